Background: an optimization exercise with open tools, aiming at small area, a short achievable clock period and few clock cycles per item. Do not read the settings as production practice.
In this exercise RTL edits were held to simulation tests only and were not proved equivalent to the original.
The runs stand in the order in which they began. Some may have run side by side, so a run need not build on the results above it, and the first need not be the original design.
The series may have gaps, and a smaller design here may also do less where the tests do not look.
Power and IR drop assume default switching activity.

$ cat flow/config.mk
export PLATFORM = sky130hd
export DESIGN_NAME = sorted_list_insert_remove
export DESIGN_NICKNAME = sorted_list_insert_remove
export VERILOG_FILES = /design/flow/design.v
export SDC_FILE = /design/flow/constraint.sdc
export NUM_CORES = 4
export LEC_CHECK = 0
export CAP_MARGIN = 20
export CORE_MARGIN = 2
export CORE_UTILIZATION = 40
export SLEW_MARGIN = 20
$ cat flow/design.v
`timescale 1ns / 1ps
`default_nettype none
package sli_pkg;
   localparam int FUNC_W   = 2;
   localparam int ITEM_W   = 32;
   localparam int STATUS_W = 2;
   localparam int POS_W    = 5;
   localparam int CNT_W    = 6;
   typedef enum logic [FUNC_W-1:0] {
      FUNC_INSERT = 2'd0,
      FUNC_REMOVE = 2'd1,
      FUNC_CLEAR  = 2'd2
   } func_type;
   typedef enum logic [STATUS_W-1:0] {
      STATUS_DONE      = 2'd0,
      STATUS_FULL      = 2'd1,
      STATUS_NOT_FOUND = 2'd2
   } status_type;
   typedef struct packed {
      logic ins;
      logic rem;
      logic clr;
   } cmd_type;
endpackage
`default_nettype wire
`timescale 1ns / 1ps
`default_nettype none
module sli_enc #(
   parameter int CAPACITY = 32
) (
   input  wire  [CAPACITY-1:0]                          hit,
   output logic [(CAPACITY > 1 ? $clog2(CAPACITY) : 1)-1:0] index
);
   localparam int IDX_W = (CAPACITY > 1) ? $clog2(CAPACITY) : 1;
   always_comb begin
      index = '0;
      for (int i = 0; i < CAPACITY; i++) begin
         if (hit[i]) begin
            index = index | IDX_W'(i);
         end
      end
   end
endmodule
`default_nettype wire
`timescale 1ns / 1ps
`default_nettype none
module sli_cell #(
   parameter int VALUE_WIDTH = 32
) (
   input  wire                    clock,
   input  wire                    reset,
   input  wire sli_pkg::cmd_type  cmd,
   input  wire  [VALUE_WIDTH-1:0] item,
   input  wire  [VALUE_WIDTH-1:0] prev_value,
   input  wire                    prev_valid,
   input  wire                    prev_ge,
   input  wire                    prev_seen,
   input  wire  [VALUE_WIDTH-1:0] next_value,
   input  wire                    next_valid,
   output logic [VALUE_WIDTH-1:0] value,
   output logic                   valid,
   output logic                   ge,
   output logic                   seen,
   output logic                   ins_hit,
   output logic                   rem_hit
);
   logic [VALUE_WIDTH-1:0] value_ff;
   logic [VALUE_WIDTH-1:0] value_in;
   logic                   valid_ff;
   logic                   valid_in;
   logic                   eq;
   assign ge      = !valid_ff || ($signed(value_ff) >= $signed(item));
   assign eq      = valid_ff && (value_ff == item);
   assign seen    = prev_seen || eq;
   assign ins_hit = ge && !prev_ge;
   assign rem_hit = eq && !prev_seen;
   assign value   = value_ff;
   assign valid   = valid_ff;
   always_comb begin
      value_in = value_ff;
      valid_in = valid_ff;
      if (cmd.clr) begin
         valid_in = 1'b0;
      end else if (cmd.ins) begin
         if (ge) begin
            value_in = prev_ge ? prev_value : item;
            valid_in = valid_ff || prev_valid;
         end
      end else if (cmd.rem) begin
         if (seen) begin
            value_in = next_value;
            valid_in = next_valid;
         end
      end
   end
   always_ff @(posedge clock) begin
      value_ff <= value_in;
   end
   always_ff @(posedge clock) begin
      if (reset) begin
         valid_ff <= 1'b0;
      end else begin
         valid_ff <= valid_in;
      end
   end
endmodule
`default_nettype wire
`timescale 1ns / 1ps
`default_nettype none
module sorted_list_insert_remove #(
   parameter int CAPACITY    = 32,
   parameter int VALUE_WIDTH = 32
) (
   input  wire                                clock,
   input  wire                                reset,
   input  wire                                req_valid,
   output logic                               req_ready,
   input  wire  [sli_pkg::FUNC_W-1:0]         req_func,
   input  wire  signed [sli_pkg::ITEM_W-1:0]  req_item_value,
   output logic                               rsp_valid,
   input  wire                                rsp_ready,
   output logic [sli_pkg::STATUS_W-1:0]       rsp_status,
   output logic [sli_pkg::POS_W-1:0]          rsp_position,
   output logic [sli_pkg::CNT_W-1:0]          rsp_comparisons,
   output logic [sli_pkg::CNT_W-1:0]          rsp_moves,
   output logic [sli_pkg::CNT_W-1:0]          rsp_entry_count,
   output logic                               rsp_is_empty,
   output logic                               rsp_is_full
);
   localparam int IDX_W = (CAPACITY > 1) ? $clog2(CAPACITY) : 1;
   localparam int NUM_W = $clog2(CAPACITY + 1);
   logic                   accept;
   logic [VALUE_WIDTH-1:0] item;
   logic                   full;
   sli_pkg::cmd_type                cmd;
   logic [VALUE_WIDTH-1:0] cell_value [CAPACITY];
   logic [CAPACITY-1:0]    cell_valid;
   logic [CAPACITY-1:0]    cell_ge;
   logic [CAPACITY-1:0]    cell_seen;
   logic [CAPACITY-1:0]    cell_ins_hit;
   logic [CAPACITY-1:0]    cell_rem_hit;
   logic                   found;
   logic [NUM_W-1:0]       count_ff;
   logic [NUM_W-1:0]       count_in;
   logic                   pend_ff;
   logic                   pend_in;
   logic [CAPACITY-1:0]    pend_hit_ff;
   logic [CAPACITY-1:0]    pend_hit_in;
   sli_pkg::status_type             pend_status_ff;
   sli_pkg::status_type             pend_status_in;
   logic                   pend_ins_ff;
   logic                   pend_ins_in;
   logic [NUM_W-1:0]       pend_count_ff;
   logic                   pend_move;
   logic [IDX_W-1:0]       hit_index;
   logic [NUM_W-1:0]       moves_num;
   logic                   rsp_valid_ff;
   logic                   rsp_valid_in;
   logic [sli_pkg::STATUS_W-1:0]    rsp_status_ff;
   logic [sli_pkg::POS_W-1:0]       rsp_position_ff;
   logic [sli_pkg::CNT_W-1:0]       rsp_comparisons_ff;
   logic [sli_pkg::CNT_W-1:0]       rsp_moves_ff;
   logic [sli_pkg::CNT_W-1:0]       rsp_entry_count_ff;
   logic                   rsp_is_empty_ff;
   logic                   rsp_is_full_ff;
   assign pend_move = pend_ff && (!rsp_valid_ff || rsp_ready);
   assign req_ready = !reset && (!pend_ff || pend_move);
   assign accept    = req_valid && req_ready;
   assign item      = VALUE_WIDTH'(req_item_value);
   assign full      = (count_ff == NUM_W'(CAPACITY));
   assign cmd.ins = accept && (req_func == sli_pkg::FUNC_INSERT) && !full;
   assign cmd.rem = accept && (req_func == sli_pkg::FUNC_REMOVE);
   assign cmd.clr = accept && (req_func == sli_pkg::FUNC_CLEAR);
   for (genvar i = 0; i < CAPACITY; i++) begin : g_cell
      logic [VALUE_WIDTH-1:0] prev_value;
      logic                   prev_valid;
      logic                   prev_ge;
      logic                   prev_seen;
      logic [VALUE_WIDTH-1:0] next_value;
      logic                   next_valid;
      if (i == 0) begin : g_head
         assign prev_value = item;
         assign prev_valid = 1'b1;
         assign prev_ge    = 1'b0;
         assign prev_seen  = 1'b0;
      end else begin : g_link
         assign prev_value = cell_value[i-1];
         assign prev_valid = cell_valid[i-1];
         assign prev_ge    = cell_ge[i-1];
         assign prev_seen  = cell_seen[i-1];
      end
      if (i == CAPACITY - 1) begin : g_tail
         assign next_value = cell_value[i];
         assign next_valid = 1'b0;
      end else begin : g_body
         assign next_value = cell_value[i+1];
         assign next_valid = cell_valid[i+1];
      end
      sli_cell #(
         .VALUE_WIDTH(VALUE_WIDTH)
      ) u_cell (
         .clock      (clock),
         .reset      (reset),
         .cmd        (cmd),
         .item       (item),
         .prev_value (prev_value),
         .prev_valid (prev_valid),
         .prev_ge    (prev_ge),
         .prev_seen  (prev_seen),
         .next_value (next_value),
         .next_valid (next_valid),
         .value      (cell_value[i]),
         .valid      (cell_valid[i]),
         .ge         (cell_ge[i]),
         .seen       (cell_seen[i]),
         .ins_hit    (cell_ins_hit[i]),
         .rem_hit    (cell_rem_hit[i])
      );
   end
   assign found = cell_seen[CAPACITY-1];
   always_comb begin
      count_in = count_ff;
      if (cmd.clr) begin
         count_in = '0;
      end else if (cmd.ins) begin
         count_in = count_ff + NUM_W'(1);
      end else if (cmd.rem && found) begin
         count_in = count_ff - NUM_W'(1);
      end
   end
   always_comb begin
      pend_in        = pend_ff && !pend_move;
      pend_hit_in    = '0;
      pend_status_in = sli_pkg::STATUS_DONE;
      pend_ins_in    = cmd.ins;
      if (accept) begin
         pend_in = 1'b1;
      end
      if (cmd.ins) begin
         pend_hit_in = cell_ins_hit;
      end else if (cmd.rem) begin
         pend_hit_in = cell_rem_hit;
      end
      case (req_func)
         sli_pkg::FUNC_INSERT: begin
            if (full) begin
               pend_status_in = sli_pkg::STATUS_FULL;
            end
         end
         sli_pkg::FUNC_REMOVE: begin
            if (!found) begin
               pend_status_in = sli_pkg::STATUS_NOT_FOUND;
            end
         end
         default: begin
            pend_status_in = sli_pkg::STATUS_DONE;
         end
      endcase
   end
   always_ff @(posedge clock) begin
      if (reset) begin
         count_ff <= '0;
         pend_ff  <= 1'b0;
      end else begin
         count_ff <= count_in;
         pend_ff  <= pend_in;
      end
   end
   always_ff @(posedge clock) begin
      if (accept) begin
         pend_hit_ff    <= pend_hit_in;
         pend_status_ff <= pend_status_in;
         pend_ins_ff    <= pend_ins_in;
         pend_count_ff  <= count_in;
      end
   end
   sli_enc #(
      .CAPACITY(CAPACITY)
   ) u_enc (
      .hit   (pend_hit_ff),
      .index (hit_index)
   );
   assign moves_num    = pend_count_ff - NUM_W'(1) - NUM_W'(hit_index);
   assign rsp_valid_in = pend_move || (rsp_valid_ff && !rsp_ready);
   always_ff @(posedge clock) begin
      if (reset) begin
         rsp_valid_ff <= 1'b0;
      end else begin
         rsp_valid_ff <= rsp_valid_in;
      end
   end
   always_ff @(posedge clock) begin
      if (pend_move) begin
         rsp_status_ff      <= pend_status_ff;
         rsp_position_ff    <= sli_pkg::POS_W'(hit_index);
         rsp_comparisons_ff <= pend_ins_ff ? sli_pkg::CNT_W'(hit_index) : '0;
         rsp_moves_ff       <= pend_ins_ff ? sli_pkg::CNT_W'(moves_num) : '0;
         rsp_entry_count_ff <= sli_pkg::CNT_W'(pend_count_ff);
         rsp_is_empty_ff    <= (pend_count_ff == '0);
         rsp_is_full_ff     <= (pend_count_ff == NUM_W'(CAPACITY));
      end
   end
   assign rsp_valid       = rsp_valid_ff;
   assign rsp_status      = rsp_status_ff;
   assign rsp_position    = rsp_position_ff;
   assign rsp_comparisons = rsp_comparisons_ff;
   assign rsp_moves       = rsp_moves_ff;
   assign rsp_entry_count = rsp_entry_count_ff;
   assign rsp_is_empty    = rsp_is_empty_ff;
   assign rsp_is_full     = rsp_is_full_ff;
endmodule
`default_nettype wire
$ cat flow/run.sh
#!/bin/bash
# synth_recipe.tcl (not shown) runs the flow's synth.tcl, then flattens the netlist and writes it again
# the make line also repeats each setting of config.mk as NAME=value (left out here)
make -C /OpenROAD-flow-scripts/flow DESIGN_CONFIG=/design/flow/config.mk WORK_HOME=/design/flow/orfs CLKGATE_MAP_FILE= SYNTH_SCRIPT=/design/flow/synth_recipe.tcl finish
$ cat flow/constraint.sdc
create_clock -name core_clock -period 5.5 [get_ports {clock}]
set_input_delay 1.1000 -clock core_clock [delete_from_list [all_inputs] [get_ports {clock}]]
set_output_delay 1.1000 -clock core_clock [all_outputs]
set_load 0.01 [all_outputs]
==> results of run 1 <==
## final timing paths
kind / endpoint / startpoint / cells after the start
worst max-delay path: g_cell[28].u_cell.value_ff[14] / req_item_value[14] / 14
worst min register to register: rsp_status_ff[0] / pend_status_ff[0] / 0
worst min-delay path: rsp_status_ff[0] / pend_status_ff[0] / 0
worst max register to register: g_cell[28].u_cell.value_ff[14] / g_cell[11].u_cell.value_ff[29] / 13
## through the flow
| step | setup slack (ns) | util [%] | hold slack (ns) |
|---|---|---|---|
| after detailed placement | -0.0907 | 43.0 | 0.485 |
| after CTS | 0.749 | 45.3 | 0.496 |
| after global placement | -0.0325 | 43.0 | 0.482 |
| after global routing | 0.700 | 45.4 | 0.492 |
| after floorplan | -0.570 | - | 0.400 |
| final | 0.680 | 45.4 | 0.477 |
## sequential cells by signal (all words and copies together), names as in the netlist
register and cells:
rsp_entry_count_ff 6, pend_count_ff 6, pend_ins_ff 1, rsp_status_ff 2, g_cell.u_cell.value_ff 1024, rsp_valid_ff 1
rsp_is_empty_ff 1, rsp_comparisons_ff 5, count_ff 6, g_cell.u_cell.valid_ff 32, rsp_position_ff 5, pend_ff 1
rsp_moves_ff 6, rsp_is_full_ff 1, pend_status_ff 2, pend_hit_ff 31
## routing by layer
metal,up-vias,track usage (%),wire length [um]
met5,-,0,89
met1,34327,40.2,127000
met3,1007,7.63,33900
met2,3787,48.5,145000
met4,12,19.9,24900
li1,30502,-,-
## cells in the mapped netlist (all sizes together) (10+ instances only)
library cell / count / area, um^2
o31ai: 20 / 150
buf: 148 / 712
nand4: 258 / 1610
or2: 17 / 106
mux2i: 468 / 4680
inv: 135 / 507
o211ai: 459 / 3450
o21ai: 602 / 3020
a31oi: 24 / 156
a21o: 306 / 2300
nand3: 500 / 2520
clkbuf: 374 / 1410
nor3: 87 / 440
edfxtp: 1090 / 32700
or4: 11 / 86.3
o22ai: 11 / 68.8
and2: 23 / 146
mux2: 34 / 383
o221ai: 13 / 114
o311ai: 13 / 114
nor2b: 53 / 339
nand2: 1193 / 4490
and4: 21 / 184
a2111oi: 10 / 93.8
o21a: 43 / 324
nor2: 228 / 858
a221oi: 13 / 120
or3: 13 / 81.3
nor4: 55 / 372
ha: 1032 / 12900
a21oi: 415 / 2090
nor3b: 10 / 75.1
and3: 23 / 144
dfxtp: 40 / 801
nand2b: 22 / 138
a211oi: 41 / 308
a221o: 15 / 150
## worst register-to-register path, cell delays in order (launching register included)
cell	delay (ns)
edfxtp_1	0.57
ha_1	0.39
nand4_1	0.24
nor4_1	0.63
buf_4	0.23
nand3_1	0.07
buf_4	0.18
nand4_1	0.35
nor2_1	0.16
nand4b_1	0.34
nor4bb_1	0.11
buf_4	0.17
nor2_1	0.16
o21bai_4	0.47
## area by class of cell
type,count,area (um^2),area share (%)
antenna,3,7.51,0.00838
clock buffer,193,3930,4.38
clock inverter,66,707,0.789
inverter,135,514,0.574
multi-input combinational,6163,43700,48.7
sequential,1130,33500,37.4
tap,2640,3300,3.69
timing repair buffer,376,3940,4.39
## layout by cell type, fill, tap and decap left out, types with 79 or more instances in the layout
cell | synthesis | layout
o21ai_0 | 588 | 580
buf_12 | 0 | 79
nand3_1 | 498 | 495
mux2i_1 | 468 | 452
edfxtp_1 | 1090 | 1090
nor2_1 | 227 | 223
clkbuf_16 | 0 | 144
nor3_1 | 86 | 83
inv_1 | 134 | 103
nand4_1 | 258 | 258
buf_4 | 10 | 227
a21o_1 | 306 | 306
a21oi_1 | 413 | 413
nand2_1 | 1192 | 1191
ha_1 | 1032 | 1032
o211ai_1 | 459 | 459
## report_power, final
group	switching [mW]	internal, mW	leakage (nW)
sequential	0.212	9.62	10.3
combinational	1.83	0.949	23.2
clock	4.11	5.58	2.26
total	6.15	16.2	35.8
## kinds of logic (layout without fill, tap and decap cells)
group / count (synthesis) / in the layout / share of synthesized area (%)
simple gates: 2551 / 2551 / 15.0
compound gates: 2068 / 2068 / 16.6
flops: 1130 / 1130 / 42.3
fa+ha+maj: 1033 / 1033 / 16.3
buf+inv: 657 / 770 / 3.31
mux: 502 / 502 / 6.39
xor+xnor: 8 / 8 / 0.0883
other cells: 1 / 4 / 0.00473
==> results.toml, run 1 <==
[worst_setup_path]
worstPathArrival_ns = 5.23
cp_slowest_cell = "inv_2"
path_cells = "buf_2, inv_2, buf_12, ha_1, nand4_1, nor4_2, nand4_1, and3_1, and4bb_4, nand4b_1, nor4bb_1, buf_4, nor2_1, o21bai_4"
slowest_delay_ns = 0.63
critPathMostFrequentCell = "nand4_1"
crit_path_max_fanout = 32
crit_type = "input port to flop"
path_delay_family = "simple AND/OR/NAND/NOR gates"
critPathLaunchType = "input port"
cp.required_ns = 5.91
crit_buf_inv = 4
critPathCaptureType = "flop"
r2r_slack_ns = 1.02

[pwr]
total_power_mw = 22.3
p_per_area_mw_per_mm2 = 249
p_leak_nw = 35.8
worst_ir_drop_vdd_v = 0.000350

[detailed_routing]
drt_first_iter_violations = 9051
routedWlPerCell_um = 30.9
via_per_inst = 6.50
firstDrtPassIters = 6
antenna_left = 0
vias = 69635
drc_errors = 0
wl_um = 331000

[yosys]
syn_inst = 7950
synthArstFlopShare_pct = 0
synth_edf_count = 1090
synth.ff_latch_count = 1130
syn_nets = 9021
syn_avg_cell_area_um2 = 9.98
synth_cell_type_count = 98
ys_seq_area_share_pct = 42.3
synthFlopType = "edfxtp_1"
yosys_warnings = 4
netlist_area_mm2 = 0.0793

[worst_hold_path]
hold_class = "flop to flop"

[sta]
setup_violations = 0
fmax_ghz = 0.207
slew_headroom_pct = 14.7
min_period_ns = 4.82
grt_setup_unrepaired = "no"
maxSlewViolCount = 0
finClkSkew_ns = 0.0363
fin_crit_sh_pct = 87.6
setup_tns_ns = 0
worstMarginPinSlew_ns = 1.27
hold_viol_final = 0

[place]
hpwl_um = 238000
routabilityCongestion = 0.985
postPlaceCellArea_mm2 = 0.0848
port_buffers = 65
post-place-cells = 10438

[clocking]
ctsRootBufferMaster = "clkbuf_16"
cts_max_path_buffers = 3
insertion_delay_ns = 0.82
clkSinkCount = 1130
cts_max_level = 4
cts_made_buffers = 141
path_clk_slew_ns = 0.06
cts_setup_buffers = 0
cts_tree = "built"
cts_resized = 0
ctsHoldBuffers = 0

[floorplan]
fp.dieArea_mm2 = 0.202
ioPinCount = 67
rows = 163
start_util_pct = 40.2
die_w_um = 449
die_y_um = 449
core_region_area_mm2 = 0.197

[outcome]
status = "complete, no violations"

[final_layout]
fillers = 18613
stdcell_count = 10706
fin_nets = 9018
final_cell_area_mm2 = 0.0896
area_growth_pct = 12.9
drive_gt1_share_pct = 8.74

[global_routing]
grt_first_pass_wirelength_um = 471000
grt_pass1_vias = 67889
grt_use_total_pct = 31.7
grt_max_degree = 252
grt_overflow_total = 0
grt_antenna_before_repair = 18

[flow_run]
maxCapViolations = 0
Testbench counts, summed over its fixed seeds: cycles 12,016, items 12,000.
==> inputs of run 2 (changes only) <==
==> flow/design.v (replaced) <==
`timescale 1ns / 1ps
`default_nettype none
package sli_pkg;
   localparam int FUNC_W   = 2;
   localparam int ITEM_W   = 32;
   localparam int STATUS_W = 2;
   localparam int POS_W    = 5;
   localparam int CNT_W    = 6;
   typedef enum logic [FUNC_W-1:0] {
      FUNC_INSERT = 2'd0,
      FUNC_REMOVE = 2'd1,
      FUNC_CLEAR  = 2'd2
   } func_type;
   typedef enum logic [STATUS_W-1:0] {
      STATUS_DONE      = 2'd0,
      STATUS_FULL      = 2'd1,
      STATUS_NOT_FOUND = 2'd2
   } status_type;
endpackage
`default_nettype wire
`timescale 1ns / 1ps
`default_nettype none
module sli_enc #(
   parameter int WIDTH = 8
) (
   input  wire  [WIDTH-1:0]              hit,
   output logic [$clog2(WIDTH+1)-1:0]    count
);
   localparam int CW = $clog2(WIDTH + 1);
   if (WIDTH == 1) begin : g_leaf
      assign count = hit;
   end else begin : g_node
      localparam int LW = WIDTH / 2;
      localparam int RW = WIDTH - LW;
      logic [$clog2(LW+1)-1:0] lo;
      logic [$clog2(RW+1)-1:0] hi;
      sli_enc #(.WIDTH(LW)) u_lo (.hit(hit[LW-1:0]),     .count(lo));
      sli_enc #(.WIDTH(RW)) u_hi (.hit(hit[WIDTH-1:LW]), .count(hi));
      assign count = CW'(lo) + CW'(hi);
   end
endmodule
`default_nettype wire
`timescale 1ns / 1ps
`default_nettype none
module sli_cell #(
   parameter int VALUE_WIDTH = 32
) (
   input  wire                    clock,
   input  wire                    reset,
   input  wire  [VALUE_WIDTH-1:0] wr_item,    
   input  wire  [VALUE_WIDTH-1:0] nxt_item,   
   input  wire                    nxt_lt,     
   input  wire                    nxt_eq,     
   input  wire                    adv,        
   input  wire                    load,
   input  wire                    set,
   input  wire                    kill,
   output logic                   valid,
   output logic                   lt,
   output logic                   eq
);
   logic [VALUE_WIDTH-1:0] value_ff;
   logic                   valid_ff;
   logic                   lt_ff;
   logic                   eq_ff;
   logic                   c_lt;
   logic                   c_eq;
   assign valid = valid_ff;
   assign lt    = lt_ff;
   assign eq    = eq_ff;
   assign c_lt  = valid_ff && ($signed(value_ff) < $signed(nxt_item));
   assign c_eq  = valid_ff && (value_ff == nxt_item);
   always_ff @(posedge clock) begin
      if (load) begin
         value_ff <= wr_item;
      end
   end
   always_ff @(posedge clock) begin
      if (reset || kill) begin
         valid_ff <= 1'b0;
      end else if (set) begin
         valid_ff <= 1'b1;
      end
   end
   always_ff @(posedge clock) begin
      if (adv) begin
         if (kill) begin
            lt_ff <= 1'b0;
            eq_ff <= 1'b0;
         end else if (set) begin
            lt_ff <= nxt_lt;
            eq_ff <= nxt_eq;
         end else begin
            lt_ff <= c_lt;
            eq_ff <= c_eq;
         end
      end
   end
endmodule
`default_nettype wire
`timescale 1ns / 1ps
`default_nettype none
module sorted_list_insert_remove #(
   parameter int CAPACITY    = 32,
   parameter int VALUE_WIDTH = 32
) (
   input  wire                                clock,
   input  wire                                reset,
   input  wire                                req_valid,
   output logic                               req_ready,
   input  wire  [sli_pkg::FUNC_W-1:0]         req_func,
   input  wire  signed [sli_pkg::ITEM_W-1:0]  req_item_value,
   output logic                               rsp_valid,
   input  wire                                rsp_ready,
   output logic [sli_pkg::STATUS_W-1:0]       rsp_status,
   output logic [sli_pkg::POS_W-1:0]          rsp_position,
   output logic [sli_pkg::CNT_W-1:0]          rsp_comparisons,
   output logic [sli_pkg::CNT_W-1:0]          rsp_moves,
   output logic [sli_pkg::CNT_W-1:0]          rsp_entry_count,
   output logic                               rsp_is_empty,
   output logic                               rsp_is_full
);
   localparam int NUM_W  = $clog2(CAPACITY + 1);           
   localparam int GROUPS = 4;
   localparam int GW     = CAPACITY / GROUPS;              
   localparam int GC_W   = $clog2(GW + 1);                 
   localparam int PC_W   = $clog2(2 * GW + 1);             
   localparam int CTL_W  = sli_pkg::STATUS_W + 2 + NUM_W;  
   localparam int WORD_W = sli_pkg::STATUS_W + sli_pkg::POS_W + 3 * sli_pkg::CNT_W + 2;
   localparam int POST   = 4;                              
   function automatic logic [CAPACITY-1:0] prefix_or(input logic [CAPACITY-1:0] x);
      logic [CAPACITY-1:0] p;
      p = x;
      for (int d = 1; d < CAPACITY; d = d * 2) begin
         for (int i = CAPACITY - 1; i >= 0; i--) begin
            if ((i / d) % 2 == 1) begin
               p[i] = p[i] | p[(i / d) * d - 1];
            end
         end
      end
      prefix_or = {p[CAPACITY-2:0], 1'b0};
   endfunction
   logic                        ready_ff;
   logic                        in_vld_ff;
   logic [sli_pkg::FUNC_W-1:0]  in_func_ff;
   logic [VALUE_WIDTH-1:0]      in_item_ff;
   logic                        nxt_lt;
   logic                        nxt_eq;
   logic                        ex_vld_ff;
   logic [sli_pkg::FUNC_W-1:0]  ex_func_ff;
   logic [VALUE_WIDTH-1:0]      ex_item_ff;
   logic                        adv;
   logic                        fire;
   logic                        full;
   logic                        f_ins;
   logic                        f_rem;
   logic                        f_clr;
   logic                        found;
   logic [CAPACITY-1:0]         slot_valid;
   logic [CAPACITY-1:0]         slot_lt;
   logic [CAPACITY-1:0]         slot_eq;
   logic [CAPACITY-1:0]         free_sel;
   logic [CAPACITY-1:0]         rem_sel;
   logic [NUM_W-1:0]            count_ff;
   logic [NUM_W-1:0]            count_in;
   logic [CTL_W-1:0]            ex_ctl;
   logic [GC_W-1:0]             g_cnt [GROUPS];
   logic                        r1_vld_ff, r2_vld_ff;
   logic                        r1_hold, r2_hold;
   logic [CTL_W-1:0]            r1_ctl_ff, r2_ctl_ff;
   logic [GC_W-1:0]             r1_g_ff [GROUPS];
   logic [PC_W-1:0]             r2_lo_ff, r2_hi_ff;
   logic [sli_pkg::STATUS_W-1:0] w_status;
   logic                        w_posen;
   logic                        w_ins;
   logic [NUM_W-1:0]            w_count;
   logic [NUM_W-1:0]            rank;
   logic [NUM_W-1:0]            shift;
   logic [NUM_W-1:0]            lo_n;
   logic [NUM_W-1:0]            hi_n;
   logic [sli_pkg::POS_W-1:0]   pos;
   logic [WORD_W-1:0]           word;
   logic [2:0]                  post_ff;
   logic [2:0]                  post_in;
   logic                        take;
   logic                        push;
   logic                        q_full;
   logic                        q0_vld_ff, q1_vld_ff;
   logic [WORD_W-1:0]           q0_word_ff, q1_word_ff;
   logic                        in_vld_in;
   logic                        ex_vld_in;
   logic                        space_in;
   assign full  = count_ff[NUM_W-1];
   assign fire  = ex_vld_ff && (post_ff != 3'(POST));
   assign adv   = !ex_vld_ff || (post_ff != 3'(POST));
   assign f_ins = (ex_func_ff == sli_pkg::FUNC_INSERT);
   assign f_rem = (ex_func_ff == sli_pkg::FUNC_REMOVE);
   assign f_clr = (ex_func_ff == sli_pkg::FUNC_CLEAR);
   assign take  = q0_vld_ff && rsp_ready;
   assign req_ready = ready_ff;
   assign post_in   = post_ff + 3'(fire) - 3'(take);
   assign space_in  = (post_in != 3'(POST));
   assign in_vld_in = ready_ff ? req_valid : (in_vld_ff && !adv);
   assign ex_vld_in = adv ? in_vld_ff : ex_vld_ff;
   always_ff @(posedge clock) begin
      if (reset) begin
         ready_ff  <= 1'b1;
         in_vld_ff <= 1'b0;
         ex_vld_ff <= 1'b0;
         post_ff   <= '0;
      end else begin
         ready_ff  <= !in_vld_in || !ex_vld_in || space_in;
         in_vld_ff <= in_vld_in;
         ex_vld_ff <= ex_vld_in;
         post_ff   <= post_in;
      end
   end
   always_ff @(posedge clock) begin
      if (ready_ff) begin
         in_func_ff <= req_func;
         in_item_ff <= VALUE_WIDTH'(req_item_value);
      end
      if (adv) begin
         ex_func_ff <= in_func_ff;
         ex_item_ff <= in_item_ff;
      end
   end
   assign nxt_lt   = $signed(ex_item_ff) < $signed(in_item_ff);
   assign nxt_eq   = (ex_item_ff == in_item_ff);
   assign free_sel = ~slot_valid & ~prefix_or(~slot_valid);
   assign rem_sel  = slot_eq & ~prefix_or(slot_eq);
   assign found    = |slot_eq;
   for (genvar i = 0; i < CAPACITY; i++) begin : g_slot
      sli_cell #(
         .VALUE_WIDTH(VALUE_WIDTH)
      ) u_cell (
         .clock    (clock),
         .reset    (reset),
         .wr_item  (ex_item_ff),
         .nxt_item (in_item_ff),
         .nxt_lt   (nxt_lt),
         .nxt_eq   (nxt_eq),
         .adv      (adv),
         .load     (free_sel[i]),
         .set      (fire && f_ins && free_sel[i]),
         .kill     ((fire && f_clr) || (fire && f_rem && rem_sel[i])),
         .valid    (slot_valid[i]),
         .lt       (slot_lt[i]),
         .eq       (slot_eq[i])
      );
   end
   always_comb begin
      count_in = count_ff;
      if (fire && f_clr) begin
         count_in = '0;
      end else if (fire && f_ins && !full) begin
         count_in = count_ff + NUM_W'(1);
      end else if (fire && f_rem && found) begin
         count_in = count_ff - NUM_W'(1);
      end
   end
   always_ff @(posedge clock) begin
      if (reset) begin
         count_ff <= '0;
      end else begin
         count_ff <= count_in;
      end
   end
   assign ex_ctl = {(f_ins && full)  ? sli_pkg::STATUS_FULL :
                    (f_rem && !found) ? sli_pkg::STATUS_NOT_FOUND : sli_pkg::STATUS_DONE,
                    f_ins ? !full : (f_rem && found),
                    f_ins && !full,
                    count_in};
   for (genvar g = 0; g < GROUPS; g++) begin : g_grp
      sli_enc #(
         .WIDTH(GW)
      ) u_cnt (
         .hit   (slot_lt[g*GW +: GW]),
         .count (g_cnt[g])
      );
   end
   assign q_full  = q0_vld_ff && q1_vld_ff;
   assign r2_hold = r2_vld_ff && q_full && !rsp_ready;
   assign r1_hold = r1_vld_ff && r2_hold;
   assign push    = r2_vld_ff && !r2_hold;
   always_ff @(posedge clock) begin
      if (reset) begin
         r1_vld_ff <= 1'b0;
         r2_vld_ff <= 1'b0;
      end else begin
         if (!r1_hold) r1_vld_ff <= fire;
         if (!r2_hold) r2_vld_ff <= r1_vld_ff;
      end
   end
   always_ff @(posedge clock) begin
      if (!r1_hold) begin
         for (int g = 0; g < GROUPS; g++) begin
            r1_g_ff[g] <= g_cnt[g];
         end
         r1_ctl_ff <= ex_ctl;
      end
      if (!r2_hold) begin
         r2_lo_ff  <= PC_W'(r1_g_ff[0]) + PC_W'(r1_g_ff[1]);
         r2_hi_ff  <= PC_W'(r1_g_ff[2]) + PC_W'(r1_g_ff[3]);
         r2_ctl_ff <= r1_ctl_ff;
      end
   end
   assign {w_status, w_posen, w_ins, w_count} = r2_ctl_ff;
   assign rank  = NUM_W'(r2_lo_ff) + NUM_W'(r2_hi_ff);
   assign lo_n  = ~{{(NUM_W-PC_W){1'b0}}, r2_lo_ff};
   assign hi_n  = ~{{(NUM_W-PC_W){1'b0}}, r2_hi_ff};
   assign shift = w_count + lo_n + hi_n + NUM_W'(1);
   assign pos   = w_posen ? sli_pkg::POS_W'(rank) : '0;
   assign word  = {w_status,
                   pos,
                   w_ins ? sli_pkg::CNT_W'(rank) : sli_pkg::CNT_W'(0),
                   w_ins ? sli_pkg::CNT_W'(shift) : sli_pkg::CNT_W'(0),
                   sli_pkg::CNT_W'(w_count),
                   w_count == '0,
                   w_count == NUM_W'(CAPACITY)};
   always_ff @(posedge clock) begin
      if (reset) begin
         q0_vld_ff <= 1'b0;
         q1_vld_ff <= 1'b0;
      end else begin
         q0_vld_ff <= (q0_vld_ff && !take) || q1_vld_ff || push;
         q1_vld_ff <= take ? (q1_vld_ff && push) : (q1_vld_ff || (q0_vld_ff && push));
      end
   end
   always_ff @(posedge clock) begin
      if (take) begin
         q0_word_ff <= q1_vld_ff ? q1_word_ff : word;
      end else if (!q0_vld_ff) begin
         q0_word_ff <= word;
      end
      if (!q1_vld_ff || take) begin
         q1_word_ff <= word;
      end
   end
   assign rsp_valid = q0_vld_ff;
   assign {rsp_status, rsp_position, rsp_comparisons, rsp_moves,
           rsp_entry_count, rsp_is_empty, rsp_is_full} = q0_word_ff;
endmodule
`default_nettype wire
==> results.toml, run 2 <==
[outcome]
status = "complete, no violations"

[floorplan]
start_util_pct = 40.4
fp.dieArea_mm2 = 0.170
die_w_um = 412
ioPinCount = 67
rows = 149
die_y_um = 412
core_region_area_mm2 = 0.165

[final_layout]
fillers = 14668
final_cell_area_mm2 = 0.0760
largest_reg_flops = 1024
layout_commonest_cell = "edfxtp_1"
area_growth_pct = 14.1
largest-register = "g_slot.u_cell.value_ff"
seq_area_mm2 = 0.0387
fin_nets = 6309
layout_common_cells = "1,256 x edfxtp_1, 1,091 x ha_1, 426 x a21oi_1"
drive_gt1_share_pct = 9.37
multiInputGateArea_mm2 = 0.0274

[worst_setup_path]
critPathCaptureType = "flop"
r2r_slack_ns = 1.56
crit_start = "in_item_ff[11]"
ff2ff_path_depth = 10
regToRegStartpoint = "in_item_ff[11]"
critPathLaunchType = "flop"
crit_path_max_fanout = 32
cp.required_ns = 6.11
worstPathArrival_ns = 4.54
crit_type = "flop to flop"

[place]
port_buffers = 66
hpwl_um = 127000
place_ws_ns = 1.53
routabilityCongestion = 0.888
postPlaceCellArea_mm2 = 0.0712

[sta]
finClkSkew_ns = 0.0349
grt_setup_unrepaired = "no"
hold_viol_final = 0
fmax_ghz = 0.254
min_period_ns = 3.94
slew_headroom_pct = 24.9
setup_violations = 0
fin_crit_sh_pct = 71.6
maxSlewViolCount = 0
layout_setup_ws_ns = 1.56
setup_tns_ns = 0
hold_slack_ns = 0.418
worstMarginPinSlew_ns = 1.12

[detailed_routing]
via_per_inst = 5.75
wl_um = 188000
drt_first_iter_violations = 3771
routedWlPerCell_um = 25.1
drc_errors = 0
firstDrtPassIters = 8
antenna_left = 0
vias = 42930

[yosys]
synth_commonest_cells = "1,256 x edfxtp_1, 1,091 x ha_1, 426 x a21oi_1"
synth_cell_type_count = 70
syn_nets = 5994
yosys_warnings = 5
syn_inst = 4840
synth.ff_latch_count = 1304
ys_seq_area_share_pct = 58.0
syn_avg_cell_area_um2 = 13.8
netlist_top_cells_area = "edfxtp_1 57%, ha_1 20%, a21oi_1 3.2%"
synth_edf_count = 1256
yosysTopAreaCell = "edfxtp_1"
synth_top_area_share_pct = 56.6
yosysMostFrequentCell = "edfxtp_1"
netlist_area_mm2 = 0.0667
synthFlopType = "edfxtp_1"
synthArstFlopShare_pct = 0

[pwr]
p_leak_nw = 29.5
worst_ir_drop_vdd_v = 0.000316
p_per_area_mw_per_mm2 = 298
total_power_mw = 22.7

[clocking]
cts_max_level = 4
cts_max_path_buffers = 3
cts_tree = "built"
path_clk_slew_ns = 0.06
clkSinkCount = 1304
cts_setup_buffers = 0
ctsHoldBuffers = 0
ctsRootBufferMaster = "clkbuf_16"
insertion_delay_ns = 0.78
cts_resized = 0
cts_made_buffers = 146

[worst_hold_path]
hold_class = "flop to flop"
hold_path_startpoint = "r1_ctl_ff[1]"
hold_path_depth = 0

[global_routing]
grt_pass1_vias = 43142
grt_first_pass_wirelength_um = 276000
grt_use_total_pct = 22.1
grt_overflow_total = 0
grt_max_degree = 53
grt_antenna_before_repair = 3

[flow_run]
maxCapViolations = 0
==> run 2: changes by cell type after synthesis, sizes merged, moves of 331 or more <==
cell / before / now
nand2: 1193 / 281
o211ai: 459 / 35
clkbuf: 374 / 39
nand3: 500 / 169
o21ai: 602 / 104
mux2i: 468 / 15
==> run 2: cell type report <==
type                       instances  share of cell area, %
tap                             2189                   3.60
clock inverter                    85                   1.00
timing repair buffer             212                   2.50
inverter                         167                  0.824
sequential                      1304                   50.9
multi-input combinational       3324                   36.1
antenna                            2                0.00658
clock buffer                     181                   5.13
==> run 2: through the flow <==
step                utilization [%]  cells
floorplan                         -   4840
global placement               43.1   7188
detailed placement             43.1   7189
CTS                            45.9   7455
global route                   46.0   7462
finish                         46.0   7464
==> run 2: path summary, 6_finish.rpt <==
check | to
setup / recovery | g_slot[25].u_cell.lt_ff
hold / removal | r2_ctl_ff[1]
setup reg to reg | g_slot[25].u_cell.lt_ff
hold reg to reg | r2_ctl_ff[1]
==> run 2: critical path, stage by stage (launching register included) <==
cell and delay (ns):
edfxtp_1 0.42, inv_2 0.43, buf_4 0.36, ha_1 0.30, a21oi_1 0.16, o21a_1 0.13
o2bb2ai_1 0.09, o41ai_1 0.60, a31o_2 0.87, nand4b_1 0.17, a21oi_1 0.20
==> run 2: power breakdown <==
group / internal [mW] / switching, mW
Combinational: 0.660 / 1.23
Clock: 5.56 / 4.07
Sequential: 11.1 / 0.0834
==> run 2: layer usage <==
metal  track usage, %  vias up  routed length, um
met5                0        -                  0
li1                 -    19875                  -
met1             28.3    21367              79100
met3             2.96      351               9980
met4             8.86        0               7760
met2             37.7     1337              90800
==> run 2: kinds of logic (layout without fill, tap and decap cells) <==
group,Yosys count,count (layout),share of synthesized area [%]
flip-flops,1304,1304,58.0
AND/OR/NAND/NOR,1233,1233,10.0
adder cells (fa/ha/maj),1116,1116,21.2
AO/OA/AOI/OAI,902,902,8.40
buffers and inverters,212,645,1.21
multiplexers,48,48,0.783
XOR/XNOR,25,25,0.328
other,0,2,0
Testbench counts for the RTL of run 2, summed over its fixed seeds: cycles 12,040, items 12,000.
==> inputs of run 3 (changes only) <==
--- a/flow/config.mk
+++ b/flow/config.mk
@@ -10,2 +10,3 @@
 export CORE_UTILIZATION = 40
+export SETUP_SLACK_MARGIN = 3.0
 export SLEW_MARGIN = 20
==> results.toml, run 3 <==
[detailed_routing]
wl_um = 209000
drt_first_iter_violations = 3967
firstDrtPassIters = 6
routedWlPerCell_um = 27.2
antenna_left = 0
vias = 45424
via_per_inst = 5.89
drc_errors = 0

[sta]
fin_crit_sh_pct = 58.0
worstMarginPinSlew_ns = 1.10
maxSlewViolCount = 0
setup_violations = 0
slew_headroom_pct = 26.7
hold_slack_ns = 0.420
hold_viol_final = 0
fmax_ghz = 0.313
finClkSkew_ns = 0.0244
grt_setup_unrepaired = "yes"
setup_tns_ns = 0
min_period_ns = 3.19

[final_layout]
layout_commonest_cell = "edfxtp_1"
drive_gt1_share_pct = 20.2
fillers = 13901
area_growth_pct = 23.5
fin_nets = 6559
layout_common_cells = "1,256 x edfxtp_1, 1,015 x ha_1, 373 x a21oi_1"
final_util_pct = 49.8
largest_reg_flops = 1024
largest-register = "g_slot.u_cell.value_ff"

[floorplan]
fp.dieArea_mm2 = 0.170
core_region_area_mm2 = 0.165
die_y_um = 412
rows = 149
ioPinCount = 67
start_util_pct = 40.4
die_w_um = 412

[yosys]
synth.ff_latch_count = 1304
netlist_top_cells_area = "edfxtp_1 57%, ha_1 20%, a21oi_1 3.2%"
synth_cell_type_count = 70
ys_seq_area_share_pct = 58.0
yosysTopAreaCell = "edfxtp_1"
synth_commonest_cells = "1,256 x edfxtp_1, 1,091 x ha_1, 426 x a21oi_1"
synth_edf_count = 1256
syn_avg_cell_area_um2 = 13.8
yosysMostFrequentCell = "edfxtp_1"
syn_nets = 5994
netlist_area_mm2 = 0.0667
yosys_warnings = 5
synth_top_area_share_pct = 56.6
synthFlopType = "edfxtp_1"
syn_inst = 4840
synthArstFlopShare_pct = 0

[worst_setup_path]
crit_type = "flop to flop"
worstPathArrival_ns = 3.72
critPathLaunchType = "flop"
critPathCaptureType = "flop"
cp.required_ns = 6.03
crit_path_max_fanout = 4

[pwr]
p_int_mw = 17.3
p_leak_nw = 32.0
sw_frac_of_total_pct = 24.5
p_sw_mw = 5.62
sequentialPowerShare_pct = 48.6
clockPowerShare_pct = 41.1
combinationalPowerShare_pct = 10.3
p_per_area_mw_per_mm2 = 278
worst_ir_drop_vdd_v = 0.000345

[place]
port_buffers = 66
routabilityCongestion = 0.913
hpwl_um = 128000

[global_routing]
grt_max_degree = 67
grt_first_pass_wirelength_um = 301000
grt_overflow_total = 0
grt_pass1_vias = 44648
grt_antenna_before_repair = 5
grt_use_total_pct = 24.4

[worst_hold_path]
hold_class = "flop to flop"

[flow_run]
maxCapViolations = 0

[clocking]
path_clk_slew_ns = 0.06
insertion_delay_ns = 0.79
ctsRootBufferMaster = "clkbuf_16"
cts_max_level = 4
cts_max_path_buffers = 3
cts_tree = "built"
cts_made_buffers = 146
ctsHoldBuffers = 0
clkSinkCount = 1304

[outcome]
status = "complete, no violations"
run 3: final cells by class:
cell class	instances	area, um^2	area share (%)
sequential	1304	38700	47.1
multi-input combinational	3338	30200	36.7
timing repair buffer	447	5120	6.22
clock buffer	181	3880	4.71
tap	2189	2740	3.33
inverter	167	933	1.13
clock inverter	83	626	0.760
timing repair inverter	1	8.76	0.0106
antenna	3	7.51	0.00912
run 3: critical path, stage by stage (launching register included):
cell	delay (ns)
edfxtp_1	0.39
clkinvlp_4	0.12
buf_12	0.14
buf_12	0.14
buf_6	0.11
buf_8	0.12
ha_4	0.21
nand4_1	0.11
nor3_2	0.08
a21boi_2	0.16
or4b_4	0.59
a2111oi_4	0.45
mux2i_1	0.23
nand2_1	0.07
run 3: what timing repair did:
action	in CTS	in global routing
pin swaps	131	138
gates cloned	40	4
hold endpoints to repair	0	0
endpoints found under the setup margin	867	451
setup buffers	181	46
resized for setup	597	196
run 3: cell families (layout without fill, tap and decap cells):
group           Yosys count  after routing  share of synthesized area (%)
compound gates          902            905                           8.40
xor+xnor                 25             25                          0.328
fa+ha+maj              1116           1116                           21.2
buf+inv                 212            879                           1.21
flops                  1304           1304                           58.0
mux                      48             48                          0.783
other cells               0              3                              0
simple gates           1233           1244                           10.0
run 3: final timing paths:
path / from / to / slack, ns / depth (start not counted)
min reg2reg: r1_ctl_ff[4] / r2_ctl_ff[4] / 0.42 / 0
max: in_item_ff[10] / g_slot[6].u_cell.lt_ff / 2.31 / 13
max reg2reg: in_item_ff[10] / g_slot[6].u_cell.lt_ff / 2.31 / 13
min: r1_ctl_ff[4] / r2_ctl_ff[4] / 0.42 / 0
run 3: layer usage:
metal  wire length [um]  vias to the layer above  track usage, %  share of wire [%]
met4              11200                        2            11.9                5.4
met3              14100                      460            3.78                6.7
met2              98000                     1758            39.7                 47
met5                  8                        -               0             0.0038
li1                   -                    20399               -                  -
met1              86100                    22805            31.8                 41
run 3: power groups by stage:
stage,logic [mW],clock network (mW),registers [mW]
finish,2.35,9.42,11.1
global route,2.56,9.95,11.1
CTS,2.26,9.57,11.1
detailed placement,1.92,0,11.4
global placement,1.87,0,11.4
floorplan,1.02,0,11.4
run 3: metrics by stage:
step	instance area, um^2	power [mW]	instances	setup slack [ns]
6_report	82300	22.9	7713	2.31
5_1_grt	82300	23.6	7711	2.20
4_1_cts	80800	23.0	7657	2.29
3_5_place_dp	71600	13.3	7172	1.36
3_3_place_gp	71500	13.2	7168	0.822
2_1_floorplan	67400	12.4	4840	2.32
==> inputs of run 4 (changes only) <==
--- a/flow/design.v
+++ b/flow/design.v
@@ -51,4 +51,4 @@
    input  wire  [VALUE_WIDTH-1:0] nxt_item,   
-   input  wire                    nxt_lt,     
-   input  wire                    nxt_eq,     
+   input  wire  [1:0]             nxt_lt,     
+   input  wire  [1:0]             nxt_eq,     
    input  wire                    adv,        
@@ -61,13 +61,16 @@
 );
+   localparam int HW = VALUE_WIDTH / 2;
    logic [VALUE_WIDTH-1:0] value_ff;
    logic                   valid_ff;
-   logic                   lt_ff;
-   logic                   eq_ff;
-   logic                   c_lt;
-   logic                   c_eq;
+   logic [1:0]             lt_ff;
+   logic [1:0]             eq_ff;
+   logic [1:0]             c_lt;
+   logic [1:0]             c_eq;
    assign valid = valid_ff;
-   assign lt    = lt_ff;
-   assign eq    = eq_ff;
-   assign c_lt  = valid_ff && ($signed(value_ff) < $signed(nxt_item));
-   assign c_eq  = valid_ff && (value_ff == nxt_item);
+   assign lt    = lt_ff[1] || (eq_ff[1] && lt_ff[0]);
+   assign eq    = eq_ff[1] && eq_ff[0];
+   assign c_lt[1] = valid_ff && ($signed(value_ff[VALUE_WIDTH-1:HW]) < $signed(nxt_item[VALUE_WIDTH-1:HW]));
+   assign c_eq[1] = valid_ff && (value_ff[VALUE_WIDTH-1:HW] == nxt_item[VALUE_WIDTH-1:HW]);
+   assign c_lt[0] = (value_ff[HW-1:0] < nxt_item[HW-1:0]);
+   assign c_eq[0] = (value_ff[HW-1:0] == nxt_item[HW-1:0]);
    always_ff @(posedge clock) begin
@@ -87,4 +90,4 @@
          if (kill) begin
-            lt_ff <= 1'b0;
-            eq_ff <= 1'b0;
+            lt_ff <= 2'b00;
+            eq_ff <= 2'b00;
          end else if (set) begin
@@ -146,4 +149,4 @@
    logic [VALUE_WIDTH-1:0]      in_item_ff;
-   logic                        nxt_lt;
-   logic                        nxt_eq;
+   logic [1:0]                  nxt_lt;
+   logic [1:0]                  nxt_eq;
    logic                        ex_vld_ff;
@@ -227,4 +230,6 @@
    end
-   assign nxt_lt   = $signed(ex_item_ff) < $signed(in_item_ff);
-   assign nxt_eq   = (ex_item_ff == in_item_ff);
+   assign nxt_lt[1] = $signed(ex_item_ff[VALUE_WIDTH-1:VALUE_WIDTH/2]) < $signed(in_item_ff[VALUE_WIDTH-1:VALUE_WIDTH/2]);
+   assign nxt_eq[1] = (ex_item_ff[VALUE_WIDTH-1:VALUE_WIDTH/2] == in_item_ff[VALUE_WIDTH-1:VALUE_WIDTH/2]);
+   assign nxt_lt[0] = (ex_item_ff[VALUE_WIDTH/2-1:0] < in_item_ff[VALUE_WIDTH/2-1:0]);
+   assign nxt_eq[0] = (ex_item_ff[VALUE_WIDTH/2-1:0] == in_item_ff[VALUE_WIDTH/2-1:0]);
    assign free_sel = ~slot_valid & ~prefix_or(~slot_valid);
==> results.toml, run 4 <==
[outcome]
status = "complete, no violations"

[clocking]
cts_max_level = 4
clkSinkCount = 1368
path_clk_slew_ns = 0.06
insertion_delay_ns = 0.81
cts_max_path_buffers = 3
ctsHoldBuffers = 0
cts_tree = "built"
ctsRootBufferMaster = "clkbuf_16"
cts_made_buffers = 156

[global_routing]
grt_antenna_before_repair = 2
grt_use_total_pct = 24.3
grt_pass1_vias = 46021
grt_overflow_total = 0
grt_max_degree = 91
grt_first_pass_wirelength_um = 311000

[yosys]
synth_xor_area_share_pct = 0.279
yosys_warnings = 5
netlist_area_mm2 = 0.0691
synth_top_area_share_pct = 57.3
synth_compound_area_share_pct = 9.35
synth_comb_area_leader = "adder cells"
synthFlopType = "edfxtp_1"
synthAdderAreaFrac_pct = 20.5
synth_simple_gate_area_share_pct = 9.17
yosysTopAreaCell = "edfxtp_1"
synthMuxAreaShare_pct = 0.756
synthArstFlopShare_pct = 0
synth_cell_type_count = 73
syn_avg_cell_area_um2 = 13.6
synth_commonest_cells = "1,320 x edfxtp_1, 1,091 x ha_1, 429 x a21oi_1"
syn_inst = 5093
netlist_top_cells_area = "edfxtp_1 57%, ha_1 20%, a21oi_1 3.1%"
synth.ff_latch_count = 1368
synth_edf_count = 1320
yosysMostFrequentCell = "edfxtp_1"
syn_nets = 6247
ys_seq_area_share_pct = 58.7

[pwr]
sequentialPowerShare_pct = 47.8
sw_frac_of_total_pct = 24.3
total_power_mw = 24.4
combinationalPowerShare_pct = 9.9
p_per_area_mw_per_mm2 = 283
p_int_mw = 18.5
clockPowerShare_pct = 42.3
p_sw_mw = 5.93
p_leak_nw = 33.9
worst_ir_drop_vdd_v = 0.000315

[floorplan]
die_y_um = 420
start_util_pct = 40.3
die_w_um = 420
ioPinCount = 67
rows = 152
fp.dieArea_mm2 = 0.176
core_region_area_mm2 = 0.172

[final_layout]
layout_commonest_cell = "edfxtp_1"
area_growth_pct = 24.8
seq_area_mm2 = 0.0406
largest_reg_flops = 1024
layout_common_cells = "1,320 x edfxtp_1, 1,047 x ha_1, 365 x a21oi_1"
fillers = 14414
reg_top3 = "g_slot.u_cell.value_ff (1024), g_slot.u_cell.eq_ff (64), g_slot.u_cell.lt_ff (64)"
drive_gt1_share_pct = 21.9
largest-register = "g_slot.u_cell.value_ff"
fin_nets = 6932
multiInputGateArea_mm2 = 0.0313

[worst_setup_path]
crit_type = "flop to flop"
critPathLaunchType = "flop"
cp.required_ns = 6.06
path_cells = "a21o_1, fa_2, fa_1, inv_2, fa_2, inv_2, ha_4, inv_2, fa_2, inv_2"
worstPathArrival_ns = 3.77
slowest_delay_ns = 0.65
critPathMostFrequentCell = "inv_2"
crit_path_max_fanout = 2
critPathCaptureType = "flop"
cp_slowest_cell = "fa_2"

[place]
routabilityCongestion = 0.889
hpwl_um = 134000
port_buffers = 66

[sta]
setup_violations = 0
setup_tns_ns = 0
worstMarginPinSlew_ns = 1.04
hold_viol_final = 0
fin_crit_sh_pct = 58.5
grt_setup_unrepaired = "yes"
fmax_ghz = 0.311
min_period_ns = 3.22
finClkSkew_ns = 0.0328
maxSlewViolCount = 0
slew_headroom_pct = 30.1

[detailed_routing]
drc_errors = 0
wl_um = 218000
firstDrtPassIters = 6
routedWlPerCell_um = 26.5
via_per_inst = 5.78
vias = 47459
drt_first_iter_violations = 4951
antenna_left = 0

[flow_run]
maxCapViolations = 0

[worst_hold_path]
hold_class = "flop to flop"
run 4: cell types whose count changed after synthesis, moves of 20 or more:
cell and change:
nor2_1 +132, o21ai_0 +87, edfxtp_1 +64, and4_1 -62
nand3_1 -57, nor4_1 +35, inv_1 +33, a221oi_1 -32
nor2b_1 +26, a22oi_1 +25, or4b_2 -21, and3_1 +20
nand2b_1 +20
run 4: final timing paths:
kind                              start             to  slack, ns  cells after the start
min reg2reg                r1_ctl_ff[0]   r2_ctl_ff[0]       0.40                      0
min                        r1_ctl_ff[0]   r2_ctl_ff[0]       0.40                      0
max          g_slot[13].u_cell.lt_ff[0]  r1_g_ff[1][1]       2.28                     10
max reg2reg  g_slot[13].u_cell.lt_ff[0]  r1_g_ff[1][1]       2.28                     10
run 4: power by group through the flow:
stage                     combinational (mW)  clock, mW  sequential, mW
after floorplan                         1.01          0            11.9
after global placement                  1.86          0            11.9
after detailed placement                1.90          0            11.9
after CTS                               2.28       10.5            11.7
after global routing                    2.61       10.8            11.7
final                                   2.41       10.3            11.7
run 4: logic make-up (layout without fill, tap and decap cells):
kind of cell,count (synthesis),after routing
simple gates,1250,1265
buf+inv,233,1028
other cells,0,2
compound gates,1055,1055
mux,49,49
flops,1368,1368
fa+ha+maj,1116,1116
xor+xnor,22,22
run 4: layout make-up:
cell class,instances,share of cell area (%)
Sequential cell,1368,47.1
Timing Repair Buffer,536,6.31
Clock buffer,195,4.83
Clock inverter,88,0.945
Timing Repair inverter,9,0.0798
Tap cell,2310,3.35
Multi-Input combinational cell,3507,36.3
Inverter,200,1.11
Antenna cell,2,0.00580
run 4: timing repair:
action                     in CTS  in global routing
setup buffers                 240                 90
pin swaps                     124                205
resized for setup             541                357
setup endpoints to repair    1020                522
cloned                         31                  3
run 4: critical path, delay by kind of cell, from the launching register on:
| kind | cells | cell delay [ns] |
|---|---|---|
| flip-flops | 1 | 0.38 |
| adder cells (fa/ha/maj) | 5 | 2.17 |
| buffers and inverters | 4 | 0.21 |
| AO/OA/AOI/OAI | 1 | 0.23 |
run 4: metrics by stage:
step	utilization [%]	cell area (um^2)	std cells	hold slack (ns)	worst slack [ns]
floorplan	-	69900	5093	0.400	2.32
global placement	43.3	74400	7562	0.405	1.18
detailed placement	43.4	74500	7565	0.405	1.24
CTS	48.8	83700	8119	0.401	2.28
global route	50.2	86300	8213	0.414	2.23
finish	50.2	86300	8215	0.400	2.28
run 4: routing by layer:
layer	part of all wire, %	vias to the layer above	track usage [%]	wire length (um)
met5	0.0055	-	0	12
met4	3.7	2	8.63	7970
met3	7.8	380	3.75	17000
met2	45	1932	37.9	98600
met1	43	23705	34.4	94400
li1	-	21440	-	-
Testbench counts for the RTL of run 4, summed over its fixed seeds: cycles 12,040, items 12,000.
==> inputs of run 5 (changes only) <==
--- a/flow/design.v
+++ b/flow/design.v
@@ -126,3 +126,3 @@
    localparam int NUM_W  = $clog2(CAPACITY + 1);           
-   localparam int GROUPS = 4;
+   localparam int GROUPS = 8;
    localparam int GW     = CAPACITY / GROUPS;              
@@ -130,5 +130,6 @@
    localparam int PC_W   = $clog2(2 * GW + 1);             
+   localparam int QC_W   = $clog2(4 * GW + 1);             
    localparam int CTL_W  = sli_pkg::STATUS_W + 2 + NUM_W;  
    localparam int WORD_W = sli_pkg::STATUS_W + sli_pkg::POS_W + 3 * sli_pkg::CNT_W + 2;
-   localparam int POST   = 4;                              
+   localparam int POST   = 5;                              
    function automatic logic [CAPACITY-1:0] prefix_or(input logic [CAPACITY-1:0] x);
@@ -149,2 +150,3 @@
    logic [VALUE_WIDTH-1:0]      in_item_ff;
+   logic [VALUE_WIDTH-1:0]      in_item_n_ff;
    logic [1:0]                  nxt_lt;
@@ -170,7 +172,8 @@
    logic [GC_W-1:0]             g_cnt [GROUPS];
-   logic                        r1_vld_ff, r2_vld_ff;
-   logic                        r1_hold, r2_hold;
-   logic [CTL_W-1:0]            r1_ctl_ff, r2_ctl_ff;
+   logic                        r1_vld_ff, r2_vld_ff, r3_vld_ff;
+   logic                        r1_hold, r2_hold, r3_hold;
+   logic [CTL_W-1:0]            r1_ctl_ff, r2_ctl_ff, r3_ctl_ff;
    logic [GC_W-1:0]             r1_g_ff [GROUPS];
-   logic [PC_W-1:0]             r2_lo_ff, r2_hi_ff;
+   logic [PC_W-1:0]             r2_p_ff [GROUPS/2];
+   logic [QC_W-1:0]             r3_lo_ff, r3_hi_ff;
    logic [sli_pkg::STATUS_W-1:0] w_status;
@@ -185,4 +188,4 @@
    logic [WORD_W-1:0]           word;
-   logic [2:0]                  post_ff;
-   logic [2:0]                  post_in;
+   logic [POST-1:0]             post_ff;       
+   logic [POST-1:0]             post_in;
    logic                        take;
@@ -196,4 +199,4 @@
    assign full  = count_ff[NUM_W-1];
-   assign fire  = ex_vld_ff && (post_ff != 3'(POST));
-   assign adv   = !ex_vld_ff || (post_ff != 3'(POST));
+   assign fire  = ex_vld_ff && !post_ff[POST-1];
+   assign adv   = !ex_vld_ff || !post_ff[POST-1];
    assign f_ins = (ex_func_ff == sli_pkg::FUNC_INSERT);
@@ -203,4 +206,5 @@
    assign req_ready = ready_ff;
-   assign post_in   = post_ff + 3'(fire) - 3'(take);
-   assign space_in  = (post_in != 3'(POST));
+   assign post_in   = (fire && !take) ? {post_ff[POST-2:0], 1'b1} :
+                      (take && !fire) ? {1'b0, post_ff[POST-1:1]} : post_ff;
+   assign space_in  = !post_in[POST-1];
    assign in_vld_in = ready_ff ? req_valid : (in_vld_ff && !adv);
@@ -222,4 +226,5 @@
       if (ready_ff) begin
-         in_func_ff <= req_func;
-         in_item_ff <= VALUE_WIDTH'(req_item_value);
+         in_func_ff   <= req_func;
+         in_item_ff   <= VALUE_WIDTH'(req_item_value);
+         in_item_n_ff <= ~req_item_value;
       end
@@ -244,3 +249,3 @@
          .wr_item  (ex_item_ff),
-         .nxt_item (in_item_ff),
+         .nxt_item ((i < CAPACITY / 2) ? in_item_ff : ~in_item_n_ff),
          .nxt_lt   (nxt_lt),
@@ -287,5 +292,6 @@
    assign q_full  = q0_vld_ff && q1_vld_ff;
-   assign r2_hold = r2_vld_ff && q_full && !rsp_ready;
+   assign r3_hold = r3_vld_ff && q_full && !rsp_ready;
+   assign r2_hold = r2_vld_ff && r3_hold;
    assign r1_hold = r1_vld_ff && r2_hold;
-   assign push    = r2_vld_ff && !r2_hold;
+   assign push    = r3_vld_ff && !r3_hold;
    always_ff @(posedge clock) begin
@@ -294,2 +300,3 @@
          r2_vld_ff <= 1'b0;
+         r3_vld_ff <= 1'b0;
       end else begin
@@ -297,2 +304,3 @@
          if (!r2_hold) r2_vld_ff <= r1_vld_ff;
+         if (!r3_hold) r3_vld_ff <= r2_vld_ff;
       end
@@ -307,11 +315,17 @@
       if (!r2_hold) begin
-         r2_lo_ff  <= PC_W'(r1_g_ff[0]) + PC_W'(r1_g_ff[1]);
-         r2_hi_ff  <= PC_W'(r1_g_ff[2]) + PC_W'(r1_g_ff[3]);
+         for (int g = 0; g < GROUPS / 2; g++) begin
+            r2_p_ff[g] <= PC_W'(r1_g_ff[2*g]) + PC_W'(r1_g_ff[2*g+1]);
+         end
          r2_ctl_ff <= r1_ctl_ff;
       end
+      if (!r3_hold) begin
+         r3_lo_ff  <= QC_W'(r2_p_ff[0]) + QC_W'(r2_p_ff[1]);
+         r3_hi_ff  <= QC_W'(r2_p_ff[2]) + QC_W'(r2_p_ff[3]);
+         r3_ctl_ff <= r2_ctl_ff;
+      end
    end
-   assign {w_status, w_posen, w_ins, w_count} = r2_ctl_ff;
-   assign rank  = NUM_W'(r2_lo_ff) + NUM_W'(r2_hi_ff);
-   assign lo_n  = ~{{(NUM_W-PC_W){1'b0}}, r2_lo_ff};
-   assign hi_n  = ~{{(NUM_W-PC_W){1'b0}}, r2_hi_ff};
+   assign {w_status, w_posen, w_ins, w_count} = r3_ctl_ff;
+   assign rank  = NUM_W'(r3_lo_ff) + NUM_W'(r3_hi_ff);
+   assign lo_n  = ~{{(NUM_W-QC_W){1'b0}}, r3_lo_ff};
+   assign hi_n  = ~{{(NUM_W-QC_W){1'b0}}, r3_hi_ff};
    assign shift = w_count + lo_n + hi_n + NUM_W'(1);
==> results.toml, run 5 <==
[outcome]
status = "complete, no violations"

[clocking]
ctsHoldBuffers = 0
cts_max_level = 4
path_clk_slew_ns = 0.06
clkSinkCount = 1437
ctsRootBufferMaster = "clkbuf_16"
cts_made_buffers = 156
cts_max_path_buffers = 3
insertion_delay_ns = 0.79
cts_tree = "built"

[floorplan]
rows = 155
die_y_um = 427
ioPinCount = 67
core_region_area_mm2 = 0.178
die_w_um = 427
fp.dieArea_mm2 = 0.183
start_util_pct = 40.2

[pwr]
total_power_mw = 24.4
worst_ir_drop_vdd_v = 0.000219
p_per_area_mw_per_mm2 = 272
p_leak_nw = 35.9

[yosys]
syn_avg_cell_area_um2 = 13.6
synth_commonest_cells = "1,386 x edfxtp_1, 1,107 x ha_1, 466 x a21oi_1"
ys_seq_area_share_pct = 59.5
synth_cell_type_count = 88
yosysMostFrequentCell = "edfxtp_1"
yosysTopAreaCell = "edfxtp_1"
netlist_top_cells_area = "edfxtp_1 58%, ha_1 19%, a21oi_1 3.3%"
syn_inst = 5275
yosys_warnings = 7
netlist_area_mm2 = 0.0717
syn_nets = 6440
synth_top_area_share_pct = 58.1
synthArstFlopShare_pct = 0
synth.ff_latch_count = 1437
synth_edf_count = 1386
synthFlopType = "edfxtp_1"

[global_routing]
use_met3_pct = 3.19
grt_first_pass_wirelength_um = 312000
grt_max_degree = 66
grt_use_met2_pct = 39.8
grt_pass1_vias = 48536
grt_antenna_before_repair = 10
grt_use_total_pct = 23.3
busiest_layer = "met2"
grt_overflow_total = 0
grt_util_met1_pct = 28.8

[worst_setup_path]
ff2ff_path_depth = 11
critPathLaunchType = "flop"
critPathCaptureType = "flop"
crit_type = "flop to flop"
worstPathArrival_ns = 3.46
cp.required_ns = 6.10
crit_path_max_fanout = 4

[detailed_routing]
antenna_left = 0
drc_errors = 0
routedWlPerCell_um = 25.7
via_per_inst = 5.72
drt_first_iter_violations = 4167
firstDrtPassIters = 5
wl_um = 219000
vias = 48559

[place]
hpwl_um = 131000
port_buffers = 66
routabilityCongestion = 0.870

[sta]
hold_viol_final = 0
slew_headroom_pct = 22.3
finClkSkew_ns = 0.0358
setup_violations = 0
min_period_ns = 2.86
grt_setup_unrepaired = "yes"
setup_tns_ns = 0
hold_slack_ns = 0.418
maxSlewViolCount = 0
worstMarginPinSlew_ns = 1.17
fin_crit_sh_pct = 51.9
fmax_ghz = 0.350

[final_layout]
largest_reg_flops = 1024
layout_commonest_cell = "edfxtp_1"
layout_common_cells = "1,386 x edfxtp_1, 1,075 x ha_1, 379 x a21oi_1"
fillers = 14790
fin_nets = 7182
reg_top3 = "g_slot.u_cell.value_ff (1024), g_slot.u_cell.eq_ff (64), g_slot.u_cell.lt_ff (64)"
area_growth_pct = 25.1
largest-register = "g_slot.u_cell.value_ff"
seq_area_mm2 = 0.0427
multiInputGateArea_mm2 = 0.0311
drive_gt1_share_pct = 22.0
final_util_pct = 50.3

[flow_run]
maxCapViolations = 0

[worst_hold_path]
hold_path_depth = 0
hold_class = "flop to flop"
run 5: cell count changes in the layout (fill, tap and decap cells not counted), moves of 28 or more:
cell,change
inv_1,+73
edfxtp_1,+66
buf_12,+45
nand2_1,+47
ha_1,+28
a21o_1,+29
nand4_1,-29
nand3_1,+46
buf_6,+31
run 5: kinds of logic (layout without fill, tap and decap cells):
| kind of cell | after synthesis | after routing | share of synthesized area (%) |
|---|---|---|---|
| AOI/OAI and AO/OA | 1075 | 1075 | 9.09 |
| adders and majority gates | 1127 | 1127 | 19.9 |
| muxes | 44 | 44 | 0.658 |
| buffers and inverters | 291 | 1139 | 1.53 |
| and+or+nand+nor | 1281 | 1297 | 9.08 |
| other | 0 | 1 | 0 |
| DFF | 1437 | 1437 | 59.5 |
| xor gates and xnor gates | 20 | 20 | 0.244 |
run 5: final timing paths:
path,from,endpoint,slack [ns]
worst min register to register,r2_ctl_ff[5],r3_ctl_ff[5],0.42
worst max register to register,in_item_ff[28],g_slot[6].u_cell.lt_ff[1],2.64
worst max-delay path,in_item_ff[28],g_slot[6].u_cell.lt_ff[1],2.64
worst min-delay path,r2_ctl_ff[5],r3_ctl_ff[5],0.42
run 5: layout make-up:
cell class / instances / area share, %
Timing Repair Buffer: 611 / 7.78
Clock inverter: 88 / 0.914
Clock buffer: 192 / 4.63
Tap cell: 2355 / 3.29
Antenna cell: 1 / 0.00279
Sequential cell: 1437 / 47.6
Inverter: 248 / 1.11
Multi-Input combinational cell: 3563 / 34.7
run 5: power by group:
group          switching, mW  internal, mW
logic                   1.15         0.748
registers             0.0674          12.1
clock network           4.46          5.90
run 5: metal layers:
layer,wire length (um),vias to the layer above
li1,-,22103
met1,86800,24346
met2,107000,1586
met3,11700,520
met4,13400,4
met5,33,-
run 5: timing repair:
| item | 4_1_cts | 5_1_grt |
|---|---|---|
| setup buffers | 296 | 102 |
| pin swaps | 196 | 161 |
| gates resized for setup | 684 | 285 |
| setup endpoints to repair | 994 | 920 |
| gates cloned | 34 | 13 |
run 5: critical path, stage by stage (launching register included):
cell and delay (ns):
edfxtp_1 0.43, clkinvlp_4 0.20, buf_8 0.17, buf_6 0.12
buf_6 0.12, ha_1 0.27, nand4_1 0.24, nor4_4 0.36
o21ai_1 0.18, a31oi_1 0.23, a41oi_2 0.09, o31ai_1 0.25
run 5: through the flow:
step	instance area (um^2)	setup WS, ns	instances
finish	89700	2.64	8495
global route	89700	2.58	8495
CTS	87200	2.69	8379
detailed placement	76400	1.54	7769
global placement	76400	1.63	7769
floorplan	72000	2.53	5275
Testbench counts for the RTL of run 5, summed over its fixed seeds: cycles 12,048, items 12,000.
==> inputs of run 6 (changes only) <==
--- a/flow/design.v
+++ b/flow/design.v
@@ -151,4 +151,5 @@
    logic [VALUE_WIDTH-1:0]      in_item_n_ff;
-   logic [1:0]                  nxt_lt;
-   logic [1:0]                  nxt_eq;
+   logic [1:0]                  nxt_lt [2];
+   logic [1:0]                  nxt_eq [2];
+   logic [VALUE_WIDTH-1:0]      nxt_item [2];
    logic                        ex_vld_ff;
@@ -235,6 +236,10 @@
    end
-   assign nxt_lt[1] = $signed(ex_item_ff[VALUE_WIDTH-1:VALUE_WIDTH/2]) < $signed(in_item_ff[VALUE_WIDTH-1:VALUE_WIDTH/2]);
-   assign nxt_eq[1] = (ex_item_ff[VALUE_WIDTH-1:VALUE_WIDTH/2] == in_item_ff[VALUE_WIDTH-1:VALUE_WIDTH/2]);
-   assign nxt_lt[0] = (ex_item_ff[VALUE_WIDTH/2-1:0] < in_item_ff[VALUE_WIDTH/2-1:0]);
-   assign nxt_eq[0] = (ex_item_ff[VALUE_WIDTH/2-1:0] == in_item_ff[VALUE_WIDTH/2-1:0]);
+   assign nxt_item[0] = in_item_ff;
+   assign nxt_item[1] = ~in_item_n_ff;
+   for (genvar h = 0; h < 2; h++) begin : g_nxt
+      assign nxt_lt[h][1] = $signed(ex_item_ff[VALUE_WIDTH-1:VALUE_WIDTH/2]) < $signed(nxt_item[h][VALUE_WIDTH-1:VALUE_WIDTH/2]);
+      assign nxt_eq[h][1] = (ex_item_ff[VALUE_WIDTH-1:VALUE_WIDTH/2] == nxt_item[h][VALUE_WIDTH-1:VALUE_WIDTH/2]);
+      assign nxt_lt[h][0] = (ex_item_ff[VALUE_WIDTH/2-1:0] < nxt_item[h][VALUE_WIDTH/2-1:0]);
+      assign nxt_eq[h][0] = (ex_item_ff[VALUE_WIDTH/2-1:0] == nxt_item[h][VALUE_WIDTH/2-1:0]);
+   end
    assign free_sel = ~slot_valid & ~prefix_or(~slot_valid);
@@ -249,5 +254,5 @@
          .wr_item  (ex_item_ff),
-         .nxt_item ((i < CAPACITY / 2) ? in_item_ff : ~in_item_n_ff),
-         .nxt_lt   (nxt_lt),
-         .nxt_eq   (nxt_eq),
+         .nxt_item (nxt_item[i / (CAPACITY / 2)]),
+         .nxt_lt   (nxt_lt[i / (CAPACITY / 2)]),
+         .nxt_eq   (nxt_eq[i / (CAPACITY / 2)]),
          .adv      (adv),
--- a/flow/config.mk
+++ b/flow/config.mk
@@ -10,3 +10,3 @@
 export CORE_UTILIZATION = 40
-export SETUP_SLACK_MARGIN = 3.0
+export SETUP_SLACK_MARGIN = 2.7
 export SLEW_MARGIN = 20
==> results.toml, run 6 <==
[clocking]
cts_max_path_buffers = 3
ctsHoldBuffers = 0
cts_tree = "built"
ctsRootBufferMaster = "clkbuf_16"
path_clk_slew_ns = 0.06
insertion_delay_ns = 0.81
cts_made_buffers = 156
cts_max_level = 4
clkSinkCount = 1437

[sta]
setup_tns_ns = 0
fin_crit_sh_pct = 50.6
setup_violations = 0
hold_slack_ns = 0.419
finClkSkew_ns = 0.0297
worstMarginPinSlew_ns = 1.06
hold_viol_final = 0
fmax_ghz = 0.359
grt_setup_unrepaired = "yes"
maxSlewViolCount = 0
min_period_ns = 2.78
slew_headroom_pct = 28.8

[final_layout]
multiInputGateArea_mm2 = 0.0310
fillers = 15527
layout_commonest_cell = "edfxtp_1"
layout_common_cells = "1,386 x edfxtp_1, 1,128 x ha_1, 390 x a21oi_1"
reg_top3 = "g_slot.u_cell.value_ff (1024), g_slot.u_cell.eq_ff (64), g_slot.u_cell.lt_ff (64)"
stdcell_count = 8335
largest_reg_flops = 1024
largest-register = "g_slot.u_cell.value_ff"
drive_gt1_share_pct = 14.8
fin_nets = 7032
area_growth_pct = 18.4
seq_area_mm2 = 0.0427

[yosys]
syn_inst = 5317
synth_edf_count = 1386
synth_top_area_share_pct = 57.2
yosysTopAreaCell = "edfxtp_1"
netlist_top_cells_area = "edfxtp_1 57%, ha_1 20%, a21oi_1 2.7%"
netlist_area_mm2 = 0.0728
syn_nets = 6514
syn_avg_cell_area_um2 = 13.7
synth.ff_latch_count = 1437
ys_seq_area_share_pct = 58.6
synthArstFlopShare_pct = 0
yosysMostFrequentCell = "edfxtp_1"
synthFlopType = "edfxtp_1"
synth_cell_type_count = 93
synth_commonest_cells = "1,386 x edfxtp_1, 1,139 x ha_1, 400 x a21oi_1"
yosys_warnings = 13

[global_routing]
grt_pass1_vias = 46688
grt_antenna_before_repair = 6
grt_use_total_pct = 22.5
grt_max_degree = 102
grt_first_pass_wirelength_um = 309000
grt_overflow_total = 0

[detailed_routing]
vias = 48225
drc_errors = 0
via_per_inst = 5.79
wl_um = 212000
antenna_left = 0
firstDrtPassIters = 7
drt_first_iter_violations = 4878
routedWlPerCell_um = 25.4

[floorplan]
rows = 156
ioPinCount = 67
fp.dieArea_mm2 = 0.185
start_util_pct = 40.3
die_w_um = 431
core_region_area_mm2 = 0.181
die_y_um = 431

[place]
routabilityCongestion = 0.885
post-place-cells = 7823
hpwl_um = 138000
port_buffers = 66

[pwr]
worst_ir_drop_vdd_v = 0.000352
total_power_mw = 24.1
p_leak_nw = 34.2
p_per_area_mw_per_mm2 = 280

[worst_hold_path]
hold_class = "flop to flop"

[worst_setup_path]
crit_path_max_fanout = 12
crit_type = "flop to flop"
critPathLaunchType = "flop"
worstPathArrival_ns = 3.44
critPathCaptureType = "flop"
cp.required_ns = 6.16

[flow_run]
maxCapViolations = 0

[outcome]
status = "complete, no violations"
==> run 6: cell types whose count changed after synthesis, sizes merged, moves of 17 or more <==
cell    before   now
a211oi      39    68
a21boi       2    19
o21ai      194   164
a21o       173   197
nand4      159   210
a21oi      466   400
nor2b       63    83
and3        17    35
nand2      324   256
ha        1107  1139
nor4        27    59
nor2       273   230
==> run 6: where the power goes <==
part	switching [mW]	total (mW)	internal, mW
clock network	4.42	10.3	5.84
registers	0.0623	12.1	12.1
logic	1.11	1.75	0.639
==> run 6: cell type report <==
type	instances	area share (%)
sequential	1437	49.5
tap	2370	3.44
clock inverter	80	0.791
antenna	4	0.0116
timing repair buffer	389	4.34
clock buffer	204	4.90
multi-input combinational	3617	35.9
inverter	234	1.11
==> run 6: metrics by stage <==
| stage | cell area [um^2] | util [%] | setup WS [ns] |
|---|---|---|---|
| detailed placement | 77400 | 42.8 | 1.53 |
| CTS | 84900 | 47.0 | 2.53 |
| finish | 86200 | 47.7 | 2.72 |
| floorplan | 72900 | - | 2.38 |
| global route | 86200 | 47.7 | 2.64 |
| global placement | 77400 | 42.8 | 1.65 |
==> run 6: layer usage <==
| metal | global-route usage, % | wire length, um |
|---|---|---|
| met1 | 32.2 | 94700 |
| met2 | 35.0 | 95100 |
| met3 | 3.23 | 15100 |
| met4 | 7.85 | 7020 |
| met5 | 0 | 0 |
==> run 6: path summary, 6_finish.rpt <==
kind | to | slack [ns] | start | depth (start not counted)
worst max register to register | g_slot[6].u_cell.eq_ff[0] | 2.72 | in_item_ff[12] | 8
worst max-delay path | g_slot[6].u_cell.eq_ff[0] | 2.72 | in_item_ff[12] | 8
worst min register to register | r3_ctl_ff[6] | 0.42 | r2_ctl_ff[6] | 0
worst min-delay path | r3_ctl_ff[6] | 0.42 | r2_ctl_ff[6] | 0
==> run 6: cell families after synthesis <==
family / Yosys count / share of synthesized area, %
xor gates and xnor gates: 19 / 0.229
muxes: 55 / 0.804
DFF: 1437 / 58.6
adders and majority gates: 1159 / 20.1
AOI/OAI and AO/OA: 1082 / 9.42
and+or+nand+nor: 1285 / 9.37
buffers and inverters: 280 / 1.47
==> run 6: critical path: stages (launching register included) <==
cell and delay, ns:
edfxtp_1 0.38, clkinvlp_4 0.25, buf_4 0.31, ha_1 0.33, and4_1 0.20, nand3_1 0.17, nor4_1 0.76, a21oi_1 0.11
nor2_1 0.12
==> run 6: repair_timing <==
action	in CTS	in global routing
gates resized for setup	212	169
pin swaps	61	63
endpoints found under the setup margin	963	188
setup buffers	162	42
gates cloned	17	0
Testbench counts for the RTL of run 6, summed over its fixed seeds: cycles 12,048, items 12,000.
==> inputs of run 7 (changes only) <==
--- a/flow/config.mk
+++ b/flow/config.mk
@@ -10,3 +10,4 @@
 export CORE_UTILIZATION = 40
-export SETUP_SLACK_MARGIN = 2.7
+export SETUP_SLACK_MARGIN = 3.0
 export SLEW_MARGIN = 20
+export TNS_END_PERCENT = 20
==> results.toml, run 7 <==
[yosys]
synthAdderAreaFrac_pct = 20.1
yosysTopAreaCell = "edfxtp_1"
netlist_area_mm2 = 0.0728
ys_seq_area_share_pct = 58.6
syn_inst = 5317
synth_edf_count = 1386
netlist_top_cells_area = "edfxtp_1 57%, ha_1 20%, a21oi_1 2.7%"
synth_compound_area_share_pct = 9.42
synth_commonest_cells = "1,386 x edfxtp_1, 1,139 x ha_1, 400 x a21oi_1"
synth_top_area_share_pct = 57.2
synth.ff_latch_count = 1437
yosysMostFrequentCell = "edfxtp_1"
syn_nets = 6514
synth_cell_type_count = 93
synthArstFlopShare_pct = 0
syn_avg_cell_area_um2 = 13.7
synth_comb_area_leader = "adder cells"
synthMuxAreaShare_pct = 0.804
synthFlopType = "edfxtp_1"
synth_xor_area_share_pct = 0.229
synth_simple_gate_area_share_pct = 9.37
yosys_warnings = 13

[worst_setup_path]
critPathCaptureType = "flop"
path_cells = "clkinvlp_4, buf_12, buf_6, ha_1, nand4_1, nor4_4, a21boi_2, a211o_1, mux2_4, o32ai_2"
crit_type = "flop to flop"
critPathLaunchType = "flop"
cp_slowest_cell = "edfxtp_1"
crit_buf_inv = 3
path_delay_family = "compound AO/OA/AOI/OAI gates"
worstPathArrival_ns = 3.44
cp.required_ns = 6.11
crit_path_max_fanout = 7
slowest_delay_ns = 0.42

[detailed_routing]
via_per_inst = 5.76
drc_errors = 0
routedWlPerCell_um = 25.0
wl_um = 213000
vias = 49141
antenna_left = 0
drt_first_iter_violations = 4881
firstDrtPassIters = 8

[floorplan]
fp.dieArea_mm2 = 0.185
core_region_area_mm2 = 0.181
die_w_um = 431
ioPinCount = 67
start_util_pct = 40.3
die_y_um = 431
rows = 156

[clocking]
cts_made_buffers = 158
cts_tree = "built"
cts_max_level = 4
clkSinkCount = 1437
ctsRootBufferMaster = "clkbuf_16"
insertion_delay_ns = 0.80
cts_max_path_buffers = 3
path_clk_slew_ns = 0.06
ctsHoldBuffers = 0

[final_layout]
drive_gt1_share_pct = 20.2
reg_top3 = "g_slot.u_cell.value_ff (1024), g_slot.u_cell.eq_ff (64), g_slot.u_cell.lt_ff (64)"
layout_common_cells = "1,386 x edfxtp_1, 1,058 x ha_1, 366 x a21oi_1"
largest_reg_flops = 1024
area_growth_pct = 23.8
multiInputGateArea_mm2 = 0.0325
seq_area_mm2 = 0.0427
fin_nets = 7229
layout_commonest_cell = "edfxtp_1"
fillers = 15172
largest-register = "g_slot.u_cell.value_ff"

[sta]
slew_headroom_pct = 26.9
fin_crit_sh_pct = 51.5
finClkSkew_ns = 0.0231
maxSlewViolCount = 0
fmax_ghz = 0.353
grt_setup_unrepaired = "yes"
hold_viol_final = 0
worstMarginPinSlew_ns = 1.10
min_period_ns = 2.83
setup_violations = 0
hold_slack_ns = 0.414
setup_tns_ns = 0

[outcome]
status = "complete, no violations"

[place]
hpwl_um = 137000
routabilityCongestion = 0.912
port_buffers = 66

[global_routing]
grt_overflow_total = 0
grt_use_total_pct = 22.5
grt_pass1_vias = 47646
grt_antenna_before_repair = 7
grt_max_degree = 105
grt_first_pass_wirelength_um = 310000

[pwr]
p_leak_nw = 35.7
p_per_area_mw_per_mm2 = 275
worst_ir_drop_vdd_v = 0.000318

[worst_hold_path]
hold_class = "flop to flop"

[flow_run]
maxCapViolations = 0
==> run 7: cell families (layout without fill, tap and decap cells) <==
| family | count (synthesis) | after routing |
|---|---|---|
| DFF | 1437 | 1437 |
| and+or+nand+nor | 1285 | 1299 |
| adders and majority gates | 1159 | 1159 |
| AOI/OAI and AO/OA | 1082 | 1082 |
| buffers and inverters | 280 | 1110 |
| muxes | 55 | 56 |
| xor gates and xnor gates | 19 | 19 |
| other | 0 | 3 |
==> run 7: worst reg2reg max path: stages (launching register included) <==
cell and delay [ns]:
edfxtp_1 0.42, clkinvlp_4 0.18, buf_12 0.16, buf_6 0.14
ha_1 0.31, nand4_1 0.22, nor4_4 0.27, a21boi_2 0.25
a211o_1 0.14, mux2_4 0.33, o32ai_2 0.22
==> run 7: final timing paths <==
check | from | end | slack [ns] | cells past startpoint
worst max register to register | in_item_ff[30] | g_slot[0].u_cell.lt_ff[1] | 2.67 | 10
worst max-delay path | in_item_ff[30] | g_slot[0].u_cell.lt_ff[1] | 2.67 | 10
worst min register to register | r1_ctl_ff[9] | r2_ctl_ff[9] | 0.41 | 0
worst min-delay path | r1_ctl_ff[9] | r2_ctl_ff[9] | 0.41 | 0
==> run 7: repair_timing <==
item                                     CTS  global route
gates resized for setup                  477           266
endpoints found under the setup margin  1094           656
setup buffers                            286           108
hold endpoints to repair                   0             0
cloned                                    22             2
pin swaps                                162           142
==> run 7: through the flow <==
stage	worst slack [ns]	area, um^2	total power, mW	cells	util (%)
floorplan	2.58	73000	13.2	5317	-
global placement	1.82	77400	13.8	7820	42.8
detailed placement	1.81	77500	13.9	7823	42.9
CTS	2.73	87800	24.8	8421	48.6
global route	2.62	90100	25.6	8534	49.9
finish	2.67	90100	24.8	8535	49.9
==> run 7: per-layer routing <==
layer / track usage, % / routed length (um) / up-vias
met2: 35.5 / 97200 / 1704
met3: 2.80 / 14200 / 304
met5: 0 / 19 / -
met1: 32.2 / 95200 / 24651
li1: - / - / 22478
met4: 7.03 / 6490 / 4
==> run 7: power breakdown <==
part           total [mW]  internal [mW]  switching (mW)
clock network        10.7           6.22            4.47
logic                1.98          0.802            1.18
registers            12.1           12.1          0.0606
total                24.8           19.1            5.71
==> run 7: area by class of cell <==
cell class              count  share of cell area (%)
repair buffers            584                    6.45
multi-input cells        3615                    36.1
diodes                      3                 0.00833
clock buffers             199                    4.71
flip-flops and latches   1437                    47.4
inverters                 234                    1.03
clock inverters            91                    1.02
well taps                2370                    3.29
repair inverters            2                  0.0167
==> inputs of run 8 (changes only) <==
--- a/flow/config.mk
+++ b/flow/config.mk
@@ -9,5 +9,4 @@
 export CORE_MARGIN = 2
-export CORE_UTILIZATION = 40
-export SETUP_SLACK_MARGIN = 3.0
+export CORE_UTILIZATION = 60
+export SETUP_SLACK_MARGIN = 2.5
 export SLEW_MARGIN = 20
-export TNS_END_PERCENT = 20
==> results.toml, run 8 <==
[outcome]
status = "complete, no violations"

[final_layout]
final_cell_area_mm2 = 0.0833
largest_reg_flops = 1024
area_growth_pct = 14.5
fin_nets = 6951
layout_commonest_cell = "edfxtp_1"
stdcell_count = 7498
final_util_pct = 69.4
reg_top3 = "g_slot.u_cell.value_ff (1024), g_slot.u_cell.eq_ff (64), g_slot.u_cell.lt_ff (64)"
drive_gt1_share_pct = 11.3
fillers = 8531
layout_common_cells = "1,386 x edfxtp_1, 1,137 x ha_1, 400 x a21oi_1"
largest-register = "g_slot.u_cell.value_ff"

[detailed_routing]
firstDrtPassIters = 5
vias = 47854
via_per_inst = 6.38
antenna_left = 0
drc_errors = 0
routedWlPerCell_um = 26.5
drt_first_iter_violations = 5461
wl_um = 199000

[place]
postPlaceCellArea_mm2 = 0.0766
post-place-cells = 7085
port_buffers = 66
routabilityCongestion = 0.909
hpwl_um = 130000
place_ws_ns = 1.49

[pwr]
total_power_mw = 24.0
p_per_area_mw_per_mm2 = 288
p_leak_nw = 33.4
worst_ir_drop_vdd_v = 0.000341

[yosys]
netlist_top_cells_area = "edfxtp_1 57%, ha_1 20%, a21oi_1 2.7%"
synthFlopType = "edfxtp_1"
synthArstFlopShare_pct = 0
syn_nets = 6514
ys_seq_area_share_pct = 58.6
yosysTopAreaCell = "edfxtp_1"
syn_avg_cell_area_um2 = 13.7
yosysMostFrequentCell = "edfxtp_1"
synth_cell_type_count = 93
synth.ff_latch_count = 1437
synth_commonest_cells = "1,386 x edfxtp_1, 1,139 x ha_1, 400 x a21oi_1"
yosys_warnings = 13
synth_edf_count = 1386
netlist_area_mm2 = 0.0728
syn_inst = 5317
synth_top_area_share_pct = 57.2

[clocking]
cts_max_path_buffers = 3
clkSinkCount = 1437
ctsRootBufferMaster = "clkbuf_16"
cts_tree = "built"
ctsHoldBuffers = 0
cts_max_level = 4
insertion_delay_ns = 0.79
path_clk_slew_ns = 0.06
cts_made_buffers = 155

[floorplan]
die_y_um = 352
rows = 127
ioPinCount = 67
fp.dieArea_mm2 = 0.124
start_util_pct = 60.6
die_w_um = 352
core_region_area_mm2 = 0.120

[worst_hold_path]
hold_path_depth = 0
hold_class = "flop to flop"

[sta]
min_period_ns = 2.96
setup_tns_ns = 0
layout_setup_ws_ns = 2.54
maxSlewViolCount = 0
worstMarginPinSlew_ns = 1.12
fmax_ghz = 0.337
hold_viol_final = 0
slew_headroom_pct = 24.7
hold_slack_ns = 0.422
finClkSkew_ns = 0.0237
grt_setup_unrepaired = "yes"
setup_violations = 0
fin_crit_sh_pct = 53.9

[global_routing]
grt_first_pass_wirelength_um = 293000
use_met3_pct = 5.55
grt_pass1_vias = 45963
grt_use_total_pct = 31.8
grt_use_met2_pct = 46.9
grt_util_met1_pct = 48.6
grt_max_degree = 103
busiest_layer = "met1"
grt_antenna_before_repair = 7
grt_overflow_total = 0

[flow_run]
maxCapViolations = 0

[worst_setup_path]
path_delay_family = "simple AND/OR/NAND/NOR gates"
path_depth = 9
ff2ff_path_depth = 9
critPathLaunchType = "flop"
crit_buf_inv = 2
path_cells = "clkinvlp_4, buf_4, ha_1, nand4_1, nor4_4, a21boi_4, a2111oi_4, mux2i_2, o22ai_1"
crit_type = "flop to flop"
cp_slowest_cell = "nor4_4"
slowest_delay_ns = 0.47
critPathCaptureType = "flop"
cp.required_ns = 6.01
crit_path_max_fanout = 6
worstPathArrival_ns = 3.48
==> run 8: cell counts after synthesis <==
Identical to the previous run, type by type.
==> run 8: worst paths after layout <==
| kind | start | endpoint | slack [ns] |
|---|---|---|---|
| worst max-delay path | in_item_ff[28] | g_slot[15].u_cell.lt_ff[1] | 2.54 |
| worst min-delay path | r1_ctl_ff[5] | r2_ctl_ff[5] | 0.42 |
| worst max register to register | in_item_ff[28] | g_slot[15].u_cell.lt_ff[1] | 2.54 |
| worst min register to register | r1_ctl_ff[5] | r2_ctl_ff[5] | 0.42 |
==> run 8: area by class of cell <==
class                   instances  area [um^2]  area share (%)
inverters                     234          935            1.12
clock inverters                78          599           0.719
clock buffers                 209         4330            5.20
flip-flops and latches       1437        42600            51.2
multi-input cells            3607        29900            35.9
diodes                          2         5.00         0.00601
well taps                    1612         2020            2.42
repair buffers                319         2880            3.46
==> run 8: layer usage <==
layer,up-vias,wire (um)
li1,21901,-
met1,23601,89300
met2,2060,86100
met3,286,18600
met4,6,4690
met5,-,40
==> run 8: what timing repair did <==
action                                  in CTS  in global routing
resized for setup                           81                 56
setup buffers                               82                 29
hold endpoints to repair                     0                  0
pin swaps                                   18                 23
endpoints found under the setup margin     918                459
gates cloned                                 7                  0
==> run 8: report_power, final <==
group	internal (mW)	leakage, nW	switching [mW]
clock	5.93	2.41	4.29
combinational	0.581	17.1	1.07
sequential	12.1	13.9	0.0564
total	18.6	33.4	5.41
==> run 8: cells by family after synthesis <==
logic type,after synthesis,share of synthesized area [%]
AND/OR/NAND/NOR,1285,9.37
adder cells (fa/ha/maj),1159,20.1
flip-flops,1437,58.6
AO/OA/AOI/OAI,1082,9.42
buffers and inverters,280,1.47
XOR/XNOR,19,0.229
multiplexers,55,0.804
==> inputs of run 9 (changes only) <==
--- a/flow/config.mk
+++ b/flow/config.mk
@@ -10,3 +10,5 @@
 export CORE_UTILIZATION = 60
-export SETUP_SLACK_MARGIN = 2.5
+export CTS_BUF_LIST = sky130_fd_sc_hd__clkbuf_8
+export CTS_CLUSTER_SIZE = 30
+export SETUP_SLACK_MARGIN = 2.7
 export SLEW_MARGIN = 20
==> results.toml, run 9 <==
[outcome]
status = "complete, no violations"

[worst_setup_path]
critPathMostFrequentCell = "buf_6"
cp_slowest_cell = "nor4_4"
crit_buf_inv = 3
path_cells = "clkinvlp_4, buf_6, buf_6, ha_4, nand4_1, nor4_4, a21boi_4, a211o_1, mux2_4, o32ai_2"
crit_type = "flop to flop"
slowest_delay_ns = 0.43
critPathLaunchType = "flop"
critPathCaptureType = "flop"
crit_path_max_fanout = 5
path_delay_family = "simple AND/OR/NAND/NOR gates"
cp.required_ns = 6.29
worstPathArrival_ns = 3.76
r2r_slack_ns = 2.53

[yosys]
yosysMostFrequentCell = "edfxtp_1"
synthArstFlopShare_pct = 0
synth_top_area_share_pct = 57.2
syn_nets = 6514
synthMuxAreaShare_pct = 0.804
ys_seq_area_share_pct = 58.6
netlist_area_mm2 = 0.0728
syn_avg_cell_area_um2 = 13.7
netlist_top_cells_area = "edfxtp_1 57%, ha_1 20%, a21oi_1 2.7%"
yosys_warnings = 13
synth_compound_area_share_pct = 9.42
synth_cell_type_count = 93
synth_edf_count = 1386
synth.ff_latch_count = 1437
synth_xor_area_share_pct = 0.229
yosysTopAreaCell = "edfxtp_1"
synth_comb_area_leader = "adder cells"
synthAdderAreaFrac_pct = 20.1
syn_inst = 5317
synthFlopType = "edfxtp_1"
synth_simple_gate_area_share_pct = 9.37
synth_commonest_cells = "1,386 x edfxtp_1, 1,139 x ha_1, 400 x a21oi_1"

[clocking]
cts_tree = "built"
insertion_delay_ns = 0.97
ctsHoldBuffers = 0
clkSinkCount = 1437
cts_max_level = 4
ctsRootBufferMaster = "clkbuf_8"
cts_made_buffers = 235
cts_max_path_buffers = 3
path_clk_slew_ns = 0.06

[sta]
maxSlewViolCount = 0
fin_crit_sh_pct = 54.0
setup_tns_ns = 0
setup_violations = 0
grt_setup_unrepaired = "yes"
fmax_ghz = 0.336
finClkSkew_ns = 0.0323
min_period_ns = 2.97
slew_headroom_pct = 29.1
hold_viol_final = 0
layout_setup_ws_ns = 2.53
worstMarginPinSlew_ns = 1.06

[final_layout]
reg_top3 = "g_slot.u_cell.value_ff (1024), g_slot.u_cell.eq_ff (64), g_slot.u_cell.lt_ff (64)"
layout_commonest_cell = "edfxtp_1"
layout_common_cells = "1,386 x edfxtp_1, 1,128 x ha_1, 396 x a21oi_1"
fin_nets = 7145
largest-register = "g_slot.u_cell.value_ff"
final_cell_area_mm2 = 0.0849
final_util_pct = 70.7
area_growth_pct = 16.6
drive_gt1_share_pct = 15.9
largest_reg_flops = 1024

[floorplan]
die_w_um = 352
start_util_pct = 60.6
rows = 127
ioPinCount = 67
fp.dieArea_mm2 = 0.124
die_y_um = 352
core_region_area_mm2 = 0.120

[place]
hpwl_um = 134000
postPlaceCellArea_mm2 = 0.0765
routabilityCongestion = 0.936
port_buffers = 66
place_ws_ns = 1.61

[detailed_routing]
antenna_left = 0
via_per_inst = 6.33
firstDrtPassIters = 8
wl_um = 206000
drt_first_iter_violations = 5446
routedWlPerCell_um = 26.6
drc_errors = 0
vias = 49151

[global_routing]
grt_pass1_vias = 47411
grt_overflow_total = 0
grt_use_total_pct = 32.9
grt_antenna_before_repair = 6
grt_max_degree = 100
grt_first_pass_wirelength_um = 302000

[pwr]
p_per_area_mw_per_mm2 = 268
worst_ir_drop_vdd_v = 0.000300
total_power_mw = 22.7
p_leak_nw = 34.5

[worst_hold_path]
hold_class = "flop to flop"

[flow_run]
maxCapViolations = 0
## run 9: timing repair
item / CTS / global route
gates cloned: 16 / 0
pin swaps: 57 / 72
resized for setup: 204 / 146
endpoints found under the hold margin: 0 / 0
endpoints found under the setup margin: 958 / 312
setup buffers: 176 / 64
## run 9: report_power, final
part	internal (mW)	leakage [nW]	total, mW	switching [mW]
registers	12.1	13.9	12.1	0.0611
logic	0.649	18.0	1.75	1.10
clock network	4.49	2.60	8.87	4.38
## run 9: cell families after synthesis
logic type                 Yosys count
DFF                               1437
and+or+nand+nor                   1285
adders and majority gates         1159
AOI/OAI and AO/OA                 1082
buffers and inverters              280
muxes                               55
xor gates and xnor gates            19
## run 9: through the flow
stage	hold WS [ns]	cells
after floorplan	0.400	5317
after global placement	0.407	7060
after detailed placement	0.405	7062
after CTS	0.424	7690
after global routing	0.433	7761
final	0.413	7762
## run 9: final timing paths
path                                      from                        end  cells past startpoint
worst min register to register    r1_ctl_ff[5]               r2_ctl_ff[5]                      0
worst min-delay path              r1_ctl_ff[5]               r2_ctl_ff[5]                      0
worst max register to register  in_item_ff[27]  g_slot[0].u_cell.lt_ff[1]                     10
worst max-delay path            in_item_ff[27]  g_slot[0].u_cell.lt_ff[1]                     10
## run 9: final cells by class
cell class	instances	area, um^2
diodes	3	7.51
clock buffers	262	3610
clock inverters	174	836
fillers	8304	35200
inverters	234	938
multi-input cells	3615	30900
flip-flops and latches	1437	42700
well taps	1612	2020
repair buffers	424	3970
repair inverters	1	7.51
## run 9: routing by layer
layer	wire, um	up-vias	GRT usage, %
met1	91000	24194	49.7
li1	-	22309	-
met2	89300	2265	48.5
met5	29	-	0
met4	5600	6	10.1
met3	20200	377	6.09
==> inputs of run 10 (changes only) <==
--- a/flow/design.v
+++ b/flow/design.v
@@ -53,3 +53,2 @@
    input  wire  [1:0]             nxt_eq,     
-   input  wire                    adv,        
    input  wire                    load,
@@ -88,13 +87,11 @@
    always_ff @(posedge clock) begin
-      if (adv) begin
-         if (kill) begin
-            lt_ff <= 2'b00;
-            eq_ff <= 2'b00;
-         end else if (set) begin
-            lt_ff <= nxt_lt;
-            eq_ff <= nxt_eq;
-         end else begin
-            lt_ff <= c_lt;
-            eq_ff <= c_eq;
-         end
+      if (kill) begin
+         lt_ff <= 2'b00;
+         eq_ff <= 2'b00;
+      end else if (set) begin
+         lt_ff <= nxt_lt;
+         eq_ff <= nxt_eq;
+      end else begin
+         lt_ff <= c_lt;
+         eq_ff <= c_eq;
       end
@@ -133,3 +130,4 @@
    localparam int WORD_W = sli_pkg::STATUS_W + sli_pkg::POS_W + 3 * sli_pkg::CNT_W + 2;
-   localparam int POST   = 5;                              
+   localparam int POST   = 6;                              
+   localparam int QD     = 3;                              
    function automatic logic [CAPACITY-1:0] prefix_or(input logic [CAPACITY-1:0] x);
@@ -194,4 +192,4 @@
    logic                        q_full;
-   logic                        q0_vld_ff, q1_vld_ff;
-   logic [WORD_W-1:0]           q0_word_ff, q1_word_ff;
+   logic [QD-1:0]               q_vld_ff;
+   logic [WORD_W-1:0]           q_word_ff [QD];
    logic                        in_vld_in;
@@ -200,4 +198,4 @@
    assign full  = count_ff[NUM_W-1];
-   assign fire  = ex_vld_ff && !post_ff[POST-1];
-   assign adv   = !ex_vld_ff || !post_ff[POST-1];
+   assign fire  = ex_vld_ff;
+   assign adv   = in_vld_ff && !post_ff[POST-1];
    assign f_ins = (ex_func_ff == sli_pkg::FUNC_INSERT);
@@ -205,9 +203,9 @@
    assign f_clr = (ex_func_ff == sli_pkg::FUNC_CLEAR);
-   assign take  = q0_vld_ff && rsp_ready;
+   assign take  = q_vld_ff[0] && rsp_ready;
    assign req_ready = ready_ff;
-   assign post_in   = (fire && !take) ? {post_ff[POST-2:0], 1'b1} :
-                      (take && !fire) ? {1'b0, post_ff[POST-1:1]} : post_ff;
+   assign post_in   = (adv && !take) ? {post_ff[POST-2:0], 1'b1} :
+                      (take && !adv) ? {1'b0, post_ff[POST-1:1]} : post_ff;
    assign space_in  = !post_in[POST-1];
    assign in_vld_in = ready_ff ? req_valid : (in_vld_ff && !adv);
-   assign ex_vld_in = adv ? in_vld_ff : ex_vld_ff;
+   assign ex_vld_in = adv;
    always_ff @(posedge clock) begin
@@ -219,3 +217,3 @@
       end else begin
-         ready_ff  <= !in_vld_in || !ex_vld_in || space_in;
+         ready_ff  <= !in_vld_in || space_in;
          in_vld_ff <= in_vld_in;
@@ -231,6 +229,4 @@
       end
-      if (adv) begin
-         ex_func_ff <= in_func_ff;
-         ex_item_ff <= in_item_ff;
-      end
+      ex_func_ff <= in_func_ff;
+      ex_item_ff <= in_item_ff;
    end
@@ -257,3 +253,2 @@
          .nxt_eq   (nxt_eq[i / (CAPACITY / 2)]),
-         .adv      (adv),
          .load     (free_sel[i]),
@@ -296,3 +291,3 @@
    end
-   assign q_full  = q0_vld_ff && q1_vld_ff;
+   assign q_full  = q_vld_ff[QD-1];
    assign r3_hold = r3_vld_ff && q_full && !rsp_ready;
@@ -346,7 +341,11 @@
       if (reset) begin
-         q0_vld_ff <= 1'b0;
-         q1_vld_ff <= 1'b0;
+         q_vld_ff <= '0;
       end else begin
-         q0_vld_ff <= (q0_vld_ff && !take) || q1_vld_ff || push;
-         q1_vld_ff <= take ? (q1_vld_ff && push) : (q1_vld_ff || (q0_vld_ff && push));
+         for (int k = 0; k < QD; k++) begin
+            logic stay;
+            logic here;
+            stay = take ? ((k + 1 < QD) && q_vld_ff[(k + 1) % QD]) : q_vld_ff[k];
+            here = (k == 0) || (take ? q_vld_ff[k] : q_vld_ff[(k + QD - 1) % QD]);
+            q_vld_ff[k] <= stay || (push && here);
+         end
       end
@@ -354,14 +353,13 @@
    always_ff @(posedge clock) begin
-      if (take) begin
-         q0_word_ff <= q1_vld_ff ? q1_word_ff : word;
-      end else if (!q0_vld_ff) begin
-         q0_word_ff <= word;
-      end
-      if (!q1_vld_ff || take) begin
-         q1_word_ff <= word;
+      for (int k = 0; k < QD; k++) begin
+         if (take) begin
+            q_word_ff[k] <= ((k + 1 < QD) && q_vld_ff[(k + 1) % QD]) ? q_word_ff[(k + 1) % QD] : word;
+         end else if (!q_vld_ff[k]) begin
+            q_word_ff[k] <= word;
+         end
       end
    end
-   assign rsp_valid = q0_vld_ff;
+   assign rsp_valid = q_vld_ff[0];
    assign {rsp_status, rsp_position, rsp_comparisons, rsp_moves,
-           rsp_entry_count, rsp_is_empty, rsp_is_full} = q0_word_ff;
+           rsp_entry_count, rsp_is_empty, rsp_is_full} = q_word_ff[0];
 endmodule
--- a/flow/config.mk
+++ b/flow/config.mk
@@ -9,5 +9,3 @@
 export CORE_MARGIN = 2
-export CORE_UTILIZATION = 60
-export CTS_BUF_LIST = sky130_fd_sc_hd__clkbuf_8
-export CTS_CLUSTER_SIZE = 30
+export CORE_UTILIZATION = 40
 export SETUP_SLACK_MARGIN = 2.7
==> results.toml, run 10 <==
[outcome]
status = "complete, no violations"

[detailed_routing]
drt_first_iter_violations = 4287
vias = 48282
wl_um = 207000
routedWlPerCell_um = 24.3
via_per_inst = 5.67
firstDrtPassIters = 5
drc_errors = 0
antenna_left = 0

[final_layout]
largest_reg_flops = 1024
layout_commonest_cell = "edfxtp_1"
fillers = 15530
reg_top3 = "g_slot.u_cell.value_ff (1024), q_word_ff (81)"
fin_nets = 7223
multiInputGateArea_mm2 = 0.0310
largest-register = "g_slot.u_cell.value_ff"
seq_area_mm2 = 0.0414
drive_gt1_share_pct = 12.8
final_util_pct = 47.6
stdcell_count = 8518
layout_common_cells = "1,197 x edfxtp_1, 1,132 x ha_1, 438 x a21oi_1"
area_growth_pct = 18.1

[worst_setup_path]
r2r_slack_ns = 2.66
slowest_delay_ns = 0.40
cp_slowest_cell = "nor4_2"
path_cells = "buf_4, buf_4, ha_1, nand4_1, nor4_2, a21boi_0, a211o_1, mux2i_2, a22oi_1, nor2_1"
critPathMostFrequentCell = "buf_4"
crit_type = "flop to flop"
worstPathArrival_ns = 3.56
critPathLaunchType = "flop"
regToRegStartpoint = "in_item_n_ff[31]"
critPathCaptureType = "flop"
crit_path_max_fanout = 8
r2r_end = "g_slot[17].u_cell.lt_ff[1]"
ff2ff_path_depth = 10
cp.required_ns = 6.23

[floorplan]
start_util_pct = 40.3
die_w_um = 428
ioPinCount = 67
die_y_um = 428
fp.dieArea_mm2 = 0.184
rows = 155
core_region_area_mm2 = 0.179

[global_routing]
grt_pass1_vias = 46910
grt_first_pass_wirelength_um = 302000
grt_use_met2_pct = 34.7
grt_max_degree = 43
busiest_layer = "met2"
grt_antenna_before_repair = 5
grt_use_total_pct = 22.0
use_met3_pct = 3.53
grt_overflow_total = 0
grt_util_met1_pct = 30.6

[flow_run]
maxCapViolations = 0

[yosys]
netlist_top_cells_area = "edfxtp_1 50%, ha_1 20%, dfxtp_1 7.5%"
synth_edf_count = 1197
ys_seq_area_share_pct = 57.3
synth_cell_type_count = 73
synth_commonest_cells = "1,197 x edfxtp_1, 1,139 x ha_1, 440 x a21oi_1"
synth_top_area_share_pct = 49.9
synthArstFlopShare_pct = 0
netlist_area_mm2 = 0.0721
yosys_warnings = 15
synthFlopType = "edfxtp_1"
synth.ff_latch_count = 1466
syn_avg_cell_area_um2 = 13.0
syn_inst = 5547
yosysMostFrequentCell = "edfxtp_1"
syn_nets = 6744
yosysTopAreaCell = "edfxtp_1"

[worst_hold_path]
hold_path_startpoint = "in_func_ff[1]"
hold_class = "flop to flop"
hold_path_depth = 0
hold_end = "ex_func_ff[1]"

[place]
post-place-cells = 8038
hpwl_um = 134000
port_buffers = 66
routabilityCongestion = 0.918

[clocking]
ctsHoldBuffers = 0
cts_max_level = 4
ctsRootBufferMaster = "clkbuf_16"
path_clk_slew_ns = 0.06
insertion_delay_ns = 0.81
cts_tree = "built"
clkSinkCount = 1466
cts_made_buffers = 160
cts_max_path_buffers = 3

[sta]
worstMarginPinSlew_ns = 1.12
finClkSkew_ns = 0.0215
slew_headroom_pct = 24.6
min_period_ns = 2.84
fin_crit_sh_pct = 51.6
hold_viol_final = 0
fmax_ghz = 0.353
grt_setup_unrepaired = "yes"
setup_tns_ns = 0
maxSlewViolCount = 0
setup_violations = 0

[pwr]
p_per_area_mw_per_mm2 = 289
worst_ir_drop_vdd_v = 0.000359
p_leak_nw = 34.0
[run 10: area by class of cell]
type / count / area share (%)
Multi-Input combinational cell: 3800 / 36.4
Clock buffer: 226 / 5.34
Timing Repair Buffer: 371 / 4.29
Antenna cell: 3 / 0.00882
Tap cell: 2355 / 3.46
Sequential cell: 1466 / 48.6
Clock inverter: 70 / 0.799
Inverter: 227 / 1.07
[run 10: how the worst max path moves through the flow]
stage | startpoint | to | slack (ns) | cells after the start
5_1_grt | in_item_n_ff[31] | g_slot[17].u_cell.lt_ff[1] | 2.50 | 10
3_5_place_dp | g_slot[4].u_cell.valid_ff | g_slot[31].u_cell.value_ff[6] | 1.73 | 7
2_1_floorplan | g_slot[3].u_cell.valid_ff | g_slot[22].u_cell.value_ff[0] | 2.16 | 7
4_1_cts | g_slot[3].u_cell.valid_ff | g_slot[13].u_cell.lt_ff[0] | 2.67 | 8
6_report | in_item_n_ff[31] | g_slot[17].u_cell.lt_ff[1] | 2.66 | 10
3_3_place_gp | g_slot[4].u_cell.valid_ff | g_slot[31].u_cell.value_ff[1] | 1.79 | 7
[run 10: cell families (layout without fill, tap and decap cells)]
group | after synthesis | count (layout) | synth area share (%)
DFF | 1466 | 1466 | 57.3
and+or+nand+nor | 1359 | 1368 | 9.57
AOI/OAI and AO/OA | 1209 | 1209 | 10.3
adders and majority gates | 1159 | 1159 | 20.3
buffers and inverters | 291 | 894 | 1.55
muxes | 45 | 46 | 0.644
xor gates and xnor gates | 18 | 18 | 0.219
other | 0 | 3 | 0
[run 10: report_power, final]
group / switching, mW / internal, mW / total [mW] / leakage (nW)
sequential: 0.101 / 12.1 / 12.2 / 13.5
clock: 4.50 / 6.25 / 10.7 / 2.55
combinational: 1.08 / 0.622 / 1.70 / 18.0
[run 10: layer usage]
| layer | vias up | wire length (um) |
|---|---|---|
| met1 | 23740 | 91600 |
| met3 | 401 | 14500 |
| li1 | 22500 | - |
| met2 | 1637 | 92900 |
| met5 | - | 24 |
| met4 | 4 | 7860 |
[run 10: worst max-delay path, delay by kind of cell, from the launching register on]
kind                       cells  cell delay, ns
DFF                            1            0.38
and+or+nand+nor                3            0.71
AOI/OAI and AO/OA              3            0.53
adders and majority gates      1            0.36
buffers and inverters          2            0.38
muxes                          1            0.39
[run 10: repair_timing]
action / in CTS / in global routing
endpoints found under the hold margin: 0 / 0
setup endpoints to repair: 686 / 239
cloned: 9 / 6
pin swaps: 35 / 44
gates resized for setup: 186 / 152
setup buffers: 104 / 58
[run 10: per-stage QoR]
stage	hold WS [ns]	power (mW)	instance area (um^2)	setup slack, ns
2_1_floorplan	0.323	13.2	72200	2.16
3_3_place_gp	0.324	13.9	76700	1.79
3_5_place_dp	0.329	13.9	76700	1.73
4_1_cts	0.343	24.7	83700	2.67
5_1_grt	0.351	25.4	85100	2.50
6_report	0.343	24.6	85200	2.66
Testbench counts for the RTL of run 10, summed over its fixed seeds: cycles 12,048, items 12,000.
==> inputs of run 11 (changes only) <==
==> flow/flow/run.sh (new file) <==
#!/bin/bash
# Own layout flow: the standard layout (standard.sh, with its synthesis unchanged) with two
# resizer settings changed:
#  - the ports are buffered with buf_4 instead of the buffer buffer_ports picks by itself
#  - timing repair may swap a cell for one with a different footprint (MATCH_CELL_FOOTPRINT=0)
# make's full output goes to flow_make.log; ORFS keeps each step's log under orfs/logs/.
set -euo pipefail
bash standard.sh finish MATCH_CELL_FOOTPRINT=0 \
   "BUFFER_PORTS_ARGS=-buffer_cell sky130_fd_sc_hd__buf_4" > flow_make.log 2>&1
==> flow/standard.sh (new file) <==
#!/bin/bash
# synth_recipe.tcl (not shown) runs the flow's synth.tcl, then flattens the netlist and writes it again
# the make line also repeats each setting of config.mk as NAME=value (left out here)
make -C /OpenROAD-flow-scripts/flow DESIGN_CONFIG=/design/flow/config.mk WORK_HOME=/design/flow/orfs CLKGATE_MAP_FILE= SYNTH_SCRIPT=/design/flow/synth_recipe.tcl "${@:-finish}"
removed: flow/run.sh
==> results.toml, run 11 <==
[pwr]
p_int_mw = 18.7
total_power_mw = 24.3
sequentialPowerShare_pct = 49.9
clockPowerShare_pct = 43.1
worst_ir_drop_vdd_v = 0.000361
p_per_area_mw_per_mm2 = 288
combinationalPowerShare_pct = 7.0
p_leak_nw = 33.7
p_sw_mw = 5.69
sw_frac_of_total_pct = 23.4

[yosys]
synthAdderAreaFrac_pct = 20.3
synth.ff_latch_count = 1466
syn_avg_cell_area_um2 = 13.0
synthArstFlopShare_pct = 0
synth_simple_gate_area_share_pct = 9.57
synthFlopType = "edfxtp_1"
synth_compound_area_share_pct = 10.3
yosysTopAreaCell = "edfxtp_1"
synth_edf_count = 1197
synth_cell_type_count = 73
synth_xor_area_share_pct = 0.219
synthMuxAreaShare_pct = 0.644
synth_commonest_cells = "1,197 x edfxtp_1, 1,139 x ha_1, 440 x a21oi_1"
synth_top_area_share_pct = 49.9
syn_nets = 6744
yosys_warnings = 15
ys_seq_area_share_pct = 57.3
synth_comb_area_leader = "adder cells"
netlist_area_mm2 = 0.0721
syn_inst = 5547
netlist_top_cells_area = "edfxtp_1 50%, ha_1 20%, dfxtp_1 7.5%"
yosysMostFrequentCell = "edfxtp_1"

[sta]
slew_headroom_pct = 25.3
grt_setup_unrepaired = "yes"
setup_tns_ns = 0
fin_crit_sh_pct = 50.4
worstMarginPinSlew_ns = 1.12
hold_viol_final = 0
hold_slack_ns = 0.339
fmax_ghz = 0.361
min_period_ns = 2.77
maxSlewViolCount = 0
setup_violations = 0
finClkSkew_ns = 0.0299

[clocking]
cts_tree = "built"
cts_made_buffers = 159
ctsRootBufferMaster = "clkbuf_16"
clkSinkCount = 1466
ctsHoldBuffers = 0
insertion_delay_ns = 0.82
cts_max_level = 4
path_clk_slew_ns = 0.06
cts_max_path_buffers = 3

[worst_setup_path]
ff2ff_path_depth = 11
path_cells = "buf_12, ha_1, nor2b_1, o211ai_1, a2111oi_4, nor4b_4, mux2i_4, buf_12, buf_8, a22oi_1, nor2_1"
regToRegStartpoint = "in_item_n_ff[17]"
critPathMostFrequentCell = "buf_12"
worstPathArrival_ns = 3.51
critPathCaptureType = "flop"
crit_type = "flop to flop"
path_delay_family = "simple AND/OR/NAND/NOR gates"
crit_path_max_fanout = 8
cp_slowest_cell = "edfxtp_1"
crit_buf_inv = 3
slowest_delay_ns = 0.43
r2r_slack_ns = 2.73
r2r_end = "g_slot[21].u_cell.lt_ff[1]"
cp.required_ns = 6.24
critPathLaunchType = "flop"

[floorplan]
start_util_pct = 40.3
rows = 155
core_region_area_mm2 = 0.179
die_w_um = 428
die_y_um = 428
fp.dieArea_mm2 = 0.184
ioPinCount = 67

[place]
port_buffers = 66
hpwl_um = 134000
routabilityCongestion = 0.874

[detailed_routing]
met1_length_um = 92700
routedWlPerCell_um = 24.4
drt_first_iter_violations = 4442
firstDrtPassIters = 6
met3_length_um = 12800
via_per_inst = 5.71
wl_um = 207000
antenna_left = 0
wl_met2_um = 94900
top_layer = "met5"
drc_errors = 0
vias = 48615

[final_layout]
fillers = 15731
multiInputGateArea_mm2 = 0.0307
largest-register = "g_slot.u_cell.value_ff"
seq_area_mm2 = 0.0414
reg_top3 = "g_slot.u_cell.value_ff (1024), q_word_ff (81)"
fin_nets = 7220
layout_common_cells = "1,197 x edfxtp_1, 1,137 x ha_1, 437 x a21oi_1"
drive_gt1_share_pct = 13.4
area_growth_pct = 17.2
largest_reg_flops = 1024
layout_commonest_cell = "edfxtp_1"

[outcome]
status = "complete, no violations"

[worst_hold_path]
hold_path_depth = 0
hold_end = "ex_func_ff[1]"
hold_class = "flop to flop"
hold_path_startpoint = "in_func_ff[1]"

[flow_run]
maxCapViolations = 0

[global_routing]
grt_pass1_vias = 47187
grt_max_degree = 51
grt_first_pass_wirelength_um = 303000
grt_overflow_total = 0
grt_use_total_pct = 22.1
grt_antenna_before_repair = 5
[run 11: worst max-delay path by stage]
stage | start | end | slack, ns | cells after the start
floorplan | g_slot[3].u_cell.valid_ff | g_slot[22].u_cell.value_ff[0] | 2.16 | 7
global placement | g_slot[5].u_cell.valid_ff | g_slot[31].u_cell.value_ff[9] | 1.89 | 7
detailed placement | g_slot[4].u_cell.valid_ff | g_slot[31].u_cell.value_ff[1] | 1.81 | 7
CTS | ex_vld_ff | g_slot[11].u_cell.lt_ff[1] | 2.64 | 7
global route | in_item_n_ff[26] | g_slot[21].u_cell.lt_ff[1] | 2.63 | 11
finish | in_item_n_ff[17] | g_slot[21].u_cell.lt_ff[1] | 2.73 | 11
[run 11: logic make-up after synthesis]
group                    after synthesis
XOR/XNOR                              18
multiplexers                          45
adder cells (fa/ha/maj)             1159
buffers and inverters                291
AND/OR/NAND/NOR                     1359
flip-flops                          1466
AO/OA/AOI/OAI                       1209
[run 11: power by group through the flow]
stage          sequential (mW)  clock, mW  combinational, mW
4_1_cts                   12.2       10.7               1.62
6_report                  12.2       10.5               1.71
3_5_place_dp              12.4          0               1.52
3_3_place_gp              12.4          0               1.47
2_1_floorplan             12.4          0              0.783
5_1_grt                   12.2       11.1               1.87
[run 11: routing by layer]
| layer | vias to the layer above | global-route usage, % |
|---|---|---|
| met5 | - | 0 |
| met4 | 2 | 7.33 |
| met3 | 370 | 2.67 |
| met2 | 1679 | 35.5 |
| met1 | 24115 | 30.9 |
| li1 | 22449 | - |
[run 11: what timing repair did]
item,4_1_cts,5_1_grt
pin swaps,31,18
cloned,10,3
setup endpoints to repair,661,438
resized for setup,97,146
setup buffers,110,44
[run 11: final cells by class]
class | instances | area share, %
Inverter | 227 | 1.09
Multi-Input combinational cell | 3801 | 36.4
Clock buffer | 224 | 5.24
Tap cell | 2355 | 3.49
Antenna cell | 1 | 0.00296
Sequential cell | 1466 | 49.0
Timing Repair Buffer | 368 | 4.05
Clock inverter | 74 | 0.766
[run 11: per-stage QoR]
stage               worst slack [ns]  util [%]  cell area, um^2  std cells
floorplan                       2.16         -            72200       5547
global placement                1.89      42.8            76600       8043
detailed placement              1.81      42.9            76600       8045
CTS                             2.64      46.6            83300       8463
global route                    2.63      47.2            84500       8516
finish                          2.73      47.2            84500       8516
==> inputs of run 12 (changes only) <==
--- a/flow/config.mk
+++ b/flow/config.mk
@@ -10,3 +10,3 @@
 export CORE_UTILIZATION = 40
-export SETUP_SLACK_MARGIN = 2.7
+export SETUP_SLACK_MARGIN = 3.2
 export SLEW_MARGIN = 20
==> results.toml, run 12 <==
[final_layout]
fin_nets = 7480
largest-register = "g_slot.u_cell.value_ff"
reg_top3 = "g_slot.u_cell.value_ff (1024), q_word_ff (81)"
layout_commonest_cell = "edfxtp_1"
drive_gt1_share_pct = 23.3
fillers = 14896
layout_common_cells = "1,197 x edfxtp_1, 1,066 x ha_1, 374 x a21oi_1"
area_growth_pct = 27.0
stdcell_count = 8777
largest_reg_flops = 1024

[clocking]
insertion_delay_ns = 0.80
ctsRootBufferMaster = "clkbuf_16"
cts_max_path_buffers = 3
clkSinkCount = 1466
ctsHoldBuffers = 0
cts_tree = "built"
path_clk_slew_ns = 0.07
cts_made_buffers = 161
cts_max_level = 4

[worst_setup_path]
critPathLaunchType = "flop"
critPathCaptureType = "flop"
critPathMostFrequentCell = "buf_12"
crit_type = "flop to flop"
crit_path_max_fanout = 8
path_delay_family = "compound AO/OA/AOI/OAI gates"
cp.required_ns = 6.21
path_cells = "clkinvlp_4, buf_12, buf_12, buf_4, ha_1, nand4_1, nor4_4, a21boi_2, a2111oi_2, mux2i_2, nand2_1, o22ai_1"
slowest_delay_ns = 0.40
crit_buf_inv = 4
worstPathArrival_ns = 3.48
cp_slowest_cell = "edfxtp_1"

[floorplan]
ioPinCount = 67
core_region_area_mm2 = 0.179
fp.dieArea_mm2 = 0.184
rows = 155
die_w_um = 428
start_util_pct = 40.3
die_y_um = 428

[sta]
worstMarginPinSlew_ns = 1.07
min_period_ns = 2.77
finClkSkew_ns = 0.0278
slew_headroom_pct = 27.6
grt_setup_unrepaired = "yes"
hold_viol_final = 0
fmax_ghz = 0.361
setup_tns_ns = 0
hold_slack_ns = 0.347
maxSlewViolCount = 0
setup_violations = 0
fin_crit_sh_pct = 50.3

[yosys]
ys_seq_area_share_pct = 57.3
synthFlopType = "edfxtp_1"
synth_commonest_cells = "1,197 x edfxtp_1, 1,139 x ha_1, 440 x a21oi_1"
yosysMostFrequentCell = "edfxtp_1"
synth_edf_count = 1197
synth.ff_latch_count = 1466
yosys_warnings = 15
netlist_top_cells_area = "edfxtp_1 50%, ha_1 20%, dfxtp_1 7.5%"
synth_top_area_share_pct = 49.9
syn_nets = 6744
synthArstFlopShare_pct = 0
synth_cell_type_count = 73
syn_avg_cell_area_um2 = 13.0
syn_inst = 5547
yosysTopAreaCell = "edfxtp_1"
netlist_area_mm2 = 0.0721

[global_routing]
grt_antenna_before_repair = 3
grt_pass1_vias = 48764
grt_first_pass_wirelength_um = 318000
grt_use_total_pct = 23.2
grt_max_degree = 51
grt_overflow_total = 0

[detailed_routing]
via_per_inst = 5.76
antenna_left = 0
drc_errors = 0
routedWlPerCell_um = 25.2
drt_first_iter_violations = 5010
wl_um = 221000
vias = 50552
firstDrtPassIters = 7

[flow_run]
maxCapViolations = 0

[place]
hpwl_um = 135000
port_buffers = 66
post-place-cells = 8023
routabilityCongestion = 0.885

[worst_hold_path]
hold_class = "flop to flop"

[outcome]
status = "complete, no violations"

[pwr]
p_per_area_mw_per_mm2 = 280
p_leak_nw = 36.5
worst_ir_drop_vdd_v = 0.000338
[run 12: cell count changes in the layout (fill, tap and decap cells not counted), moves of 40 or more]
cell,delta
buf_6,+111
ha_1,-71
ha_4,+67
buf_12,+65
a21oi_1,-63
a21oi_2,+62
o21ai_0,-52
o21ai_1,+40
[run 12: report_power, final]
part           internal, mW  switching (mW)  total (mW)
registers              12.1           0.101        12.2
clock network          6.78            4.64        11.4
logic                 0.813            1.20        2.01
total                  19.7            5.94        25.6
[run 12: final timing paths]
kind,startpoint,to,slack (ns),cells past startpoint
setup reg to reg,in_item_ff[29],g_slot[8].u_cell.lt_ff[1],2.73,12
setup / recovery,in_item_ff[29],g_slot[8].u_cell.lt_ff[1],2.73,12
hold / removal,in_func_ff[0],ex_func_ff[0],0.35,0
hold reg to reg,in_func_ff[0],ex_func_ff[0],0.35,0
[run 12: metal layers]
layer	wire (um)	part of all wire (%)	track usage [%]	up-vias
li1	-	-	-	23032
met1	96100	44	32.4	25148
met2	102000	46	37.4	1986
met3	16500	7.5	3.18	384
met4	6620	3.0	6.97	2
met5	13	0.0059	0	-
[run 12: timing repair]
action / 4_1_cts / 5_1_grt
endpoints found under the setup margin: 1016 / 776
resized for setup: 669 / 344
setup buffers: 332 / 73
gates cloned: 25 / 16
pin swaps: 219 / 177
[run 12: through the flow]
stage / setup WS [ns] / total power, mW / cell area (um^2) / util (%)
after CTS: 2.73 / 25.6 / 88700 / 49.6
after global placement: 1.81 / 13.9 / 76700 / 42.9
after detailed placement: 1.79 / 13.9 / 76700 / 42.9
final: 2.73 / 25.6 / 91500 / 51.2
after global routing: 2.57 / 26.3 / 91500 / 51.2
after floorplan: 2.75 / 13.2 / 72600 / -
[run 12: cells by family (layout without fill, tap and decap cells)]
family                   after synthesis  count (layout)  share of synthesized area (%)
AO/OA/AOI/OAI                       1209            1209                           10.3
AND/OR/NAND/NOR                     1359            1372                           9.57
flip-flops                          1466            1466                           57.3
adder cells (fa/ha/maj)             1159            1159                           20.3
multiplexers                          45              46                          0.644
XOR/XNOR                              18              18                          0.219
other                                  0               2                              0
buffers and inverters                291            1150                           1.55
[run 12: layout make-up]
cell class	instances	area [um^2]	share of cell area [%]
sequential	1466	41500	45.3
tap	2355	2950	3.22
antenna	2	5.00	0.00547
timing repair buffer	622	7160	7.82
clock inverter	85	1000	1.10
multi-input combinational	3804	33400	36.5
inverter	227	923	1.01
timing repair inverter	1	7.51	0.00820
clock buffer	215	4610	5.04
==> inputs of run 13 (changes only) <==
--- a/flow/design.v
+++ b/flow/design.v
@@ -49,10 +49,8 @@
    input  wire                    reset,
-   input  wire  [VALUE_WIDTH-1:0] wr_item,    
    input  wire  [VALUE_WIDTH-1:0] nxt_item,   
-   input  wire  [1:0]             nxt_lt,     
-   input  wire  [1:0]             nxt_eq,     
-   input  wire                    load,
-   input  wire                    set,
-   input  wire                    kill,
+   input  wire                    load,       
+   input  wire                    set,        
+   input  wire                    kill,       
    output logic                   valid,
+   output logic                   staged,
    output logic                   lt,
@@ -63,2 +61,3 @@
    logic                   valid_ff;
+   logic                   staged_ff;
    logic [1:0]             lt_ff;
@@ -67,12 +66,15 @@
    logic [1:0]             c_eq;
-   assign valid = valid_ff;
-   assign lt    = lt_ff[1] || (eq_ff[1] && lt_ff[0]);
-   assign eq    = eq_ff[1] && eq_ff[0];
-   assign c_lt[1] = valid_ff && ($signed(value_ff[VALUE_WIDTH-1:HW]) < $signed(nxt_item[VALUE_WIDTH-1:HW]));
-   assign c_eq[1] = valid_ff && (value_ff[VALUE_WIDTH-1:HW] == nxt_item[VALUE_WIDTH-1:HW]);
+   logic                   keep;
+   assign valid  = valid_ff;
+   assign staged = staged_ff;
+   assign lt     = lt_ff[1] || (eq_ff[1] && lt_ff[0]);
+   assign eq     = eq_ff[1] && eq_ff[0];
+   assign c_lt[1] = $signed(value_ff[VALUE_WIDTH-1:HW]) < $signed(nxt_item[VALUE_WIDTH-1:HW]);
+   assign c_eq[1] = (value_ff[VALUE_WIDTH-1:HW] == nxt_item[VALUE_WIDTH-1:HW]);
    assign c_lt[0] = (value_ff[HW-1:0] < nxt_item[HW-1:0]);
    assign c_eq[0] = (value_ff[HW-1:0] == nxt_item[HW-1:0]);
+   assign keep    = !kill && (valid_ff || set);
    always_ff @(posedge clock) begin
       if (load) begin
-         value_ff <= wr_item;
+         value_ff <= nxt_item;
       end
@@ -87,12 +89,9 @@
    always_ff @(posedge clock) begin
-      if (kill) begin
-         lt_ff <= 2'b00;
-         eq_ff <= 2'b00;
-      end else if (set) begin
-         lt_ff <= nxt_lt;
-         eq_ff <= nxt_eq;
-      end else begin
-         lt_ff <= c_lt;
-         eq_ff <= c_eq;
-      end
+      staged_ff <= load;
+   end
+   always_ff @(posedge clock) begin
+      lt_ff[1] <= keep && c_lt[1];
+      eq_ff[1] <= keep && c_eq[1];
+      lt_ff[0] <= c_lt[0];
+      eq_ff[0] <= c_eq[0];
    end
@@ -122,2 +121,3 @@
 );
+   localparam int SLOTS  = CAPACITY + 1;                   
    localparam int NUM_W  = $clog2(CAPACITY + 1);           
@@ -125,5 +125,5 @@
    localparam int GW     = CAPACITY / GROUPS;              
-   localparam int GC_W   = $clog2(GW + 1);                 
-   localparam int PC_W   = $clog2(2 * GW + 1);             
-   localparam int QC_W   = $clog2(4 * GW + 1);             
+   localparam int GC_W   = $clog2(GW + 2);                 
+   localparam int PC_W   = $clog2(2 * GW + 2);             
+   localparam int QC_W   = $clog2(4 * GW + 2);             
    localparam int CTL_W  = sli_pkg::STATUS_W + 2 + NUM_W;  
@@ -132,7 +132,7 @@
    localparam int QD     = 3;                              
-   function automatic logic [CAPACITY-1:0] prefix_or(input logic [CAPACITY-1:0] x);
-      logic [CAPACITY-1:0] p;
+   function automatic logic [SLOTS-1:0] prefix_or(input logic [SLOTS-1:0] x);
+      logic [SLOTS-1:0] p;
       p = x;
-      for (int d = 1; d < CAPACITY; d = d * 2) begin
-         for (int i = CAPACITY - 1; i >= 0; i--) begin
+      for (int d = 1; d < SLOTS; d = d * 2) begin
+         for (int i = SLOTS - 1; i >= 0; i--) begin
             if ((i / d) % 2 == 1) begin
@@ -142,3 +142,3 @@
       end
-      prefix_or = {p[CAPACITY-2:0], 1'b0};
+      prefix_or = {p[SLOTS-2:0], 1'b0};
    endfunction
@@ -149,8 +149,7 @@
    logic [VALUE_WIDTH-1:0]      in_item_n_ff;
-   logic [1:0]                  nxt_lt [2];
-   logic [1:0]                  nxt_eq [2];
    logic [VALUE_WIDTH-1:0]      nxt_item [2];
+   logic [SLOTS-1:0]            taken;
+   logic [SLOTS-1:0]            load_sel;
    logic                        ex_vld_ff;
    logic [sli_pkg::FUNC_W-1:0]  ex_func_ff;
-   logic [VALUE_WIDTH-1:0]      ex_item_ff;
    logic                        adv;
@@ -162,7 +161,8 @@
    logic                        found;
-   logic [CAPACITY-1:0]         slot_valid;
-   logic [CAPACITY-1:0]         slot_lt;
-   logic [CAPACITY-1:0]         slot_eq;
-   logic [CAPACITY-1:0]         free_sel;
-   logic [CAPACITY-1:0]         rem_sel;
+   logic                        ins_ok;
+   logic [SLOTS-1:0]            slot_valid;
+   logic [SLOTS-1:0]            slot_staged;
+   logic [SLOTS-1:0]            slot_lt;
+   logic [SLOTS-1:0]            slot_eq;
+   logic [SLOTS-1:0]            rem_sel;
    logic [NUM_W-1:0]            count_ff;
@@ -203,2 +203,3 @@
    assign f_clr = (ex_func_ff == sli_pkg::FUNC_CLEAR);
+   assign ins_ok = ex_vld_ff && f_ins && !full;
    assign take  = q_vld_ff[0] && rsp_ready;
@@ -230,3 +231,2 @@
       ex_func_ff <= in_func_ff;
-      ex_item_ff <= in_item_ff;
    end
@@ -234,12 +234,7 @@
    assign nxt_item[1] = ~in_item_n_ff;
-   for (genvar h = 0; h < 2; h++) begin : g_nxt
-      assign nxt_lt[h][1] = $signed(ex_item_ff[VALUE_WIDTH-1:VALUE_WIDTH/2]) < $signed(nxt_item[h][VALUE_WIDTH-1:VALUE_WIDTH/2]);
-      assign nxt_eq[h][1] = (ex_item_ff[VALUE_WIDTH-1:VALUE_WIDTH/2] == nxt_item[h][VALUE_WIDTH-1:VALUE_WIDTH/2]);
-      assign nxt_lt[h][0] = (ex_item_ff[VALUE_WIDTH/2-1:0] < nxt_item[h][VALUE_WIDTH/2-1:0]);
-      assign nxt_eq[h][0] = (ex_item_ff[VALUE_WIDTH/2-1:0] == nxt_item[h][VALUE_WIDTH/2-1:0]);
-   end
-   assign free_sel = ~slot_valid & ~prefix_or(~slot_valid);
+   assign taken    = slot_valid | (slot_staged & {SLOTS{ins_ok}});
+   assign load_sel = ~taken & ~prefix_or(~taken);
    assign rem_sel  = slot_eq & ~prefix_or(slot_eq);
    assign found    = |slot_eq;
-   for (genvar i = 0; i < CAPACITY; i++) begin : g_slot
+   for (genvar i = 0; i < SLOTS; i++) begin : g_slot
       sli_cell #(
@@ -249,10 +244,8 @@
          .reset    (reset),
-         .wr_item  (ex_item_ff),
-         .nxt_item (nxt_item[i / (CAPACITY / 2)]),
-         .nxt_lt   (nxt_lt[i / (CAPACITY / 2)]),
-         .nxt_eq   (nxt_eq[i / (CAPACITY / 2)]),
-         .load     (free_sel[i]),
-         .set      (fire && f_ins && free_sel[i]),
+         .nxt_item (nxt_item[(2 * i) / SLOTS]),
+         .load     (load_sel[i]),
+         .set      (ins_ok && slot_staged[i]),
          .kill     ((fire && f_clr) || (fire && f_rem && rem_sel[i])),
          .valid    (slot_valid[i]),
+         .staged   (slot_staged[i]),
          .lt       (slot_lt[i]),
@@ -265,3 +258,3 @@
          count_in = '0;
-      end else if (fire && f_ins && !full) begin
+      end else if (ins_ok) begin
          count_in = count_ff + NUM_W'(1);
@@ -284,8 +277,11 @@
    for (genvar g = 0; g < GROUPS; g++) begin : g_grp
+      localparam int W = (g == GROUPS - 1) ? SLOTS - g * GW : GW;
+      logic [$clog2(W+1)-1:0] cnt;
       sli_enc #(
-         .WIDTH(GW)
+         .WIDTH(W)
       ) u_cnt (
-         .hit   (slot_lt[g*GW +: GW]),
-         .count (g_cnt[g])
+         .hit   (slot_lt[g*GW +: W]),
+         .count (cnt)
       );
+      assign g_cnt[g] = GC_W'(cnt);
    end
--- a/flow/config.mk
+++ b/flow/config.mk
@@ -10,3 +10,3 @@
 export CORE_UTILIZATION = 40
-export SETUP_SLACK_MARGIN = 3.2
+export SETUP_SLACK_MARGIN = 2.7
 export SLEW_MARGIN = 20
==> results.toml, run 13 <==
[final_layout]
fin_nets = 6983
reg_top3 = "g_slot.u_cell.value_ff (1056), q_word_ff (81)"
largest_reg_flops = 1056
largest-register = "g_slot.u_cell.value_ff"
area_growth_pct = 19.6
layout_commonest_cell = "edfxtp_1"
final_cell_area_mm2 = 0.0855
fillers = 15353
drive_gt1_share_pct = 14.4
layout_common_cells = "1,229 x edfxtp_1, 1,106 x ha_1, 313 x a21oi_1"
stdcell_count = 8305

[global_routing]
grt_use_total_pct = 22.0
grt_overflow_total = 0
grt_antenna_before_repair = 8
grt_pass1_vias = 46113
grt_first_pass_wirelength_um = 295000
grt_max_degree = 67

[clocking]
cts_max_path_buffers = 3
cts_max_level = 4
ctsRootBufferMaster = "clkbuf_16"
insertion_delay_ns = 0.80
clkSinkCount = 1504
cts_made_buffers = 156
cts_tree = "built"
path_clk_slew_ns = 0.06

[worst_setup_path]
slowest_delay_ns = 0.55
critPathLaunchType = "flop"
worstPathArrival_ns = 3.62
crit_type = "flop to flop"
critPathCaptureType = "flop"
cp.required_ns = 5.99
path_cells = "nor4b_4, buf_6, clkbuf_16, buf_12, a21oi_4, or4_4, or2_4, nor4b_4, buf_6, buf_6, buf_6"
ff2ff_path_depth = 11
r2r_slack_ns = 2.38
critPathMostFrequentCell = "buf_6"
crit_path_max_fanout = 6
cp_slowest_cell = "or4_4"

[pwr]
worst_ir_drop_vdd_v = 0.000390
p_per_area_mw_per_mm2 = 289
p_leak_nw = 34.5

[outcome]
status = "complete, no violations"

[worst_hold_path]
hold_class = "flop to flop"
hold_path_depth = 0

[place]
hpwl_um = 123000
routabilityCongestion = 0.855
post-place-cells = 7740
port_buffers = 66
postPlaceCellArea_mm2 = 0.0760

[detailed_routing]
via_per_inst = 5.63
drt_first_iter_violations = 3663
routedWlPerCell_um = 24.7
met3_length_um = 11300
wl_um = 206000
drc_errors = 0
met1_length_um = 85100
wl_met2_um = 101000
antenna_left = 0
top_layer = "met4"
vias = 46717
firstDrtPassIters = 6

[floorplan]
die_w_um = 427
fp.dieArea_mm2 = 0.182
die_y_um = 427
rows = 155
start_util_pct = 40.2
core_region_area_mm2 = 0.178
ioPinCount = 67

[yosys]
synthFlopType = "edfxtp_1"
netlist_area_mm2 = 0.0715
synth_top_area_share_pct = 51.6
synth_edf_count = 1229
yosysTopAreaCell = "edfxtp_1"
syn_avg_cell_area_um2 = 13.6
synth.ff_latch_count = 1504
netlist_top_cells_area = "edfxtp_1 52%, ha_1 19%, dfxtp_1 7.7%"
synth_commonest_cells = "1,229 x edfxtp_1, 1,106 x ha_1, 326 x a21oi_1"
syn_inst = 5244
syn_nets = 6409
yosys_warnings = 12
ys_seq_area_share_pct = 59.3
synth_cell_type_count = 76
synthArstFlopShare_pct = 0
yosysMostFrequentCell = "edfxtp_1"

[sta]
setup_tns_ns = 0
hold_viol_final = 0
worstMarginPinSlew_ns = 1.11
maxSlewViolCount = 0
grt_setup_unrepaired = "yes"
min_period_ns = 3.12
slew_headroom_pct = 25.8
fmax_ghz = 0.320
finClkSkew_ns = 0.0334
fin_crit_sh_pct = 56.8
setup_violations = 0

[flow_run]
maxCapViolations = 0
## run 13: final timing paths
kind / startpoint / end
worst max register to register: ex_func_ff[1] / g_slot[24].u_cell.value_ff[18]
worst min register to register: r2_ctl_ff[6] / r3_ctl_ff[6]
worst min-delay path: r2_ctl_ff[6] / r3_ctl_ff[6]
worst max-delay path: ex_func_ff[1] / g_slot[24].u_cell.value_ff[18]
## run 13: layer usage
metal | track usage [%] | up-vias
met1 | 28.5 | 23222
met3 | 2.95 | 397
li1 | - | 21662
met4 | 7.74 | 0
met5 | 0 | -
met2 | 37.7 | 1436
## run 13: stage by stage
stage	setup slack [ns]	util, %	hold WS, ns	power (mW)
finish	2.38	48.0	0.416	24.7
detailed placement	1.34	42.7	0.406	14.2
floorplan	1.81	-	0.323	13.5
CTS	2.39	47.2	0.419	24.8
global placement	1.42	42.7	0.407	14.2
global route	2.30	48.0	0.422	25.5
## run 13: kinds of logic after synthesis
kind of cell | share of synthesized area, %
flops | 59.3
fa+ha+maj | 19.9
buf+inv | 1.67
compound gates | 10.1
simple gates | 8.43
mux | 0.312
xor+xnor | 0.172
## run 13: critical path: cells and delay by family (launching register included)
kind | cells | cell delay, ns
and+or+nand+nor | 4 | 1.49
buffers and inverters | 6 | 0.94
DFF | 1 | 0.35
AOI/OAI and AO/OA | 1 | 0.05
## run 13: layout make-up
type / instances / area [um^2] / area share (%)
clock buffer: 232 / 4550 / 5.32
antenna: 1 / 2.50 / 0.00293
multi-input combinational: 3433 / 28600 / 33.5
tap: 2355 / 2950 / 3.45
inverter: 265 / 1060 / 1.24
timing repair buffer: 458 / 5340 / 6.24
sequential: 1504 / 42400 / 49.6
clock inverter: 57 / 548 / 0.641
## run 13: timing repair
action                                  in CTS  in global routing
setup buffers                              142                 61
hold buffers                                 0                  0
endpoints found under the setup margin    1126                995
gates cloned                                50                 21
pin swaps                                   34                 32
resized for setup                          225                 86
## run 13: power by group
part	switching [mW]	leakage, nW	internal, mW
Combinational	1.03	18.3	0.569
Clock	4.46	2.48	6.16
Sequential	0.0821	13.8	12.4
Total	5.57	34.5	19.1
Testbench counts for the RTL of run 13, summed over its fixed seeds: cycles 12,048, items 12,000.
==> inputs of run 14 (changes only) <==
--- a/flow/design.v
+++ b/flow/design.v
@@ -154,2 +154,3 @@
    logic [sli_pkg::FUNC_W-1:0]  ex_func_ff;
+   logic                        ex_ins_ff;
    logic                        adv;
@@ -177,2 +178,3 @@
    logic [QC_W-1:0]             r3_lo_ff, r3_hi_ff;
+   logic [NUM_W-1:0]            r3_rest_ff;
    logic [sli_pkg::STATUS_W-1:0] w_status;
@@ -183,3 +185,4 @@
    logic [NUM_W-1:0]            shift;
-   logic [NUM_W-1:0]            lo_n;
+   logic [NUM_W-1:0]            p0_n;
+   logic [NUM_W-1:0]            p1_n;
    logic [NUM_W-1:0]            hi_n;
@@ -231,2 +234,3 @@
       ex_func_ff <= in_func_ff;
+      ex_ins_ff  <= (in_func_ff == sli_pkg::FUNC_INSERT);
    end
@@ -234,3 +238,3 @@
    assign nxt_item[1] = ~in_item_n_ff;
-   assign taken    = slot_valid | (slot_staged & {SLOTS{ins_ok}});
+   assign taken    = slot_valid | (slot_staged & {SLOTS{ex_ins_ff}});
    assign load_sel = ~taken & ~prefix_or(~taken);
@@ -318,2 +322,3 @@
          r3_lo_ff  <= QC_W'(r2_p_ff[0]) + QC_W'(r2_p_ff[1]);
+         r3_rest_ff <= r2_ctl_ff[NUM_W-1:0] + p0_n + p1_n + NUM_W'(1);
          r3_hi_ff  <= QC_W'(r2_p_ff[2]) + QC_W'(r2_p_ff[3]);
@@ -322,7 +327,8 @@
    end
+   assign p0_n  = ~{{(NUM_W-PC_W){1'b0}}, r2_p_ff[0]};
+   assign p1_n  = ~{{(NUM_W-PC_W){1'b0}}, r2_p_ff[1]};
    assign {w_status, w_posen, w_ins, w_count} = r3_ctl_ff;
    assign rank  = NUM_W'(r3_lo_ff) + NUM_W'(r3_hi_ff);
-   assign lo_n  = ~{{(NUM_W-QC_W){1'b0}}, r3_lo_ff};
    assign hi_n  = ~{{(NUM_W-QC_W){1'b0}}, r3_hi_ff};
-   assign shift = w_count + lo_n + hi_n + NUM_W'(1);
+   assign shift = r3_rest_ff + hi_n + NUM_W'(1);
    assign pos   = w_posen ? sli_pkg::POS_W'(rank) : '0;
--- a/flow/config.mk
+++ b/flow/config.mk
@@ -10,3 +10,3 @@
 export CORE_UTILIZATION = 40
-export SETUP_SLACK_MARGIN = 2.7
+export SETUP_SLACK_MARGIN = 3.2
 export SLEW_MARGIN = 20
==> results.toml, run 14 <==
[floorplan]
start_util_pct = 40.2
fp.dieArea_mm2 = 0.185
rows = 156
die_y_um = 430
core_region_area_mm2 = 0.181
die_w_um = 430
ioPinCount = 67

[yosys]
netlist_top_cells_area = "edfxtp_1 51%, ha_1 19%, dfxtp_1 7.6%"
synthArstFlopShare_pct = 0
synthFlopType = "edfxtp_1"
yosysTopAreaCell = "edfxtp_1"
ys_seq_area_share_pct = 58.8
syn_nets = 6529
netlist_area_mm2 = 0.0725
synth_edf_count = 1235
synth_cell_type_count = 77
syn_avg_cell_area_um2 = 13.5
synth_commonest_cells = "1,235 x edfxtp_1, 1,111 x ha_1, 320 x a21oi_1"
synth_top_area_share_pct = 51.1
yosys_warnings = 12
syn_inst = 5359
synth.ff_latch_count = 1511
yosysMostFrequentCell = "edfxtp_1"

[worst_setup_path]
path_cells = "a21oi_4, nor4_4, nand3_4, nor4b_4, buf_6, buf_4, nand2_4, a2111oi_4, buf_6, clkbuf_16"
cp_slowest_cell = "dfxtp_4"
ff2ff_path_depth = 10
r2r_slack_ns = 2.76
critPathMostFrequentCell = "buf_6"
crit_type = "flop to flop"
worstPathArrival_ns = 3.24
critPathCaptureType = "flop"
slowest_delay_ns = 0.47
crit_start = "ex_ins_ff"
r2r_end = "g_slot[25].u_cell.value_ff[5]"
regToRegStartpoint = "ex_ins_ff"
cp.required_ns = 5.99
critPathLaunchType = "flop"
crit_path_max_fanout = 8

[clocking]
ctsRootBufferMaster = "clkbuf_16"
clkSinkCount = 1511
cts_max_level = 4
insertion_delay_ns = 0.79
cts_max_path_buffers = 3
ctsHoldBuffers = 0
cts_tree = "built"
path_clk_slew_ns = 0.06
cts_made_buffers = 161

[global_routing]
grt_pass1_vias = 47233
grt_overflow_total = 0
grt_antenna_before_repair = 3
grt_max_degree = 45
grt_first_pass_wirelength_um = 299000
grt_use_total_pct = 21.7

[detailed_routing]
drt_first_iter_violations = 3355
vias = 47369
drc_errors = 0
firstDrtPassIters = 6
routedWlPerCell_um = 24.4
wl_um = 206000
via_per_inst = 5.62
antenna_left = 0

[pwr]
clockPowerShare_pct = 42.7
worst_ir_drop_vdd_v = 0.000331
sequentialPowerShare_pct = 49.6
p_sw_mw = 5.85
sw_frac_of_total_pct = 23.0
p_per_area_mw_per_mm2 = 289
p_int_mw = 19.5
combinationalPowerShare_pct = 7.7
p_leak_nw = 35.4

[worst_hold_path]
hold_end = "ex_func_ff[0]"
hold_path_depth = 0
hold_path_startpoint = "in_func_ff[0]"
hold_class = "flop to flop"

[final_layout]
largest-register = "g_slot.u_cell.value_ff"
largest_reg_flops = 1056
drive_gt1_share_pct = 17.7
final_util_pct = 48.7
layout_common_cells = "1,235 x edfxtp_1, 1,065 x ha_1, 283 x a21oi_1"
layout_commonest_cell = "edfxtp_1"
reg_top3 = "g_slot.u_cell.value_ff (1056), q_word_ff (81)"
fin_nets = 7092
area_growth_pct = 21.1

[sta]
fin_crit_sh_pct = 49.9
finClkSkew_ns = 0.0282
fmax_ghz = 0.364
maxSlewViolCount = 0
worstMarginPinSlew_ns = 1.10
hold_viol_final = 0
min_period_ns = 2.74
setup_tns_ns = 0
slew_headroom_pct = 26.8
setup_violations = 0
grt_setup_unrepaired = "yes"

[place]
port_buffers = 66
hpwl_um = 127000
routabilityCongestion = 0.872

[outcome]
status = "complete, no violations"

[flow_run]
maxCapViolations = 0
## run 14: power groups by stage
stage               sequential [mW]  combinational, mW  clock (mW)
finish                         12.6               1.95        10.8
global route                   12.6               2.14        11.5
CTS                            12.6               1.84        11.0
detailed placement             12.9               1.61           0
global placement               12.9               1.55           0
floorplan                      12.9              0.907           0
## run 14: kinds of logic after synthesis
family	synth area share (%)
multiplexers	0.445
adder cells (fa/ha/maj)	19.7
AO/OA/AOI/OAI	10.7
AND/OR/NAND/NOR	8.33
buffers and inverters	1.79
XOR/XNOR	0.205
flip-flops	58.8
## run 14: worst max-delay path, delay by kind of cell (launching register included)
family,cells,cell delay [ns]
compound gates,2,0.36
simple gates,4,0.95
flops,1,0.47
buf+inv,4,0.66
## run 14: layout make-up
class	instances	area [um^2]
flip-flops and latches	1511	42600
diodes	3	7.51
inverters	286	1130
repair buffers	445	5030
clock inverters	69	621
clock buffers	235	4650
well taps	2370	2970
multi-input cells	3517	30800
fillers	15425	92700
## run 14: worst max path at each step
stage          slack [ns]                             end
2_1_floorplan        2.08   g_slot[29].u_cell.value_ff[0]
3_3_place_gp         1.86  g_slot[26].u_cell.value_ff[20]
3_5_place_dp         1.75  g_slot[26].u_cell.value_ff[20]
4_1_cts              2.72   g_slot[25].u_cell.value_ff[6]
5_1_grt              2.70   g_slot[25].u_cell.value_ff[4]
6_report             2.76   g_slot[25].u_cell.value_ff[5]
## run 14: metal layers
metal	vias to the layer above	part of all wire (%)	global-route usage (%)
met3	389	5.2	2.73
met4	0	4.0	7.90
met2	1310	49	37.2
li1	21983	-	-
met1	23687	42	28.2
met5	-	0	0
## run 14: through the flow
step | hold WS [ns] | cells | area, um^2 | power, mW | setup WS (ns)
floorplan | 0.349 | 5359 | 72800 | 13.8 | 2.08
global placement | 0.360 | 7861 | 77000 | 14.4 | 1.86
detailed placement | 0.371 | 7865 | 77000 | 14.5 | 1.75
CTS | 0.385 | 8361 | 85900 | 25.5 | 2.72
global route | 0.387 | 8433 | 87800 | 26.2 | 2.70
finish | 0.379 | 8436 | 87900 | 25.4 | 2.76
## run 14: what timing repair did
action                                   CTS  global route
endpoints found under the setup margin  1046           979
pin swaps                                140           116
gates resized for setup                  391           270
setup buffers                            171            64
cloned                                    21             7
Testbench counts for the RTL of run 14, summed over its fixed seeds: cycles 12,048, items 12,000.
==> inputs of run 15 (changes only) <==
--- a/flow/config.mk
+++ b/flow/config.mk
@@ -10,3 +10,3 @@
 export CORE_UTILIZATION = 40
-export SETUP_SLACK_MARGIN = 3.2
+export SETUP_SLACK_MARGIN = 2.9
 export SLEW_MARGIN = 20
==> results.toml, run 15 <==
[pwr]
p_per_area_mw_per_mm2 = 296
worst_ir_drop_vdd_v = 0.000303
combinationalPowerShare_pct = 7.1
sequentialPowerShare_pct = 49.7
sw_frac_of_total_pct = 22.9
p_sw_mw = 5.80
p_int_mw = 19.5
p_leak_nw = 34.6
clockPowerShare_pct = 43.1
total_power_mw = 25.3

[yosys]
synth_edf_count = 1235
synth_comb_area_leader = "adder cells"
synth_compound_area_share_pct = 10.7
synthArstFlopShare_pct = 0
synth_commonest_cells = "1,235 x edfxtp_1, 1,111 x ha_1, 320 x a21oi_1"
synth.ff_latch_count = 1511
synth_cell_type_count = 77
synthMuxAreaShare_pct = 0.445
yosysTopAreaCell = "edfxtp_1"
synthFlopType = "edfxtp_1"
syn_inst = 5359
synthAdderAreaFrac_pct = 19.7
yosys_warnings = 12
netlist_top_cells_area = "edfxtp_1 51%, ha_1 19%, dfxtp_1 7.6%"
synth_simple_gate_area_share_pct = 8.33
yosysMostFrequentCell = "edfxtp_1"
synth_top_area_share_pct = 51.1
synth_xor_area_share_pct = 0.205
syn_nets = 6529
syn_avg_cell_area_um2 = 13.5
ys_seq_area_share_pct = 58.8
netlist_area_mm2 = 0.0725

[final_layout]
largest_reg_flops = 1056
fin_nets = 7020
largest-register = "g_slot.u_cell.value_ff"
layout_common_cells = "1,235 x edfxtp_1, 1,095 x ha_1, 299 x a21oi_1"
layout_commonest_cell = "edfxtp_1"
final_util_pct = 47.4
multiInputGateArea_mm2 = 0.0298
drive_gt1_share_pct = 14.4
stdcell_count = 8359
final_cell_area_mm2 = 0.0857
reg_top3 = "g_slot.u_cell.value_ff (1056), q_word_ff (81)"
area_growth_pct = 18.1
fillers = 15594
seq_area_mm2 = 0.0426

[clocking]
clkSinkCount = 1511
cts_max_level = 4
path_clk_slew_ns = 0.06
ctsRootBufferMaster = "clkbuf_16"
ctsHoldBuffers = 0
cts_tree = "built"
insertion_delay_ns = 0.82
cts_made_buffers = 162
cts_max_path_buffers = 3

[sta]
fmax_ghz = 0.366
fin_crit_sh_pct = 49.7
setup_tns_ns = 0
hold_slack_ns = 0.379
finClkSkew_ns = 0.0266
slew_headroom_pct = 29.2
grt_setup_unrepaired = "yes"
setup_violations = 0
layout_setup_ws_ns = 2.77
min_period_ns = 2.73
worstMarginPinSlew_ns = 1.06
maxSlewViolCount = 0
hold_viol_final = 0

[global_routing]
grt_use_total_pct = 21.4
grt_antenna_before_repair = 3
grt_overflow_total = 0
grt_pass1_vias = 46919
grt_first_pass_wirelength_um = 295000
grt_max_degree = 67

[detailed_routing]
drt_first_iter_violations = 3530
wl_um = 202000
drc_errors = 0
antenna_left = 0
firstDrtPassIters = 5
routedWlPerCell_um = 24.2
vias = 46622
via_per_inst = 5.58

[floorplan]
die_w_um = 430
ioPinCount = 67
core_region_area_mm2 = 0.181
start_util_pct = 40.2
fp.dieArea_mm2 = 0.185
die_y_um = 430
rows = 156

[flow_run]
maxCapViolations = 0

[worst_setup_path]
critPathLaunchType = "flop"
path_cells = "a21oi_4, nor4_4, nand3_4, buf_12, buf_4, nor2_4, buf_4, nand2_4, a2111oi_4, buf_12"
slowest_delay_ns = 0.45
critPathCaptureType = "flop"
ff2ff_path_depth = 10
cp_slowest_cell = "dfxtp_4"
worstPathArrival_ns = 3.21
crit_path_max_fanout = 33
cp.required_ns = 5.98
crit_type = "flop to flop"

[place]
hpwl_um = 127000
routabilityCongestion = 0.868
post-place-cells = 7864
port_buffers = 66
postPlaceCellArea_mm2 = 0.0770
place_ws_ns = 1.50

[worst_hold_path]
hold_path_depth = 0
hold_class = "flop to flop"

[outcome]
status = "complete, no violations"
-- run 15: routing by layer --
layer	wire length, um	global-route usage [%]	vias up
met5	0	0	-
met4	8350	8.37	0
met3	9350	2.71	360
met2	98500	36.7	1184
met1	85900	27.6	23255
li1	-	-	21823
-- run 15: critical path: cells and delay by family, from the launching register on --
family / cells / cell delay, ns
compound gates: 2 / 0.47
buf+inv: 4 / 0.74
flops: 1 / 0.45
simple gates: 4 / 0.71
-- run 15: power groups by stage --
stage | clock [mW] | sequential, mW | combinational [mW]
2_1_floorplan | 0 | 12.9 | 0.906
3_3_place_gp | 0 | 12.9 | 1.57
3_5_place_dp | 0 | 12.9 | 1.62
4_1_cts | 11.1 | 12.6 | 1.76
5_1_grt | 11.6 | 12.6 | 2.00
6_report | 10.9 | 12.6 | 1.80
-- run 15: worst paths after layout --
check | slack, ns | endpoint | from
hold reg to reg | 0.38 | ex_func_ff[0] | in_func_ff[0]
hold / removal | 0.38 | ex_func_ff[0] | in_func_ff[0]
setup reg to reg | 2.77 | g_slot[20].u_cell.value_ff[9] | ex_ins_ff
setup / recovery | 2.77 | g_slot[20].u_cell.value_ff[9] | ex_ins_ff
-- run 15: what timing repair did --
item,in CTS,in global routing
setup buffers,101,64
setup endpoints to repair,1005,591
resized for setup,196,153
gates cloned,11,16
pin swaps,46,41
-- run 15: cell type report --
class | count | area share (%)
flip-flops and latches | 1511 | 49.7
multi-input cells | 3516 | 34.8
clock buffers | 229 | 5.31
well taps | 2370 | 3.46
inverters | 286 | 1.32
clock inverters | 73 | 0.869
repair buffers | 373 | 4.48
diodes | 1 | 0.00292
-- run 15: kinds of logic after synthesis --
kind of cell / after synthesis
and+or+nand+nor: 1141
adders and majority gates: 1132
DFF: 1511
muxes: 29
buffers and inverters: 337
xor gates and xnor gates: 17
AOI/OAI and AO/OA: 1192
==> inputs of run 16 (changes only) <==
--- a/flow/config.mk
+++ b/flow/config.mk
@@ -9,4 +9,4 @@
 export CORE_MARGIN = 2
-export CORE_UTILIZATION = 40
-export SETUP_SLACK_MARGIN = 2.9
+export CORE_UTILIZATION = 55
+export SETUP_SLACK_MARGIN = 2.8
 export SLEW_MARGIN = 20
==> results.toml, run 16 <==
[final_layout]
final_util_pct = 64.2
fin_nets = 6989
layout_common_cells = "1,235 x edfxtp_1, 1,106 x ha_1, 315 x a21oi_1"
layout_commonest_cell = "edfxtp_1"
antenna_cells = 0
reg_top3 = "g_slot.u_cell.value_ff (1056), q_word_ff (81)"
drive_gt1_share_pct = 13.2
fillers = 9891
stdcell_count = 7710
largest_reg_flops = 1056
area_growth_pct = 16.1
largest-register = "g_slot.u_cell.value_ff"

[yosys]
netlist_area_mm2 = 0.0725
syn_nets = 6529
synth_cell_type_count = 77
synth_commonest_cells = "1,235 x edfxtp_1, 1,111 x ha_1, 320 x a21oi_1"
yosysTopAreaCell = "edfxtp_1"
synth_edf_count = 1235
yosys_warnings = 12
netlist_top_cells_area = "edfxtp_1 51%, ha_1 19%, dfxtp_1 7.6%"
synthFlopType = "edfxtp_1"
synthArstFlopShare_pct = 0
syn_inst = 5359
synth.ff_latch_count = 1511
syn_avg_cell_area_um2 = 13.5
ys_seq_area_share_pct = 58.8
yosysMostFrequentCell = "edfxtp_1"
synth_top_area_share_pct = 51.1

[pwr]
p_per_area_mw_per_mm2 = 307
total_power_mw = 25.9
p_leak_nw = 34.5
worst_ir_drop_vdd_v = 0.000300

[clocking]
cts_tree = "built"
path_clk_slew_ns = 0.06
cts_made_buffers = 163
cts_max_level = 4
clkSinkCount = 1511
cts_max_path_buffers = 3
insertion_delay_ns = 0.79
ctsHoldBuffers = 0
ctsRootBufferMaster = "clkbuf_16"

[place]
post-place-cells = 7246
port_buffers = 66
hpwl_um = 126000
routabilityCongestion = 0.880

[floorplan]
rows = 133
start_util_pct = 55.3
core_region_area_mm2 = 0.131
die_y_um = 367
ioPinCount = 67
die_w_um = 367
fp.dieArea_mm2 = 0.135

[worst_setup_path]
regToRegStartpoint = "in_item_ff[24]"
critPathLaunchType = "flop"
crit_path_max_fanout = 7
critPathCaptureType = "flop"
cp.required_ns = 6.16
worstPathArrival_ns = 3.33
r2r_end = "g_slot[1].u_cell.lt_ff[1]"
crit_type = "flop to flop"
ff2ff_path_depth = 10
r2r_slack_ns = 2.84

[detailed_routing]
wl_um = 192000
drt_first_iter_violations = 3423
vias = 45946
via_per_inst = 5.96
drc_errors = 0
routedWlPerCell_um = 25.0
antenna_left = 0
firstDrtPassIters = 5

[sta]
min_period_ns = 2.66
setup_tns_ns = 0
fin_crit_sh_pct = 48.4
hold_viol_final = 0
setup_violations = 0
hold_slack_ns = 0.380
grt_setup_unrepaired = "yes"
finClkSkew_ns = 0.0176
slew_headroom_pct = 28.3
worstMarginPinSlew_ns = 1.07
maxSlewViolCount = 0
fmax_ghz = 0.376

[worst_hold_path]
hold_path_startpoint = "in_func_ff[1]"
hold_end = "ex_func_ff[1]"
hold_class = "flop to flop"
hold_path_depth = 0

[global_routing]
grt_max_degree = 45
grt_overflow_total = 0
grt_use_total_pct = 28.4
grt_pass1_vias = 45412
grt_antenna_before_repair = 2
grt_first_pass_wirelength_um = 284000

[outcome]
status = "complete, no violations"

[flow_run]
maxCapViolations = 0
==> run 16: how the worst max path moves through the flow <==
stage,cells after the start,endpoint,slack [ns],from
final,10,g_slot[1].u_cell.lt_ff[1],2.84,in_item_ff[24]
after global routing,10,g_slot[1].u_cell.lt_ff[1],2.74,in_item_ff[24]
after CTS,11,g_slot[27].u_cell.value_ff[18],2.73,ex_ins_ff
after detailed placement,6,g_slot[28].u_cell.value_ff[9],1.32,ex_ins_ff
after global placement,6,g_slot[28].u_cell.value_ff[9],1.37,ex_ins_ff
after floorplan,7,g_slot[29].u_cell.value_ff[0],2.11,ex_ins_ff
==> run 16: cell type report <==
type | instances | area (um^2) | area share (%)
Clock buffer | 219 | 4700 | 5.58
Clock inverter | 82 | 965 | 1.15
Inverter | 286 | 1140 | 1.36
Multi-Input combinational cell | 3512 | 29300 | 34.8
Sequential cell | 1511 | 42600 | 50.6
Tap cell | 1755 | 2200 | 2.61
Timing Repair Buffer | 345 | 3240 | 3.85
==> run 16: logic make-up after synthesis <==
group | Yosys count | share of synthesized area (%)
flops | 1511 | 58.8
compound gates | 1192 | 10.7
fa+ha+maj | 1132 | 19.7
buf+inv | 337 | 1.79
mux | 29 | 0.445
xor+xnor | 17 | 0.205
simple gates | 1141 | 8.33
==> run 16: report_power, final <==
| part | internal (mW) | total (mW) | switching [mW] | leakage (nW) |
|---|---|---|---|---|
| clock | 7.01 | 11.5 | 4.49 | 2.79 |
| sequential | 12.5 | 12.6 | 0.0944 | 13.8 |
| combinational | 0.677 | 1.77 | 1.09 | 17.8 |
| total | 20.2 | 25.9 | 5.67 | 34.5 |
==> run 16: timing repair <==
item                                     CTS  global route
endpoints found under the setup margin  1027           540
gates cloned                               5             5
pin swaps                                  9            23
resized for setup                         86            91
setup buffers                            116            36
==> run 16: critical path, cell delays in order (launching register included) <==
cell	delay, ns
edfxtp_1	0.42
clkinvlp_4	0.10
buf_4	0.19
buf_12	0.15
ha_1	0.19
a21o_1	0.16
a21o_1	0.20
a2111oi_4	0.30
nor3_2	0.10
nor4_2	0.36
mux2_2	0.38
==> run 16: routing by layer <==
metal | GRT usage, % | part of all wire (%) | routed length, um
met5 | 0 | 0 | 0
met3 | 3.40 | 4.2 | 7990
met1 | 37.1 | 43 | 82500
met4 | 10.8 | 3.9 | 7500
met2 | 48.6 | 49 | 94500
==> run 16: metrics by stage <==
step / setup WS, ns / instance area (um^2)
6_report: 2.84 / 84200
5_1_grt: 2.74 / 84200
3_5_place_dp: 1.32 / 76200
2_1_floorplan: 2.11 / 72800
4_1_cts: 2.73 / 83400
3_3_place_gp: 1.37 / 76200
==> inputs of run 17 (changes only) <==
--- a/flow/config.mk
+++ b/flow/config.mk
@@ -9,3 +9,5 @@
 export CORE_MARGIN = 2
-export CORE_UTILIZATION = 55
+export CORE_UTILIZATION = 40
+export CTS_CLUSTER_DIAMETER = 150
+export CTS_CLUSTER_SIZE = 25
 export SETUP_SLACK_MARGIN = 2.8
==> results.toml, run 17 <==
[global_routing]
grt_overflow_total = 0
grt_antenna_before_repair = 4
grt_max_degree = 45
grt_first_pass_wirelength_um = 289000
grt_use_total_pct = 20.9
grt_pass1_vias = 45463

[pwr]
p_per_area_mw_per_mm2 = 250
p_leak_nw = 33.1
worst_ir_drop_vdd_v = 0.000228
p_int_mw = 15.7
total_power_mw = 20.6
sw_frac_of_total_pct = 23.7
p_sw_mw = 4.88
clockPowerShare_pct = 30.2
sequentialPowerShare_pct = 61.1
combinationalPowerShare_pct = 8.7

[place]
hpwl_um = 127000
routabilityCongestion = 0.861
port_buffers = 66

[final_layout]
area_growth_pct = 13.6
layout_commonest_cell = "edfxtp_1"
largest-register = "g_slot.u_cell.value_ff"
fillers = 15905
multiInputGateArea_mm2 = 0.0295
seq_area_mm2 = 0.0426
layout_common_cells = "1,235 x edfxtp_1, 1,103 x ha_1, 308 x a21oi_1"
reg_top3 = "g_slot.u_cell.value_ff (1056), q_word_ff (81)"
fin_nets = 6941
largest_reg_flops = 1056
drive_gt1_share_pct = 11.6

[yosys]
synth_compound_area_share_pct = 10.7
synth.ff_latch_count = 1511
netlist_top_cells_area = "edfxtp_1 51%, ha_1 19%, dfxtp_1 7.6%"
synth_edf_count = 1235
ys_seq_area_share_pct = 58.8
synth_simple_gate_area_share_pct = 8.33
syn_nets = 6529
yosysTopAreaCell = "edfxtp_1"
synthAdderAreaFrac_pct = 19.7
synthFlopType = "edfxtp_1"
netlist_area_mm2 = 0.0725
syn_inst = 5359
synthMuxAreaShare_pct = 0.445
synth_top_area_share_pct = 51.1
yosys_warnings = 12
synth_comb_area_leader = "adder cells"
synth_commonest_cells = "1,235 x edfxtp_1, 1,111 x ha_1, 320 x a21oi_1"
synth_xor_area_share_pct = 0.205
synthArstFlopShare_pct = 0
syn_avg_cell_area_um2 = 13.5
yosysMostFrequentCell = "edfxtp_1"
synth_cell_type_count = 77

[worst_setup_path]
path_depth = 13
r2r_end = "g_slot[29].u_cell.value_ff[23]"
crit_path_end = "g_slot[29].u_cell.value_ff[23]"
critPathMostFrequentCell = "buf_6"
path_delay_family = "buffers and inverters"
critPathLaunchType = "flop"
r2r_slack_ns = 2.65
critPathCaptureType = "flop"
regToRegStartpoint = "ex_ins_ff"
cp.required_ns = 5.93
crit_start = "ex_ins_ff"
path_cells = "buf_12, buf_6, buf_6, a21oi_4, nor3_4, nand3_4, buf_6, nor3_4, nand4_1, buf_6, a2111oi_4, buf_4, clkbuf_16"
cp_slowest_cell = "a2111oi_4"
crit_buf_inv = 7
worstPathArrival_ns = 3.28
crit_path_max_fanout = 6
slowest_delay_ns = 0.42
crit_type = "flop to flop"
ff2ff_path_depth = 13

[sta]
setup_violations = 0
hold_viol_final = 0
fin_crit_sh_pct = 51.8
maxSlewViolCount = 0
min_period_ns = 2.85
setup_tns_ns = 0
grt_setup_unrepaired = "yes"
worstMarginPinSlew_ns = 1.11
finClkSkew_ns = 0.0378
fmax_ghz = 0.351
slew_headroom_pct = 25.6

[clocking]
insertion_delay_ns = 0.72
cts_max_level = 3
cts_made_buffers = 70
cts_tree = "built"
clkSinkCount = 1511
ctsRootBufferMaster = "clkbuf_16"
path_clk_slew_ns = 0.11
cts_max_path_buffers = 3

[detailed_routing]
wl_um = 201000
antenna_left = 0
via_per_inst = 5.64
vias = 46253
firstDrtPassIters = 7
drt_first_iter_violations = 3647
routedWlPerCell_um = 24.5
drc_errors = 0

[worst_hold_path]
hold_class = "flop to flop"

[floorplan]
die_y_um = 430
fp.dieArea_mm2 = 0.185
ioPinCount = 67
start_util_pct = 40.2
die_w_um = 430
core_region_area_mm2 = 0.181
rows = 156

[outcome]
status = "complete, no violations"

[flow_run]
maxCapViolations = 0
-- run 17: cells by family (layout without fill, tap and decap cells) --
kind of cell               count (synthesis)  count (layout)
AOI/OAI and AO/OA                       1192            1192
xor gates and xnor gates                  17              17
adders and majority gates               1132            1132
buffers and inverters                    337             802
DFF                                     1511            1511
muxes                                     29              29
other                                      0               4
and+or+nand+nor                         1141            1146
-- run 17: final cells by class --
type                    count  area share, %
clock inverters             5         0.0623
flip-flops and latches   1511           51.7
repair buffers            386           4.85
diodes                      4         0.0122
well taps                2370           3.60
multi-input cells        3516           35.9
inverters                 286           1.40
clock buffers             125           2.45
-- run 17: what timing repair did --
| action | CTS | global route |
|---|---|---|
| pin swaps | 15 | 53 |
| gates cloned | 8 | 32 |
| gates resized for setup | 96 | 167 |
| setup buffers | 103 | 67 |
| setup endpoints to repair | 961 | 606 |
| hold buffers | 0 | 0 |
-- run 17: worst min-delay path by stage --
| stage | slack, ns | cells past startpoint | endpoint | start |
|---|---|---|---|---|
| 6_report | 0.40 | 0 | ex_func_ff[0] | in_func_ff[0] |
| 5_1_grt | 0.42 | 0 | ex_func_ff[0] | in_func_ff[0] |
| 4_1_cts | 0.41 | 0 | ex_func_ff[1] | in_func_ff[1] |
| 3_5_place_dp | 0.38 | 0 | ex_func_ff[1] | in_func_ff[1] |
| 3_3_place_gp | 0.38 | 0 | ex_func_ff[1] | in_func_ff[1] |
| 2_1_floorplan | 0.35 | 0 | ex_func_ff[1] | in_func_ff[1] |
-- run 17: layer usage --
| metal | wire length (um) | vias up | global-route usage (%) |
|---|---|---|---|
| met5 | 0 | - | 0 |
| met4 | 8000 | 0 | 6.88 |
| met3 | 8620 | 312 | 2.47 |
| met2 | 98600 | 1127 | 36.0 |
| met1 | 86100 | 23257 | 27.2 |
| li1 | - | 21557 | - |
-- run 17: power groups by stage --
stage                     sequential, mW  combinational (mW)  clock [mW]
after floorplan                     12.9               0.906           0
after global routing                12.6                1.98        6.73
after global placement              12.9                1.57           0
after CTS                           12.6                1.73        6.36
final                               12.6                1.79        6.23
after detailed placement            12.9                1.61           0
-- run 17: through the flow --
stage                     utilization (%)  cells  area (um^2)  hold slack, ns  worst slack [ns]
final                                45.6   8203        82400           0.396              2.65
after global routing                 45.6   8199        82400           0.417              2.55
after CTS                            44.6   8099        80500           0.408              2.76
after detailed placement             42.6   7858        77000           0.382              1.58
after global placement               42.6   7857        77000           0.385              1.61
after floorplan                         -   5359        72800           0.349              2.11
==> inputs of run 18 (changes only) <==
--- a/flow/config.mk
+++ b/flow/config.mk
@@ -9,3 +9,3 @@
 export CORE_MARGIN = 2
-export CORE_UTILIZATION = 40
+export CORE_UTILIZATION = 55
 export CTS_CLUSTER_DIAMETER = 150
==> results.toml, run 18 <==
[clocking]
ctsRootBufferMaster = "clkbuf_16"
cts_tree = "built"
cts_made_buffers = 70
cts_max_level = 3
clkSinkCount = 1511
path_clk_slew_ns = 0.11
insertion_delay_ns = 0.71
ctsHoldBuffers = 0
cts_max_path_buffers = 3

[yosys]
ys_seq_area_share_pct = 58.8
synth_comb_area_leader = "adder cells"
synthAdderAreaFrac_pct = 19.7
synth_compound_area_share_pct = 10.7
synth_edf_count = 1235
synth_xor_area_share_pct = 0.205
netlist_area_mm2 = 0.0725
synth.ff_latch_count = 1511
yosys_warnings = 12
synthMuxAreaShare_pct = 0.445
synth_top_area_share_pct = 51.1
syn_inst = 5359
synth_cell_type_count = 77
synth_simple_gate_area_share_pct = 8.33
syn_nets = 6529
synthFlopType = "edfxtp_1"
synthArstFlopShare_pct = 0
yosysMostFrequentCell = "edfxtp_1"
netlist_top_cells_area = "edfxtp_1 51%, ha_1 19%, dfxtp_1 7.6%"
syn_avg_cell_area_um2 = 13.5
synth_commonest_cells = "1,235 x edfxtp_1, 1,111 x ha_1, 320 x a21oi_1"
yosysTopAreaCell = "edfxtp_1"

[global_routing]
grt_use_total_pct = 27.9
grt_antenna_before_repair = 1
grt_overflow_total = 0
grt_pass1_vias = 44385
grt_first_pass_wirelength_um = 280000
grt_max_degree = 45

[final_layout]
largest_reg_flops = 1056
fin_nets = 6889
area_growth_pct = 11.0
layout_common_cells = "1,235 x edfxtp_1, 1,107 x ha_1, 314 x a21oi_1"
layout_commonest_cell = "edfxtp_1"
reg_top3 = "g_slot.u_cell.value_ff (1056), q_word_ff (81)"
antenna_cells = 0
final_util_pct = 61.4
fillers = 10274
largest-register = "g_slot.u_cell.value_ff"
drive_gt1_share_pct = 10.5

[sta]
min_period_ns = 2.70
hold_slack_ns = 0.371
finClkSkew_ns = 0.0303
maxSlewViolCount = 0
worstMarginPinSlew_ns = 1.05
setup_tns_ns = 0
slew_headroom_pct = 30.3
layout_setup_ws_ns = 2.80
fmax_ghz = 0.370
hold_viol_final = 0
fin_crit_sh_pct = 49.1
setup_violations = 0
grt_setup_unrepaired = "yes"

[worst_setup_path]
r2r_end = "g_slot[5].u_cell.lt_ff[1]"
regToRegStartpoint = "in_item_ff[25]"
critPathCaptureType = "flop"
cp_slowest_cell = "edfxtp_1"
path_cells = "clkinvlp_4, buf_6, ha_1, a21o_1, a21o_1, a2111oi_4, nor3_1, nor4_1, mux2_2"
critPathMostFrequentCell = "a21o_1"
cp.required_ns = 6.10
ff2ff_path_depth = 9
r2r_slack_ns = 2.80
slowest_delay_ns = 0.45
crit_path_max_fanout = 6
crit_type = "flop to flop"
worstPathArrival_ns = 3.30
critPathLaunchType = "flop"

[place]
port_buffers = 66
hpwl_um = 126000
place_ws_ns = 1.32
routabilityCongestion = 0.880

[detailed_routing]
wl_um = 190000
drc_errors = 0
routedWlPerCell_um = 25.2
vias = 45240
via_per_inst = 6.01
antenna_left = 0
drt_first_iter_violations = 3494
firstDrtPassIters = 7

[pwr]
p_per_area_mw_per_mm2 = 255
worst_ir_drop_vdd_v = 0.000234
p_leak_nw = 32.6

[worst_hold_path]
hold_path_depth = 0
hold_class = "flop to flop"
hold_end = "ex_func_ff[1]"
hold_path_startpoint = "in_func_ff[1]"

[floorplan]
fp.dieArea_mm2 = 0.135
ioPinCount = 67
core_region_area_mm2 = 0.131
die_y_um = 367
start_util_pct = 55.3
rows = 133
die_w_um = 367

[flow_run]
maxCapViolations = 0

[outcome]
status = "complete, no violations"
[run 18: timing repair]
| item | in CTS | in global routing |
|---|---|---|
| setup buffers | 108 | 38 |
| cloned | 4 | 5 |
| setup endpoints to repair | 1039 | 506 |
| pin swaps | 15 | 20 |
| resized for setup | 88 | 76 |
| hold endpoints to repair | 0 | 0 |
[run 18: how the worst max path moves through the flow]
stage / from / to / slack (ns)
2_1_floorplan: ex_ins_ff / g_slot[29].u_cell.value_ff[0] / 2.11
3_3_place_gp: ex_ins_ff / g_slot[28].u_cell.value_ff[9] / 1.37
3_5_place_dp: ex_ins_ff / g_slot[28].u_cell.value_ff[9] / 1.32
4_1_cts: ex_ins_ff / g_slot[29].u_cell.value_ff[14] / 2.73
5_1_grt: in_item_ff[25] / g_slot[2].u_cell.lt_ff[1] / 2.74
6_report: in_item_ff[25] / g_slot[5].u_cell.lt_ff[1] / 2.80
[run 18: cell type report]
| class | instances | area [um^2] | area share (%) |
|---|---|---|---|
| clock buffers | 125 | 2020 | 2.51 |
| flip-flops and latches | 1511 | 42600 | 52.9 |
| inverters | 286 | 1140 | 1.42 |
| well taps | 1755 | 2200 | 2.73 |
| repair buffers | 338 | 3140 | 3.90 |
| multi-input cells | 3512 | 29300 | 36.4 |
| clock inverters | 5 | 51.3 | 0.0637 |
[run 18: critical path, delay by kind of cell, from the launching register on]
| family | cells | cell delay [ns] |
|---|---|---|
| muxes | 1 | 0.37 |
| AOI/OAI and AO/OA | 3 | 0.71 |
| DFF | 1 | 0.45 |
| and+or+nand+nor | 2 | 0.43 |
| buffers and inverters | 2 | 0.33 |
| adders and majority gates | 1 | 0.32 |
[run 18: logic make-up after synthesis]
group | Yosys count
DFF | 1511
AOI/OAI and AO/OA | 1192
and+or+nand+nor | 1141
adders and majority gates | 1132
buffers and inverters | 337
muxes | 29
xor gates and xnor gates | 17
[run 18: metal layers]
layer,track usage [%],part of all wire [%],vias to the layer above
met2,48.7,50,1008
li1,-,-,21444
met5,0,0,-
met1,36.8,43,22527
met4,9.13,3.3,0
met3,2.44,4.2,261
[run 18: report_power, final]
| part | internal [mW] | switching, mW |
|---|---|---|
| Sequential | 12.5 | 0.0955 |
| Clock | 2.55 | 3.62 |
| Combinational | 0.677 | 1.09 |
[run 18: stage by stage]
stage | std cells | instance area, um^2 | power (mW)
floorplan | 5359 | 72800 | 13.8
global route | 7532 | 80500 | 21.2
finish | 7532 | 80500 | 20.5
global placement | 7246 | 76200 | 14.4
detailed placement | 7246 | 76200 | 14.5
CTS | 7488 | 79700 | 20.6
==> inputs of run 19 (changes only) <==
--- a/flow/config.mk
+++ b/flow/config.mk
@@ -9,3 +9,3 @@
 export CORE_MARGIN = 2
-export CORE_UTILIZATION = 55
+export CORE_UTILIZATION = 60
 export CTS_CLUSTER_DIAMETER = 150
==> results.toml, run 19 <==
[detailed_routing]
vias = 45643
routedWlPerCell_um = 25.3
firstDrtPassIters = 7
drc_errors = 0
via_per_inst = 6.18
drt_first_iter_violations = 3477
wl_um = 187000
antenna_left = 0

[worst_hold_path]
hold_path_startpoint = "in_func_ff[0]"
hold_path_depth = 0
hold_class = "flop to flop"

[sta]
finClkSkew_ns = 0.0300
worstMarginPinSlew_ns = 1.10
slew_headroom_pct = 26.5
setup_violations = 0
setup_tns_ns = 0
grt_setup_unrepaired = "yes"
hold_viol_final = 0
fmax_ghz = 0.366
min_period_ns = 2.73
fin_crit_sh_pct = 49.7
maxSlewViolCount = 0

[final_layout]
largest_reg_flops = 1056
fin_nets = 6879
final_util_pct = 67.0
stdcell_count = 7382
reg_top3 = "g_slot.u_cell.value_ff (1056), q_word_ff (81)"
layout_commonest_cell = "edfxtp_1"
fillers = 8658
layout_common_cells = "1,235 x edfxtp_1, 1,109 x ha_1, 316 x a21oi_1"
area_growth_pct = 10.8
drive_gt1_share_pct = 10.5
largest-register = "g_slot.u_cell.value_ff"

[pwr]
worst_ir_drop_vdd_v = 0.000237
p_leak_nw = 32.6
total_power_mw = 20.5
p_per_area_mw_per_mm2 = 255

[yosys]
synth_cell_type_count = 77
netlist_top_cells_area = "edfxtp_1 51%, ha_1 19%, dfxtp_1 7.6%"
synthFlopType = "edfxtp_1"
synth_top_area_share_pct = 51.1
ys_seq_area_share_pct = 58.8
syn_avg_cell_area_um2 = 13.5
netlist_area_mm2 = 0.0725
syn_nets = 6529
synthArstFlopShare_pct = 0
synth_edf_count = 1235
yosys_warnings = 12
synth_commonest_cells = "1,235 x edfxtp_1, 1,111 x ha_1, 320 x a21oi_1"
synth.ff_latch_count = 1511
yosysTopAreaCell = "edfxtp_1"
yosysMostFrequentCell = "edfxtp_1"
syn_inst = 5359

[clocking]
cts_tree = "built"
path_clk_slew_ns = 0.10
cts_made_buffers = 70
ctsRootBufferMaster = "clkbuf_16"
clkSinkCount = 1511
cts_max_level = 3
insertion_delay_ns = 0.70
cts_max_path_buffers = 3
ctsHoldBuffers = 0

[worst_setup_path]
slowest_delay_ns = 0.85
cp_slowest_cell = "nor4_1"
path_cells = "buf_4, ha_1, nand4_1, or2_2, nor4_1"
critPathCaptureType = "flop"
crit_start = "in_item_n_ff[11]"
crit_path_max_fanout = 10
worstPathArrival_ns = 3.24
ff2ff_path_depth = 5
regToRegStartpoint = "in_item_n_ff[11]"
cp.required_ns = 6.01
crit_type = "flop to flop"
critPathLaunchType = "flop"

[place]
post-place-cells = 7095
port_buffers = 66
hpwl_um = 122000
routabilityCongestion = 0.884

[outcome]
status = "complete, no violations"

[floorplan]
rows = 127
fp.dieArea_mm2 = 0.124
die_w_um = 352
ioPinCount = 67
core_region_area_mm2 = 0.120
start_util_pct = 60.4
die_y_um = 352

[global_routing]
grt_pass1_vias = 44544
grt_antenna_before_repair = 0
grt_use_total_pct = 30.2
grt_max_degree = 45
grt_overflow_total = 0
grt_first_pass_wirelength_um = 274000

[flow_run]
maxCapViolations = 0
==> run 19: cell counts after synthesis <==
Identical to the previous run, type by type.
==> run 19: area by class of cell <==
class	count	area, um^2	area share [%]
Timing Repair Buffer	327	3060	3.81
Antenna cell	4	10.0	0.0125
Clock inverter	4	50.0	0.0623
Inverter	286	1170	1.46
Timing Repair inverter	1	7.51	0.00934
Tap cell	1612	2020	2.51
Clock buffer	125	2040	2.54
Sequential cell	1511	42600	53.0
Multi-Input combinational cell	3512	29400	36.6
==> run 19: through the flow <==
stage	cell area, um^2	hold slack [ns]	setup slack (ns)
2_1_floorplan	72800	0.349	2.11
3_3_place_gp	76000	0.354	1.59
3_5_place_dp	76000	0.360	1.53
4_1_cts	79600	0.382	2.67
5_1_grt	80400	0.418	2.74
6_report	80400	0.377	2.77
==> run 19: power by group <==
group	total [mW]	internal [mW]	switching, mW
Sequential	12.6	12.5	0.104
Clock	6.14	2.58	3.57
Combinational	1.76	0.674	1.09
Total	20.5	15.7	4.76
==> run 19: final timing paths <==
path | to | slack (ns)
worst max-delay path | g_slot[22].u_cell.eq_ff[0] | 2.77
worst min-delay path | ex_func_ff[0] | 0.38
worst max register to register | g_slot[22].u_cell.eq_ff[0] | 2.77
worst min register to register | ex_func_ff[0] | 0.38
==> run 19: logic make-up (layout without fill, tap and decap cells) <==
family | after synthesis | count (layout) | synth area share, %
AND/OR/NAND/NOR | 1141 | 1142 | 8.33
adder cells (fa/ha/maj) | 1132 | 1132 | 19.7
XOR/XNOR | 17 | 17 | 0.205
multiplexers | 29 | 29 | 0.445
AO/OA/AOI/OAI | 1192 | 1192 | 10.7
flip-flops | 1511 | 1511 | 58.8
buffers and inverters | 337 | 743 | 1.79
other | 0 | 4 | 0
==> run 19: critical path: cells and delay by family, from the launching register on <==
kind | cells | cell delay, ns
AND/OR/NAND/NOR | 3 | 1.22
buffers and inverters | 1 | 0.34
flip-flops | 1 | 0.67
adder cells (fa/ha/maj) | 1 | 0.32
==> run 19: routing by layer <==
layer	global-route usage, %	wire, um	vias to the layer above
met2	51.8	91600	1259
met5	0	0	-
met1	39.8	78500	22621
met3	2.57	8360	333
met4	12.5	8510	0
li1	-	-	21430
==> run 19: repair_timing <==
action	CTS	global route
endpoints found under the setup margin	996	351
setup buffers	116	27
gates cloned	5	3
pin swaps	11	29
resized for setup	90	84
==> inputs of run 20 (changes only) <==
--- a/flow/config.mk
+++ b/flow/config.mk
@@ -9,5 +9,5 @@
 export CORE_MARGIN = 2
-export CORE_UTILIZATION = 60
+export CORE_UTILIZATION = 55
 export CTS_CLUSTER_DIAMETER = 150
-export CTS_CLUSTER_SIZE = 25
+export CTS_CLUSTER_SIZE = 30
 export SETUP_SLACK_MARGIN = 2.8
==> results.toml, run 20 <==
[outcome]
status = "complete, no violations"

[yosys]
synth_cell_type_count = 77
yosysMostFrequentCell = "edfxtp_1"
syn_nets = 6529
synth_edf_count = 1235
synthArstFlopShare_pct = 0
yosys_warnings = 12
synth_top_area_share_pct = 51.1
yosysTopAreaCell = "edfxtp_1"
syn_avg_cell_area_um2 = 13.5
ys_seq_area_share_pct = 58.8
netlist_area_mm2 = 0.0725
syn_inst = 5359
synthFlopType = "edfxtp_1"
synth.ff_latch_count = 1511
netlist_top_cells_area = "edfxtp_1 51%, ha_1 19%, dfxtp_1 7.6%"
synth_commonest_cells = "1,235 x edfxtp_1, 1,111 x ha_1, 320 x a21oi_1"

[final_layout]
drive_gt1_share_pct = 10.4
reg_top3 = "g_slot.u_cell.value_ff (1056), q_word_ff (81)"
area_growth_pct = 10.7
layout_common_cells = "1,235 x edfxtp_1, 1,107 x ha_1, 314 x a21oi_1"
largest_reg_flops = 1056
layout_commonest_cell = "edfxtp_1"
largest-register = "g_slot.u_cell.value_ff"
final_cell_area_mm2 = 0.0803
fin_nets = 6884
antenna_cells = 0
stdcell_count = 7517
fillers = 10270

[sta]
fin_crit_sh_pct = 51.3
maxSlewViolCount = 0
finClkSkew_ns = 0.0329
setup_violations = 0
slew_headroom_pct = 28.4
fmax_ghz = 0.354
min_period_ns = 2.82
worstMarginPinSlew_ns = 1.06
hold_slack_ns = 0.372
setup_tns_ns = 0
grt_setup_unrepaired = "yes"
hold_viol_final = 0

[worst_setup_path]
worstPathArrival_ns = 3.26
crit_path_end = "g_slot[25].u_cell.value_ff[21]"
cp.required_ns = 5.94
ff2ff_path_depth = 10
critPathLaunchType = "flop"
critPathCaptureType = "flop"
r2r_slack_ns = 2.68
crit_start = "ex_ins_ff"
crit_path_max_fanout = 16
crit_type = "flop to flop"
r2r_end = "g_slot[25].u_cell.value_ff[21]"
regToRegStartpoint = "ex_ins_ff"

[floorplan]
die_w_um = 367
fp.dieArea_mm2 = 0.135
rows = 133
core_region_area_mm2 = 0.131
ioPinCount = 67
start_util_pct = 55.3
die_y_um = 367

[clocking]
cts_max_level = 2
ctsRootBufferMaster = "clkbuf_16"
insertion_delay_ns = 0.74
cts_tree = "built"
clkSinkCount = 1511
path_clk_slew_ns = 0.12
cts_made_buffers = 56
cts_max_path_buffers = 3

[global_routing]
grt_util_met1_pct = 36.7
grt_overflow_total = 0
grt_use_total_pct = 27.7
grt_first_pass_wirelength_um = 279000
grt_max_degree = 45
busiest_layer = "met2"
use_met3_pct = 2.51
grt_antenna_before_repair = 2
grt_pass1_vias = 44352
grt_use_met2_pct = 48.3

[detailed_routing]
vias = 45203
via_per_inst = 6.01
wl_um = 191000
routedWlPerCell_um = 25.4
drt_first_iter_violations = 3335
drc_errors = 0
firstDrtPassIters = 6
antenna_left = 0

[place]
postPlaceCellArea_mm2 = 0.0762
post-place-cells = 7246
hpwl_um = 126000
port_buffers = 66
routabilityCongestion = 0.880

[worst_hold_path]
hold_class = "flop to flop"

[pwr]
worst_ir_drop_vdd_v = 0.000324
p_per_area_mw_per_mm2 = 247
p_leak_nw = 32.5

[flow_run]
maxCapViolations = 0
-- run 20: cell count changes in the layout (fill, tap and decap cells not counted), moves of 4 or more --
| cell | change |
|---|---|
| nor4_1 | +12 |
| buf_4 | +4 |
| a2111oi_0 | +4 |
| inv_1 | +9 |
| clkbuf_1 | -5 |
| buf_8 | +6 |
| clkbuf_16 | -12 |
| o21ai_2 | +5 |
| nor3_2 | -4 |
| nor4_2 | -13 |
| clkinvlp_4 | -9 |
| buf_12 | +5 |
| diode_2 | -4 |
-- run 20: repair_timing --
action | 4_1_cts | 5_1_grt
hold buffers | 0 | 0
endpoints found under the setup margin | 1057 | 517
setup buffers | 108 | 41
pin swaps | 18 | 28
gates cloned | 4 | 11
resized for setup | 104 | 105
-- run 20: worst min-delay path by stage --
stage / slack (ns) / startpoint / end / cells past startpoint
2_1_floorplan: 0.35 / in_func_ff[1] / ex_func_ff[1] / 0
3_3_place_gp: 0.37 / in_func_ff[1] / ex_func_ff[1] / 0
3_5_place_dp: 0.36 / in_func_ff[1] / ex_func_ff[1] / 0
4_1_cts: 0.35 / in_func_ff[1] / ex_func_ff[1] / 0
5_1_grt: 0.39 / in_func_ff[0] / ex_func_ff[0] / 0
6_report: 0.37 / in_func_ff[1] / ex_func_ff[1] / 0
-- run 20: final cells by class --
class / count / area (um^2) / share of cell area, %
Clock buffer: 103 / 1600 / 1.99
Clock inverter: 3 / 37.5 / 0.0467
Inverter: 286 / 1140 / 1.43
Multi-Input combinational cell: 3512 / 29300 / 36.5
Sequential cell: 1511 / 42600 / 53.1
Tap cell: 1755 / 2200 / 2.73
Timing Repair Buffer: 347 / 3360 / 4.18
-- run 20: stage by stage --
step / setup WS, ns / power (mW) / util, %
final: 2.68 / 19.8 / 61.2
after global routing: 2.61 / 20.5 / 61.2
after CTS: 2.72 / 19.9 / 60.5
after detailed placement: 1.32 / 14.5 / 58.1
after global placement: 1.37 / 14.4 / 58.1
after floorplan: 2.11 / 13.8 / -
-- run 20: cell families after synthesis --
group | after synthesis | share of synthesized area, %
adders and majority gates | 1132 | 19.7
AOI/OAI and AO/OA | 1192 | 10.7
buffers and inverters | 337 | 1.79
xor gates and xnor gates | 17 | 0.205
DFF | 1511 | 58.8
muxes | 29 | 0.445
and+or+nand+nor | 1141 | 8.33
-- run 20: routing by layer --
metal	wire length [um]	part of all wire, %
met2	94300	49
met1	81800	43
met3	7770	4.1
met5	0	0
met4	7200	3.8
-- run 20: power breakdown --
| group | switching (mW) | total (mW) | internal (mW) |
|---|---|---|---|
| combinational | 1.09 | 1.76 | 0.674 |
| clock | 3.48 | 5.49 | 2.01 |
| sequential | 0.0931 | 12.6 | 12.5 |
-- run 20: critical path, stage by stage (launching register included) --
cell and delay (ns):
dfxtp_4 0.46, buf_4 0.22, a21oi_1 0.07, nor2_2 0.20, and3_4 0.27, nor4b_4 0.21, buf_6 0.16, nand2_1 0.10
a2111oi_4 0.38, buf_4 0.24, buf_12 0.19
==> inputs of run 21 (changes only) <==
--- a/flow/config.mk
+++ b/flow/config.mk
@@ -10,4 +10,4 @@
 export CORE_UTILIZATION = 55
-export CTS_CLUSTER_DIAMETER = 150
-export CTS_CLUSTER_SIZE = 30
+export CTS_CLUSTER_DIAMETER = 100
+export CTS_CLUSTER_SIZE = 25
 export SETUP_SLACK_MARGIN = 2.8
==> results.toml, run 21 <==
[outcome]
status = "complete, no violations"

[yosys]
yosysMostFrequentCell = "edfxtp_1"
yosysTopAreaCell = "edfxtp_1"
yosys_warnings = 12
synth_top_area_share_pct = 51.1
netlist_area_mm2 = 0.0725
synth_cell_type_count = 77
synth_edf_count = 1235
syn_nets = 6529
synth.ff_latch_count = 1511
synth_commonest_cells = "1,235 x edfxtp_1, 1,111 x ha_1, 320 x a21oi_1"
synthArstFlopShare_pct = 0
netlist_top_cells_area = "edfxtp_1 51%, ha_1 19%, dfxtp_1 7.6%"
syn_avg_cell_area_um2 = 13.5
syn_inst = 5359
ys_seq_area_share_pct = 58.8
synthFlopType = "edfxtp_1"

[final_layout]
reg_top3 = "g_slot.u_cell.value_ff (1056), q_word_ff (81)"
layout_common_cells = "1,235 x edfxtp_1, 1,105 x ha_1, 313 x a21oi_1"
area_growth_pct = 11.1
drive_gt1_share_pct = 10.7
largest_reg_flops = 1056
fin_nets = 6894
final_util_pct = 61.4
layout_commonest_cell = "edfxtp_1"
largest-register = "g_slot.u_cell.value_ff"

[worst_setup_path]
critPathCaptureType = "flop"
slowest_delay_ns = 0.43
critPathMostFrequentCell = "buf_6"
path_cells = "buf_12, buf_4, a21o_1, nand3_4, buf_6, nor3_4, nand4_1, buf_6, a2111oi_4, buf_6, clkbuf_16"
cp.required_ns = 5.92
r2r_slack_ns = 2.77
crit_path_max_fanout = 8
crit_type = "flop to flop"
worstPathArrival_ns = 3.15
cp_slowest_cell = "dfxtp_4"
critPathLaunchType = "flop"

[detailed_routing]
routedWlPerCell_um = 25.3
antenna_left = 0
wl_um = 191000
vias = 45422
drt_first_iter_violations = 3500
drc_errors = 0
firstDrtPassIters = 6
via_per_inst = 6.03

[sta]
worstMarginPinSlew_ns = 1.07
slew_headroom_pct = 28.7
fmax_ghz = 0.367
hold_viol_final = 0
min_period_ns = 2.73
maxSlewViolCount = 0
finClkSkew_ns = 0.0231
grt_setup_unrepaired = "yes"
setup_tns_ns = 0
fin_crit_sh_pct = 49.6
setup_violations = 0

[clocking]
cts_max_level = 3
ctsHoldBuffers = 0
path_clk_slew_ns = 0.10
cts_made_buffers = 70
clkSinkCount = 1511
cts_max_path_buffers = 3
cts_tree = "built"
insertion_delay_ns = 0.70
ctsRootBufferMaster = "clkbuf_16"

[place]
routabilityCongestion = 0.880
port_buffers = 66
hpwl_um = 126000

[pwr]
worst_ir_drop_vdd_v = 0.000288
p_leak_nw = 32.7
p_per_area_mw_per_mm2 = 254
total_power_mw = 20.4

[floorplan]
fp.dieArea_mm2 = 0.135
ioPinCount = 67
core_region_area_mm2 = 0.131
start_util_pct = 55.3
die_y_um = 367
rows = 133
die_w_um = 367

[global_routing]
grt_antenna_before_repair = 6
grt_use_total_pct = 28.0
grt_pass1_vias = 44562
grt_overflow_total = 0
grt_max_degree = 45
grt_first_pass_wirelength_um = 280000

[flow_run]
maxCapViolations = 0

[worst_hold_path]
hold_class = "flop to flop"
[run 21: cell types whose count changed in the layout (fill, tap and decap cells not counted), moves of 3 or more]
cell and change:
buf_12 -5, nor4_1 -3, diode_2 +5, nor4_2 +3, buf_8 -7, clkbuf_16 +14
buf_4 +5, buf_6 +5
[run 21: path summary, 6_finish.rpt]
| check | from | to | cells after the start |
|---|---|---|---|
| worst max-delay path | ex_ins_ff | g_slot[29].u_cell.value_ff[2] | 11 |
| worst min register to register | in_func_ff[1] | ex_func_ff[1] | 0 |
| worst max register to register | ex_ins_ff | g_slot[29].u_cell.value_ff[2] | 11 |
| worst min-delay path | in_func_ff[1] | ex_func_ff[1] | 0 |
[run 21: repair_timing]
| item | CTS | global route |
|---|---|---|
| cloned | 4 | 6 |
| setup endpoints to repair | 1028 | 643 |
| setup buffers | 108 | 42 |
| pin swaps | 11 | 28 |
| gates resized for setup | 99 | 88 |
[run 21: critical path: cells and delay by family (launching register included)]
| family | cells | cell delay, ns |
|---|---|---|
| AO/OA/AOI/OAI | 2 | 0.57 |
| flip-flops | 1 | 0.43 |
| AND/OR/NAND/NOR | 3 | 0.48 |
| buffers and inverters | 6 | 0.96 |
[run 21: metrics by stage]
stage	setup WS, ns	hold WS, ns	std cells	area, um^2
after floorplan	2.11	0.349	5359	72800
after global placement	1.37	0.366	7246	76200
after detailed placement	1.32	0.356	7246	76200
after CTS	2.75	0.383	7479	79700
after global routing	2.73	0.407	7531	80600
final	2.77	0.380	7533	80600
[run 21: cell families after synthesis]
family | after synthesis | share of synthesized area [%]
xor+xnor | 17 | 0.205
simple gates | 1141 | 8.33
fa+ha+maj | 1132 | 19.7
buf+inv | 337 | 1.79
flops | 1511 | 58.8
compound gates | 1192 | 10.7
mux | 29 | 0.445
[run 21: cell type report]
type	instances	area, um^2
repair buffers	343	3190
well taps	1755	2200
fillers	10263	50600
inverters	286	1140
clock inverters	3	16.3
clock buffers	118	2010
multi-input cells	3512	29400
flip-flops and latches	1511	42600
diodes	5	12.5
[run 21: layer usage]
metal / vias up / routed length [um] / GRT usage (%)
met5: - / 35 / 0
met4: 4 / 7470 / 10.2
met3: 296 / 7110 / 2.45
met2: 966 / 93700 / 48.4
met1: 22706 / 82300 / 36.8
li1: 21450 / - / -
[run 21: power breakdown]
| part | leakage (nW) | internal (mW) | switching, mW |
|---|---|---|---|
| clock network | 0.970 | 2.53 | 3.56 |
| logic | 17.8 | 0.678 | 1.09 |
| registers | 13.8 | 12.5 | 0.0937 |
==> inputs of run 22 (changes only) <==
--- a/flow/config.mk
+++ b/flow/config.mk
@@ -9,4 +9,4 @@
 export CORE_MARGIN = 2
-export CORE_UTILIZATION = 55
-export CTS_CLUSTER_DIAMETER = 100
+export CORE_UTILIZATION = 50
+export CTS_CLUSTER_DIAMETER = 150
 export CTS_CLUSTER_SIZE = 25
==> results.toml, run 22 <==
[sta]
setup_violations = 0
maxSlewViolCount = 0
min_period_ns = 2.66
hold_viol_final = 0
finClkSkew_ns = 0.0369
setup_tns_ns = 0
worstMarginPinSlew_ns = 1.13
fin_crit_sh_pct = 48.4
grt_setup_unrepaired = "yes"
fmax_ghz = 0.376
slew_headroom_pct = 24.7

[outcome]
status = "complete, no violations"

[pwr]
p_per_area_mw_per_mm2 = 254
worst_ir_drop_vdd_v = 0.000231
p_leak_nw = 32.8
total_power_mw = 20.6

[global_routing]
grt_pass1_vias = 44923
grt_max_degree = 45
grt_use_total_pct = 26.2
grt_first_pass_wirelength_um = 286000
grt_overflow_total = 0
grt_antenna_before_repair = 3

[yosys]
ys_seq_area_share_pct = 58.8
synth_cell_type_count = 77
synthArstFlopShare_pct = 0
syn_avg_cell_area_um2 = 13.5
syn_nets = 6529
synth.ff_latch_count = 1511
synth_edf_count = 1235
yosys_warnings = 12
syn_inst = 5359
yosysMostFrequentCell = "edfxtp_1"
synth_top_area_share_pct = 51.1
netlist_area_mm2 = 0.0725
synthFlopType = "edfxtp_1"
yosysTopAreaCell = "edfxtp_1"
netlist_top_cells_area = "edfxtp_1 51%, ha_1 19%, dfxtp_1 7.6%"
synth_commonest_cells = "1,235 x edfxtp_1, 1,111 x ha_1, 320 x a21oi_1"

[clocking]
clkSinkCount = 1511
cts_tree = "built"
path_clk_slew_ns = 0.10
cts_max_path_buffers = 3
ctsRootBufferMaster = "clkbuf_16"
insertion_delay_ns = 0.72
cts_max_level = 3
cts_made_buffers = 70

[place]
hpwl_um = 127000
port_buffers = 66
routabilityCongestion = 0.879

[final_layout]
reg_top3 = "g_slot.u_cell.value_ff (1056), q_word_ff (81)"
final_util_pct = 56.3
layout_commonest_cell = "edfxtp_1"
layout_common_cells = "1,235 x edfxtp_1, 1,109 x ha_1, 312 x a21oi_1"
largest-register = "g_slot.u_cell.value_ff"
area_growth_pct = 11.7
drive_gt1_share_pct = 11.1
fin_nets = 6918
fillers = 11705
largest_reg_flops = 1056

[floorplan]
die_y_um = 385
die_w_um = 385
ioPinCount = 67
rows = 139
core_region_area_mm2 = 0.144
fp.dieArea_mm2 = 0.148
start_util_pct = 50.4

[worst_setup_path]
cp.required_ns = 5.91
cp_slowest_cell = "dfxtp_4"
ff2ff_path_depth = 11
crit_type = "flop to flop"
critPathLaunchType = "flop"
path_cells = "buf_12, buf_8, a21oi_2, nor2_1, nand3_2, nor4b_4, buf_4, nand2_4, a2111oi_4, buf_6, clkbuf_16"
critPathCaptureType = "flop"
worstPathArrival_ns = 3.08
slowest_delay_ns = 0.45
r2r_slack_ns = 2.84
crit_path_max_fanout = 8
r2r_end = "g_slot[27].u_cell.value_ff[14]"
regToRegStartpoint = "ex_ins_ff"

[worst_hold_path]
hold_path_depth = 0
hold_class = "flop to flop"
hold_path_startpoint = "in_func_ff[1]"
hold_end = "ex_func_ff[1]"

[detailed_routing]
antenna_left = 0
wl_um = 196000
firstDrtPassIters = 6
drc_errors = 0
drt_first_iter_violations = 3629
via_per_inst = 5.92
routedWlPerCell_um = 25.4
vias = 45627

[flow_run]
maxCapViolations = 0
## run 22: cell count changes in the layout (fill, tap and decap cells not counted), sizes merged
cell / change
nor2: +1
clkinv: -1
buf: +18
inv: -8
clkbuf: +10
diode: -4
clkinvlp: +11
## run 22: cell families (layout without fill, tap and decap cells)
logic type	after synthesis	count (layout)	synth area share (%)
adder cells (fa/ha/maj)	1132	1132	19.7
flip-flops	1511	1511	58.8
buffers and inverters	337	780	1.79
multiplexers	29	29	0.445
AO/OA/AOI/OAI	1192	1192	10.7
other	0	1	0
XOR/XNOR	17	17	0.205
AND/OR/NAND/NOR	1141	1143	8.33
## run 22: report_power, final
part	total (mW)	internal [mW]	switching [mW]
Combinational	1.78	0.690	1.09
Sequential	12.6	12.5	0.105
Clock	6.18	2.55	3.64
## run 22: layout make-up
type,count,area (um^2),area share (%)
Multi-Input combinational cell,3513,29300,36.1
Timing Repair Buffer,366,3470,4.28
Antenna cell,1,2.50,0.00309
Clock buffer,123,2010,2.49
Clock inverter,5,51.3,0.0633
Inverter,286,1190,1.46
Tap cell,1903,2380,2.94
Sequential cell,1511,42600,52.6
## run 22: worst max-delay path by stage
stage	startpoint	to	slack (ns)	cells past startpoint
floorplan	ex_ins_ff	g_slot[29].u_cell.value_ff[0]	2.11	7
CTS	in_item_ff[24]	g_slot[5].u_cell.lt_ff[1]	2.66	10
finish	ex_ins_ff	g_slot[27].u_cell.value_ff[14]	2.84	11
global route	in_item_ff[24]	g_slot[5].u_cell.lt_ff[1]	2.67	10
global placement	in_item_ff[25]	g_slot[5].u_cell.lt_ff[1]	1.95	8
detailed placement	in_item_ff[25]	g_slot[5].u_cell.lt_ff[1]	1.85	8
## run 22: stage by stage
stage	setup slack, ns	hold slack, ns	cells	area (um^2)
final	2.84	0.380	7708	81000
after global placement	1.95	0.362	7384	76300
after detailed placement	1.85	0.356	7384	76300
after floorplan	2.11	0.349	5359	72800
after global routing	2.67	0.388	7708	81000
after CTS	2.66	0.379	7644	79900
## run 22: per-layer routing
layer / wire [um] / track usage [%] / vias up
met3: 8010 / 2.50 / 234
met5: 13 / 0 / -
li1: - / - / 21498
met2: 95600 / 44.9 / 989
met4: 5580 / 6.98 / 2
met1: 86500 / 35.6 / 22904
## run 22: repair_timing
action / in CTS / in global routing
setup buffers: 128 / 47
endpoints found under the setup margin: 926 / 441
cloned: 4 / 14
gates resized for setup: 82 / 104
hold buffers: 0 / 0
pin swaps: 8 / 17
## run 22: worst max-delay path: cells and delay by family (launching register included)
| kind | cells | cell delay [ns] |
|---|---|---|
| and+or+nand+nor | 4 | 0.68 |
| DFF | 1 | 0.45 |
| buffers and inverters | 5 | 0.83 |
| AOI/OAI and AO/OA | 2 | 0.38 |

==> what the ideal ports hide <==
No port has a modelled driver above. Below, the same layouts with a new extraction and two added sets of constraints.
Step 1 sets driving cells, clkbuf_16 on the clock port and buf_2 on the other inputs (assumed; they add their load-dependent delay and slew).
Step 2 times the ports against the registers' clock, not the clock port: input delays grow and output delays shrink by t, the midpoint of the rising clock arrivals with the driver on.
Three values: ideal ports, drivers, drivers and shift; two values: the first two.
| run | shift t [ns] | slack for setup (ns) | worst hold slack (ns) | worst data-port slew with drivers (ns) |
|---|---|---|---|---|
| run 1 | 0.887 | 0.680 / 0.742 / -0.145 | 0.477 / 0.477 / 0.477 | 0.29 |
| run 2 | 0.849 | 1.563 / 1.563 / 1.563 | 0.418 / 0.418 / 0.418 | 0.08 |
| run 3 | 0.856 | 2.309 / 2.309 / 2.309 | 0.420 / 0.420 / 0.420 | 0.08 |
| run 4 | 0.871 | 2.285 / 2.285 / 2.252 | 0.400 / 0.400 / 0.400 | 0.05 |
| run 5 | 0.855 | 2.644 / 2.644 / 2.419 | 0.418 / 0.418 / 0.418 | 0.16 |
| run 6 | 0.875 | 2.717 / 2.682 / 1.992 | 0.419 / 0.419 / 0.419 | 0.18 |
| run 7 | 0.876 | 2.668 / 2.668 / 1.999 | 0.414 / 0.414 / 0.414 | 0.18 |
| run 8 | 0.857 | 2.537 / 2.537 / 2.112 | 0.422 / 0.422 / 0.422 | 0.10 |
| run 9 | 1.031 | 2.528 / 2.528 / 1.965 | 0.413 / 0.413 / 0.413 | 0.07 |
| run 10 | 0.881 | 2.665 / 2.665 / 2.169 | 0.343 / 0.343 / 0.343 | 0.17 |
| run 11 | 0.889 | 2.729 / 2.729 / 2.360 | 0.339 / 0.339 / 0.339 | 0.12 |
| run 12 | 0.871 | 2.731 / 2.731 / 2.646 | 0.347 / 0.347 / 0.347 | 0.12 |
| run 13 | 0.859 | 2.378 / 2.378 / 2.378 | 0.416 / 0.416 / 0.416 | 0.10 |
| run 14 | 0.859 | 2.756 / 2.756 / 2.620 | 0.379 / 0.379 / 0.379 | 0.10 |
| run 15 | 0.889 | 2.768 / 2.768 / 2.480 | 0.379 / 0.379 / 0.379 | 0.08 |
| run 16 | 0.856 | 2.837 / 2.837 / 2.418 | 0.380 / 0.380 / 0.380 | 0.07 |
| run 17 | 0.789 | 2.651 / 2.651 / 2.361 | 0.396 / 0.396 / 0.396 | 0.08 |
| run 18 | 0.772 | 2.801 / 2.801 / 2.454 | 0.371 / 0.371 / 0.371 | 0.08 |
| run 19 | 0.758 | 2.767 / 2.767 / 2.457 | 0.377 / 0.377 / 0.377 | 0.05 |
| run 20 | 0.801 | 2.679 / 2.679 / 2.437 | 0.372 / 0.372 / 0.372 | 0.08 |
| run 21 | 0.776 | 2.773 / 2.773 / 2.470 | 0.380 / 0.380 / 0.380 | 0.07 |
| run 22 | 0.784 | 2.838 / 2.838 / 2.175 | 0.380 / 0.380 / 0.380 | 0.05 |
Met with ideal ports but missed after step 2: setup timing in run 1. The setup slack of run 1, which loses most, moves by +0.062 ns with the drivers and by -0.825 ns with both steps.
